Context: an optimization exercise on an open-source flow, tuned for small area and a short achievable clock period. The choices shown serve that exercise and are no tape-out recipe. RTL that was checked went through simulation tests only; none was proved equivalent to the original. Order is by start time. A run may have started before the one above it ended, and the first run may already hold edits. The series may have gaps, and a smaller design here may also do less where the tests do not look. The RTL of runs 4 to 9 and 18 to 20 was laid out without a check of its function. Power is estimated from default activity; no workload was simulated.

==> flow/design.v <==
package battlePkg;
    typedef logic [9:0]  pixelCoord_t;   
    typedef logic [3:0]  tileIdx_t;      
    typedef logic [1:0]  tileCode_t;     
    typedef logic [11:0] rgb_t;          
    typedef struct packed {
        pixelCoord_t x;                  
        pixelCoord_t y;                  
        logic        active;             
        logic        hsync;              
        logic        vsync;              
    } rasterPos_t;
    typedef struct packed {
        logic      board;                
        tileIdx_t  row;
        tileIdx_t  col;
        tileCode_t code;
    } tileWrite_t;
    typedef struct packed {
        logic       enable;
        tileIdx_t   row;                 
        tileIdx_t   col;                 
        logic       vertical;            
        logic [2:0] len;                 
    } ghostCfg_t;
endpackage
`timescale 1ns/10ps
module displayTiming (
    input  logic                  clk,
    input  logic                  rstN,
    output battlePkg::rasterPos_t pos
);
    battlePkg::pixelCoord_t hCnt;                   
    battlePkg::pixelCoord_t vCnt;                   
    logic        lineEnd;
    logic        frameEnd;
    assign lineEnd  = (hCnt == battlePkg::pixelCoord_t'((640 + 16 + 96 + 48) - 1));
    assign frameEnd = (vCnt == battlePkg::pixelCoord_t'((480 + 10 + 2 + 33) - 1));
    always_ff @(posedge clk) begin
        if (!rstN) begin
            hCnt <= '0;
            vCnt <= '0;
        end else begin
            if (lineEnd) begin
                hCnt <= '0;
                vCnt <= frameEnd ? '0 : vCnt + 1'b1;  
            end else begin
                hCnt <= hCnt + 1'b1;
            end
        end
    end
    assign pos.x      = hCnt;
    assign pos.y      = vCnt;
    assign pos.active = (hCnt < 640) && (vCnt < 480);
    assign pos.hsync = !((hCnt >= (640 + 16)) &&
                         (hCnt <  (640 + 16 + 96)));
    assign pos.vsync = !((vCnt >= (480 + 10)) &&
                         (vCnt <  (480 + 10 + 2)));
endmodule
`timescale 1ns/10ps
module tileMemory (
    input  logic                 clk,
    input  logic                 we,
    input  logic [7:0]           wAddr,      
    input  battlePkg::tileCode_t wData,
    input  logic [7:0]           rAddr,
    output battlePkg::tileCode_t rData
);
    localparam int Depth = 16 * 16;  
    battlePkg::tileCode_t mem [Depth];
    always_ff @(posedge clk) begin
        if (we) begin
            mem[wAddr] <= wData;
        end
    end
    always_ff @(posedge clk) begin
        rData <= mem[rAddr];
    end
endmodule
`timescale 1ns/10ps
module boardRenderer (
    input  logic                  clk,
    input  logic                  rstN,
    input  battlePkg::rasterPos_t pos,
    input  battlePkg::tileWrite_t tileWr,
    input  logic                  tileWrValid,
    output logic                  tileWrReady,
    output battlePkg::rasterPos_t posD,
    output logic                  onUs,
    output logic                  onThem,
    output battlePkg::tileCode_t  tileCode
);
    battlePkg::pixelCoord_t usRelX;                 
    battlePkg::pixelCoord_t themRelX;
    logic        inUs;
    logic        inThem;
    battlePkg::tileIdx_t    tileRow;
    logic [7:0]  usRAddr;
    logic [7:0]  themRAddr;
    logic [7:0]  wAddr;
    logic        wrAccept;
    battlePkg::tileCode_t   usData;
    battlePkg::tileCode_t   themData;
    assign usRelX   = pos.x - battlePkg::pixelCoord_t'(0);    
    assign themRelX = pos.x - battlePkg::pixelCoord_t'(256);
    assign inUs     = pos.active && (pos.y < (16 << 4)) && (usRelX < (16 << 4));
    assign inThem   = pos.active && (pos.y < (16 << 4)) && (themRelX < (16 << 4));
    assign tileRow   = battlePkg::tileIdx_t'(pos.y >> 4);
    assign usRAddr   = {tileRow, battlePkg::tileIdx_t'(usRelX >> 4)};
    assign themRAddr = {tileRow, battlePkg::tileIdx_t'(themRelX >> 4)};
    assign tileWrReady = !pos.active;
    assign wrAccept    = tileWrValid && tileWrReady;
    assign wAddr       = {tileWr.row, tileWr.col};
    tileMemory usMem_i (
        .clk   (clk),
        .we    (wrAccept && !tileWr.board),
        .wAddr (wAddr),
        .wData (tileWr.code),
        .rAddr (usRAddr),
        .rData (usData)
    );
    tileMemory themMem_i (
        .clk   (clk),
        .we    (wrAccept && tileWr.board),
        .wAddr (wAddr),
        .wData (tileWr.code),
        .rAddr (themRAddr),
        .rData (themData)
    );
    always_ff @(posedge clk) begin
        if (!rstN) begin
            onUs   <= 1'b0;
            onThem <= 1'b0;
        end else begin
            onUs   <= inUs;
            onThem <= inThem;
        end
    end
    always_ff @(posedge clk) begin
        posD <= pos;                     
    end
    assign tileCode = onUs   ? usData   :
                      onThem ? themData : 2'd0;
endmodule
`timescale 1ns/10ps
module ghostShip (
    input  logic                  clk,
    input  logic                  rstN,
    input  battlePkg::rasterPos_t pos,
    input  battlePkg::ghostCfg_t  ghostCfg,
    output logic                  ghostHit
);
    battlePkg::ghostCfg_t   cfgQ;                   
    battlePkg::ghostCfg_t   cfgCur;
    logic        atOrigin;
    battlePkg::pixelCoord_t relX;
    logic        inUs;
    battlePkg::tileIdx_t    tileRow;
    battlePkg::tileIdx_t    tileCol;
    logic [4:0]  runEnd;                 
    logic        hitH;
    logic        hitV;
    assign atOrigin = (pos.x == '0) && (pos.y == '0);
    assign cfgCur   = atOrigin ? ghostCfg : cfgQ;  
    always_ff @(posedge clk) begin
        if (!rstN) begin
            cfgQ <= '0;                  
        end else if (atOrigin) begin
            cfgQ <= ghostCfg;
        end
    end
    assign relX    = pos.x - battlePkg::pixelCoord_t'(0);
    assign inUs    = pos.active && (pos.y < (16 << 4)) && (relX < (16 << 4));
    assign tileRow = battlePkg::tileIdx_t'(pos.y >> 4);
    assign tileCol = battlePkg::tileIdx_t'(relX >> 4);
    assign runEnd = (cfgCur.vertical ? {1'b0, cfgCur.row} : {1'b0, cfgCur.col})
                    + {2'b00, cfgCur.len};
    assign hitH = !cfgCur.vertical && (tileRow == cfgCur.row) &&
                  (tileCol >= cfgCur.col) && ({1'b0, tileCol} < runEnd);
    assign hitV = cfgCur.vertical && (tileCol == cfgCur.col) &&
                  (tileRow >= cfgCur.row) && ({1'b0, tileRow} < runEnd);
    always_ff @(posedge clk) begin
        if (!rstN) begin
            ghostHit <= 1'b0;
        end else begin
            ghostHit <= cfgCur.enable && inUs && (hitH || hitV);
        end
    end
endmodule
`timescale 1ns/10ps
module pixelMixer (
    input  logic                  clk,
    input  logic                  rstN,
    input  battlePkg::rasterPos_t posD,
    input  logic                  onUs,
    input  logic                  onThem,
    input  logic                  ghostHit,
    input  battlePkg::tileCode_t  tileCode,
    output battlePkg::rgb_t       rgb,
    output logic                  hsync,
    output logic                  vsync
);
    battlePkg::rgb_t tileColor;
    battlePkg::rgb_t pixColor;
    always_comb begin
        case (tileCode)
            2'd1: tileColor = 12'h888;
            2'd2:  tileColor = 12'hF00;
            2'd3: tileColor = 12'hFFF;
            default:   tileColor = 12'h028;
        endcase
    end
    always_comb begin
        if (!posD.active) begin
            pixColor = 12'h000;
        end else if (ghostHit) begin
            pixColor = 12'h0F0;
        end else if (onUs || onThem) begin
            pixColor = tileColor;
        end else begin
            pixColor = 12'h222;
        end
    end
    always_ff @(posedge clk) begin
        if (!rstN) begin
            rgb   <= 12'h000;
            hsync <= 1'b1;               
            vsync <= 1'b1;
        end else begin
            rgb   <= pixColor;
            hsync <= posD.hsync;
            vsync <= posD.vsync;
        end
    end
endmodule
`timescale 1ns/10ps
module battleVideoTop (
    input  logic                  clk,
    input  logic                  rstN,
    input  battlePkg::tileWrite_t tileWr,
    input  logic                  tileWrValid,
    output logic                  tileWrReady,
    input  battlePkg::ghostCfg_t  ghostCfg,
    output battlePkg::rgb_t       rgb,
    output logic                  hsync,
    output logic                  vsync
);
    battlePkg::rasterPos_t pos;                     
    battlePkg::rasterPos_t posD;                    
    battlePkg::tileCode_t  tileCode;
    logic       onUs;
    logic       onThem;
    logic       ghostHit;
    displayTiming timing_i (
        .clk  (clk),
        .rstN (rstN),
        .pos  (pos)
    );
    boardRenderer render_i (
        .clk         (clk),
        .rstN        (rstN),
        .pos         (pos),
        .tileWr      (tileWr),
        .tileWrValid (tileWrValid),
        .tileWrReady (tileWrReady),
        .posD        (posD),
        .onUs        (onUs),
        .onThem      (onThem),
        .tileCode    (tileCode)
    );
    ghostShip ghost_i (
        .clk      (clk),
        .rstN     (rstN),
        .pos      (pos),
        .ghostCfg (ghostCfg),
        .ghostHit (ghostHit)
    );
    pixelMixer mixer_i (
        .clk      (clk),
        .rstN     (rstN),
        .posD     (posD),
        .onUs     (onUs),
        .onThem   (onThem),
        .ghostHit (ghostHit),
        .tileCode (tileCode),
        .rgb      (rgb),
        .hsync    (hsync),
        .vsync    (vsync)
    );
endmodule
==> flow/run.sh <==
#!/bin/bash
# synth_recipe.tcl (not shown) runs the flow's synth.tcl, then flattens the netlist and writes it again
# the make line also repeats each setting of config.mk as NAME=value (left out here)
make -C /OpenROAD-flow-scripts/flow DESIGN_CONFIG=/design/flow/config.mk WORK_HOME=/design/flow/orfs CLKGATE_MAP_FILE= SYNTH_SCRIPT=/design/flow/synth_recipe.tcl finish
==> flow/config.mk <==
export PLATFORM = sky130hd
export DESIGN_NAME = battleVideoTop
export DESIGN_NICKNAME = battleVideoTop
export VERILOG_FILES = /design/flow/design.v
export SDC_FILE = /design/flow/constraint.sdc
export NUM_CORES = 4
export LEC_CHECK = 0
export CAP_MARGIN = 20
export CORE_MARGIN = 2
export CORE_UTILIZATION = 40
export SLEW_MARGIN = 20
==> flow/constraint.sdc <==
create_clock -name core_clock -period 5.0 [get_ports {clk}]
set_input_delay 1.0000 -clock core_clock [delete_from_list [all_inputs] [get_ports {clk}]]
set_output_delay 1.0000 -clock core_clock [all_outputs]
set_load 0.01 [all_outputs]
==> results.txt, run 1 <==
status no timing/DRC/antenna violations; post-synthesis xor/xnor area fraction less than 1%; DRC viols 0; Max Root-Sink Buffers 3; HP Start render_i.posD[0]$_DFF_P_; average wire per standard cell roughly 26 um; Num Clock Sinks about 1100; H-tree levels 3; Pleak between 10 and 15 nW; Pwr per Cell Area approximately 380 nW/um^2; mux contribution to synthesized area between 10% and 20%; element type at the critical path end flip-flop; Syn Area/Cell approximately 17 sq um; Die Width ~340 um; TritonCTS Buffers 107; Final Skew 0.0318 ns; CTS tree done; simple logic cell fraction of the synthesized area roughly 7.0%; TritonRoute pass-1 iters 5; setup TNS 0 ns; Synth Register Bits between 1000 and 1500; critical path required time between 5 and 6 ns; Post-synth ARST share 0%; RSZ-0062 raised after global routing false; GR Overflow Total 0; root buf cell clkbuf_16; Startpoint Class flip-flop; share of layout cells above drive strength 1 about 19%; Hold/Removal Path Class flip-flop to flip-flop; DP HPWL around 60000 um; vias per cell roughly 5.7; crit path DAT 4.61 ns; adder-cell share of the synthesized area 0.696%; gpl congestion between 0.7 and 0.8; PnR worst setup slack around 0.96 ns; peak fanout along the critical path 15; layout net count about 2600; sequential fraction of the synthesis area between 70% and 80%; max cap viols 0; Final Critical Period a little over 4 ns; Max Slew Vio Count 0; post-CTS sizing 0; clock latency (worst-skew pair) ~0.68 ns; pin count of the biggest net entering global routing 138; # Post-CTS Setup Buffers 0; dominant cell type by area after synthesis edfxtp_1; Post-synth EDFFs between 1000 and 1500; Mapped Cells about 2600; pre-CTS WS approximately 0.81 ns; Filler Cells Inserted about 9200; first-pass GRT wire length between 150000 and 200000 um; register clock-pin slew on the reported worst setup and hold paths ~0.060 ns; Synth Cell Area around 44000 sq um; Post-Route WL 106000 um; RR Startpoint timing_i.hCnt[7]$_SDFF_PP0_; Die Y-Extent roughly 340 um; Syn. warnings 5; Worst-Margin Slew between 1 and 1.5 ns; Mapped Nets 2611; antenna violations before repair 11; main flop type after synthesis edfxtp_1; die area around 110000 sq um; core area between 100000 and 150000 sq um; top cell type's share of synthesized area between 70% and 80%; worst setup path start timing_i.hCnt[7]$_SDFF_PP0_; IO Pins 42; period utilization between 80% and 90%; vias after detailed routing around 24000; total track usage between 10% and 20%; VDD IR-drop max between 0.0002 and 0.00025 V; Cell variety after synth between 50 and 60; ANT nets after route 0; Setup CP Type flip-flop to flip-flop; synth top area cells edfxtp_1, mux4_2, nor2_1; Hold Fails Final Rpt 0; hold-fix buffers at CTS 0; fmax 247 MHz; relative slew slack slightly below 30%; vias in the first global route 24800; post-synthesis compound-gate area fraction about 3.7%; num rows about 120; area delta synth->final 13.2%; final setup fails 0; initial DRC count 2660; main combinational cell family by area after synthesis multiplexers; input/output buffers 41; Starting Density roughly two fifths
-- state kept, by name, summed over array words and instances (netlist names) --
name	count
mixer_i.hsync	1
mixer_i.rgb	9
render_i.themMem_i.rData	2
mixer_i.vsync	1
timing_i.vCnt	10
ghost_i.cfgQ	13
ghost_i.ghostHit	1
render_i.onUs	1
render_i.onThem	1
timing_i.hCnt	10
render_i.usMem_i.rData	2
render_i.themMem_i.mem	512
render_i.usMem_i.mem	512
render_i.posD	3
-- routing by layer --
metal | global-route usage, % | share of wire, % | up-vias
met5 | 0 | 0.080 | -
met4 | 5.98 | 2.9 | 12
li1 | - | - | 10100
met1 | 24.1 | 39 | 12300
met3 | 4.86 | 8.7 | 199
met2 | 31.6 | 49 | 893
-- placed cells by master (no fill, tap or decap), types with 4 or more instances in the layout --
cell and count:
a22o_1 32, clkinv_1 18, o22ai_1 8, inv_1 19
nor2b_1 25, buf_12 12, nand3_1 38, or3_1 12
mux4_2 256, nor3_1 11, o21ai_0 5, dfxtp_1 52
diode_2 4, and2_1 7, clkinv_2 23, nand2b_1 7
nand4_1 18, a221oi_1 32, clkbuf_1 12, a22oi_1 69
clkdlybuf4s50_1 39, o221ai_1 12, ha_1 21, xnor2_1 7
nor2_1 554, edfxtp_1 1024, clkinv_4 7, nand2_1 42
buf_4 61, bufinv_16 17, xor2_1 11, clkbuf_16 109
mux2i_1 20, clkinvlp_4 11, a21oi_1 45
-- cell type report --
| cell class | instances | area (sq um) | share of cell area, % |
|---|---|---|---|
| Multi-Input combinational cell | 1276 | 11200 | 22.5 |
| Sequential cell | 1078 | 31800 | 64.1 |
| Timing Repair Buffer | 114 | 1120 | 2.25 |
| Clock inverter | 81 | 903 | 1.82 |
| Antenna cell | 4 | 10.0 | 0.0202 |
| Tap cell | 1414 | 1770 | 3.56 |
| Clock buffer | 121 | 2770 | 5.58 |
| Inverter | 20 | 75.1 | 0.151 |
-- power by group --
group / switching (W) / internal (W) / total [W] / leakage (nW)
clock network: 0.00342 / 0.00488 / 0.00830 / 1.77
logic: 0.000312 / 0.000127 / 0.000439 / 3.37
registers: 0.00000879 / 0.00989 / 0.00989 / 9.64
total: 0.00374 / 0.0149 / 0.0186 / 14.8
-- cell usage after synthesis, types with 12 or more instances --
master    number
dfxtp_1       54
nor2_1       556
clkbuf_1     127
a22oi_1       69
nor2b_1       26
a21oi_1       45
nand3_1       38
o221ai_1      12
buf_1         17
buf_2         26
edfxtp_1    1024
mux4_2       256
a22o_1        32
mux2i_1       20
a221oi_1      32
buf_4         14
nand4_1       18
or3_1         12
nand2_1       42
inv_1         19
ha_1          21
-- critical path, stage by stage (launching register included) --
cell,delay [ns]
dfxtp_1,0.47
nor4_1,0.36
nand3_1,0.16
nor3_4,0.20
buf_4,0.31
mux2i_1,0.36
mux2i_1,0.12
ha_1,0.23
inv_1,0.07
fa_1,0.45
ha_1,0.30
a21oi_1,0.06
a21oi_1,0.12
o21a_1,0.13
a21oi_1,0.04
maj3_2,0.32
o21ai_0,0.16
nand2_1,0.06
-- metrics by stage --
stage | cell area [sq um] | instances | total power (W) | hold WS [ns] | util (%)
after floorplan | 43900 | 2562 | 0.0103 | 0.386 | -
after global placement | 46000 | 3902 | 0.0105 | 0.399 | 42.2
after detailed placement | 46000 | 3902 | 0.0105 | 0.402 | 42.2
after CTS | 49700 | 4104 | 0.0188 | 0.422 | 45.6
after global routing | 49700 | 4105 | 0.0192 | 0.439 | 45.6
final | 49700 | 4108 | 0.0186 | 0.419 | 45.6
-- cell families after synthesis --
family / Yosys count
AO/OA/AOI/OAI: 220
XOR/XNOR: 18
adder cells (fa/ha/maj): 24
buffers and inverters: 208
flip-flops: 1078
multiplexers: 278
AND/OR/NAND/NOR: 736
-- path summary, 6_finish.rpt --
check | endpoint | slack, ns | depth (start not counted)
setup / recovery | ghost_i.ghostHit$_SDFF_PN0_ | 0.96 | 17
hold / removal | mixer_i.vsync$_SDFF_PN1_ | 0.42 | 1
setup reg to reg | ghost_i.ghostHit$_SDFF_PN0_ | 0.96 | 17
hold reg to reg | mixer_i.vsync$_SDFF_PN1_ | 0.42 | 1
==> run 2, diff against run 1 <==
==> flow/design.v (replaced) <==
package battlePkg;
    typedef logic [9:0]  pixelCoord_t;   
    typedef logic [3:0]  tileIdx_t;      
    typedef logic [1:0]  tileCode_t;     
    typedef logic [11:0] rgb_t;          
    typedef struct packed {
        pixelCoord_t x;                  
        pixelCoord_t y;                  
        logic        active;             
        logic        hsync;              
        logic        vsync;              
    } rasterPos_t;
    typedef struct packed {
        logic      board;                
        tileIdx_t  row;
        tileIdx_t  col;
        tileCode_t code;
    } tileWrite_t;
    typedef struct packed {
        logic       enable;
        tileIdx_t   row;                 
        tileIdx_t   col;                 
        logic       vertical;            
        logic [2:0] len;                 
    } ghostCfg_t;
endpackage
`timescale 1ns/10ps
module battleVideoTop (
    input  logic                  clk,
    input  logic                  rstN,
    input  battlePkg::tileWrite_t tileWr,
    input  logic                  tileWrValid,
    output logic                  tileWrReady,
    input  battlePkg::ghostCfg_t  ghostCfg,
    output battlePkg::rgb_t       rgb,
    output logic                  hsync,
    output logic                  vsync
);
    logic [9:0] hN;
    logic [9:0] vN;
    always_ff @(posedge clk) begin
        if (!rstN) begin
            hN <= 10'd1;
            vN <= 10'd0;
        end else if (hN == 10'((640 + 16 + 96 + 48) - 1)) begin
            hN <= 10'd0;
            vN <= (vN == 10'((480 + 10 + 2 + 33) - 1)) ? 10'd0 : vN + 10'd1;
        end else begin
            hN <= hN + 10'd1;
        end
    end
    logic hAct, vAct, hUs, hBoard, vBoard, hSyncF, vSyncF, atOrigin, readyQ;
    logic [3:0] rowP, colP;               
    always_ff @(posedge clk) begin
        if (!rstN) begin
            hAct     <= 1'b1;
            vAct     <= 1'b1;
            hUs      <= 1'b1;
            hBoard   <= 1'b1;
            vBoard   <= 1'b1;
            hSyncF   <= 1'b1;
            vSyncF   <= 1'b1;
            atOrigin <= 1'b1;
            readyQ   <= 1'b0;
        end else begin
            hAct     <= hN < 10'(640);
            vAct     <= vN < 10'(480);
            hUs      <= hN < 10'((16 << 4));
            hBoard   <= hN < 10'(256 + (16 << 4));
            vBoard   <= vN < 10'((16 << 4));
            hSyncF   <= !((hN >= 10'(640 + 16)) &&
                          (hN <  10'(640 + 16 + 96)));
            vSyncF   <= !((vN >= 10'(480 + 10)) &&
                          (vN <  10'(480 + 10 + 2)));
            atOrigin <= (hN == 10'd0) && (vN == 10'd0);
            readyQ   <= !((hN < 10'(640)) && (vN < 10'(480)));
        end
    end
    always_ff @(posedge clk) begin
        rowP <= vN[7:4];
        colP <= hN[7:4];
    end
    assign tileWrReady = readyQ;
    logic [1:0] mem [512];
    logic       wrAcc;
    logic [8:0] wAddr;
    assign wrAcc = tileWrValid && readyQ;
    assign wAddr = {tileWr.board, tileWr.row, tileWr.col};
    always_ff @(posedge clk) begin
        if (wrAcc) begin
            mem[wAddr] <= tileWr.code;
        end
    end
    logic [1:0] lineA [8];
    always_ff @(posedge clk) begin
        for (int k = 0; k < 8; k++) begin
            lineA[k] <= mem[{hN[8], vN[7:4], hN[7], 3'(k)}];
        end
    end
    logic       byHit;
    logic [1:0] byCode;
    always_ff @(posedge clk) begin
        byHit  <= wrAcc && (wAddr == {hN[8], vN[7:4], hN[7:4]});
        byCode <= tileWr.code;
    end
    logic [1:0] tileCode;
    always_ff @(posedge clk) begin
        tileCode <= byHit ? byCode : lineA[colP[2:0]];
    end
    battlePkg::ghostCfg_t cfgQ;
    logic       hitOrigin;
    logic [4:0] runEnd;
    logic       hitH, hitV;
    logic       ghostHit;
    always_ff @(posedge clk) begin
        if (!rstN) begin
            cfgQ <= '0;
        end else if (atOrigin) begin
            cfgQ <= ghostCfg;
        end
    end
    assign hitOrigin = ghostCfg.enable && (ghostCfg.row == 4'd0) &&
                       (ghostCfg.col == 4'd0) && (ghostCfg.len != 3'd0);
    assign runEnd = (cfgQ.vertical ? {1'b0, cfgQ.row} : {1'b0, cfgQ.col}) + {2'b00, cfgQ.len};
    assign hitH   = !cfgQ.vertical && (rowP == cfgQ.row) &&
                    (colP >= cfgQ.col) && ({1'b0, colP} < runEnd);
    assign hitV   = cfgQ.vertical && (colP == cfgQ.col) &&
                    (rowP >= cfgQ.row) && ({1'b0, rowP} < runEnd);
    always_ff @(posedge clk) begin
        if (!rstN) begin
            ghostHit <= 1'b0;
        end else if (atOrigin) begin
            ghostHit <= hitOrigin;
        end else begin
            ghostHit <= cfgQ.enable && hUs && vBoard && (hitH || hitV);
        end
    end
    logic onBoard, actD, hsD, vsD;
    always_ff @(posedge clk) begin
        if (!rstN) begin
            onBoard <= 1'b0;
        end else begin
            onBoard <= hBoard && vBoard;
        end
    end
    always_ff @(posedge clk) begin
        actD <= hAct && vAct;
        hsD  <= hSyncF;
        vsD  <= vSyncF;
    end
    battlePkg::rgb_t tileColor;
    battlePkg::rgb_t pixColor;
    always_comb begin
        case (tileCode)
            2'd1: tileColor = 12'h888;
            2'd2:  tileColor = 12'hF00;
            2'd3: tileColor = 12'hFFF;
            default:   tileColor = 12'h028;
        endcase
    end
    always_comb begin
        if (!actD) begin
            pixColor = 12'h000;
        end else if (ghostHit) begin
            pixColor = 12'h0F0;
        end else if (onBoard) begin
            pixColor = tileColor;
        end else begin
            pixColor = 12'h222;
        end
    end
    always_ff @(posedge clk) begin
        if (!rstN) begin
            rgb   <= 12'h000;
            hsync <= 1'b1;
            vsync <= 1'b1;
        end else begin
            rgb   <= pixColor;
            hsync <= hsD;
            vsync <= vsD;
        end
    end
endmodule
==> results.txt, run 2 <==
status no timing/DRC/antenna violations; Max Root-Sink Buffers 3 (unchanged); Post-synth ARST share 0% (unchanged); main flop type after synthesis edfxtp_1; mux contribution to synthesized area 15.2% (+1.6 points); Synth Cell Area 45100 sq um (+2.9%); vias after detailed routing 23700 (+0.76%); pin count of the biggest net entering global routing 154 (+12%); relative slew slack 23.0% (-6.8 points); first-pass GRT wire length 160000 um (+2.0%); max reg flops around 1000; Syn. warnings 2 (-3); Syn Area/Cell 16.8 sq um (-2.2%); fin cells 4304 (+4.8%); Critical path destination mem[509][0]$_DFFE_PP_; Final Critical Period 3.26 ns (-0.778 ns); element type at the critical path end flip-flop; VDD IR-drop max 0.000283 V (+16%); Final Skew 0.0183 ns (-0.0135 ns); Post-Route WL 108000 um (+1.1%); most common cell in the synthesized netlist edfxtp_1; Max Slew Vio Count 0 (unchanged); Hold Path Stages 0 (-1); average wire per standard cell 25.0 um (-3.5%); H-tree levels 3 (unchanged); num rows 123 (+1.7%); Num Clock Sinks 1111 (+3.1%); post-synthesis xor/xnor area fraction 0.524% (+0.16 points); root buf cell clkbuf_16; # Post-CTS Setup Buffers 0 (unchanged); Synth top cells by count edfxtp_1, nor2_1, mux4_2; period utilization 65.3% (-16 points); placed insts 4094 (+4.9%); IO Pins 42 (unchanged); Die Width 340 um (+1.4%); crit-path cells clkdlybuf4s50_1, nand3_1, nor2_1, nand3_1, buf_4, nor2_1; DRC viols 0 (unchanged); area delta synth->final 12.4%; leading registers by flop count mem (1024), lineA (16), cfgQ (13); Pwr per Cell Area 370 nW/um^2 (-1.5%); stages on the worst setup path 6 (-11); Hold Fails Final Rpt 0 (unchanged); Mapped Nets 2744 (+5.1%); vias in the first global route 25000 (+0.86%); vias per cell 5.50 (-3.8%); Mapped Cells 2694 (+5.2%); CTS tree done; setup TNS 0 ns (unchanged); hold-fix buffers at CTS 0 (unchanged); Die Y-Extent 340 um (+1.4%); initial DRC count 2125 (-20%); Cell variety after synth 54 (-1.8%); worst setup path start tileWr[2]; post-synthesis compound-gate area fraction 2.34% (-1.3 points); antenna violations before repair 0 (-11); share of layout cells above drive strength 1 17.4% (-2.0 points); DP HPWL 65700 um (+10%); sequential fraction of the synthesis area 72.0% (-0.55 points); Post-synth EDFFs 1024 (unchanged); Worst-Margin Slew 1.15 ns (+0.103 ns); TritonCTS Buffers 112 (+4.7%); Setup CP Type input pin to flip-flop; CP Buf/Inv Count 2 (unchanged); fmax 306 MHz (+24%); Hold/Removal Path Class flip-flop to flip-flop; clock latency (worst-skew pair) 0.68 ns (about the same); TritonRoute pass-1 iters 6 (+1); register clock-pin slew on the reported worst setup and hold paths 0.06 ns (about the same); Startpoint Class input pin; dominant cell type by area after synthesis edfxtp_1; PnR worst setup slack 1.74 ns (+0.778 ns); diode count 0 (-4); post-layout util 45.2% (-0.39 points); R2R setup slack 1.81 ns (+0.85 ns); pre-CTS WS 1.10 ns (+0.289 ns); RSZ-0062 raised after global routing false; total track usage 18.5% (-0.37 points); RR Startpoint cfgQ[3]$_SDFFE_PN0P_; input/output buffers 41 (unchanged); main combinational cell family by area after synthesis multiplexers; largest register by flop count mem; CP delay by family, top simple AND/OR/NAND/NOR gates; ANT nets after route 0 (unchanged); synth top area cells edfxtp_1, mux4_2, nor2_1; final setup fails 0 (unchanged); critical path required time 5.34 ns (-0.23 ns); Critical R2R Capture ghostHit$_SDFF_PN0_; Slowest-stage cell, CP nand3_1; simple logic cell fraction of the synthesized area 7.07% (+0.041 points); post-CTS sizing 0 (unchanged); die area 116000 sq um (+2.8%); layout net count 2758 (+4.2%); top cell type's share of synthesized area 68.1% (-1.9 points); Synth Register Bits 1111 (+3.1%); PnR Total Power 0.0188 W (+0.63%); adder-cell share of the synthesized area 0.721% (+0.025 points); GR Overflow Total 0 (unchanged); gpl congestion 0.810 (+1.4%); peak per-stage delay on the critical path 0.87 ns (+0.40 ns); commonest non-fill, non-tap cells in the layout edfxtp_1, nor2_1, mux4_2; peak fanout along the critical path 17 (+2); R2R depth 10 (-7); Starting Density 40.2% (-0.083 points); Pleak 15.0 nW (+1.4%); core area 112000 sq um (+3.1%); crit path DAT 3.61 ns (-1.00 ns); leading cell type in the layout, fill and taps excluded edfxtp_1; max cap viols 0 (unchanged)
## run 2: how the worst min path moves through the flow
stage	endpoint	slack (ns)	startpoint
finish	vsD$_DFF_P_	0.33	vSyncF$_SDFF_PN1_
global route	vsD$_DFF_P_	0.34	vSyncF$_SDFF_PN1_
CTS	vsD$_DFF_P_	0.33	vSyncF$_SDFF_PN1_
detailed placement	vsD$_DFF_P_	0.32	vSyncF$_SDFF_PN1_
global placement	vsD$_DFF_P_	0.32	vSyncF$_SDFF_PN1_
floorplan	hsD$_DFF_P_	0.31	hSyncF$_SDFF_PN1_
## run 2: kinds of logic (layout without fill, tap and decap cells)
kind of cell             after synthesis  after routing
buffers and inverters                219            329
flip-flops                          1111           1111
multiplexers                         371            371
AO/OA/AOI/OAI                        168            168
AND/OR/NAND/NOR                      772            772
XOR/XNOR                              27             27
adder cells (fa/ha/maj)               26             26
## run 2: cell type report
type / count / area [sq um]
clock inverters: 64 / 559
flip-flops and latches: 1111 / 32500
fillers: 9510 / 61400
repair buffers: 95 / 951
multi-input cells: 1364 / 11700
clock buffers: 146 / 3090
well taps: 1500 / 1880
inverters: 24 / 90.1
## run 2: stage by stage
step | hold WS (ns) | instance area [sq um]
global route | 0.342 | 50700
CTS | 0.329 | 50700
finish | 0.327 | 50700
global placement | 0.320 | 47100
floorplan | 0.310 | 45100
detailed placement | 0.315 | 47100
## run 2: metal layers
metal  wire length (um)  GRT usage [%]  vias to the layer above
met5                  0              0                        -
met3               7100           2.92                      161
met4               2700           5.37                        0
met1              44300           24.7                    12300
met2              53400           31.4                      807
li1                   -              -                    10400
## run 2: report_power, final
group          total (W)  switching [W]  leakage, nW  internal (W)
Combinational   0.000307       0.000225         3.30     0.0000821
Sequential        0.0102      0.0000186         9.92        0.0101
Clock            0.00828        0.00347         1.79       0.00481
==> run 3, diff against run 2 <==
--- a/flow/config.mk
+++ b/flow/config.mk
@@ -8,4 +8,5 @@
 export CAP_MARGIN = 20
 export CORE_MARGIN = 2
 export CORE_UTILIZATION = 40
+export SETUP_SLACK_MARGIN = 2.8
 export SLEW_MARGIN = 20
==> results.txt, run 3 <==
total track usage 19.2% (+0.69 points); clock latency (worst-skew pair) 0.70 ns (+0.02 ns); top cell type's share of synthesized area 68.1% (unchanged); ANT nets after route 0 (unchanged); GR Util met2 31.5% (+0.10 points); peak fanout along the critical path 2 (-15); Die Y-Extent 340 um (unchanged); setup TNS 0 ns (unchanged); gpl congestion 0.811 (about the same); status no timing/DRC/antenna violations; Final Skew 0.0283 ns (+0.0100 ns); critical path required time 5.61 ns (+0.27 ns); DP HPWL 64000 um (-2.6%); max cap viols 0 (unchanged); die area 116000 sq um (unchanged); input/output buffers 41 (unchanged); num rows 123 (unchanged); vias after detailed routing 24600 (+4.0%); Num Clock Sinks 1111 (unchanged); PnR worst setup slack 2.33 ns (+0.592 ns); Syn Area/Cell 16.8 sq um (unchanged); Hold/Removal Path Class flip-flop to flip-flop; leading cell type in the layout, fill and taps excluded edfxtp_1; Hold Fails Final Rpt 0 (unchanged); Slowest-stage cell, CP fa_1; Worst-Margin Slew 0.961 ns (-0.191 ns); commonest non-fill, non-tap cells in the layout edfxtp_1, nor2_1, mux4_2; dominant cell type by area after synthesis edfxtp_1; critical path's most frequent cell maj3_2; Setup CP Type flip-flop to flip-flop; placed cell areas 47400 sq um (+0.66%); Post-Route WL 113000 um (+5.0%); Final Critical Period 2.67 ns (-0.592 ns); IO Pins 42 (unchanged); GR peak layer met2; Startpoint Class flip-flop; M3 GR Usage 3.25% (+0.32 points); leading registers by flop count mem (1024), lineA (16), cfgQ (13); root buf cell clkbuf_16; crit path DAT 3.29 ns (-0.32 ns); area delta synth->final 17.1%; Post-synth EDFFs 1024 (unchanged); Global Route met1 Usage 26.7% (+2.0 points); HP Start vSyncF$_SDFF_PN1_; Final Cell Area 52800 sq um (+4.1%); TritonCTS Buffers 112 (unchanged); hold-fix buffers at CTS 0 (unchanged); most common cell in the synthesized netlist edfxtp_1; largest register by flop count mem; VDD IR-drop max 0.000290 V (+2.4%); relative slew slack 35.9% (+13 points); pre-CTS WS 1.22 ns (+0.118 ns); Post-synth ARST share 0% (unchanged); Die Width 340 um (unchanged); vias per cell 5.62 (+2.1%); core area 112000 sq um (unchanged); vias in the first global route 25300 (+1.2%); H-tree levels 3 (unchanged); Mapped Cells 2694 (unchanged); RSZ-0062 raised after global routing true; average wire per standard cell 25.8 um (+3.1%); final setup fails 0 (unchanged); Synth Register Bits 1111 (unchanged); CTS tree done; antenna violations before repair 1 (+1); fmax 374 MHz (+22%); Mapped Nets 2744 (unchanged); DRC viols 0 (unchanged); first-pass GRT wire length 165000 um (+3.2%); worst setup path start cfgQ[3]$_SDFFE_PN0P_; Max Slew Vio Count 0 (unchanged); element type at the critical path end flip-flop; RR Startpoint cfgQ[3]$_SDFFE_PN0P_; synth top area cells edfxtp_1, mux4_2, nor2_1; GR Overflow Total 0 (unchanged); main flop type after synthesis edfxtp_1; max reg flops 1024 (unchanged); share of layout cells above drive strength 1 25.9% (+8.6 points); sequential fraction of the synthesis area 72.0% (unchanged); pin count of the biggest net entering global routing 155 (+0.65%); Synth top cells by count edfxtp_1, nor2_1, mux4_2; layout net count 2840 (+3.0%); Cell variety after synth 54 (unchanged); crit-path cells mux2_4, ha_4, inv_2, fa_1, ha_1, a21o_1, maj3_2, maj3_2, o22ai_2, o21bai_1; Synth Cell Area 45100 sq um (unchanged); initial DRC count 2657 (+25%); period utilization 53.4% (-12 points); peak per-stage delay on the critical path 0.45 ns (-0.42 ns); Max Root-Sink Buffers 3 (unchanged); register clock-pin slew on the reported worst setup and hold paths 0.06 ns (about the same); Syn. warnings 2 (unchanged); Pwr per Cell Area 350 nW/um^2 (-5.4%); TritonRoute pass-1 iters 5 (-1); Starting Density 40.2% (unchanged); Pleak 16.0 nW (+6.6%)
-- run 3: what timing repair did --
item                                    4_1_cts  5_1_grt
gates cloned                                 17        4
pin swaps                                    29       22
setup buffers                                47       13
endpoints found under the setup margin     1077      694
gates resized for setup                     234       57
hold endpoints to repair                      0        0
-- run 3: logic make-up (layout without fill, tap and decap cells) --
| kind of cell | count (synthesis) | in the layout | synth area share (%) |
|---|---|---|---|
| multiplexers | 371 | 371 | 15.2 |
| flip-flops | 1111 | 1111 | 72.0 |
| adder cells (fa/ha/maj) | 26 | 26 | 0.721 |
| AO/OA/AOI/OAI | 168 | 168 | 2.34 |
| AND/OR/NAND/NOR | 772 | 772 | 7.07 |
| other | 0 | 1 | 0 |
| XOR/XNOR | 27 | 27 | 0.524 |
| buffers and inverters | 219 | 406 | 2.15 |
-- run 3: final cells by class --
class | count | area [sq um]
Timing Repair Buffer | 177 | 2380
Multi-Input combinational cell | 1364 | 12500
Sequential cell | 1111 | 32500
Fill cell | 9348 | 59400
Antenna cell | 1 | 2.50
Tap cell | 1500 | 1880
Inverter | 24 | 90.1
Clock buffer | 140 | 2970
Clock inverter | 65 | 493
-- run 3: where the power goes --
group	switching, W	leakage (nW)	total (W)	internal [W]
Clock	0.00345	1.71	0.00796	0.00451
Combinational	0.000248	4.37	0.000345	0.0000966
Sequential	0.0000180	9.92	0.0102	0.0101
-- run 3: stage by stage --
step / power [W] / utilization, % / hold slack (ns) / cells
5_1_grt: 0.0190 / 47.1 / 0.343 / 4381
6_report: 0.0185 / 47.1 / 0.329 / 4382
4_1_cts: 0.0186 / 46.7 / 0.332 / 4364
2_1_floorplan: 0.0105 / - / 0.310 / 2694
3_3_place_gp: 0.0107 / 42.3 / 0.318 / 4095
3_5_place_dp: 0.0107 / 42.3 / 0.315 / 4095
-- run 3: path summary, 6_finish.rpt --
kind | endpoint | slack [ns] | cells past startpoint
worst max-delay path | ghostHit$_SDFF_PN0_ | 2.33 | 10
worst min register to register | vsD$_DFF_P_ | 0.33 | 0
worst max register to register | ghostHit$_SDFF_PN0_ | 2.33 | 10
worst min-delay path | vsD$_DFF_P_ | 0.33 | 0
-- run 3: per-layer routing --
| layer | up-vias | routed length, um | part of all wire [%] |
|---|---|---|---|
| li1 | 10600 | - | - |
| met4 | 0 | 2560 | 2.3 |
| met3 | 174 | 8370 | 7.4 |
| met5 | - | 0 | 0 |
| met2 | 964 | 55000 | 49 |
| met1 | 12900 | 46900 | 42 |
-- run 3: worst max-delay path, delay by kind of cell (launching register included) --
kind / cells / cell delay [ns]
compound gates: 3 / 0.37
fa+ha+maj: 5 / 1.52
buf+inv: 1 / 0.05
flops: 1 / 0.35
mux: 1 / 0.31
==> run 4, diff against run 3 <==
--- a/flow/design.v
+++ b/flow/design.v
@@ -84,55 +84,78 @@
     logic [1:0] mem [512];
     logic       wrAcc;
     logic [8:0] wAddr;
-    assign wrAcc = tileWrValid && readyQ;
-    assign wAddr = {tileWr.board, tileWr.row, tileWr.col};
-    always_ff @(posedge clk) begin
-        if (wrAcc) begin
-            mem[wAddr] <= tileWr.code;
+    logic [8:0] rAddrN;                   
+    logic       pendValid;                
+    logic [8:0] pendAddr;
+    logic [1:0] pendCode;
+    assign wrAcc  = tileWrValid && readyQ;
+    assign wAddr  = {tileWr.board, tileWr.row, tileWr.col};
+    assign rAddrN = {hN[8], vN[7:4], hN[7:4]};
+    always_ff @(posedge clk) begin
+        pendValid <= wrAcc;
+        pendAddr  <= wAddr;
+        pendCode  <= tileWr.code;
+    end
+    always_ff @(posedge clk) begin
+        if (pendValid) begin
+            mem[pendAddr] <= pendCode;
         end
     end
     logic [1:0] lineA [8];
     always_ff @(posedge clk) begin
         for (int k = 0; k < 8; k++) begin
-            lineA[k] <= mem[{hN[8], vN[7:4], hN[7], 3'(k)}];
+            lineA[k] <= mem[{rAddrN[8:4], rAddrN[3], 3'(k)}];
         end
     end
     logic       byHit;
     logic [1:0] byCode;
-    always_ff @(posedge clk) begin
-        byHit  <= wrAcc && (wAddr == {hN[8], vN[7:4], hN[7:4]});
-        byCode <= tileWr.code;
+    logic       hitNew, hitPend;
+    assign hitNew  = wrAcc && (wAddr == rAddrN);
+    assign hitPend = pendValid && (pendAddr == rAddrN);
+    always_ff @(posedge clk) begin
+        byHit  <= hitNew || hitPend;
+        byCode <= hitNew ? tileWr.code : pendCode;
     end
     logic [1:0] tileCode;
     always_ff @(posedge clk) begin
         tileCode <= byHit ? byCode : lineA[colP[2:0]];
     end
-    battlePkg::ghostCfg_t cfgQ;
+    logic       gEn;                      
+    logic       gVert;                    
+    logic [3:0] gCross;                   
+    logic [3:0] gStart;                   
+    logic [4:0] gEnd;                     
     logic       hitOrigin;
-    logic [4:0] runEnd;
-    logic       hitH, hitV;
+    logic [3:0] along, across;
     logic       ghostHit;
     always_ff @(posedge clk) begin
         if (!rstN) begin
-            cfgQ <= '0;
+            gEn    <= 1'b0;              
+            gVert  <= 1'b0;
+            gCross <= 4'd0;
+            gStart <= 4'd0;
+            gEnd   <= 5'd0;
         end else if (atOrigin) begin
-            cfgQ <= ghostCfg;
+            gEn    <= ghostCfg.enable;
+            gVert  <= ghostCfg.vertical;
+            gCross <= ghostCfg.vertical ? ghostCfg.col : ghostCfg.row;
+            gStart <= ghostCfg.vertical ? ghostCfg.row : ghostCfg.col;
+            gEnd   <= (ghostCfg.vertical ? {1'b0, ghostCfg.row} : {1'b0, ghostCfg.col})
+                      + {2'b00, ghostCfg.len};
         end
     end
     assign hitOrigin = ghostCfg.enable && (ghostCfg.row == 4'd0) &&
                        (ghostCfg.col == 4'd0) && (ghostCfg.len != 3'd0);
-    assign runEnd = (cfgQ.vertical ? {1'b0, cfgQ.row} : {1'b0, cfgQ.col}) + {2'b00, cfgQ.len};
-    assign hitH   = !cfgQ.vertical && (rowP == cfgQ.row) &&
-                    (colP >= cfgQ.col) && ({1'b0, colP} < runEnd);
-    assign hitV   = cfgQ.vertical && (colP == cfgQ.col) &&
-                    (rowP >= cfgQ.row) && ({1'b0, rowP} < runEnd);
+    assign along  = gVert ? rowP : colP;
+    assign across = gVert ? colP : rowP;
     always_ff @(posedge clk) begin
         if (!rstN) begin
             ghostHit <= 1'b0;
         end else if (atOrigin) begin
             ghostHit <= hitOrigin;
         end else begin
-            ghostHit <= cfgQ.enable && hUs && vBoard && (hitH || hitV);
+            ghostHit <= gEn && hUs && vBoard && (across == gCross) &&
+                        (along >= gStart) && ({1'b0, along} < gEnd);
         end
     end
     logic onBoard, actD, hsD, vsD;
==> results.txt, run 4 <==
max reg flops 1024 (unchanged); DRC viols 0 (unchanged); main flop type after synthesis edfxtp_1; GR peak layer met2; pre-CTS WS 1.57 ns (+0.351 ns); Synth top cells by count edfxtp_1, nor2_1, mux4_2; Syn. warnings 2 (unchanged); dominant cell type by area after synthesis edfxtp_1; die area 117000 sq um (+1.3%); relative slew slack 30.0% (-6.0 points); pin count of the biggest net entering global routing 249 (+61%); synth top area cells edfxtp_1, mux4_2, nor2_1; Syn Area/Cell 16.6 sq um (-0.71%); Num Clock Sinks 1125 (+1.3%); gpl congestion 0.867 (+6.9%); Hold Fails Final Rpt 0 (unchanged); Max Root-Sink Buffers 3 (unchanged); Final Skew 0.0294 ns (+0.00108 ns); DP HPWL 67100 um (+4.8%); largest register by flop count mem; RSZ-0062 raised after global routing true; GR Overflow Total 0 (unchanged); max cap viols 0 (unchanged); peak fanout along the critical path 7 (+5); hold-fix buffers at CTS 0 (unchanged); Mapped Nets 2795 (+1.9%); num rows 124 (+0.81%); GR Util met2 32.5% (+0.95 points); antenna violations before repair 3 (+2); layout net count 2864 (+0.85%); leading cell type in the layout, fill and taps excluded edfxtp_1; input/output buffers 41 (unchanged); Synth Register Bits 1125 (+1.3%); setup TNS 0 ns (unchanged); core area 114000 sq um (+1.5%); IO Pins 42 (unchanged); top cell type's share of synthesized area 67.3% (-0.86 points); area delta synth->final 18.0%; critical path required time 5.65 ns (+0.04 ns); share of layout cells above drive strength 1 26.0% (+0.041 points); final setup fails 0 (unchanged); leading registers by flop count mem (1024), lineA (16); Max Slew Vio Count 0 (unchanged); Mapped Cells 2748 (+2.0%); Die Width 342 um (+0.63%); Post-Route WL 117000 um (+3.2%); average wire per standard cell 26.3 um (+2.2%); ANT nets after route 0 (unchanged); status no timing/DRC/antenna violations; fmax 427 MHz (+14%); total track usage 19.9% (+0.67 points); Pleak 16.5 nW (+3.2%); root buf cell clkbuf_16; Cell variety after synth 57 (+5.6%); crit path DAT 2.99 ns (-0.30 ns); H-tree levels 3 (unchanged); Pwr per Cell Area 362 nW/um^2 (+3.6%); Post-synth ARST share 0% (unchanged); vias in the first global route 26400 (+4.2%); first-pass GRT wire length 172000 um (+4.1%); vias per cell 5.64 (+0.39%); vias after detailed routing 25000 (+1.4%); clock latency (worst-skew pair) 0.70 ns (about the same); Starting Density 40.1% (-0.091 points); VDD IR-drop max 0.000272 V (-6.4%); Hold/Removal Path Class flip-flop to flip-flop; register clock-pin slew on the reported worst setup and hold paths 0.07 ns (about the same); Global Route met1 Usage 26.5% (-0.16 points); commonest non-fill, non-tap cells in the layout edfxtp_1, nor2_1, mux4_2; initial DRC count 3024 (+14%); most common cell in the synthesized netlist edfxtp_1; TritonRoute pass-1 iters 6 (+1); Synth Cell Area 45700 sq um (+1.3%); Setup CP Type flip-flop to flip-flop; sequential fraction of the synthesis area 71.7% (-0.29 points); element type at the critical path end flip-flop; Startpoint Class flip-flop; Die Y-Extent 342 um (+0.63%); M3 GR Usage 4.32% (+1.1 points); Filler Cells Inserted 9584 (+2.5%); TritonCTS Buffers 112 (unchanged); Worst-Margin Slew 1.05 ns (+0.0882 ns); Post-synth EDFFs 1024 (unchanged); PnR worst setup slack 2.66 ns (+0.331 ns); CTS tree done; period utilization 46.8% (-6.6 points); Final Critical Period 2.34 ns (-0.331 ns)
-- run 4: cell count changes in the layout (fill, tap and decap cells not counted), moves of 18 or more --
cell / delta
xor2_1: +18
mux2i_1: -76
nor2_1: +53
nor2_2: -55
nand2_1: +32
nand2_2: +19
-- run 4: cells by family (layout without fill, tap and decap cells) --
kind of cell	count (synthesis)	count (layout)	synth area share [%]
compound gates	207	207	3.28
xor+xnor	39	39	0.747
fa+ha+maj	20	20	0.564
buf+inv	233	400	2.37
flops	1125	1125	71.7
mux	319	319	14.0
other cells	0	1	0
simple gates	805	805	7.32
-- run 4: what timing repair did --
action | CTS | global route
resized for setup | 291 | 66
setup buffers | 50 | 9
gates cloned | 14 | 1
setup endpoints to repair | 1044 | 1343
pin swaps | 27 | 19
-- run 4: through the flow --
step	power (W)	hold WS [ns]	area (sq um)	instances	utilization, %
2_1_floorplan	0.0107	0.310	45800	2748	-
3_3_place_gp	0.0108	0.314	47600	4140	41.8
3_5_place_dp	0.0108	0.313	47600	4141	41.8
4_1_cts	0.0196	0.321	53500	4417	47.0
5_1_grt	0.0200	0.330	53900	4427	47.3
6_report	0.0195	0.332	53900	4428	47.3
-- run 4: worst paths after layout --
kind | from | end | slack, ns | depth (start not counted)
worst max register to register | hN[7]$_SDFF_PP0_ | lineA[6][0]$_DFF_P_ | 2.66 | 7
worst min register to register | hSyncF$_SDFF_PN1_ | hsD$_DFF_P_ | 0.33 | 0
worst min-delay path | hSyncF$_SDFF_PN1_ | hsD$_DFF_P_ | 0.33 | 0
worst max-delay path | hN[7]$_SDFF_PP0_ | lineA[6][0]$_DFF_P_ | 2.66 | 7
-- run 4: where the power goes --
| part | internal [W] | switching (W) | total (W) | leakage, nW |
|---|---|---|---|---|
| Clock | 0.00533 | 0.00356 | 0.00889 | 1.89 |
| Sequential | 0.0103 | 0.0000446 | 0.0103 | 10.0 |
| Combinational | 0.0000908 | 0.000229 | 0.000320 | 4.58 |
| Total | 0.0157 | 0.00383 | 0.0195 | 16.5 |
-- run 4: cell type report --
cell class / instances / area, sq um / area share [%]
well taps: 1512 / 1890 / 3.51
clock inverters: 68 / 868 / 1.61
diodes: 1 / 2.50 / 0.00464
clock buffers: 144 / 3020 / 5.60
repair buffers: 164 / 2320 / 4.30
multi-input cells: 1390 / 12900 / 23.9
flip-flops and latches: 1125 / 32800 / 60.9
inverters: 24 / 90.1 / 0.167
-- run 4: layer usage --
layer | up-vias | routed length [um]
li1 | 10700 | -
met1 | 13200 | 47000
met2 | 927 | 56700
met3 | 167 | 9460
met4 | 0 | 3420
met5 | - | 0
-- run 4: worst max-delay path, cell delays in order, from the launching register on --
cell,delay [ns]
dfxtp_4,0.41
buf_12,0.17
buf_16,0.15
buf_4,0.16
mux4_2,0.35
nand2_1,0.07
a311oi_2,0.72
o22a_1,0.25
==> run 5, diff against run 4 <==
--- a/flow/config.mk
+++ b/flow/config.mk
@@ -8,5 +8,7 @@
 export CAP_MARGIN = 20
 export CORE_MARGIN = 2
 export CORE_UTILIZATION = 40
+export CTS_BUF_LIST = sky130_fd_sc_hd__clkbuf_8
+export CTS_CLUSTER_SIZE = 30
 export SETUP_SLACK_MARGIN = 2.8
 export SLEW_MARGIN = 20
==> results.txt, run 5 <==
adder-cell share of the synthesized area 0.564% (unchanged); root buf cell clkbuf_8; vias in the first global route 26900 (+2.2%); clock power share 41.2% (-4.3 points); VDD IR-drop max 0.000249 V (-8.3%); average wire per standard cell 25.9 um (-1.7%); switching part of the total 21.8% (+2.1 points); sequential group share of total power 57.0% (+4.2 points); Final Skew 0.0493 ns (+0.0200 ns); input/output buffers 41 (unchanged); TritonCTS Buffers 182 (+63%); share of layout cells above drive strength 1 28.8% (+2.8 points); register clock-pin slew on the reported worst setup and hold paths 0.06 ns (about the same); Critical R2R Capture lineA[1][1]$_DFF_P_; Pwr per Cell Area 334 nW/um^2 (-7.8%); core area 114000 sq um (unchanged); relative slew slack 27.5% (-2.4 points); DP HPWL 67100 um (unchanged); RR Startpoint hN[7]$_SDFF_PP0_; simple logic cell fraction of the synthesized area 7.32% (unchanged); period utilization 47.5% (+0.66 points); Max Slew Vio Count 0 (unchanged); largest register by flop count mem; sequential fraction of the synthesis area 71.7% (unchanged); gpl congestion 0.867 (unchanged); synth top area cells edfxtp_1, mux4_2, nor2_1; main combinational cell family by area after synthesis multiplexers; Startpoint Class flip-flop; sw power 0.00394 W (+2.8%); Mapped Nets 2795 (unchanged); initial DRC count 2793 (-7.6%); element type at the critical path end output port; R2R depth 9 (+2); CTS tree done; clock latency (worst-skew pair) 0.86 ns (+0.16 ns); most common cell in the synthesized netlist edfxtp_1; Num Clock Sinks 1125 (unchanged); vias per cell 5.60 (-0.79%); Pleak 16.9 nW (+2.3%); Starting Density 40.1% (unchanged); pin count of the biggest net entering global routing 249 (unchanged); Die Y-Extent 342 um (unchanged); Max Root-Sink Buffers 3 (unchanged); setup TNS 0 ns (unchanged); Synth Register Bits 1125 (unchanged); Post-synth ARST share 0% (unchanged); post-layout util 47.6% (+0.25 points); crit path DAT 1.37 ns (-1.62 ns); leading registers by flop count mem (1024), lineA (16); DRC viols 0 (unchanged); dominant cell type by area after synthesis edfxtp_1; Die Width 342 um (unchanged); first-pass GRT wire length 173000 um (+0.87%); leading cell type in the layout, fill and taps excluded edfxtp_1; peak fanout along the critical path 2 (-5); max cap viols 0 (unchanged); worst setup path start rgb[10]$_SDFF_PP0_; Cell Int Power 0.0142 W (-9.8%); Worst-Margin Slew 1.09 ns (+0.0377 ns); Synth top cells by count edfxtp_1, nor2_1, mux4_2; area delta synth->final 18.6%; vias after detailed routing 25700 (+3.1%); final setup fails 0 (unchanged); commonest non-fill, non-tap cells in the layout edfxtp_1, nor2_1, mux4_2; IO Pins 42 (unchanged); max reg flops 1024 (unchanged); Final Critical Period 2.37 ns (+0.0330 ns); Mapped Cells 2748 (unchanged); critical path required time 4.00 ns (-1.65 ns); hold-fix buffers at CTS 0 (unchanged); R2R setup slack 2.64 ns (-0.02 ns); Comb power frac 1.8% (+0.2 points); Setup CP Type flip-flop to output port; Cell variety after synth 57 (unchanged); top cell type's share of synthesized area 67.3% (unchanged); total track usage 20.1% (+0.18 points); Post-synth EDFFs 1024 (unchanged); H-tree levels 4 (+1); Syn. warnings 2 (unchanged); num rows 124 (unchanged); TritonRoute pass-1 iters 5 (-1); main flop type after synthesis edfxtp_1; Critical path destination rgb[8]; antenna violations before repair 4 (+1); Post-Route WL 119000 um (+2.1%); Syn Area/Cell 16.6 sq um (unchanged); post-synthesis compound-gate area fraction 3.28% (unchanged); fmax 421 MHz (-1.4%); mux contribution to synthesized area 14.0% (unchanged); layout net count 2983 (+4.2%); RSZ-0062 raised after global routing true; Hold Fails Final Rpt 0 (unchanged); die area 117000 sq um (unchanged); post-synthesis xor/xnor area fraction 0.747% (unchanged); Hold/Removal Path Class flip-flop to flip-flop; status no timing/DRC/antenna violations; Filler Cells Inserted 9577 (-0.073%); GR Overflow Total 0 (unchanged); ANT nets after route 0 (unchanged); Synth Cell Area 45700 sq um (unchanged)
-- run 5: cell counts after synthesis --
No cell type changed its count.
-- run 5: metrics by stage --
| step | setup WS, ns | instances | area, sq um | total power, W | hold WS [ns] |
|---|---|---|---|---|---|
| 4_1_cts | 2.50 | 4534 | 52900 | 0.0182 | 0.330 |
| 3_3_place_gp | 1.50 | 4140 | 47600 | 0.0108 | 0.314 |
| 5_1_grt | 2.57 | 4599 | 54200 | 0.0187 | 0.334 |
| 2_1_floorplan | 2.23 | 2748 | 45800 | 0.0107 | 0.310 |
| 3_5_place_dp | 1.57 | 4141 | 47600 | 0.0108 | 0.313 |
| 6_report | 2.63 | 4600 | 54200 | 0.0181 | 0.331 |
-- run 5: final cells by class --
| type | instances | area (sq um) | share of cell area, % |
|---|---|---|---|
| Sequential cell | 1125 | 32800 | 60.6 |
| Tap cell | 1512 | 1890 | 3.49 |
| Timing Repair Buffer | 213 | 2910 | 5.37 |
| Clock buffer | 193 | 2660 | 4.90 |
| Multi-Input combinational cell | 1390 | 13100 | 24.1 |
| Inverter | 24 | 90.1 | 0.166 |
| Antenna cell | 3 | 7.51 | 0.0139 |
| Clock inverter | 140 | 756 | 1.39 |
-- run 5: cells by family after synthesis --
group,Yosys count
fa+ha+maj,20
mux,319
buf+inv,233
compound gates,207
xor+xnor,39
flops,1125
simple gates,805
-- run 5: timing repair --
action                                   CTS  global route
endpoints found under the setup margin  1042          1306
setup buffers                             48            58
pin swaps                                 28            56
cloned                                    12             5
gates resized for setup                  301           131
-- run 5: worst min-delay path by stage --
stage	startpoint	to	slack [ns]	depth (start not counted)
after floorplan	hSyncF$_SDFF_PN1_	hsD$_DFF_P_	0.31	0
after global placement	hSyncF$_SDFF_PN1_	hsD$_DFF_P_	0.31	0
after detailed placement	hSyncF$_SDFF_PN1_	hsD$_DFF_P_	0.31	0
after CTS	hSyncF$_SDFF_PN1_	hsD$_DFF_P_	0.33	0
after global routing	hSyncF$_SDFF_PN1_	hsD$_DFF_P_	0.33	0
final	hSyncF$_SDFF_PN1_	hsD$_DFF_P_	0.33	0
-- run 5: worst max-delay path: stages (launching register included) --
cell and delay [ns]:
dfxtp_2 0.33, buf_6 0.11, buf_6 0.11
-- run 5: power by group through the flow --
stage	Combinational [W]	Sequential (W)	Clock, W
finish	0.000321	0.0103	0.00746
global route	0.000352	0.0103	0.00801
CTS	0.000308	0.0103	0.00762
detailed placement	0.000296	0.0105	0
global placement	0.000288	0.0105	0
floorplan	0.000117	0.0106	0
-- run 5: routing by layer --
metal | vias up | global-route usage (%) | part of all wire (%)
li1 | 11000 | - | -
met1 | 13500 | 26.6 | 40
met2 | 1071 | 32.3 | 49
met3 | 223 | 4.64 | 8.3
met4 | 0 | 7.54 | 3.0
met5 | - | 0 | 0
==> run 6, diff against run 5 <==
--- a/flow/config.mk
+++ b/flow/config.mk
@@ -7,8 +7,8 @@
 export LEC_CHECK = 0
 export CAP_MARGIN = 20
 export CORE_MARGIN = 2
-export CORE_UTILIZATION = 40
-export CTS_BUF_LIST = sky130_fd_sc_hd__clkbuf_8
-export CTS_CLUSTER_SIZE = 30
+export CORE_UTILIZATION = 55
+export CTS_BUF_LIST = sky130_fd_sc_hd__clkbuf_4
+export CTS_CLUSTER_SIZE = 20
 export SETUP_SLACK_MARGIN = 2.8
 export SLEW_MARGIN = 20
==> results.txt, run 6 <==
Hold/Removal Path Class flip-flop to flip-flop; antenna violations before repair 4 (unchanged); relative slew slack 35.8% (+8.3 points); Max Root-Sink Buffers 4 (+1); Setup CP Type flip-flop to output port; Hold Path Stages 0 (unchanged); pin count of the biggest net entering global routing 189 (-24%); Num Clock Sinks 1125 (unchanged); Final Critical Period 2.58 ns (+0.202 ns); total track usage 28.1% (+8.0 points); vias in the first global route 27500 (+2.1%); Post-synth ARST share 0% (unchanged); leading cell type in the layout, fill and taps excluded edfxtp_1; Mapped Nets 2795 (unchanged); R2R depth 7 (-2); Synth Cell Area 45700 sq um (unchanged); Pwr per Cell Area 346 nW/um^2 (+3.6%); area delta synth->final 16.5%; multi-input logic area 12800 sq um (-1.9%); register clock-pin slew on the reported worst setup and hold paths 0.06 ns (about the same); Die Width 292 um (-15%); average wire per standard cell 27.4 um (+6.1%); max reg flops 1024 (unchanged); max cap viols 0 (unchanged); IO Pins 42 (unchanged); commonest non-fill, non-tap cells in the layout edfxtp_1, nor2_1, clkbuf_4; dominant cell type by area after synthesis edfxtp_1; Filler Cells Inserted 5868 (-39%); most common cell in the synthesized netlist edfxtp_1; Syn Area/Cell 16.6 sq um (unchanged); root buf cell clkbuf_4; core area 82200 sq um (-28%); TritonRoute pass-1 iters 8 (+3); num rows 105 (-15%); GR Overflow Total 0 (unchanged); critical path required time 4.00 ns (about the same); Startpoint Class flip-flop; ANT nets after route 0 (unchanged); Cell variety after synth 57 (unchanged); CP Buf/Inv Count 1 (-1); gpl congestion 0.805 (-7.2%); synth top area cells edfxtp_1, mux4_2, nor2_1; vias per cell 6.11 (+9.2%); Syn. warnings 2 (unchanged); hold-fix buffers at CTS 0 (unchanged); final setup fails 0 (unchanged); input/output buffers 41 (unchanged); Comb power frac 1.7% (about the same); Pleak 16.8 nW (-0.51%); peak fanout along the critical path 2 (unchanged); PnR Total Power 0.0184 W (+1.8%); fmax 388 MHz (-7.8%); CTS tree done; element type at the critical path end output port; Post-Route WL 118000 um (-0.93%); Die Y-Extent 292 um (-15%); Post-synth EDFFs 1024 (unchanged); stages on the worst setup path 1 (-1); Cell Int Power 0.0146 W (+2.9%); Final Cell Area 53300 sq um (-1.7%); Final Skew 0.0986 ns (+0.0493 ns); CP delay by family, top flip-flops; switching part of the total 20.9% (-0.84 points); die area 85400 sq um (-27%); placed cell areas 47100 sq um (-0.95%); sequential group share of total power 56.0% (-1.0 points); Synth top cells by count edfxtp_1, nor2_1, mux4_2; Starting Density 55.6% (+15 points); layout net count 3076 (+3.1%); share of layout cells above drive strength 1 33.1% (+4.4 points); status no timing/DRC/antenna violations; DP HPWL 64200 um (-4.3%); sequential fraction of the synthesis area 71.7% (unchanged); Synth Register Bits 1125 (unchanged); Seq. cell area 32800 sq um (about the same); VDD IR-drop max 0.000305 V (+22%); Mapped Cells 2748 (unchanged); sw power 0.00385 W (-2.2%); Max Slew Vio Count 0 (unchanged); period utilization 51.5% (+4.0 points); initial DRC count 2895 (+3.7%); crit path DAT 1.58 ns (+0.21 ns); Hold Fails Final Rpt 0 (unchanged); Worst-Margin Slew 0.963 ns (-0.125 ns); crit-path cells buf_6; main flop type after synthesis edfxtp_1; DRC viols 0 (unchanged); Final Hold Slack 0.329 ns (-0.00253 ns); setup TNS 0 ns (unchanged); Slowest-stage cell, CP dfxtp_2; TritonCTS Buffers 302 (+66%); peak per-stage delay on the critical path 0.35 ns (+0.02 ns); largest register by flop count mem; clock power share 42.3% (+1.1 points); RSZ-0062 raised after global routing true; clock latency (worst-skew pair) 1.22 ns (+0.36 ns); top cell type's share of synthesized area 67.3% (unchanged); H-tree levels 5 (+1); vias after detailed routing 26300 (+2.0%); first-pass GRT wire length 174000 um (+0.53%); leading registers by flop count mem (1024), lineA (16)
run 6: cell counts after synthesis:
Identical to the previous run, type by type.
run 6: repair_timing:
action,in CTS,in global routing
gates resized for setup,253,81
setup endpoints to repair,1073,287
pin swaps,21,30
setup buffers,50,23
gates cloned,18,4
run 6: path summary, 6_finish.rpt:
kind,from,to,slack (ns)
max,rgb[6]$_SDFF_PN0_,rgb[6],2.42
min,vSyncF$_SDFF_PN1_,vsD$_DFF_P_,0.33
max reg2reg,hN[7]$_SDFF_PP0_,lineA[2][0]$_DFF_P_,2.70
min reg2reg,vSyncF$_SDFF_PN1_,vsD$_DFF_P_,0.33
run 6: power by group through the flow:
stage          clock, W  sequential (W)  combinational, W
6_report        0.00779          0.0103          0.000314
5_1_grt         0.00848          0.0103          0.000346
4_1_cts         0.00796          0.0103          0.000300
3_5_place_dp          0          0.0105          0.000288
3_3_place_gp          0          0.0105          0.000286
2_1_floorplan         0          0.0106          0.000117
run 6: cell type report:
cell class,instances,area share [%]
Clock buffer,434,6.12
Tap cell,1070,2.51
Sequential cell,1125,61.6
Antenna cell,9,0.0423
Multi-Input combinational cell,1390,24.1
Clock inverter,58,0.672
Inverter,24,0.176
Timing Repair Buffer,186,4.82
run 6: metal layers:
layer  vias up  GRT usage, %  share of wire (%)
met5         -             0              0.022
met4         4          11.7                3.1
met3       209          6.06                7.9
met2      1159          44.2                 48
met1     13500          38.6                 41
li1      11300             -                  -
run 6: metrics by stage:
stage / util [%] / cells / setup slack, ns
after CTS: 63.9 / 4260 / 2.34
after detailed placement: 57.3 / 3700 / 1.74
after global routing: 64.8 / 4294 / 2.31
final: 64.8 / 4296 / 2.42
after global placement: 57.2 / 3699 / 1.71
after floorplan: - / 2748 / 2.23
run 6: cells by family after synthesis:
| group | Yosys count | share of synthesized area [%] |
|---|---|---|
| buf+inv | 233 | 2.37 |
| mux | 319 | 14.0 |
| xor+xnor | 39 | 0.747 |
| compound gates | 207 | 3.28 |
| simple gates | 805 | 7.32 |
| flops | 1125 | 71.7 |
| fa+ha+maj | 20 | 0.564 |
==> run 7, diff against run 6 <==
==> flow/design.v (replaced) <==
package battlePkg;
    typedef logic [9:0]  pixelCoord_t;   
    typedef logic [3:0]  tileIdx_t;      
    typedef logic [1:0]  tileCode_t;     
    typedef logic [11:0] rgb_t;          
    typedef struct packed {
        pixelCoord_t x;                  
        pixelCoord_t y;                  
        logic        active;             
        logic        hsync;              
        logic        vsync;              
    } rasterPos_t;
    typedef struct packed {
        logic      board;                
        tileIdx_t  row;
        tileIdx_t  col;
        tileCode_t code;
    } tileWrite_t;
    typedef struct packed {
        logic       enable;
        tileIdx_t   row;                 
        tileIdx_t   col;                 
        logic       vertical;            
        logic [2:0] len;                 
    } ghostCfg_t;
endpackage
`timescale 1ns/10ps
module battleVideoTop (
    input  logic                  clk,
    input  logic                  rstN,
    input  battlePkg::tileWrite_t tileWr,
    input  logic                  tileWrValid,
    output logic                  tileWrReady,
    input  battlePkg::ghostCfg_t  ghostCfg,
    output battlePkg::rgb_t       rgb,
    output logic                  hsync,
    output logic                  vsync
);
    logic [9:0] hCnt, vCnt;               
    logic [9:0] hNext, vNext;             
    always_comb begin
        if (!rstN) begin
            hNext = 10'd0;
            vNext = 10'd0;
        end else if (hCnt == 10'((640 + 16 + 96 + 48) - 1)) begin
            hNext = 10'd0;
            vNext = (vCnt == 10'((480 + 10 + 2 + 33) - 1)) ? 10'd0 : vCnt + 10'd1;
        end else begin
            hNext = hCnt + 10'd1;
            vNext = vCnt;
        end
    end
    logic       readyQ;                   
    logic [15:0] rowSel;                  
    always_ff @(posedge clk) begin
        hCnt   <= hNext;
        vCnt   <= vNext;
        readyQ <= !((hNext < 10'(640)) && (vNext < 10'(480)));
        rowSel <= 16'd1 << vNext[7:4];
    end
    assign tileWrReady = readyQ;
    logic active, onBoard0, inUs, atOrigin, hsync0, vsync0;
    assign active   = (hCnt < 10'(640)) && (vCnt < 10'(480));
    assign onBoard0 = (hCnt < 10'(256 + (16 << 4))) && (vCnt < 10'((16 << 4)));
    assign inUs     = (hCnt < 10'((16 << 4))) && (vCnt < 10'((16 << 4)));
    assign atOrigin = (hCnt == 10'd0) && (vCnt == 10'd0);
    assign hsync0   = !((hCnt >= 10'(640 + 16)) &&
                        (hCnt <  10'(640 + 16 + 96)));
    assign vsync0   = !((vCnt >= 10'(480 + 10)) &&
                        (vCnt <  10'(480 + 10 + 2)));
    logic [511:0][1:0] store;
    logic        wrAcc;
    logic [31:0] wrRow;                   
    logic [15:0] wrCol;                   
    assign wrAcc = tileWrValid && readyQ;
    assign wrRow = wrAcc ? (32'd1 << {tileWr.board, tileWr.row}) : 32'd0;
    assign wrCol = 16'd1 << tileWr.col;
    for (genvar w = 0; w < 512; w++) begin : gWord
        always_ff @(posedge clk) begin
            if (wrRow[w / 16] && wrCol[w % 16]) begin
                store[w] <= tileWr.code;
            end
        end
    end
    logic [3:0]  grpSel;                  
    logic [7:0][1:0] pick;
    logic [7:0][1:0] lineA;
    logic [2:0]  colB;
    assign grpSel = 4'd1 << {hCnt[8], hCnt[7]};
    always_comb begin
        pick = '0;
        for (int b = 0; b < 2; b++) begin
            for (int r = 0; r < 16; r++) begin
                for (int c3 = 0; c3 < 2; c3++) begin
                    for (int k = 0; k < 8; k++) begin
                        pick[k] = pick[k] | ({2{rowSel[r] && grpSel[b * 2 + c3]}} &
                                             store[b * 256 + r * 16 + c3 * 8 + k]);
                    end
                end
            end
        end
    end
    always_ff @(posedge clk) begin
        lineA <= pick;
        colB  <= hCnt[6:4];
    end
    logic       gEn;                      
    logic       gVert;                    
    logic [3:0] gCross;                   
    logic [3:0] gStart;                   
    logic [4:0] gEnd;                     
    logic       hitOrigin;
    logic [3:0] along, across;
    logic       ghostHit;
    always_ff @(posedge clk) begin
        if (!rstN) begin
            gEn    <= 1'b0;              
            gVert  <= 1'b0;
            gCross <= 4'd0;
            gStart <= 4'd0;
            gEnd   <= 5'd0;
        end else if (atOrigin) begin
            gEn    <= ghostCfg.enable;
            gVert  <= ghostCfg.vertical;
            gCross <= ghostCfg.vertical ? ghostCfg.col : ghostCfg.row;
            gStart <= ghostCfg.vertical ? ghostCfg.row : ghostCfg.col;
            gEnd   <= (ghostCfg.vertical ? {1'b0, ghostCfg.row} : {1'b0, ghostCfg.col})
                      + {2'b00, ghostCfg.len};
        end
    end
    assign hitOrigin = ghostCfg.enable && (ghostCfg.row == 4'd0) &&
                       (ghostCfg.col == 4'd0) && (ghostCfg.len != 3'd0);
    assign along  = gVert ? vCnt[7:4] : hCnt[7:4];
    assign across = gVert ? hCnt[7:4] : vCnt[7:4];
    always_ff @(posedge clk) begin
        if (!rstN) begin
            ghostHit <= 1'b0;
        end else if (atOrigin) begin
            ghostHit <= hitOrigin;
        end else begin
            ghostHit <= gEn && inUs && (across == gCross) &&
                        (along >= gStart) && ({1'b0, along} < gEnd);
        end
    end
    logic onBoard, actD, hsD, vsD;
    always_ff @(posedge clk) begin
        if (!rstN) begin
            onBoard <= 1'b0;
        end else begin
            onBoard <= onBoard0;
        end
    end
    always_ff @(posedge clk) begin
        actD <= active;
        hsD  <= hsync0;
        vsD  <= vsync0;
    end
    logic [1:0]      tileCode;
    battlePkg::rgb_t tileColor;
    battlePkg::rgb_t pixColor;
    assign tileCode = lineA[colB];
    always_comb begin
        case (tileCode)
            2'd1: tileColor = 12'h888;
            2'd2:  tileColor = 12'hF00;
            2'd3: tileColor = 12'hFFF;
            default:   tileColor = 12'h028;
        endcase
    end
    always_comb begin
        if (!actD) begin
            pixColor = 12'h000;
        end else if (ghostHit) begin
            pixColor = 12'h0F0;
        end else if (onBoard) begin
            pixColor = tileColor;
        end else begin
            pixColor = 12'h222;
        end
    end
    always_ff @(posedge clk) begin
        if (!rstN) begin
            rgb   <= 12'h000;
            hsync <= 1'b1;
            vsync <= 1'b1;
        end else begin
            rgb   <= pixColor;
            hsync <= hsD;
            vsync <= vsD;
        end
    end
endmodule
--- a/flow/config.mk
+++ b/flow/config.mk
@@ -7,8 +7,6 @@
 export LEC_CHECK = 0
 export CAP_MARGIN = 20
 export CORE_MARGIN = 2
-export CORE_UTILIZATION = 55
-export CTS_BUF_LIST = sky130_fd_sc_hd__clkbuf_4
-export CTS_CLUSTER_SIZE = 20
+export CORE_UTILIZATION = 40
 export SETUP_SLACK_MARGIN = 2.8
 export SLEW_MARGIN = 20
==> results.txt, run 7 <==
status no timing/DRC/antenna violations; IO Pins 42 (unchanged); Synth Cell Area 43400 sq um (-5.0%); peak fanout along the critical path 7 (+5); initial DRC count 5540 (+91%); Synth Register Bits 1111 (-1.2%); max reg flops 1024 (unchanged); Mapped Nets 3081 (+10%); Worst-Margin Slew 0.992 ns (+0.0290 ns); period utilization 46.1% (-5.4 points); register clock-pin slew on the reported worst setup and hold paths 0.06 ns (about the same); most common cell in the synthesized netlist edfxtp_1; synth top area cells edfxtp_1, nor2_1, dfxtp_1; element type at the critical path end flip-flop; Final Skew 0.0404 ns (-0.0582 ns); Die Y-Extent 334 um (+14%); H-tree levels 3 (-2); Die Width 334 um (+14%); Cell variety after synth 70 (+23%); Max Slew Vio Count 0 (unchanged); Final Critical Period 2.31 ns (-0.269 ns); TritonCTS Buffers 114 (-62%); TritonRoute pass-1 iters 7 (-1); area delta synth->final 20.5%; hold-fix buffers at CTS 0 (unchanged); Syn. warnings 1 (-1); Post-Route WL 154000 um (+31%); pin count of the biggest net entering global routing 132 (-30%); post-layout util 48.8% (-16 points); VDD IR-drop max 0.000272 V (-11%); RSZ-0062 raised after global routing true; average wire per standard cell 33.0 um (+20%); Pleak 16.2 nW (-3.8%); CTS tree done; Synth top cells by count edfxtp_1, nor2_1, a22oi_1; Seq. cell area 32600 sq um (-0.71%); multi-input logic area 11200 sq um (-12%); Num Clock Sinks 1111 (-1.2%); relative slew slack 33.8% (-2.1 points); gpl congestion 0.818 (+1.7%); Post-synth ARST share 0% (unchanged); ANT nets after route 0 (unchanged); DRC viols 0 (unchanged); GR Overflow Total 0 (unchanged); antenna violations before repair 9 (+5); total track usage 27.0% (-1.1 points); crit path DAT 2.89 ns (+1.31 ns); DP HPWL 78200 um (+22%); Post-synth EDFFs 1024 (unchanged); share of layout cells above drive strength 1 21.2% (-12 points); Startpoint Class flip-flop; Filler Cells Inserted 9190 (+57%); final setup fails 0 (unchanged); input/output buffers 41 (unchanged); Hold/Removal Path Class flip-flop to flip-flop; fin cells 4675 (+8.8%); Mapped Cells 3035 (+10%); core area 107000 sq um (+31%); fmax 433 MHz (+12%); max cap viols 0 (unchanged); main flop type after synthesis edfxtp_1; Syn Area/Cell 14.3 sq um (-14%); Pwr per Cell Area 367 nW/um^2 (+6.2%); die area 111000 sq um (+30%); Max Root-Sink Buffers 3 (-1); clock latency (worst-skew pair) 0.71 ns (-0.51 ns); Starting Density 40.5% (-15 points); vias after detailed routing 30100 (+15%); layout net count 3218 (+4.6%); leading registers by flop count store (1024), lineA (16), rowSel (16); placed insts 4325 (+17%); top cell type's share of synthesized area 70.8% (+3.5 points); Hold Fails Final Rpt 0 (unchanged); leading cell type in the layout, fill and taps excluded edfxtp_1; root buf cell clkbuf_16; setup TNS 0 ns (unchanged); sequential fraction of the synthesis area 74.8% (+3.1 points); vias per cell 6.44 (+5.4%); dominant cell type by area after synthesis edfxtp_1; vias in the first global route 28600 (+4.0%); Setup CP Type flip-flop to flip-flop; first-pass GRT wire length 214000 um (+23%); commonest non-fill, non-tap cells in the layout edfxtp_1, nor2_1, a22oi_1; critical path required time 5.58 ns (+1.58 ns); Final Hold Slack 0.409 ns (+0.0801 ns); largest register by flop count store; num rows 120 (+14%)
run 7: cell types whose count changed in the layout (fill, tap and decap cells not counted), moves of 51 or more:
cell and change:
nor2_2 +79, nand3_1 +51, a222oi_1 +88, buf_4 +79, mux4_2 -251, nor2_1 -115, nor2_4 +52, a221oi_1 +64
clkbuf_16 +115, clkbuf_4 -434, a22oi_1 +174
run 7: cell type report:
cell class	count	area share, %
flip-flops and latches	1111	62.3
multi-input cells	1653	21.5
clock buffers	168	6.24
repair buffers	270	5.72
well taps	1403	3.35
clock inverters	45	0.770
inverters	22	0.167
diodes	3	0.0143
run 7: path summary, 6_finish.rpt:
kind	startpoint	to	slack (ns)	cells past startpoint
setup reg to reg	rowSel[5]$_SDFF_PP0_	lineA[3]$_DFF_P_	2.69	5
hold reg to reg	hsD$_DFF_P_	hsync$_SDFF_PN1_	0.41	1
hold / removal	hsD$_DFF_P_	hsync$_SDFF_PN1_	0.41	1
setup / recovery	rowSel[5]$_SDFF_PP0_	lineA[3]$_DFF_P_	2.69	5
run 7: where the power goes:
| group | internal (W) | switching (W) |
|---|---|---|
| clock | 0.00474 | 0.00364 |
| sequential | 0.0102 | 0.0000327 |
| combinational | 0.000195 | 0.000454 |
| total | 0.0151 | 0.00413 |
run 7: per-stage QoR:
step | setup WS (ns) | instance area (sq um) | power, W
floorplan | 2.62 | 44100 | 0.0107
global placement | 1.37 | 46000 | 0.0110
detailed placement | 1.26 | 46100 | 0.0110
CTS | 2.69 | 51700 | 0.0192
global route | 2.58 | 52300 | 0.0196
finish | 2.69 | 52300 | 0.0192
run 7: critical path, cell delays in order, from the launching register on:
cell and delay, ns:
dfxtp_4 0.45, a222oi_1 0.61, a21oi_1 0.21, a2111oi_2 0.27, a21oi_1 0.08, or4_4 0.55
run 7: metal layers:
layer	up-vias	share of wire [%]	routed length (um)	track usage [%]
li1	12200	-	-	-
met4	8	3.9	5970	9.45
met5	-	0.032	49	0
met3	333	13	20300	6.38
met1	15300	38	58500	37.8
met2	2270	45	69500	41.3
run 7: cells by family (layout without fill, tap and decap cells):
logic type	count (synthesis)	in the layout	synth area share (%)
flops	1111	1111	74.8
simple gates	934	934	9.33
compound gates	648	648	11.5
buf+inv	271	505	2.50
mux	36	36	0.997
fa+ha+maj	19	19	0.565
xor+xnor	16	16	0.323
other cells	0	3	0
run 7: timing repair:
item,4_1_cts,5_1_grt
resized for setup,268,80
pin swaps,23,19
setup endpoints to repair,1041,859
setup buffers,103,25
cloned,3,3
==> run 8, diff against run 7 <==
--- a/flow/design.v
+++ b/flow/design.v
@@ -50,17 +50,28 @@
             vNext = vCnt;
         end
     end
-    logic       readyQ;                   
+    logic hAct, vAct;                     
+    logic lineEnd, hActNext, vActNext;
+    assign hAct     = hCnt < 10'(640);
+    assign vAct     = vCnt < 10'(480);
+    assign lineEnd  = hCnt == 10'((640 + 16 + 96 + 48) - 1);
+    assign hActNext = lineEnd || (hAct && (hCnt != 10'(640 - 1)));
+    assign vActNext = lineEnd ? ((vCnt == 10'((480 + 10 + 2 + 33) - 1)) ||
+                                 (vAct && (vCnt != 10'(480 - 1))))
+                              : vAct;
+    logic        readyQ;                  
+    logic        activeQ;                 
     logic [15:0] rowSel;                  
     always_ff @(posedge clk) begin
-        hCnt   <= hNext;
-        vCnt   <= vNext;
-        readyQ <= !((hNext < 10'(640)) && (vNext < 10'(480)));
-        rowSel <= 16'd1 << vNext[7:4];
+        hCnt    <= hNext;
+        vCnt    <= vNext;
+        readyQ  <= rstN && !(hActNext && vActNext);
+        activeQ <= !rstN || (hActNext && vActNext);
+        rowSel  <= 16'd1 << vNext[7:4];
     end
     assign tileWrReady = readyQ;
     logic active, onBoard0, inUs, atOrigin, hsync0, vsync0;
-    assign active   = (hCnt < 10'(640)) && (vCnt < 10'(480));
+    assign active   = hAct && vAct;
     assign onBoard0 = (hCnt < 10'(256 + (16 << 4))) && (vCnt < 10'((16 << 4)));
     assign inUs     = (hCnt < 10'((16 << 4))) && (vCnt < 10'((16 << 4)));
     assign atOrigin = (hCnt == 10'd0) && (vCnt == 10'd0);
@@ -72,7 +83,7 @@
     logic        wrAcc;
     logic [31:0] wrRow;                   
     logic [15:0] wrCol;                   
-    assign wrAcc = tileWrValid && readyQ;
+    assign wrAcc = tileWrValid && !activeQ;
     assign wrRow = wrAcc ? (32'd1 << {tileWr.board, tileWr.row}) : 32'd0;
     assign wrCol = 16'd1 << tileWr.col;
     for (genvar w = 0; w < 512; w++) begin : gWord
==> results.txt, run 8 <==
Critical R2R Capture lineA[13]$_DFF_P_; clock power share 44.4% (+0.8 points); worst setup path start hCnt[7]$_SDFF_PP0_; multi-input logic area 11400 sq um (+1.8%); VDD IR-drop max 0.000304 V (+12%); layout net count 3318 (+3.1%); RSZ-0062 raised after global routing true; Die Width 336 um (+0.63%); register clock-pin slew on the reported worst setup and hold paths 0.06 ns (about the same); leading registers by flop count store (1024), lineA (16), rowSel (16); Starting Density 40.4% (-0.11 points); Max Slew Vio Count 0 (unchanged); hold-fix buffers at CTS 0 (unchanged); H-tree levels 3 (unchanged); Syn Area/Cell 14.0 sq um (-2.0%); IO Pins 42 (unchanged); num rows 121 (+0.83%); Pleak 16.3 nW (+0.80%); Seq. cell area 32600 sq um (about the same); Routed met2 length 72800 um (+4.7%); Syn. warnings 1 (unchanged); Cell Int Power 0.0150 W (-0.62%); DRC viols 0 (unchanged); placed cell areas 46200 sq um (+0.23%); Slowest-stage cell, CP dfxtp_4; crit path DAT 2.77 ns (-0.12 ns); fmax 436 MHz (+0.68%); leading cell type in the layout, fill and taps excluded edfxtp_1; max cap viols 0 (unchanged); share of layout cells above drive strength 1 19.8% (-1.4 points); vias after detailed routing 31600 (+4.9%); Post-synth EDFFs 1024 (unchanged); Final Critical Period 2.29 ns (-0.0157 ns); largest register by flop count store; peak per-stage delay on the critical path 0.40 ns (-0.21 ns); TritonRoute pass-1 iters 8 (+1); Max Root-Sink Buffers 3 (unchanged); element type at the critical path end flip-flop; period utilization 45.8% (-0.31 points); Startpoint Class flip-flop; Pwr per Cell Area 358 nW/um^2 (-2.5%); area delta synth->final 20.3%; Cell variety after synth 74 (+5.7%); Final Skew 0.0346 ns (-0.00577 ns); root buf cell clkbuf_16; antenna violations before repair 6 (-3); sequential fraction of the synthesis area 73.9% (-0.89 points); main flop type after synthesis edfxtp_1; synth top area cells edfxtp_1, nor2_1, dfxtp_1; Comb power frac 2.0% (-1.4 points); Final Cell Area 52900 sq um (+1.1%); sequential group share of total power 53.6% (+0.6 points); Hold Fails Final Rpt 0 (unchanged); final setup fails 0 (unchanged); Synth Cell Area 44000 sq um (+1.3%); top sig layer met5; Filler Cells Inserted 9246 (+0.61%); R2R depth 8 (+3); R2R setup slack 2.71 ns (+0.02 ns); DP HPWL 82800 um (+5.9%); crit-path cells buf_16, buf_12, nand2_1, buf_4, a21oi_1, a311oi_1, and3_1, nand4_1; placed insts 4418 (+2.2%); Mapped Nets 3183 (+3.3%); TritonCTS Buffers 110 (-3.5%); die area 113000 sq um (+1.3%); Setup CP Type flip-flop to flip-flop; Die Y-Extent 336 um (+0.63%); vias in the first global route 29500 (+3.2%); dominant cell type by area after synthesis edfxtp_1; commonest non-fill, non-tap cells in the layout edfxtp_1, nor2_1, a22oi_1; Critical path destination lineA[13]$_DFF_P_; Mapped Cells 3137 (+3.4%); RR Startpoint hCnt[7]$_SDFF_PP0_; Hold/Removal Path Class flip-flop to flip-flop; Post-synth ARST share 0% (unchanged); Post-Route WL 166000 um (+7.2%); core area 109000 sq um (+1.5%); input/output buffers 41 (unchanged); setup TNS 0 ns (unchanged); gpl congestion 0.873 (+6.7%); DR WL met3 24200 um (+19%); pin count of the biggest net entering global routing 143 (+8.3%); peak fanout along the critical path 10 (+3); vias per cell 6.61 (+2.5%); critical path required time 5.48 ns (-0.10 ns); max reg flops 1024 (unchanged); CTS tree done; clock latency (worst-skew pair) 0.71 ns (about the same); first-pass GRT wire length 224000 um (+4.6%); sw power 0.00395 W (-4.4%); status no timing/DRC/antenna violations; relative slew slack 41.2% (+7.4 points); ANT nets after route 0 (unchanged); Synth Register Bits 1112 (+0.090%); total track usage 28.2% (+1.1 points); initial DRC count 6453 (+16%); Synth top cells by count edfxtp_1, nor2_1, a22oi_1; Num Clock Sinks 1112 (+0.090%); GR Overflow Total 0 (unchanged); average wire per standard cell 34.6 um (+4.8%); most common cell in the synthesized netlist edfxtp_1; wl on met1 60200 um (+2.8%); fin cells 4783 (+2.3%); top cell type's share of synthesized area 69.9% (-0.89 points); switching part of the total 20.8% (-0.65 points); Worst-Margin Slew 0.882 ns (-0.109 ns)
==> run 8: worst min-delay path by stage <==
stage               cells past startpoint               start          endpoint  slack (ns)
floorplan                               0  hCnt[4]$_SDFF_PP0_   colB[0]$_DFF_P_        0.33
global placement                        1         vsD$_DFF_P_  vsync$_SDFF_PN1_        0.39
detailed placement                      1         vsD$_DFF_P_  vsync$_SDFF_PN1_        0.41
CTS                                     1         vsD$_DFF_P_  vsync$_SDFF_PN1_        0.42
global route                            1         hsD$_DFF_P_  hsync$_SDFF_PN1_        0.45
finish                                  1         hsD$_DFF_P_  hsync$_SDFF_PN1_        0.42
==> run 8: kinds of logic after synthesis <==
family	share of synthesized area, %
simple gates	9.62
fa+ha+maj	0.558
mux	1.08
compound gates	11.7
xor+xnor	0.438
buf+inv	2.65
flops	73.9
==> run 8: repair_timing <==
item | 4_1_cts | 5_1_grt
gates resized for setup | 259 | 133
setup buffers | 98 | 46
pin swaps | 25 | 24
endpoints found under the setup margin | 1095 | 449
gates cloned | 8 | 4
==> run 8: final cells by class <==
cell class,instances,share of cell area [%]
repair buffers,291,6.35
clock inverters,56,1.08
flip-flops and latches,1112,61.6
diodes,5,0.0237
inverters,23,0.199
well taps,1414,3.34
clock buffers,148,5.76
multi-input cells,1734,21.6
==> run 8: critical path, delay by kind of cell, from the launching register on <==
kind / cells / cell delay [ns]
buf+inv: 3 / 0.68
compound gates: 2 / 0.42
simple gates: 3 / 0.55
flops: 1 / 0.40
==> run 8: metrics by stage <==
step           hold WS [ns]  worst slack (ns)  utilization (%)  total power [W]
4_1_cts               0.422              2.69             47.6           0.0189
5_1_grt               0.453              2.71             48.5           0.0193
6_report              0.415              2.71             48.5           0.0190
3_3_place_gp          0.391              1.11             42.4           0.0107
2_1_floorplan         0.326              2.56                -           0.0105
3_5_place_dp          0.408              1.03             42.4           0.0107
==> run 8: power by group through the flow <==
stage	clock network [W]	logic (W)	registers [W]
final	0.00841	0.000376	0.0102
after global routing	0.00877	0.000407	0.0102
after CTS	0.00840	0.000363	0.0102
after detailed placement	0	0.000345	0.0104
after global placement	0	0.000346	0.0104
after floorplan	0	0.000130	0.0104
==> run 8: routing by layer <==
metal  track usage, %  vias up
met5                0        -
met4             12.5        4
met3             6.95      503
met2             42.3     2746
met1             38.8    15800
li1                 -    12500
==> run 9, diff against run 8 <==
--- a/flow/config.mk
+++ b/flow/config.mk
@@ -8,5 +8,7 @@
 export CAP_MARGIN = 20
 export CORE_MARGIN = 2
 export CORE_UTILIZATION = 40
+export CTS_CLUSTER_DIAMETER = 70
+export CTS_CLUSTER_SIZE = 22
 export SETUP_SLACK_MARGIN = 2.8
 export SLEW_MARGIN = 20
==> results.txt, run 9 <==
placed insts 4418 (unchanged); Mapped Cells 3137 (unchanged); core area 109000 sq um (unchanged); Final Skew 0.0251 ns (-0.00949 ns); critical path required time 5.56 ns (+0.08 ns); first-pass GRT wire length 217000 um (-3.0%); PnR Total Power 0.0159 W (-16%); gpl congestion 0.873 (unchanged); Synth Register Bits 1112 (unchanged); RSZ-0062 raised after global routing true; Post-Route WL 162000 um (-2.3%); num rows 121 (unchanged); Die Width 336 um (unchanged); total track usage 27.3% (-0.91 points); leading registers by flop count store (1024), lineA (16), rowSel (16); Mapped Nets 3183 (unchanged); leading cell type in the layout, fill and taps excluded edfxtp_1; fmax 429 MHz (-1.6%); synth top area cells edfxtp_1, nor2_1, dfxtp_1; register clock-pin slew on the reported worst setup and hold paths 0.09 ns (+0.03 ns); Syn Area/Cell 14.0 sq um (unchanged); dominant cell type by area after synthesis edfxtp_1; Starting Density 40.4% (unchanged); ANT nets after route 0 (unchanged); largest register by flop count store; peak per-stage delay on the critical path 0.55 ns (+0.15 ns); initial DRC count 6247 (-3.2%); PnR worst setup slack 2.67 ns (-0.0375 ns); Pwr per Cell Area 312 nW/um^2 (-13%); max cap viols 0 (unchanged); peak fanout along the critical path 17 (+7); sequential fraction of the synthesis area 73.9% (unchanged); Worst-Margin Slew 0.857 ns (-0.0256 ns); pin count of the biggest net entering global routing 143 (unchanged); setup TNS 0 ns (unchanged); die area 113000 sq um (unchanged); Hold/Removal Path Class flip-flop to flip-flop; VDD IR-drop max 0.000265 V (-13%); input/output buffers 41 (unchanged); crit path DAT 2.89 ns (+0.12 ns); max reg flops 1024 (unchanged); H-tree levels 2 (-1); Final Critical Period 2.33 ns (+0.0375 ns); Startpoint Class flip-flop; TritonRoute pass-1 iters 6 (-2); Synth Cell Area 44000 sq um (unchanged); fin cells 4683 (-2.1%); Setup CP Type flip-flop to flip-flop; DRC viols 0 (unchanged); Post-synth EDFFs 1024 (unchanged); layout net count 3265 (-1.6%); Slowest-stage cell, CP or4_4; DP HPWL 82800 um (unchanged); root buf cell clkbuf_16; Num Clock Sinks 1112 (unchanged); Die Y-Extent 336 um (unchanged); top cell type's share of synthesized area 69.9% (unchanged); GR Overflow Total 0 (unchanged); final setup fails 0 (unchanged); Pleak 15.4 nW (-5.6%); crit-path cells buf_4, a22oi_1, nand3_4, a31oi_1, o2111ai_2, or4_4; Max Root-Sink Buffers 3 (unchanged); clock latency (worst-skew pair) 0.70 ns (about the same); IO Pins 42 (unchanged); Post-synth ARST share 0% (unchanged); vias in the first global route 28700 (-2.8%); relative slew slack 42.9% (+1.7 points); element type at the critical path end flip-flop; main flop type after synthesis edfxtp_1; commonest non-fill, non-tap cells in the layout edfxtp_1, nor2_1, a22oi_1; Syn. warnings 1 (unchanged); share of layout cells above drive strength 1 17.7% (-2.1 points); Cell variety after synth 74 (unchanged); status no timing/DRC/antenna violations; vias after detailed routing 31000 (-2.0%); TritonCTS Buffers 59 (-46%); area delta synth->final 16.1%; vias per cell 6.61 (+0.11%); period utilization 46.6% (+0.75 points); Hold Fails Final Rpt 0 (unchanged); Max Slew Vio Count 0 (unchanged); average wire per standard cell 34.5 um (-0.24%); CTS tree done; pre-CTS WS 1.03 ns (unchanged); Synth top cells by count edfxtp_1, nor2_1, a22oi_1; most common cell in the synthesized netlist edfxtp_1; antenna violations before repair 7 (+1)
[run 9: final timing paths]
check | end | from | slack [ns] | cells past startpoint
setup / recovery | lineA[8]$_DFF_P_ | rowSel[14]$_SDFF_PN0_ | 2.67 | 6
hold / removal | hsync$_SDFF_PN1_ | hsD$_DFF_P_ | 0.42 | 1
setup reg to reg | lineA[8]$_DFF_P_ | rowSel[14]$_SDFF_PN0_ | 2.67 | 6
hold reg to reg | hsync$_SDFF_PN1_ | hsD$_DFF_P_ | 0.42 | 1
[run 9: cell families (layout without fill, tap and decap cells)]
group	count (synthesis)	count (layout)	share of synthesized area [%]
AO/OA/AOI/OAI	678	678	11.7
XOR/XNOR	22	22	0.438
adder cells (fa/ha/maj)	19	19	0.558
buffers and inverters	291	422	2.65
flip-flops	1112	1112	73.9
multiplexers	40	40	1.08
other	0	1	0
AND/OR/NAND/NOR	975	975	9.62
[run 9: critical path: cells and delay by family, from the launching register on]
kind	cells	cell delay, ns
DFF	1	0.49
AOI/OAI and AO/OA	3	0.75
buffers and inverters	1	0.28
and+or+nand+nor	2	0.67
[run 9: layer usage]
metal / vias to the layer above / GRT usage, % / share of wire (%)
met2: 2618 / 41.9 / 44
met1: 15600 / 37.8 / 37
met4: 6 / 10.5 / 5.1
li1: 12300 / - / -
met3: 434 / 6.01 / 14
met5: - / 0 / 0.045
[run 9: report_power, final]
| group | switching, W | leakage (nW) | internal (W) | total (W) |
|---|---|---|---|---|
| registers | 0.0000159 | 9.94 | 0.0101 | 0.0102 |
| clock network | 0.00308 | 0.844 | 0.00234 | 0.00542 |
| logic | 0.000273 | 4.61 | 0.000102 | 0.000375 |
| total | 0.00337 | 15.4 | 0.0126 | 0.0159 |
[run 9: what timing repair did]
| item | in CTS | in global routing |
|---|---|---|
| hold buffers | 0 | 0 |
| setup endpoints to repair | 1093 | 442 |
| setup buffers | 69 | 75 |
| pin swaps | 26 | 41 |
| gates resized for setup | 256 | 153 |
| gates cloned | 5 | 5 |
[run 9: cell type report]
| type | count | area (sq um) |
|---|---|---|
| antenna | 1 | 2.50 |
| clock buffer | 103 | 1690 |
| clock inverter | 7 | 85.1 |
| fill | 9486 | 58000 |
| inverter | 23 | 101 |
| multi-input combinational | 1734 | 11500 |
| sequential | 1112 | 32600 |
| tap | 1414 | 1770 |
| timing repair buffer | 289 | 3290 |
[run 9: per-stage QoR]
stage	area, sq um	util, %	hold slack, ns
5_1_grt	51100	46.8	0.448
3_5_place_dp	46200	42.4	0.408
6_report	51100	46.8	0.421
3_3_place_gp	46200	42.4	0.391
4_1_cts	49600	45.5	0.430
2_1_floorplan	44300	-	0.326
==> run 10, diff against run 9 <==
--- a/flow/design.v
+++ b/flow/design.v
@@ -61,13 +61,13 @@
                               : vAct;
     logic        readyQ;                  
     logic        activeQ;                 
-    logic [15:0] rowSel;                  
+    logic [31:0] grpSel;                  
     always_ff @(posedge clk) begin
         hCnt    <= hNext;
         vCnt    <= vNext;
         readyQ  <= rstN && !(hActNext && vActNext);
         activeQ <= !rstN || (hActNext && vActNext);
-        rowSel  <= 16'd1 << vNext[7:4];
+        grpSel  <= 32'd1 << {hNext[8], vNext[7:4]};
     end
     assign tileWrReady = readyQ;
     logic active, onBoard0, inUs, atOrigin, hsync0, vsync0;
@@ -93,27 +93,20 @@
             end
         end
     end
-    logic [3:0]  grpSel;                  
-    logic [7:0][1:0] pick;
-    logic [7:0][1:0] lineA;
-    logic [2:0]  colB;
-    assign grpSel = 4'd1 << {hCnt[8], hCnt[7]};
+    logic [15:0][1:0] pick;
+    logic [15:0][1:0] lineA;
+    logic [3:0]  colB;
     always_comb begin
         pick = '0;
-        for (int b = 0; b < 2; b++) begin
-            for (int r = 0; r < 16; r++) begin
-                for (int c3 = 0; c3 < 2; c3++) begin
-                    for (int k = 0; k < 8; k++) begin
-                        pick[k] = pick[k] | ({2{rowSel[r] && grpSel[b * 2 + c3]}} &
-                                             store[b * 256 + r * 16 + c3 * 8 + k]);
-                    end
-                end
+        for (int g = 0; g < 32; g++) begin
+            for (int c = 0; c < 16; c++) begin
+                pick[c] = pick[c] | ({2{grpSel[g]}} & store[g * 16 + c]);
             end
         end
     end
     always_ff @(posedge clk) begin
         lineA <= pick;
-        colB  <= hCnt[6:4];
+        colB  <= hCnt[7:4];
     end
     logic       gEn;                      
     logic       gVert;                    
==> results.txt, run 10 <==
relative slew slack 38.1% (-4.8 points); status no timing/DRC/antenna violations; core area 107000 sq um (-1.5%); fin cells 4421 (-5.6%); largest register by flop count store; Die Y-Extent 333 um (-0.63%); antenna violations before repair 3 (-4); vias in the first global route 27600 (-3.9%); GR Overflow Total 0 (unchanged); Hold Fails Final Rpt 0 (unchanged); Cell variety after synth 58 (-22%); period utilization 45.5% (-1.1 points); Num Clock Sinks 1145 (+3.0%); Startpoint Class flip-flop; CP Buf/Inv Count 1 (unchanged); DP HPWL 77200 um (-6.8%); clock power share 35.3% (+1.3 points); Syn. warnings 1 (unchanged); layout net count 3016 (-7.6%); Synth top cells by count edfxtp_1, nor2_1, a22oi_1; critical path required time 5.57 ns (about the same); post-layout util 46.0% (-0.86 points); Final Skew 0.0385 ns (+0.0134 ns); gpl congestion 0.871 (-0.23%); Synth Register Bits 1145 (+3.0%); switching part of the total 21.0% (-0.081 points); synth top area cells edfxtp_1, a22oi_1, dfxtp_1; peak per-stage delay on the critical path 0.64 ns (+0.09 ns); input/output buffers 41 (unchanged); Cell Int Power 0.0132 W (+4.9%); sequential fraction of the synthesis area 76.4% (+2.5 points); critical path's most frequent cell mux4_2; H-tree levels 3 (+1); vias after detailed routing 28400 (-8.5%); Hold/Removal Path Class flip-flop to flip-flop; Synth Cell Area 43400 sq um (-1.3%); Die Width 333 um (-0.63%); Filler Cells Inserted 9187 (-3.2%); placed cell areas 45800 sq um (-0.90%); Post-synth ARST share 0% (unchanged); vias per cell 6.41 (-3.0%); total track usage 25.5% (-1.8 points); register clock-pin slew on the reported worst setup and hold paths 0.09 ns (about the same); Slowest-stage cell, CP mux4_2; sequential group share of total power 62.4% (-1.3 points); Pwr per Cell Area 339 nW/um^2 (+8.4%); dominant cell type by area after synthesis edfxtp_1; root buf cell clkbuf_16; placed insts 4251 (-3.8%); first-pass GRT wire length 202000 um (-6.9%); TritonRoute pass-1 iters 6 (unchanged); R2R depth 5 (-1); Final Cell Area 49400 sq um (-3.3%); leading registers by flop count store (1024), grpSel (32), lineA (32); stages on the worst setup path 5 (-1); clock latency (worst-skew pair) 0.67 ns (-0.03 ns); crit-path cells mux4_2, mux4_2, inv_2, ha_4, a31oi_4; Comb power frac 2.3% (about the same); pin count of the biggest net entering global routing 164 (+15%); max reg flops 1024 (unchanged); Pleak 14.7 nW (-4.6%); hold-fix buffers at CTS 0 (unchanged); Mapped Cells 2931 (-6.6%); Syn Area/Cell 14.8 sq um (+5.7%); Final Hold Slack 0.412 ns (-0.00893 ns); average wire per standard cell 33.0 um (-4.4%); Max Root-Sink Buffers 3 (unchanged); TritonCTS Buffers 66 (+12%); num rows 120 (-0.83%); Final Critical Period 2.27 ns (-0.0540 ns); final setup fails 0 (unchanged); leading cell type in the layout, fill and taps excluded edfxtp_1; setup TNS 0 ns (unchanged); Seq. cell area 33200 sq um (+2.0%); Mapped Nets 2977 (-6.5%); share of layout cells above drive strength 1 17.3% (-0.38 points); RSZ-0062 raised after global routing true; Hold Path Stages 1 (unchanged); Setup CP Type flip-flop to flip-flop; CTS tree done; peak fanout along the critical path 8 (-9); Worst-Margin Slew 0.928 ns (+0.0715 ns); most common cell in the synthesized netlist edfxtp_1; max cap viols 0 (unchanged); Max Slew Vio Count 0 (unchanged); IO Pins 42 (unchanged); top cell type's share of synthesized area 70.8% (+0.91 points); DRC viols 0 (unchanged); Post-Route WL 146000 um (-9.8%); element type at the critical path end flip-flop; area delta synth->final 13.7%; ANT nets after route 0 (unchanged); main flop type after synthesis edfxtp_1; crit path DAT 2.85 ns (-0.04 ns); initial DRC count 4740 (-24%); Post-synth EDFFs 1024 (unchanged); Starting Density 40.4% (+0.096 points); sw power 0.00351 W (+4.4%); VDD IR-drop max 0.000256 V (-3.4%); CP delay by family, top multiplexers; multi-input logic area 10700 sq um (-7.0%); commonest non-fill, non-tap cells in the layout edfxtp_1, a22oi_1, nor2_1; fmax 440 MHz (+2.4%); die area 111000 sq um (-1.3%)
==> run 10: final timing paths <==
kind,startpoint,to,slack (ns)
setup / recovery,colB[0]$_DFF_P_,rgb[5]$_SDFF_PN0_,2.73
setup reg to reg,colB[0]$_DFF_P_,rgb[5]$_SDFF_PN0_,2.73
hold / removal,vsD$_DFF_P_,vsync$_SDFF_PN1_,0.41
hold reg to reg,vsD$_DFF_P_,vsync$_SDFF_PN1_,0.41
==> run 10: power groups by stage <==
stage / Clock (W) / Combinational [W] / Sequential (W)
5_1_grt: 0.00622 / 0.000415 / 0.0104
4_1_cts: 0.00593 / 0.000372 / 0.0104
3_5_place_dp: 0 / 0.000343 / 0.0106
3_3_place_gp: 0 / 0.000335 / 0.0106
2_1_floorplan: 0 / 0.000127 / 0.0106
6_report: 0.00590 / 0.000384 / 0.0104
==> run 10: through the flow <==
stage / total power (W) / worst slack, ns
global placement: 0.0110 / 1.43
global route: 0.0171 / 2.70
finish: 0.0167 / 2.73
CTS: 0.0167 / 2.77
floorplan: 0.0108 / 2.56
detailed placement: 0.0110 / 1.34
==> run 10: cell type report <==
class / count / share of cell area (%)
inverters: 21 / 0.167
clock buffers: 96 / 3.64
well taps: 1403 / 3.56
multi-input cells: 1568 / 21.7
repair buffers: 168 / 3.05
diodes: 2 / 0.0101
flip-flops and latches: 1145 / 67.3
clock inverters: 18 / 0.512
==> run 10: cell families (layout without fill, tap and decap cells) <==
family	after synthesis	after routing	share of synthesized area, %
muxes	30	30	0.968
buffers and inverters	225	303	2.00
adders and majority gates	19	19	0.565
xor gates and xnor gates	24	25	0.519
and+or+nand+nor	928	934	9.87
other	0	2	0
DFF	1145	1145	76.4
AOI/OAI and AO/OA	560	560	9.69
==> run 10: what timing repair did <==
item	4_1_cts	5_1_grt
setup buffers	37	10
gates cloned	3	4
pin swaps	22	13
setup endpoints to repair	1093	383
endpoints found under the hold margin	0	0
gates resized for setup	240	127
==> run 10: per-layer routing <==
layer	vias to the layer above	share of wire, %	track usage (%)
met3	341	12	4.85
li1	11400	-	-
met5	-	0.0055	0
met4	2	5.0	12.0
met2	2132	47	40.8
met1	14400	36	33.6
==> run 11, diff against run 10 <==
--- a/flow/config.mk
+++ b/flow/config.mk
@@ -7,7 +7,7 @@
 export LEC_CHECK = 0
 export CAP_MARGIN = 20
 export CORE_MARGIN = 2
-export CORE_UTILIZATION = 40
+export CORE_UTILIZATION = 55
 export CTS_CLUSTER_DIAMETER = 70
 export CTS_CLUSTER_SIZE = 22
 export SETUP_SLACK_MARGIN = 2.8
==> results.txt, run 11 <==
leading registers by flop count store (1024), grpSel (32), lineA (32); relative slew slack 20.8% (-17 points); Final Cell Area 48700 sq um (-1.3%); average wire per standard cell 35.7 um (+8.2%); Starting Density 55.2% (+15 points); Setup CP Type flip-flop to flip-flop; leading cell type in the layout, fill and taps excluded edfxtp_1; first-pass GRT wire length 202000 um (-0.14%); Final Critical Period 2.22 ns (-0.0554 ns); Post-Route WL 145000 um (-0.57%); peak per-stage delay on the critical path 0.63 ns (about the same); TritonCTS Buffers 60 (-9.1%); antenna violations before repair 2 (-1); die area 81200 sq um (-27%); initial DRC count 4749 (+0.19%); Worst-Margin Slew 1.19 ns (+0.259 ns); Pwr per Cell Area 336 nW/um^2 (-0.85%); dominant cell type by area after synthesis edfxtp_1; GR Overflow Total 0 (unchanged); Synth Register Bits 1145 (unchanged); Synth top cells by count edfxtp_1, nor2_1, a22oi_1; CTS tree done; area delta synth->final 12.2%; Die Y-Extent 285 um (-15%); core area 78600 sq um (-27%); total track usage 35.3% (+9.9 points); Die Width 285 um (-15%); share of layout cells above drive strength 1 17.4% (+0.078 points); gpl congestion 0.882 (+1.2%); H-tree levels 2 (-1); Mapped Nets 2977 (unchanged); Post-synth ARST share 0% (unchanged); Syn Area/Cell 14.8 sq um (unchanged); Max Slew Vio Count 0 (unchanged); commonest non-fill, non-tap cells in the layout edfxtp_1, a22oi_1, nor2_1; largest register by flop count store; most common cell in the synthesized netlist edfxtp_1; element type at the critical path end flip-flop; CP delay by family, top multiplexers; CP Buf/Inv Count 0 (-1); pin count of the biggest net entering global routing 165 (+0.61%); Pleak 14.7 nW (+0.22%); sequential fraction of the synthesis area 76.4% (unchanged); num rows 103 (-14%); final setup fails 0 (unchanged); placed cell areas 45300 sq um (-0.99%); crit path DAT 2.77 ns (-0.08 ns); period utilization 44.4% (-1.1 points); critical path's most frequent cell mux4_2; Slowest-stage cell, CP mux4_2; register clock-pin slew on the reported worst setup and hold paths 0.09 ns (about the same); Hold/Removal Path Class flip-flop to flip-flop; IO Pins 42 (unchanged); setup TNS 0 ns (unchanged); main flop type after synthesis edfxtp_1; top cell type's share of synthesized area 70.8% (unchanged); post-layout util 62.0% (+16 points); diode count 0 (-2); crit-path cells mux4_2, mux4_2, ha_4, nor2_4, a211oi_2; clock latency (worst-skew pair) 0.68 ns (about the same); Max Root-Sink Buffers 3 (unchanged); Final Skew 0.0248 ns (-0.0137 ns); Startpoint Class flip-flop; input/output buffers 41 (unchanged); DP HPWL 77400 um (+0.30%); Cell variety after synth 58 (unchanged); RSZ-0062 raised after global routing true; PnR Total Power 0.0164 W (-2.1%); Synth Cell Area 43400 sq um (unchanged); Mapped Cells 2931 (unchanged); layout net count 3008 (-0.27%); Syn. warnings 1 (unchanged); Post-synth EDFFs 1024 (unchanged); DRC viols 0 (unchanged); vias after detailed routing 28100 (-0.93%); TritonRoute pass-1 iters 6 (unchanged); fmax 451 MHz (+2.5%); synth top area cells edfxtp_1, a22oi_1, dfxtp_1; status no timing/DRC/antenna violations; max cap viols 0 (unchanged); root buf cell clkbuf_16; vias in the first global route 27400 (-0.74%); max reg flops 1024 (unchanged); vias per cell 6.91 (+7.8%); ANT nets after route 0 (unchanged); critical path required time 5.55 ns (-0.02 ns); peak fanout along the critical path 7 (-1); VDD IR-drop max 0.000292 V (+14%); Num Clock Sinks 1145 (unchanged); Hold Fails Final Rpt 0 (unchanged)
[run 11: cell families (layout without fill, tap and decap cells)]
group,Yosys count,after routing,share of synthesized area (%)
muxes,30,30,0.968
AOI/OAI and AO/OA,560,560,9.69
and+or+nand+nor,928,931,9.87
buffers and inverters,225,305,2.00
xor gates and xnor gates,24,24,0.519
DFF,1145,1145,76.4
adders and majority gates,19,19,0.565
[run 11: final timing paths]
check	start	to	slack (ns)	cells past startpoint
worst min-delay path	hsD$_DFF_P_	hsync$_SDFF_PN1_	0.41	1
worst min register to register	hsD$_DFF_P_	hsync$_SDFF_PN1_	0.41	1
worst max register to register	colB[0]$_DFF_P_	rgb[9]$_SDFF_PP0_	2.78	5
worst max-delay path	colB[0]$_DFF_P_	rgb[9]$_SDFF_PP0_	2.78	5
[run 11: layout make-up]
type,count,area [sq um]
Sequential cell,1145,33200
Fill cell,5956,29900
Multi-Input combinational cell,1564,10600
Clock buffer,105,1810
Timing Repair Buffer,170,1620
Tap cell,1050,1310
Clock inverter,9,80.1
Inverter,21,78.8
[run 11: timing repair]
action,CTS,global route
setup buffers,36,8
setup endpoints to repair,1088,174
hold buffers,0,0
gates cloned,4,1
pin swaps,23,11
resized for setup,332,43
[run 11: per-stage QoR]
stage,hold slack (ns),instances,setup slack [ns]
5_1_grt,0.437,4064,2.74
3_5_place_dp,0.394,3901,1.10
2_1_floorplan,0.326,2931,2.56
6_report,0.413,4064,2.78
4_1_cts,0.414,4055,2.77
3_3_place_gp,0.392,3901,1.21
[run 11: routing by layer]
layer  vias to the layer above  wire, um  track usage (%)
li1                      11400         -                -
met1                     14300     53500             48.1
met2                      2022     67800             56.3
met3                       329     16800             7.29
met4                         4      6950             14.1
met5                         -        54                0
[run 11: power breakdown]
part | total [W] | switching, W | internal, W
Sequential | 0.0104 | 0.0000153 | 0.0104
Clock | 0.00555 | 0.00306 | 0.00249
Combinational | 0.000384 | 0.000285 | 0.0000995
Total | 0.0164 | 0.00336 | 0.0130
==> run 12, diff against run 11 <==
--- a/flow/design.v
+++ b/flow/design.v
@@ -80,22 +80,34 @@
     assign vsync0   = !((vCnt >= 10'(480 + 10)) &&
                         (vCnt <  10'(480 + 10 + 2)));
     logic [511:0][1:0] store;
-    logic        wrAcc;
+    logic        pendValid;
+    logic [8:0]  pendAddr;
+    logic [1:0]  pendCode;
     logic [31:0] wrRow;                   
     logic [15:0] wrCol;                   
-    assign wrAcc = tileWrValid && !activeQ;
-    assign wrRow = wrAcc ? (32'd1 << {tileWr.board, tileWr.row}) : 32'd0;
-    assign wrCol = 16'd1 << tileWr.col;
+    always_ff @(posedge clk) begin
+        pendValid <= tileWrValid && !activeQ;
+        pendAddr  <= {tileWr.board, tileWr.row, tileWr.col};
+        pendCode  <= tileWr.code;
+    end
+    assign wrRow = pendValid ? (32'd1 << pendAddr[8:4]) : 32'd0;
+    assign wrCol = 16'd1 << pendAddr[3:0];
     for (genvar w = 0; w < 512; w++) begin : gWord
         always_ff @(posedge clk) begin
             if (wrRow[w / 16] && wrCol[w % 16]) begin
-                store[w] <= tileWr.code;
+                store[w] <= pendCode;
             end
         end
+    end
+    logic       byHit;
+    logic [1:0] byCode;
+    assign byHit = pendValid && (pendAddr == {hCnt[8], vCnt[7:4], hCnt[7:4]});
+    always_ff @(posedge clk) begin
+        byCode <= byHit ? pendCode : 2'd0;
     end
     logic [15:0][1:0] pick;
     logic [15:0][1:0] lineA;
-    logic [3:0]  colB;
+    logic [15:0] colSel;                  
     always_comb begin
         pick = '0;
         for (int g = 0; g < 32; g++) begin
@@ -106,7 +118,7 @@
     end
     always_ff @(posedge clk) begin
         lineA <= pick;
-        colB  <= hCnt[7:4];
+        colSel <= byHit ? 16'd0 : (16'd1 << hCnt[7:4]);
     end
     logic       gEn;                      
     logic       gVert;                    
@@ -159,10 +171,15 @@
         hsD  <= hsync0;
         vsD  <= vsync0;
     end
-    logic [1:0]      tileCode;
+    logic [1:0]      tileCode;           
     battlePkg::rgb_t tileColor;
     battlePkg::rgb_t pixColor;
-    assign tileCode = lineA[colB];
+    always_comb begin
+        tileCode = byCode;
+        for (int c = 0; c < 16; c++) begin
+            tileCode = tileCode | ({2{colSel[c]}} & lineA[c]);
+        end
+    end
     always_comb begin
         case (tileCode)
             2'd1: tileColor = 12'h888;
==> results.txt, run 12 <==
pin count of the biggest net entering global routing 170 (+3.0%); Syn. warnings 1 (unchanged); Slowest-stage cell, CP or4_1; synth top area cells edfxtp_1, a22oi_1, dfxtp_1; Post-synth ARST share 0% (unchanged); Mapped Nets 3038 (+2.0%); period utilization 44.5% (+0.12 points); max reg flops 1024 (unchanged); Synth Cell Area 43900 sq um (+1.2%); antenna violations before repair 1 (-1); layout net count 3020 (+0.40%); Pleak 14.6 nW (-0.90%); Max Slew Vio Count 0 (unchanged); Num Clock Sinks 1171 (+2.3%); pre-CTS WS 1.82 ns (+0.715 ns); main flop type after synthesis edfxtp_1; relative slew slack 37.2% (+16 points); root buf cell clkbuf_16; Hold Fails Final Rpt 0 (unchanged); Final Critical Period 2.23 ns (+0.00606 ns); sequential group share of total power 65.0% (+1.3 points); peak fanout along the critical path 18 (+11); Final Skew 0.0205 ns (-0.00427 ns); VDD IR-drop max 0.000333 V (+14%); clock latency (worst-skew pair) 0.68 ns (about the same); Die Width 287 um (+0.58%); total track usage 34.7% (-0.60 points); max cap viols 0 (unchanged); Startpoint Class flip-flop; PnR worst setup slack 2.77 ns (-0.00606 ns); dominant cell type by area after synthesis edfxtp_1; Comb power frac 2.1% (-0.2 points); first-pass GRT wire length 200000 um (-0.88%); clock power share 32.9% (-1.0 points); DP HPWL 79300 um (+2.4%); ANT nets after route 0 (unchanged); Post-Route WL 144000 um (-1.0%); Cell Int Power 0.0130 W (+0.39%); HP Start activeQ$_DFF_P_; vias in the first global route 27100 (-0.84%); commonest non-fill, non-tap cells in the layout edfxtp_1, nor2_1, a22oi_1; Worst-Margin Slew 0.942 ns (-0.245 ns); vias after detailed routing 28400 (+1.1%); Cell variety after synth 61 (+5.2%); RR Startpoint grpSel[18]$_SDFF_PN0_; sw power 0.00336 W (about the same); Synth Register Bits 1171 (+2.3%); diode count 0 (unchanged); final setup fails 0 (unchanged); Filler Cells Inserted 6043 (+1.5%); setup TNS 0 ns (unchanged); main combinational cell family by area after synthesis simple AND/OR/NAND/NOR gates; RSZ-0062 raised after global routing false; mux contribution to synthesized area 0.493% (-0.48 points); share of layout cells above drive strength 1 10.3% (-7.2 points); adder-cell share of the synthesized area 0.558% (-0.0066 points); hold-fix buffers at CTS 0 (unchanged); switching part of the total 20.5% (-0.071 points); TritonRoute pass-1 iters 7 (+1); Hold Path Stages 1 (unchanged); post-synthesis xor/xnor area fraction 0.655% (+0.14 points); CTS tree done; Max Root-Sink Buffers 3 (unchanged); average wire per standard cell 35.2 um (-1.3%); DRC viols 0 (unchanged); sequential fraction of the synthesis area 76.7% (+0.29 points); leading registers by flop count store (1024), grpSel (32), lineA (32); Starting Density 55.6% (+0.38 points); input/output buffers 41 (unchanged); TritonCTS Buffers 60 (unchanged); crit-path cells buf_4, a22oi_1, nand4_1, or4_1; IO Pins 42 (unchanged); die area 82200 sq um (+1.2%); leading cell type in the layout, fill and taps excluded edfxtp_1; R2R depth 4 (-1); simple logic cell fraction of the synthesized area 9.78% (-0.093 points); core area 79000 sq um (+0.49%); Mapped Cells 2992 (+2.1%); Syn Area/Cell 14.7 sq um (-0.87%); Setup CP Type flip-flop to flip-flop; H-tree levels 2 (unchanged); initial DRC count 5122 (+7.9%); element type at the critical path end flip-flop; Critical R2R Capture lineA[5]$_DFF_P_; Pwr per Cell Area 342 nW/um^2 (+1.8%); crit path DAT 2.73 ns (-0.04 ns); vias per cell 6.97 (+0.86%); top cell type's share of synthesized area 70.0% (-0.83 points); Hold/Removal Path Class flip-flop to flip-flop; Synth top cells by count edfxtp_1, nor2_1, a22oi_1; critical path required time 5.50 ns (-0.05 ns); post-synthesis compound-gate area fraction 9.73% (+0.040 points); most common cell in the synthesized netlist edfxtp_1; area delta synth->final 9.19%; largest register by flop count store; register clock-pin slew on the reported worst setup and hold paths 0.10 ns (about the same); hold endpoint pendValid$_DFF_P_; Post-synth EDFFs 1024 (unchanged); R2R setup slack 2.77 ns (about the same); Die Y-Extent 287 um (+0.58%); fmax 449 MHz (-0.27%); gpl congestion 0.850 (-3.6%); num rows 103 (unchanged); GR Overflow Total 0 (unchanged); peak per-stage delay on the critical path 0.67 ns (+0.04 ns); status no timing/DRC/antenna violations
-- run 12: layer usage --
layer | global-route usage [%] | up-vias | part of all wire (%)
li1 | - | 11500 | -
met1 | 48.6 | 14600 | 38
met2 | 55.0 | 1938 | 46
met3 | 5.97 | 337 | 12
met5 | 0 | - | 0.016
met4 | 13.2 | 4 | 4.3
-- run 12: worst max-delay path, delay by kind of cell, from the launching register on --
| family | cells | cell delay [ns] |
|---|---|---|
| AO/OA/AOI/OAI | 1 | 0.28 |
| AND/OR/NAND/NOR | 2 | 0.79 |
| flip-flops | 1 | 0.57 |
| buffers and inverters | 1 | 0.38 |
-- run 12: repair_timing --
item | in CTS | in global routing
setup buffers | 5 | 25
setup endpoints to repair | 1150 | 633
pin swaps | 1 | 9
resized for setup | 148 | 33
-- run 12: metrics by stage --
| step | std cells | power, W | utilization (%) | cell area, sq um | hold slack (ns) |
|---|---|---|---|---|---|
| 2_1_floorplan | 2992 | 0.0111 | - | 44000 | 0.367 |
| 5_1_grt | 4073 | 0.0168 | 60.7 | 48000 | 0.427 |
| 6_report | 4073 | 0.0164 | 60.7 | 48000 | 0.406 |
| 3_5_place_dp | 3932 | 0.0112 | 57.6 | 45500 | 0.391 |
| 3_3_place_gp | 3931 | 0.0112 | 57.6 | 45500 | 0.391 |
| 4_1_cts | 4048 | 0.0164 | 60.3 | 47600 | 0.413 |
-- run 12: worst max path at each step --
stage	from	endpoint	slack, ns	depth (start not counted)
floorplan	pendCode[0]$_DFF_P_	store[0]$_DFFE_PP_	2.23	0
global placement	rstN	grpSel[9]$_SDFF_PP0_	1.85	6
detailed placement	rstN	grpSel[3]$_SDFF_PP0_	1.82	6
CTS	pendAddr[8]$_DFF_P_	store[475]$_DFFE_PP_	2.61	5
global route	pendAddr[8]$_DFF_P_	store[22]$_DFFE_PP_	2.79	5
finish	grpSel[18]$_SDFF_PN0_	lineA[5]$_DFF_P_	2.77	4
-- run 12: layout make-up --
cell class / instances / area, sq um / share of cell area, %
Clock buffer: 104 / 1700 / 3.54
Clock inverter: 7 / 47.5 / 0.0991
Inverter: 22 / 86.3 / 0.180
Multi-Input combinational cell: 1586 / 9930 / 20.7
Sequential cell: 1171 / 33800 / 70.4
Tap cell: 1050 / 1310 / 2.74
Timing Repair Buffer: 133 / 1130 / 2.37
-- run 12: power groups by stage --
stage,Sequential (W),Combinational [W],Clock (W)
floorplan,0.0109,0.000142,0
global placement,0.0109,0.000306,0
detailed placement,0.0109,0.000314,0
CTS,0.0107,0.000331,0.00540
global route,0.0107,0.000373,0.00573
finish,0.0107,0.000344,0.00539
-- run 12: logic make-up after synthesis --
group | Yosys count
DFF | 1171
and+or+nand+nor | 942
AOI/OAI and AO/OA | 572
buffers and inverters | 235
xor gates and xnor gates | 32
muxes | 21
adders and majority gates | 19
==> run 13, diff against run 12 <==
--- a/flow/config.mk
+++ b/flow/config.mk
@@ -10,5 +10,5 @@
 export CORE_UTILIZATION = 55
 export CTS_CLUSTER_DIAMETER = 70
 export CTS_CLUSTER_SIZE = 22
-export SETUP_SLACK_MARGIN = 2.8
+export SETUP_SLACK_MARGIN = 3.0
 export SLEW_MARGIN = 20
==> results.txt, run 13 <==
Max Root-Sink Buffers 3 (unchanged); GR Overflow Total 0 (unchanged); critical path required time 5.53 ns (+0.03 ns); Post-Route WL 145000 um (+0.90%); CP delay by family, top compound AO/OA/AOI/OAI gates; Worst-Margin Slew 0.829 ns (-0.113 ns); dominant cell type by area after synthesis edfxtp_1; RSZ-0062 raised after global routing true; Max Slew Vio Count 0 (unchanged); Slowest-stage cell, CP a2111o_1; core area 79000 sq um (unchanged); element type at the critical path end flip-flop; Pleak 14.8 nW (+1.3%); Mapped Nets 3038 (unchanged); post-synthesis xor/xnor area fraction 0.655% (unchanged); Final Critical Period 2.14 ns (-0.0844 ns); Synth Register Bits 1171 (unchanged); Synth Cell Area 43900 sq um (unchanged); relative slew slack 44.7% (+7.6 points); fin cells 4098 (+0.61%); Setup CP Type flip-flop to flip-flop; IO Pins 42 (unchanged); max cap viols 0 (unchanged); Syn. warnings 1 (unchanged); CP Buf/Inv Count 0 (-1); TritonRoute pass-1 iters 6 (-1); Seq. cell area 33800 sq um (+0.19%); CTS tree done; vias in the first global route 27200 (+0.25%); Pwr per Cell Area 339 nW/um^2 (-0.74%); synth top area cells edfxtp_1, a22oi_1, dfxtp_1; Num Clock Sinks 1171 (unchanged); DRC viols 0 (unchanged); vias per cell 6.94 (-0.47%); total track usage 34.9% (+0.13 points); setup TNS 0 ns (unchanged); crit-path cells a222oi_1, nand3_1, a2111o_1, ha_1, nor2_1, a21oi_1; peak fanout along the critical path 4 (-14); Hold Fails Final Rpt 0 (unchanged); period utilization 42.8% (-1.7 points); VDD IR-drop max 0.000269 V (-19%); fmax 467 MHz (+3.9%); peak per-stage delay on the critical path 0.54 ns (-0.13 ns); Die Width 287 um (unchanged); PnR worst setup slack 2.86 ns (+0.0844 ns); share of layout cells above drive strength 1 13.5% (+3.2 points); final setup fails 0 (unchanged); gpl congestion 0.848 (-0.25%); Mapped Cells 2992 (unchanged); first-pass GRT wire length 202000 um (+0.67%); post-synthesis compound-gate area fraction 9.73% (unchanged); Die Y-Extent 287 um (unchanged); Post-synth ARST share 0% (unchanged); simple logic cell fraction of the synthesized area 9.78% (unchanged); hold-fix buffers at CTS 0 (unchanged); commonest non-fill, non-tap cells in the layout edfxtp_1, nor2_1, a22oi_1; leading registers by flop count store (1024), grpSel (32), lineA (32); placed insts 3928 (-0.10%); TritonCTS Buffers 61 (+1.7%); Syn Area/Cell 14.7 sq um (unchanged); num rows 103 (unchanged); Starting Density 55.6% (unchanged); DP HPWL 77100 um (-2.7%); largest register by flop count store; area delta synth->final 11.4%; root buf cell clkbuf_16; layout net count 3046 (+0.86%); pre-CTS WS 1.68 ns (-0.144 ns); PnR Total Power 0.0166 W (+1.3%); Filler Cells Inserted 5977 (-1.1%); main flop type after synthesis edfxtp_1; sequential fraction of the synthesis area 76.7% (unchanged); mux contribution to synthesized area 0.493% (unchanged); H-tree levels 2 (unchanged); input/output buffers 41 (unchanged); post-layout util 62.0% (+1.2 points); Final Skew 0.0262 ns (+0.00567 ns); most common cell in the synthesized netlist edfxtp_1; max reg flops 1024 (unchanged); clock latency (worst-skew pair) 0.68 ns (about the same); adder-cell share of the synthesized area 0.558% (unchanged); average wire per standard cell 35.3 um (+0.29%); Startpoint Class flip-flop; top cell type's share of synthesized area 70.0% (unchanged); die area 82200 sq um (unchanged); leading cell type in the layout, fill and taps excluded edfxtp_1; status no timing/DRC/antenna violations; Hold/Removal Path Class flip-flop to flip-flop; initial DRC count 4810 (-6.1%); register clock-pin slew on the reported worst setup and hold paths 0.09 ns (about the same); main combinational cell family by area after synthesis simple AND/OR/NAND/NOR gates; crit path DAT 2.67 ns (-0.06 ns); vias after detailed routing 28400 (+0.14%); antenna violations before repair 2 (+1); Cell variety after synth 61 (unchanged); ANT nets after route 0 (unchanged); Post-synth EDFFs 1024 (unchanged); multi-input logic area 10300 sq um (+3.5%); Synth top cells by count edfxtp_1, nor2_1, a22oi_1; pin count of the biggest net entering global routing 167 (-1.8%)
## run 13: cell count changes in the layout (fill, tap and decap cells not counted), moves of 13 or more
cell,change
dfxtp_4,+15
dfxtp_1,-21
nand2_8,+13
buf_6,+29
nor2_1,-30
nor2_2,+30
## run 13: path summary, 6_finish.rpt
| path | slack (ns) | start | cells after the start | end |
|---|---|---|---|---|
| worst min register to register | 0.42 | vsD$_DFF_P_ | 1 | vsync$_SDFF_PN1_ |
| worst min-delay path | 0.42 | vsD$_DFF_P_ | 1 | vsync$_SDFF_PN1_ |
| worst max-delay path | 2.86 | colSel[4]$_SDFF_PP0_ | 6 | rgb[5]$_SDFF_PN0_ |
| worst max register to register | 2.86 | colSel[4]$_SDFF_PP0_ | 6 | rgb[5]$_SDFF_PN0_ |
## run 13: power by group
part / switching (W) / total (W) / internal, W / leakage [nW]
logic: 0.000255 / 0.000372 / 0.000117 / 3.44
clock network: 0.00310 / 0.00559 / 0.00249 / 0.883
registers: 0.0000454 / 0.0107 / 0.0106 / 10.4
## run 13: cells by family (layout without fill, tap and decap cells)
family	Yosys count	in the layout
AO/OA/AOI/OAI	572	572
XOR/XNOR	32	32
buffers and inverters	235	288
multiplexers	21	21
other	0	2
adder cells (fa/ha/maj)	19	19
AND/OR/NAND/NOR	942	943
flip-flops	1171	1171
## run 13: cell type report
class,count,area share [%]
Sequential cell,1171,69.1
Multi-Input combinational cell,1587,21.0
Clock buffer,98,3.44
Timing Repair Buffer,157,3.30
Tap cell,1050,2.68
Clock inverter,11,0.307
Inverter,22,0.176
Antenna cell,2,0.0102
## run 13: repair_timing
action,4_1_cts,5_1_grt
endpoints found under the hold margin,0,0
gates cloned,0,1
setup buffers,23,35
gates resized for setup,231,99
pin swaps,19,20
endpoints found under the setup margin,1137,1171
## run 13: metal layers
layer  vias up  GRT usage, %  part of all wire, %
li1      11600             -                    -
met1     14700          48.6                   38
met2      1849          55.4                   47
met3       306          6.33                   11
met4         2          12.6                  4.4
met5         -         0.930                0.034
## run 13: through the flow
step	hold WS (ns)	cell area, sq um
global route	0.437	49000
detailed placement	0.385	45500
floorplan	0.367	44000
finish	0.419	49000
global placement	0.395	45500
CTS	0.419	48300
==> run 14, diff against run 13 <==
==> flow/flow/run.sh (new file) <==
#!/bin/bash
# Layout flow: the standard flow, with the clock tree built without
# dummy balancing loads. Each tool's output goes to a log file here.
set -e
export CTS_ARGS="-sink_clustering_enable -repair_clock_nets -sink_clustering_size 22 -sink_clustering_max_diameter 70 -dont_use_dummy_load"
bash standard.sh > standard.log 2>&1
==> flow/standard.sh (new file) <==
#!/bin/bash
# synth_recipe.tcl (not shown) runs the flow's synth.tcl, then flattens the netlist and writes it again
# the make line also repeats each setting of config.mk as NAME=value (left out here)
make -C /OpenROAD-flow-scripts/flow DESIGN_CONFIG=/design/flow/config.mk WORK_HOME=/design/flow/orfs CLKGATE_MAP_FILE= SYNTH_SCRIPT=/design/flow/synth_recipe.tcl "${@:-finish}"
removed: flow/run.sh
==> results.txt, run 14 <==
status no timing/DRC/antenna violations; crit path DAT 2.68 ns (about the same); synth top area cells edfxtp_1, a22oi_1, dfxtp_1; pin count of the biggest net entering global routing 167 (unchanged); register clock-pin slew on the reported worst setup and hold paths 0.09 ns (about the same); Mapped Nets 3038 (unchanged); setup TNS 0 ns (unchanged); commonest non-fill, non-tap cells in the layout edfxtp_1, nor2_1, a22oi_1; Pleak 14.6 nW (-1.0%); fmax 465 MHz (-0.38%); hold endpoint vsync$_SDFF_PN1_; GR Overflow Total 0 (unchanged); Setup CP Type flip-flop to flip-flop; Pwr per Cell Area 333 nW/um^2 (-1.9%); vias in the first global route 27200 (-0.14%); RSZ-0062 raised after global routing true; hold-fix buffers at CTS 0 (unchanged); top cell type's share of synthesized area 70.0% (unchanged); R2R depth 6 (unchanged); Mapped Cells 2992 (unchanged); vias per cell 6.90 (-0.50%); largest register by flop count store; Starting Density 55.6% (unchanged); Post-Route WL 144000 um (-0.44%); antenna violations before repair 4 (+2); ANT nets after route 0 (unchanged); first-pass GRT wire length 201000 um (-0.26%); Synth Cell Area 43900 sq um (unchanged); Synth Register Bits 1171 (unchanged); Hold/Removal Path Class flip-flop to flip-flop; fin cells 4047 (-1.2%); final setup fails 0 (unchanged); Max Root-Sink Buffers 3 (unchanged); area delta synth->final 10.4%; main flop type after synthesis edfxtp_1; Slowest-stage cell, CP a2111o_1; switching part of the total 20.2% (-0.27 points); Max Slew Vio Count 0 (unchanged); gpl congestion 0.848 (unchanged); vias after detailed routing 27900 (-1.7%); Die Y-Extent 287 um (unchanged); dominant cell type by area after synthesis edfxtp_1; TritonRoute pass-1 iters 6 (unchanged); sw power 0.00326 W (-4.1%); num rows 103 (unchanged); Post-synth ARST share 0% (unchanged); Hold Path Stages 1 (unchanged); leading registers by flop count store (1024), grpSel (32), lineA (32); max cap viols 0 (unchanged); critical path required time 5.53 ns (about the same); Final Skew 0.0297 ns (+0.00352 ns); Startpoint Class flip-flop; H-tree levels 2 (unchanged); total track usage 34.9% (about the same); placed insts 3928 (unchanged); clock power share 31.7% (-1.9 points); Cell variety after synth 61 (unchanged); leading cell type in the layout, fill and taps excluded edfxtp_1; Final Critical Period 2.15 ns (+0.00824 ns); Cell Int Power 0.0129 W (-2.5%); Seq. cell area 33800 sq um (unchanged); R2R setup slack 2.85 ns (about the same); root buf cell clkbuf_16; relative slew slack 45.2% (+0.45 points); sequential fraction of the synthesis area 76.7% (unchanged); Die Width 287 um (unchanged); Filler Cells Inserted 6008 (+0.52%); DP HPWL 77100 um (unchanged); RR Startpoint colSel[4]$_SDFF_PP0_; TritonCTS Buffers 61 (unchanged); peak per-stage delay on the critical path 0.54 ns (about the same); Synth top cells by count edfxtp_1, nor2_1, a22oi_1; initial DRC count 4322 (-10%); peak fanout along the critical path 4 (unchanged); Comb power frac 2.3% (about the same); HP Start vsD$_DFF_P_; element type at the critical path end flip-flop; average wire per standard cell 35.6 um (+0.82%); CTS tree done; Critical R2R Capture rgb[5]$_SDFF_PN0_; crit-path cells a222oi_1, nand3_1, a2111o_1, ha_1, nor2_1, a21oi_1; share of layout cells above drive strength 1 12.4% (-1.1 points); VDD IR-drop max 0.000265 V (-1.4%); IO Pins 42 (unchanged); Post-synth EDFFs 1024 (unchanged); core area 79000 sq um (unchanged); sequential group share of total power 66.0% (+1.9 points); most common cell in the synthesized netlist edfxtp_1; Syn. warnings 1 (unchanged); period utilization 43.0% (+0.16 points); die area 82200 sq um (unchanged); DRC viols 0 (unchanged); Worst-Margin Slew 0.822 ns (-0.00670 ns); max reg flops 1024 (unchanged); clock latency (worst-skew pair) 0.68 ns (about the same); input/output buffers 41 (unchanged); multi-input logic area 10200 sq um (-0.82%); layout net count 3042 (-0.13%); Num Clock Sinks 1171 (unchanged); Hold Fails Final Rpt 0 (unchanged); Syn Area/Cell 14.7 sq um (unchanged)
-- run 14: repair_timing --
action                     in CTS  in global routing
gates resized for setup       228                 77
pin swaps                      18                 22
setup endpoints to repair    1137               1081
gates cloned                    0                  1
setup buffers                  27                 27
hold endpoints to repair        0                  0
-- run 14: how the worst max path moves through the flow --
stage	startpoint	end	slack, ns	cells after the start
6_report	colSel[4]$_SDFF_PP0_	rgb[5]$_SDFF_PN0_	2.85	6
5_1_grt	rgb[10]$_SDFF_PP0_	rgb[10]	2.84	1
4_1_cts	rgb[2]$_SDFF_PP0_	rgb[0]	2.85	1
3_5_place_dp	rstN	grpSel[31]$_SDFF_PN0_	1.68	5
3_3_place_gp	rstN	grpSel[27]$_SDFF_PN0_	1.69	5
2_1_floorplan	pendCode[0]$_DFF_P_	store[0]$_DFFE_PP_	2.23	0
-- run 14: final cells by class --
class	instances	area share, %
clock buffers	61	3.15
inverters	22	0.178
flip-flops and latches	1171	69.7
well taps	1050	2.71
repair buffers	153	3.19
multi-input cells	1587	21.0
diodes	3	0.0155
-- run 14: per-stage QoR --
step           utilization (%)  worst slack (ns)  hold WS [ns]  instance area [sq um]  power [W]
2_1_floorplan                -              2.23         0.367                  44000     0.0111
3_3_place_gp              57.6              1.69         0.395                  45500     0.0112
3_5_place_dp              57.6              1.68         0.385                  45500     0.0112
6_report                  61.4              2.85         0.418                  48500     0.0161
5_1_grt                   61.4              2.84         0.443                  48500     0.0165
4_1_cts                   60.7              2.85         0.420                  48000     0.0161
-- run 14: power groups by stage --
stage	clock network, W	logic [W]	registers [W]
finish	0.00512	0.000372	0.0107
global route	0.00547	0.000403	0.0107
CTS	0.00513	0.000339	0.0107
detailed placement	0	0.000313	0.0109
global placement	0	0.000305	0.0109
floorplan	0	0.000142	0.0109
-- run 14: cells by family (layout without fill, tap and decap cells) --
logic type / count (synthesis) / in the layout / share of synthesized area, %
adders and majority gates: 19 / 19 / 0.558
other: 0 / 3 / 0
xor gates and xnor gates: 32 / 32 / 0.655
and+or+nand+nor: 942 / 943 / 9.78
AOI/OAI and AO/OA: 572 / 572 / 9.73
muxes: 21 / 21 / 0.493
DFF: 1171 / 1171 / 76.7
buffers and inverters: 235 / 236 / 2.12
-- run 14: metal layers --
metal	vias up	share of wire, %	GRT usage, %
met5	-	0.13	1.16
met4	5	4.7	12.6
met3	343	11	6.92
met2	1674	47	56.0
met1	14400	38	47.6
li1	11500	-	-
-- run 14: worst max-delay path, delay by kind of cell, from the launching register on --
family | cells | cell delay [ns]
compound gates | 3 | 1.06
fa+ha+maj | 1 | 0.34
flops | 1 | 0.33
simple gates | 2 | 0.27
==> run 15, diff against run 14 <==
--- a/flow/config.mk
+++ b/flow/config.mk
@@ -7,8 +7,9 @@
 export LEC_CHECK = 0
 export CAP_MARGIN = 20
 export CORE_MARGIN = 2
-export CORE_UTILIZATION = 55
+export CORE_UTILIZATION = 65
 export CTS_CLUSTER_DIAMETER = 70
 export CTS_CLUSTER_SIZE = 22
+export PLACE_DENSITY = 0.7
 export SETUP_SLACK_MARGIN = 3.0
 export SLEW_MARGIN = 20
==> results.txt, run 15 <==
R2R setup slack 2.97 ns (+0.12 ns); peak per-stage delay on the critical path 0.33 ns (-0.21 ns); Post-synth ARST share 0% (unchanged); Synth top cells by count edfxtp_1, nor2_1, a22oi_1; vias in the first global route 26900 (-0.83%); Final Skew 0.0565 ns (+0.0268 ns); HP Start activeQ$_DFF_P_; CP Buf/Inv Count 1 (+1); Starting Density 65.5% (+9.9 points); leading registers by flop count store (1024), grpSel (32), lineA (32); Hold/Removal Path Class flip-flop to flip-flop; area delta synth->final 9.88%; Hold Fails Final Rpt 0 (unchanged); TritonCTS Buffers 60 (-1.6%); hold-fix buffers at CTS 0 (unchanged); Filler Cells Inserted 4267 (-29%); PnR worst setup slack 2.92 ns (+0.0659 ns); element type at the critical path end output port; CP delay by family, top flip-flops; pin count of the biggest net entering global routing 191 (+14%); Setup CP Type flip-flop to output port; crit path DAT 1.08 ns (-1.60 ns); DR WL met3 20600 um (+36%); share of layout cells above drive strength 1 12.8% (+0.40 points); DP HPWL 71100 um (-7.9%); max cap viols 0 (unchanged); largest register by flop count store; H-tree levels 2 (unchanged); GR Overflow Total 0 (unchanged); Routed met2 length 61700 um (-8.9%); RR Startpoint grpSel[29]$_SDFF_PN0_; main combinational cell family by area after synthesis simple AND/OR/NAND/NOR gates; simple logic cell fraction of the synthesized area 9.78% (unchanged); Die Y-Extent 264 um (-7.9%); total track usage 38.9% (+4.0 points); core area 67000 sq um (-15%); critical path required time 4.00 ns (-1.53 ns); adder-cell share of the synthesized area 0.558% (unchanged); fmax 480 MHz (+3.2%); R2R depth 4 (-2); diode count 0 (-3); Slowest-stage cell, CP dfxtp_2; final setup fails 0 (unchanged); CTS tree done; Num Clock Sinks 1171 (unchanged); post-synthesis xor/xnor area fraction 0.655% (unchanged); post-layout util 72.0% (+11 points); clock latency (worst-skew pair) 0.68 ns (about the same); Mapped Cells 2992 (unchanged); relative slew slack 35.1% (-10 points); synth top area cells edfxtp_1, a22oi_1, dfxtp_1; top sig layer met5; Pwr per Cell Area 333 nW/um^2 (about the same); Final Critical Period 2.08 ns (-0.0659 ns); Post-Route WL 138000 um (-4.4%); num rows 95 (-7.8%); layout net count 3043 (+0.033%); RSZ-0062 raised after global routing true; first-pass GRT wire length 192000 um (-4.7%); top cell type's share of synthesized area 70.0% (unchanged); mux contribution to synthesized area 0.493% (unchanged); max reg flops 1024 (unchanged); Max Slew Vio Count 0 (unchanged); VDD IR-drop max 0.000330 V (+24%); initial DRC count 6337 (+47%); Syn. warnings 1 (unchanged); crit-path cells buf_6; Synth Cell Area 43900 sq um (unchanged); Max Root-Sink Buffers 3 (unchanged); Cell variety after synth 61 (unchanged); dominant cell type by area after synthesis edfxtp_1; post-synthesis compound-gate area fraction 9.73% (unchanged); Critical R2R Capture lineA[29]$_DFF_P_; Syn Area/Cell 14.7 sq um (unchanged); period utilization 41.7% (-1.3 points); Pleak 14.5 nW (-0.58%); Mapped Nets 3038 (unchanged); IO Pins 42 (unchanged); DRC viols 0 (unchanged); setup TNS 0 ns (unchanged); vias per cell 7.46 (+8.1%); sequential fraction of the synthesis area 76.7% (unchanged); vias after detailed routing 28900 (+3.3%); leading cell type in the layout, fill and taps excluded edfxtp_1; gpl congestion 0.868 (+2.3%); TritonRoute pass-1 iters 9 (+3); Synth Register Bits 1171 (unchanged); die area 69700 sq um (-15%); Hold Path Stages 1 (unchanged); hold endpoint pendValid$_DFF_P_; main flop type after synthesis edfxtp_1; ANT nets after route 0 (unchanged); average wire per standard cell 35.6 um (about the same); stages on the worst setup path 1 (-5); root buf cell clkbuf_16; PnR Total Power 0.0161 W (-0.57%); register clock-pin slew on the reported worst setup and hold paths 0.09 ns (about the same); antenna violations before repair 3 (-1); Startpoint Class flip-flop; most common cell in the synthesized netlist edfxtp_1; Post-synth EDFFs 1024 (unchanged); input/output buffers 41 (unchanged); wl on met1 47500 um (-13%); commonest non-fill, non-tap cells in the layout edfxtp_1, nor2_1, a22oi_1; status no timing/DRC/antenna violations; pre-CTS WS 1.70 ns (+0.0220 ns); peak fanout along the critical path 1 (-3); Die Width 264 um (-7.9%); Final Hold Slack 0.393 ns (-0.0248 ns); Worst-Margin Slew 0.973 ns (+0.151 ns)
[run 15: worst max-delay path by stage]
| stage | slack, ns | start | to |
|---|---|---|---|
| after global routing | 2.91 | rgb[6]$_SDFF_PN0_ | rgb[6] |
| after CTS | 2.88 | vCnt[1]$_SDFFE_PN0P_ | grpSel[19]$_SDFF_PN0_ |
| after detailed placement | 1.70 | rstN | grpSel[19]$_SDFF_PN0_ |
| final | 2.92 | rgb[5]$_SDFF_PN0_ | rgb[5] |
| after floorplan | 2.23 | pendCode[0]$_DFF_P_ | store[0]$_DFFE_PP_ |
| after global placement | 1.83 | rstN | grpSel[27]$_SDFF_PN0_ |
[run 15: layout make-up]
type	count	area [sq um]	area share, %
Tap cell	873	1090	2.26
Clock buffer	60	1500	3.11
Multi-Input combinational cell	1587	10300	21.3
Timing Repair Buffer	155	1510	3.13
Inverter	22	86.3	0.179
Sequential cell	1171	33800	70.0
[run 15: routing by layer]
metal  GRT usage [%]  vias to the layer above
li1                -                    11500
met3            8.19                      444
met4            18.4                        6
met1            55.1                    14400
met5               0                        -
met2            58.6                     2552
[run 15: report_power, final]
group          internal, W  switching (W)
clock network      0.00212        0.00289
registers           0.0106      0.0000411
logic             0.000120       0.000264
total               0.0129        0.00320
[run 15: worst register-to-register path, delay by kind of cell, from the launching register on]
family	cells	cell delay, ns
buffers and inverters	1	0.34
flip-flops	1	0.32
AO/OA/AOI/OAI	1	0.41
AND/OR/NAND/NOR	2	0.84
[run 15: per-stage QoR]
step,std cells,area [sq um]
after floorplan,2992,44000
after global placement,3746,45200
after detailed placement,3746,45300
after CTS,3834,47800
after global routing,3868,48300
final,3868,48300
[run 15: kinds of logic after synthesis]
family / count (synthesis)
xor+xnor: 32
buf+inv: 235
simple gates: 942
compound gates: 572
mux: 21
flops: 1171
fa+ha+maj: 19
[run 15: what timing repair did]
action | in CTS | in global routing
setup endpoints to repair | 1165 | 448
gates cloned | 0 | 3
gates resized for setup | 219 | 78
setup buffers | 28 | 31
pin swaps | 12 | 17
==> run 16, diff against run 15 <==
--- a/flow/config.mk
+++ b/flow/config.mk
@@ -7,9 +7,9 @@
 export LEC_CHECK = 0
 export CAP_MARGIN = 20
 export CORE_MARGIN = 2
-export CORE_UTILIZATION = 65
+export CORE_UTILIZATION = 75
 export CTS_CLUSTER_DIAMETER = 70
 export CTS_CLUSTER_SIZE = 22
-export PLACE_DENSITY = 0.7
+export PLACE_DENSITY = 0.8
 export SETUP_SLACK_MARGIN = 3.0
 export SLEW_MARGIN = 20
==> results.txt, run 16 <==
Synth top cells by count edfxtp_1, nor2_1, a22oi_1; Die Width 246 um (-6.8%); first-pass GRT wire length 192000 um (+0.34%); max reg flops 1024 (unchanged); input/output buffers 41 (unchanged); Final Critical Period 2.36 ns (+0.276 ns); share of layout cells above drive strength 1 13.6% (+0.86 points); setup TNS 0 ns (unchanged); hold-fix buffers at CTS 0 (unchanged); Filler Cells Inserted 2743 (-36%); Post-Route WL 139000 um (+0.60%); dominant cell type by area after synthesis edfxtp_1; core area 57800 sq um (-14%); max cap viols 0 (unchanged); layout net count 3052 (+0.30%); Starting Density 76.0% (+10 points); sw power 0.00315 W (-1.4%); crit path DAT 2.91 ns (+1.83 ns); HP Start hCnt[0]$_SDFF_PP0_; Worst-Margin Slew 1.34 ns (+0.368 ns); most common cell in the synthesized netlist edfxtp_1; DRC viols 0 (unchanged); VDD IR-drop max 0.000312 V (-5.4%); clock latency (worst-skew pair) 0.69 ns (about the same); top cell type's share of synthesized area 70.0% (unchanged); average wire per standard cell 36.8 um (+3.2%); R2R depth 5 (+1); adder-cell share of the synthesized area 0.558% (unchanged); Mapped Cells 2992 (unchanged); die area 60500 sq um (-13%); critical path required time 5.55 ns (+1.55 ns); synth top area cells edfxtp_1, a22oi_1, dfxtp_1; Syn. warnings 1 (unchanged); simple logic cell fraction of the synthesized area 9.78% (unchanged); main flop type after synthesis edfxtp_1; area delta synth->final 9.75%; element type at the critical path end flip-flop; relative slew slack 10.6% (-25 points); Post-synth ARST share 0% (unchanged); Synth Register Bits 1171 (unchanged); largest register by flop count store; R2R setup slack 2.64 ns (-0.33 ns); Synth Cell Area 43900 sq um (unchanged); RSZ-0062 raised after global routing true; fmax 424 MHz (-12%); Num Clock Sinks 1171 (unchanged); Pleak 14.6 nW (+0.62%); Cell variety after synth 61 (unchanged); DP HPWL 71600 um (+0.75%); Max Slew Vio Count 0 (unchanged); root buf cell clkbuf_16; register clock-pin slew on the reported worst setup and hold paths 0.10 ns (about the same); PnR worst setup slack 2.64 ns (-0.276 ns); Max Root-Sink Buffers 3 (unchanged); pin count of the biggest net entering global routing 244 (+28%); Syn Area/Cell 14.7 sq um (unchanged); hold endpoint hCnt[0]$_SDFF_PP0_; ANT nets after route 0 (unchanged); Hold/Removal Path Class flip-flop to flip-flop; Cell Int Power 0.0128 W (-0.31%); sequential fraction of the synthesis area 76.7% (unchanged); pre-CTS WS 1.67 ns (-0.0237 ns); gpl congestion 0.893 (+2.9%); main combinational cell family by area after synthesis simple AND/OR/NAND/NOR gates; post-synthesis compound-gate area fraction 9.73% (unchanged); Post-synth EDFFs 1024 (unchanged); Comb power frac 2.3% (about the same); Setup CP Type flip-flop to flip-flop; status no timing/DRC/antenna violations; antenna violations before repair 2 (-1); TritonRoute pass-1 iters 9 (unchanged); Final Hold Slack 0.458 ns (+0.0653 ns); commonest non-fill, non-tap cells in the layout edfxtp_1, nor2_1, a22oi_1; mux contribution to synthesized area 0.493% (unchanged); RR Startpoint hCnt[6]$_SDFF_PP0_; clock power share 30.9% (-0.3 points); Critical R2R Capture grpSel[20]$_SDFF_PN0_; vias per cell 7.84 (+5.1%); period utilization 47.2% (+5.5 points); IO Pins 42 (unchanged); switching part of the total 19.7% (-0.18 points); Hold Path Stages 1 (unchanged); initial DRC count 6029 (-4.9%); Pwr per Cell Area 331 nW/um^2 (-0.42%); Die Y-Extent 246 um (-6.8%); leading registers by flop count store (1024), grpSel (32), lineA (32); peak fanout along the critical path 6 (+5); final setup fails 0 (unchanged); TritonCTS Buffers 59 (-1.7%); Final Skew 0.0352 ns (-0.0213 ns); vias after detailed routing 29600 (+2.4%); post-synthesis xor/xnor area fraction 0.655% (unchanged); CTS tree done; Startpoint Class flip-flop; vias in the first global route 28400 (+5.6%); total track usage 45.5% (+6.6 points); leading cell type in the layout, fill and taps excluded edfxtp_1; H-tree levels 2 (unchanged); num rows 88 (-7.4%); GR Overflow Total 0 (unchanged); sequential group share of total power 66.7% (+0.3 points); Hold Fails Final Rpt 0 (unchanged); Mapped Nets 3038 (unchanged)
run 16: cell counts after synthesis:
Identical to the previous run, type by type.
run 16: cell families after synthesis:
group	Yosys count
and+or+nand+nor	942
muxes	21
buffers and inverters	235
xor gates and xnor gates	32
AOI/OAI and AO/OA	572
adders and majority gates	19
DFF	1171
run 16: worst max-delay path by stage:
| stage | from | slack (ns) | end |
|---|---|---|---|
| 3_3_place_gp | rstN | 1.73 | grpSel[21]$_SDFF_PN0_ |
| 6_report | hCnt[6]$_SDFF_PP0_ | 2.64 | grpSel[20]$_SDFF_PN0_ |
| 5_1_grt | hCnt[6]$_SDFF_PP0_ | 2.66 | grpSel[0]$_SDFF_PP0_ |
| 4_1_cts | rgb[6]$_SDFF_PN0_ | 2.87 | rgb[6] |
| 3_5_place_dp | rstN | 1.67 | grpSel[17]$_SDFF_PN0_ |
| 2_1_floorplan | pendCode[0]$_DFF_P_ | 2.23 | store[0]$_DFFE_PP_ |
run 16: metal layers:
layer	routed length [um]	track usage [%]	up-vias
li1	-	-	11500
met1	42300	59.3	14100
met2	60100	67.2	3141
met3	24200	14.7	815
met4	11900	28.6	6
met5	83	0.327	-
run 16: critical path, cell delays in order, from the launching register on:
cell and delay, ns:
dfxtp_4 0.39, nand4bb_4 0.29, or4_4 0.65, xor2_4 0.35
nand4_1 0.27, nor2_1 0.29
run 16: final cells by class:
type	count	area, sq um	area share [%]
tap	765	957	1.98
antenna	2	5.00	0.0104
timing repair buffer	165	1580	3.27
multi-input combinational	1587	10300	21.4
inverter	22	86.3	0.179
clock buffer	59	1480	3.06
sequential	1171	33800	70.1
run 16: power groups by stage:
stage                     clock network (W)  registers (W)  logic, W
after floorplan                           0         0.0109  0.000142
after global placement                    0         0.0109  0.000303
after detailed placement                  0         0.0109  0.000314
after CTS                           0.00485         0.0107  0.000341
after global routing                0.00519         0.0107  0.000397
final                               0.00494         0.0107  0.000373
run 16: repair_timing:
action / 4_1_cts / 5_1_grt
pin swaps: 10 / 35
resized for setup: 233 / 94
cloned: 0 / 1
setup buffers: 34 / 37
endpoints found under the setup margin: 1054 / 895
run 16: through the flow:
step / area (sq um) / total power, W / util (%) / std cells
5_1_grt: 48200 / 0.0162 / 83.4 / 3769
6_report: 48200 / 0.0160 / 83.4 / 3771
2_1_floorplan: 44000 / 0.0111 / - / 2992
4_1_cts: 47600 / 0.0158 / 82.3 / 3731
3_3_place_gp: 45100 / 0.0112 / 78.0 / 3637
3_5_place_dp: 45100 / 0.0112 / 78.0 / 3638
==> run 17, diff against run 16 <==
--- a/flow/config.mk
+++ b/flow/config.mk
@@ -7,9 +7,9 @@
 export LEC_CHECK = 0
 export CAP_MARGIN = 20
 export CORE_MARGIN = 2
-export CORE_UTILIZATION = 75
+export CORE_UTILIZATION = 65
 export CTS_CLUSTER_DIAMETER = 70
 export CTS_CLUSTER_SIZE = 22
-export PLACE_DENSITY = 0.8
-export SETUP_SLACK_MARGIN = 3.0
+export PLACE_DENSITY = 0.7
+export SETUP_SLACK_MARGIN = 3.2
 export SLEW_MARGIN = 20
==> results.txt, run 17 <==
CP Buf/Inv Count 1 (+1); PnR worst setup slack 2.82 ns (+0.180 ns); Post-Route WL 148000 um (+6.5%); switching part of the total 20.3% (+0.58 points); Syn Area/Cell 14.7 sq um (unchanged); sw power 0.00328 W (+4.1%); Post-synth ARST share 0% (unchanged); dominant cell type by area after synthesis edfxtp_1; final setup fails 0 (unchanged); Slowest-stage cell, CP or4_4; multi-input logic area 11200 sq um (+8.2%); Hold Fails Final Rpt 0 (unchanged); Mapped Cells 2992 (unchanged); pin count of the biggest net entering global routing 190 (-22%); max cap viols 0 (unchanged); IO Pins 42 (unchanged); Synth Register Bits 1171 (unchanged); pre-CTS WS 1.81 ns (+0.138 ns); Cell variety after synth 61 (unchanged); antenna violations before repair 5 (+3); Max Slew Vio Count 0 (unchanged); DR WL met3 23000 um (-5.3%); share of layout cells above drive strength 1 21.1% (+7.5 points); TritonRoute pass-1 iters 8 (-1); Setup CP Type flip-flop to flip-flop; period utilization 43.6% (-3.6 points); Starting Density 65.5% (-10 points); Synth top cells by count edfxtp_1, nor2_1, a22oi_1; register clock-pin slew on the reported worst setup and hold paths 0.10 ns (about the same); DRC viols 0 (unchanged); input/output buffers 41 (unchanged); Final Skew 0.0512 ns (+0.0160 ns); element type at the critical path end flip-flop; leading cell type in the layout, fill and taps excluded edfxtp_1; CP delay by family, top simple AND/OR/NAND/NOR gates; TritonCTS Buffers 60 (+1.7%); first-pass GRT wire length 196000 um (+1.8%); relative slew slack 45.8% (+35 points); Comb power frac 2.7% (+0.4 points); core area 67000 sq um (+16%); crit path DAT 2.75 ns (-0.16 ns); fin cells 3942 (+4.5%); CTS tree done; Num Clock Sinks 1171 (unchanged); vias after detailed routing 29600 (+0.27%); crit-path cells nand4bb_4, or4_4, xor2_4, buf_6, nand4_1, nor2_1; GR Overflow Total 0 (unchanged); synth top area cells edfxtp_1, a22oi_1, dfxtp_1; PnR Total Power 0.0162 W (+1.1%); status no timing/DRC/antenna violations; Die Width 264 um (+7.3%); largest register by flop count store; placed insts 3746 (+3.0%); peak fanout along the critical path 9 (+3); num rows 95 (+8.0%); VDD IR-drop max 0.000314 V (+0.62%); Pwr per Cell Area 321 nW/um^2 (-3.0%); H-tree levels 2 (unchanged); ANT nets after route 0 (unchanged); DP HPWL 74500 um (+4.0%); wl on met1 48200 um (+14%); main flop type after synthesis edfxtp_1; Mapped Nets 3038 (unchanged); Cell Int Power 0.0129 W (+0.42%); top sig layer met5; clock power share 31.3% (+0.4 points); vias per cell 7.52 (-4.1%); sequential group share of total power 65.9% (-0.8 points); top cell type's share of synthesized area 70.0% (unchanged); setup TNS 0 ns (unchanged); Final Critical Period 2.18 ns (-0.180 ns); Max Root-Sink Buffers 3 (unchanged); Die Y-Extent 264 um (+7.3%); Hold/Removal Path Class flip-flop to flip-flop; fmax 459 MHz (+8.2%); max reg flops 1024 (unchanged); Pleak 15.2 nW (+3.7%); critical path required time 5.57 ns (+0.02 ns); Syn. warnings 1 (unchanged); Worst-Margin Slew 0.813 ns (-0.529 ns); total track usage 39.8% (-5.7 points); Post-synth EDFFs 1024 (unchanged); root buf cell clkbuf_16; Filler Cells Inserted 4012 (+46%); RSZ-0062 raised after global routing true; peak per-stage delay on the critical path 0.54 ns (-0.11 ns); gpl congestion 0.876 (-1.8%); leading registers by flop count store (1024), grpSel (32), lineA (32); post-layout util 75.0% (-8.5 points); average wire per standard cell 37.5 um (+1.9%); Startpoint Class flip-flop; layout net count 3115 (+2.1%); vias in the first global route 27700 (-2.7%); die area 69700 sq um (+15%); area delta synth->final 14.4%; Synth Cell Area 43900 sq um (unchanged); Seq. cell area 33900 sq um (+0.28%); Routed met2 length 66200 um (+10%); commonest non-fill, non-tap cells in the layout edfxtp_1, a22oi_1, nor2_1; sequential fraction of the synthesis area 76.7% (unchanged); initial DRC count 5855 (-2.9%); clock latency (worst-skew pair) 0.69 ns (about the same); most common cell in the synthesized netlist edfxtp_1
-- run 17: changes by cell type in the layout (fill, tap and decap cells not counted), sizes merged --
cell | before | now
nand2 | 70 | 79
clkdlybuf4s15 | 1 | 2
clkdlybuf4s50 | 19 | 15
clkinvlp | 1 | 0
buf | 139 | 192
dlygate4sd2 | 3 | 5
inv | 21 | 22
dlymetal6s2s | 2 | 0
clkbuf | 60 | 64
-- run 17: repair_timing --
item	4_1_cts	5_1_grt
setup endpoints to repair	1689	1092
setup buffers	63	57
pin swaps	51	41
hold buffers	0	0
gates resized for setup	372	267
cloned	1	13
-- run 17: metal layers --
metal	GRT usage, %	vias to the layer above
met1	54.0	14700
li1	-	11700
met5	0	-
met2	60.8	2719
met4	19.0	4
met3	10.6	572
-- run 17: per-stage QoR --
step / area (sq um) / hold WS [ns]
after detailed placement: 45400 / 0.396
after global routing: 50300 / 0.393
final: 50300 / 0.387
after CTS: 48600 / 0.411
after global placement: 45300 / 0.395
after floorplan: 44200 / 0.367
-- run 17: cell type report --
cell class / count / share of cell area (%)
tap: 873 / 2.17
clock buffer: 60 / 2.99
timing repair buffer: 218 / 4.99
multi-input combinational: 1596 / 22.2
antenna: 2 / 0.00996
sequential: 1171 / 67.5
inverter: 22 / 0.169
-- run 17: kinds of logic (layout without fill, tap and decap cells) --
logic type / after synthesis / count (layout) / share of synthesized area (%)
buffers and inverters: 235 / 300 / 2.12
adders and majority gates: 19 / 19 / 0.558
and+or+nand+nor: 942 / 952 / 9.78
AOI/OAI and AO/OA: 572 / 572 / 9.73
muxes: 21 / 21 / 0.493
xor gates and xnor gates: 32 / 32 / 0.655
other: 0 / 2 / 0
DFF: 1171 / 1171 / 76.7
-- run 17: path summary, 6_finish.rpt --
| check | slack, ns | start | cells past startpoint | endpoint |
|---|---|---|---|---|
| max | 2.82 | hCnt[6]$_SDFF_PP0_ | 6 | grpSel[2]$_SDFF_PP0_ |
| min | 0.39 | activeQ$_DFF_P_ | 1 | pendValid$_DFF_P_ |
| max reg2reg | 2.82 | hCnt[6]$_SDFF_PP0_ | 6 | grpSel[2]$_SDFF_PP0_ |
| min reg2reg | 0.39 | activeQ$_DFF_P_ | 1 | pendValid$_DFF_P_ |
-- run 17: power by group through the flow --
stage / logic [W] / registers, W / clock network (W)
3_3_place_gp: 0.000303 / 0.0109 / 0
2_1_floorplan: 0.000144 / 0.0109 / 0
5_1_grt: 0.000469 / 0.0106 / 0.00532
6_report: 0.000443 / 0.0106 / 0.00506
4_1_cts: 0.000366 / 0.0106 / 0.00498
3_5_place_dp: 0.000311 / 0.0109 / 0
==> run 18, diff against run 17 <==
--- a/flow/design.v
+++ b/flow/design.v
@@ -59,6 +59,10 @@
     assign vActNext = lineEnd ? ((vCnt == 10'((480 + 10 + 2 + 33) - 1)) ||
                                  (vAct && (vCnt != 10'(480 - 1))))
                               : vAct;
+    logic       boardNext;
+    logic [3:0] rowNext;
+    assign boardNext = !hCnt[9] && (hCnt[8] || (hCnt[7:0] == 8'hFF));
+    assign rowNext   = vCnt[7:4] + 4'(lineEnd && (vCnt[3:0] == 4'hF));
     logic        readyQ;                  
     logic        activeQ;                 
     logic [31:0] grpSel;                  
@@ -67,7 +71,7 @@
         vCnt    <= vNext;
         readyQ  <= rstN && !(hActNext && vActNext);
         activeQ <= !rstN || (hActNext && vActNext);
-        grpSel  <= 32'd1 << {hNext[8], vNext[7:4]};
+        grpSel  <= 32'd1 << {boardNext, rowNext};
     end
     assign tileWrReady = readyQ;
     logic active, onBoard0, inUs, atOrigin, hsync0, vsync0;
--- a/flow/config.mk
+++ b/flow/config.mk
@@ -11,5 +11,5 @@
 export CTS_CLUSTER_DIAMETER = 70
 export CTS_CLUSTER_SIZE = 22
 export PLACE_DENSITY = 0.7
-export SETUP_SLACK_MARGIN = 3.2
+export SETUP_SLACK_MARGIN = 3.0
 export SLEW_MARGIN = 20
==> results.txt, run 18 <==
sequential fraction of the synthesis area 76.7% (about the same); R2R setup slack 2.93 ns (+0.11 ns); CP delay by family, top flip-flops; Die Y-Extent 264 um (about the same); register clock-pin slew on the reported worst setup and hold paths 0.08 ns (-0.02 ns); GR Overflow Total 0 (unchanged); crit-path cells buf_2; RR Startpoint hCnt[7]$_SDFF_PP0_; commonest non-fill, non-tap cells in the layout edfxtp_1, nor2_1, a22oi_1; TritonRoute pass-1 iters 8 (unchanged); CTS tree done; pin count of the biggest net entering global routing 209 (+10%); crit path DAT 1.10 ns (-1.65 ns); layout net count 3044 (-2.3%); total track usage 39.5% (-0.34 points); Synth Register Bits 1171 (unchanged); setup TNS 0 ns (unchanged); vias after detailed routing 29000 (-2.1%); Max Root-Sink Buffers 3 (unchanged); VDD IR-drop max 0.000364 V (+16%); root buf cell clkbuf_16; period utilization 42.0% (-1.6 points); Synth Cell Area 44000 sq um (about the same); Post-synth EDFFs 1024 (unchanged); RSZ-0062 raised after global routing true; stages on the worst setup path 1 (-5); Hold/Removal Path Class flip-flop to flip-flop; PnR Total Power 0.0161 W (-0.30%); R2R depth 8 (+2); Worst-Margin Slew 0.856 ns (+0.0427 ns); Hold Path Stages 1 (unchanged); status no timing/DRC/antenna violations; largest register by flop count store; TritonCTS Buffers 60 (unchanged); Mapped Cells 2980 (-0.40%); multi-input logic area 10500 sq um (-6.3%); Num Clock Sinks 1171 (unchanged); Syn Area/Cell 14.7 sq um (+0.43%); core area 67000 sq um (unchanged); most common cell in the synthesized netlist edfxtp_1; Filler Cells Inserted 4321 (+7.7%); placed insts 3744 (-0.053%); main flop type after synthesis edfxtp_1; Post-synth ARST share 0% (unchanged); fin cells 3867 (-1.9%); relative slew slack 43.0% (-2.8 points); share of layout cells above drive strength 1 13.4% (-7.7 points); vias per cell 7.51 (-0.16%); Startpoint Class flip-flop; Hold Fails Final Rpt 0 (unchanged); peak fanout along the critical path 2 (-7); CP Buf/Inv Count 1 (unchanged); Post-Route WL 139000 um (-5.7%); top cell type's share of synthesized area 70.0% (about the same); initial DRC count 5646 (-3.6%); Max Slew Vio Count 0 (unchanged); peak per-stage delay on the critical path 0.33 ns (-0.21 ns); Slowest-stage cell, CP dfxtp_2; Setup CP Type flip-flop to output port; Starting Density 65.6% (about the same); IO Pins 42 (unchanged); antenna violations before repair 4 (-1); Mapped Nets 3029 (-0.30%); leading cell type in the layout, fill and taps excluded edfxtp_1; fmax 476 MHz (+3.7%); critical path required time 4.00 ns (-1.57 ns); post-layout util 72.3% (-2.6 points); Cell variety after synth 66 (+8.2%); input/output buffers 41 (unchanged); element type at the critical path end output port; max reg flops 1024 (unchanged); H-tree levels 2 (unchanged); Syn. warnings 1 (unchanged); DRC viols 0 (unchanged); Final Skew 0.0447 ns (-0.00653 ns); Final Critical Period 2.10 ns (-0.0777 ns); average wire per standard cell 36.0 um (-3.9%); HP Start activeQ$_DFF_P_; clock latency (worst-skew pair) 0.69 ns (about the same); max cap viols 0 (unchanged); worst setup path start rgb[10]$_SDFF_PP0_; Seq. cell area 33800 sq um (-0.31%); final setup fails 0 (unchanged); Synth top cells by count edfxtp_1, nor2_1, a22oi_1; first-pass GRT wire length 195000 um (-0.53%); Die Width 264 um (about the same); leading registers by flop count store (1024), grpSel (32), lineA (32); area delta synth->final 10.3%; Pleak 14.6 nW (-3.8%); num rows 95 (unchanged); DP HPWL 73200 um (-1.7%); die area 69700 sq um (about the same); gpl congestion 0.891 (+1.6%); ANT nets after route 0 (unchanged); synth top area cells edfxtp_1, a22oi_1, dfxtp_1; vias in the first global route 27600 (-0.30%); dominant cell type by area after synthesis edfxtp_1; Pwr per Cell Area 332 nW/um^2 (+3.3%)
[run 18: kinds of logic (layout without fill, tap and decap cells)]
group | Yosys count | after routing | synth area share, %
compound gates | 560 | 560 | 9.51
xor+xnor | 33 | 33 | 0.658
fa+ha+maj | 22 | 22 | 0.643
buf+inv | 228 | 240 | 2.03
flops | 1171 | 1171 | 76.7
mux | 29 | 29 | 0.689
other cells | 0 | 1 | 0
simple gates | 937 | 938 | 9.82
[run 18: per-stage QoR]
stage	setup slack (ns)	instance area, sq um	hold slack [ns]
after CTS	2.87	48100	0.393
final	2.90	48500	0.395
after global routing	2.86	48500	0.416
after detailed placement	1.86	45400	0.378
after floorplan	2.23	44100	0.367
after global placement	1.89	45400	0.381
[run 18: timing repair]
item	4_1_cts	5_1_grt
pin swaps	36	23
cloned	0	1
setup buffers	41	20
resized for setup	246	65
setup endpoints to repair	1215	1064
hold buffers	0	0
[run 18: cell type report]
cell class                      instances  area share, %
Inverter                               22          0.170
Clock buffer                           60           3.10
Timing Repair Buffer                  158           3.19
Antenna cell                            1        0.00516
Tap cell                              873           2.25
Sequential cell                      1171           69.7
Multi-Input combinational cell       1582           21.6
[run 18: path summary, 6_finish.rpt]
kind                                               to
worst min-delay path                pendValid$_DFF_P_
worst min register to register      pendValid$_DFF_P_
worst max-delay path                          rgb[10]
worst max register to register  grpSel[11]$_SDFF_PP0_
[run 18: metal layers]
metal	part of all wire [%]	GRT usage, %	up-vias
met2	45	58.8	2631
met5	0.022	0	-
met1	35	55.8	14500
met4	5.3	18.2	4
met3	15	9.66	431
li1	-	-	11500
[run 18: power breakdown]
| part | total (W) | switching, W | internal [W] |
|---|---|---|---|
| clock network | 0.00506 | 0.00293 | 0.00213 |
| logic | 0.000387 | 0.000256 | 0.000131 |
| registers | 0.0107 | 0.0000475 | 0.0106 |
| total | 0.0161 | 0.00324 | 0.0129 |
==> run 19, diff against run 18 <==
--- a/flow/design.v
+++ b/flow/design.v
@@ -61,8 +61,8 @@
                               : vAct;
     logic       boardNext;
     logic [3:0] rowNext;
-    assign boardNext = !hCnt[9] && (hCnt[8] || (hCnt[7:0] == 8'hFF));
-    assign rowNext   = vCnt[7:4] + 4'(lineEnd && (vCnt[3:0] == 4'hF));
+    assign boardNext = rstN && !hCnt[9] && (hCnt[8] || (hCnt[7:0] == 8'hFF));
+    assign rowNext   = rstN ? vCnt[7:4] + 4'(lineEnd && (vCnt[3:0] == 4'hF)) : 4'd0;
     logic        readyQ;                  
     logic        activeQ;                 
     logic [31:0] grpSel;                  
==> results.txt, run 19 <==
die area 69700 sq um (about the same); Cell variety after synth 53 (-20%); Worst-Margin Slew 1.17 ns (+0.314 ns); most common cell in the synthesized netlist edfxtp_1; VDD IR-drop max 0.000315 V (-13%); period utilization 41.9% (-0.15 points); crit path DAT 2.67 ns (+1.57 ns); PnR Total Power 0.0160 W (-0.50%); Post-synth EDFFs 1024 (unchanged); Mapped Cells 3002 (+0.74%); pin count of the biggest net entering global routing 200 (-4.3%); dominant cell type by area after synthesis edfxtp_1; Starting Density 65.6% (about the same); hold-fix buffers at CTS 0 (unchanged); Synth top cells by count edfxtp_1, nor2_1, a22oi_1; gpl congestion 0.869 (-2.4%); leading cell type in the layout, fill and taps excluded edfxtp_1; max cap viols 0 (unchanged); Post-synth ARST share 0% (unchanged); Final Skew 0.0773 ns (+0.0326 ns); Cell Int Power 0.0129 W (-0.15%); area delta synth->final 9.74%; largest register by flop count store; DRC viols 0 (unchanged); average wire per standard cell 35.5 um (-1.5%); element type at the critical path end flip-flop; Die Width 264 um (about the same); DP HPWL 72200 um (-1.4%); Post-Route WL 137000 um (-1.3%); TritonCTS Buffers 60 (unchanged); H-tree levels 2 (unchanged); vias in the first global route 27200 (-1.6%); register clock-pin slew on the reported worst setup and hold paths 0.08 ns (about the same); Hold Fails Final Rpt 0 (unchanged); clock power share 31.3% (about the same); switching part of the total 19.8% (-0.28 points); Max Root-Sink Buffers 3 (unchanged); GR Overflow Total 0 (unchanged); input/output buffers 41 (unchanged); Max Slew Vio Count 0 (unchanged); leading registers by flop count store (1024), grpSel (32), lineA (32); relative slew slack 22.0% (-21 points); Mapped Nets 3051 (+0.73%); first-pass GRT wire length 193000 um (-1.1%); Synth Register Bits 1171 (unchanged); CTS tree done; Synth Cell Area 43900 sq um (about the same); total track usage 39.1% (-0.31 points); vias per cell 7.40 (-1.4%); sequential group share of total power 66.5% (+0.3 points); final setup fails 0 (unchanged); synth top area cells edfxtp_1, a22oi_1, dfxtp_1; Startpoint Class flip-flop; commonest non-fill, non-tap cells in the layout edfxtp_1, nor2_1, a22oi_1; Pwr per Cell Area 332 nW/um^2 (about the same); Pleak 14.5 nW (-0.54%); Filler Cells Inserted 4325 (+0.093%); fmax 477 MHz (+0.36%); root buf cell clkbuf_16; Setup CP Type flip-flop to flip-flop; vias after detailed routing 28700 (-1.3%); critical path required time 5.58 ns (+1.58 ns); status no timing/DRC/antenna violations; RSZ-0062 raised after global routing true; setup TNS 0 ns (unchanged); layout net count 3049 (+0.16%); clock latency (worst-skew pair) 0.69 ns (about the same); Final Cell Area 48200 sq um (-0.53%); max reg flops 1024 (unchanged); main flop type after synthesis edfxtp_1; num rows 95 (unchanged); Final Critical Period 2.10 ns (-0.00746 ns); placed cell areas 45400 sq um (-0.13%); Comb power frac 2.2% (-0.2 points); antenna violations before repair 3 (-1); share of layout cells above drive strength 1 12.5% (-0.92 points); Syn Area/Cell 14.6 sq um (-0.74%); ANT nets after route 0 (unchanged); peak fanout along the critical path 8 (+6); Syn. warnings 1 (unchanged); initial DRC count 5641 (-0.089%); core area 67000 sq um (unchanged); IO Pins 42 (unchanged); sequential fraction of the synthesis area 76.7% (about the same); top cell type's share of synthesized area 70.0% (about the same); Num Clock Sinks 1171 (unchanged); Hold/Removal Path Class flip-flop to flip-flop; TritonRoute pass-1 iters 6 (-2); Die Y-Extent 264 um (about the same); sw power 0.00318 W (-1.9%)
## run 19: cell types whose count changed after synthesis, sizes merged, moves of 5 or more
cell,change
a21boi,+11
buf,+5
mux2i,-11
nand2,+16
nand3,+12
nor2,+6
nor2b,-13
## run 19: worst max-delay path: stages, from the launching register on
cell	delay, ns
dfxtp_2	0.43
nand4b_1	0.23
nor4_4	0.18
buf_4	0.15
and2_4	0.16
ha_4	0.15
nand3_4	0.10
xor2_4	0.21
nand2b_4	0.22
nand2_8	0.10
nor2_2	0.12
## run 19: through the flow
step / std cells / hold slack, ns / setup WS (ns) / utilization (%)
finish: 3873 / 0.408 / 2.90 / 71.9
detailed placement: 3769 / 0.391 / 1.88 / 67.7
global placement: 3768 / 0.390 / 1.89 / 67.6
CTS: 3856 / 0.410 / 2.88 / 71.3
global route: 3871 / 0.449 / 2.76 / 71.9
floorplan: 3002 / 0.367 / 2.23 / -
## run 19: area by class of cell
| type | instances | area (sq um) | area share (%) |
|---|---|---|---|
| timing repair buffer | 145 | 1420 | 2.93 |
| sequential | 1171 | 33800 | 70.1 |
| clock buffer | 60 | 1500 | 3.11 |
| multi-input combinational | 1602 | 10300 | 21.4 |
| inverter | 20 | 75.1 | 0.156 |
| tap | 873 | 1090 | 2.26 |
| antenna | 2 | 5.00 | 0.0104 |
## run 19: layer usage
layer,wire [um],vias up,global-route usage (%)
met2,62200,2462,60.1
met1,46900,14200,54.2
li1,-,11500,-
met4,7920,4,17.5
met3,20300,463,9.18
met5,27,-,0
## run 19: worst paths after layout
path                      start               endpoint  slack, ns  depth (start not counted)
max          hCnt[9]$_SDFF_PP0_  grpSel[16]$_SDFF_PN0_       2.90                         10
min reg2reg         hsD$_DFF_P_       hsync$_SDFF_PN1_       0.41                          1
max reg2reg  hCnt[9]$_SDFF_PP0_  grpSel[16]$_SDFF_PN0_       2.90                         10
min                 hsD$_DFF_P_       hsync$_SDFF_PN1_       0.41                          1
## run 19: cells by family after synthesis
kind of cell               synth area share [%]
and+or+nand+nor                            9.98
muxes                                     0.438
buffers and inverters                      2.02
AOI/OAI and AO/OA                          9.60
DFF                                        76.7
xor gates and xnor gates                  0.658
adders and majority gates                 0.643
## run 19: repair_timing
| action | 4_1_cts | 5_1_grt |
|---|---|---|
| setup buffers | 27 | 15 |
| gates resized for setup | 242 | 72 |
| setup endpoints to repair | 1003 | 790 |
| gates cloned | 0 | 0 |
| pin swaps | 19 | 26 |
## run 19: power groups by stage
stage | clock [W] | combinational [W] | sequential, W
after floorplan | 0 | 0.000129 | 0.0109
after global routing | 0.00531 | 0.000383 | 0.0107
after global placement | 0 | 0.000290 | 0.0109
final | 0.00502 | 0.000351 | 0.0107
after CTS | 0.00500 | 0.000320 | 0.0107
after detailed placement | 0 | 0.000297 | 0.0109
==> run 20, diff against run 19 <==
--- a/flow/config.mk
+++ b/flow/config.mk
@@ -7,9 +7,9 @@
 export LEC_CHECK = 0
 export CAP_MARGIN = 20
 export CORE_MARGIN = 2
-export CORE_UTILIZATION = 65
+export CORE_UTILIZATION = 70
 export CTS_CLUSTER_DIAMETER = 70
 export CTS_CLUSTER_SIZE = 22
-export PLACE_DENSITY = 0.7
+export PLACE_DENSITY = 0.75
 export SETUP_SLACK_MARGIN = 3.0
 export SLEW_MARGIN = 20
==> results.txt, run 20 <==
fmax 465 MHz (-2.6%); Final Critical Period 2.15 ns (+0.0566 ns); Startpoint Class flip-flop; leading cell type in the layout, fill and taps excluded edfxtp_1; top cell type's share of synthesized area 70.0% (unchanged); status no timing/DRC/antenna violations; placed insts 3726 (-1.1%); Cell variety after synth 53 (unchanged); synth top area cells edfxtp_1, a22oi_1, dfxtp_1; GR Overflow Total 0 (unchanged); Final Skew 0.0399 ns (-0.0374 ns); Mapped Nets 3051 (unchanged); Post-Route WL 135000 um (-1.8%); max reg flops 1024 (unchanged); vias in the first global route 27300 (+0.59%); Pleak 14.5 nW (-0.30%); element type at the critical path end flip-flop; max cap viols 0 (unchanged); Filler Cells Inserted 3586 (-17%); initial DRC count 5805 (+2.9%); vias per cell 7.50 (+1.4%); placed cell areas 45300 sq um (-0.20%); RSZ-0062 raised after global routing true; final setup fails 0 (unchanged); DRC viols 0 (unchanged); sequential fraction of the synthesis area 76.7% (unchanged); antenna violations before repair 4 (+1); ANT nets after route 0 (unchanged); Syn Area/Cell 14.6 sq um (unchanged); Max Slew Vio Count 0 (unchanged); VDD IR-drop max 0.000315 V (-0.15%); IO Pins 42 (unchanged); total track usage 41.8% (+2.6 points); switching part of the total 19.8% (-0.026 points); Setup CP Type flip-flop to flip-flop; Starting Density 71.0% (+5.4 points); clock latency (worst-skew pair) 0.67 ns (-0.02 ns); sequential group share of total power 66.8% (+0.3 points); largest register by flop count store; core area 61900 sq um (-7.6%); leading registers by flop count store (1024), grpSel (32), lineA (32); RR Startpoint hCnt[1]$_SDFF_PP0_; Comb power frac 2.1% (about the same); Die Width 255 um (-3.6%); gpl congestion 0.919 (+5.7%); vias after detailed routing 28700 (+0.31%); layout net count 3040 (-0.30%); commonest non-fill, non-tap cells in the layout edfxtp_1, nor2_1, a22oi_1; Num Clock Sinks 1171 (unchanged); Hold Path Stages 1 (unchanged); hold endpoint hsync$_SDFF_PN1_; TritonCTS Buffers 59 (-1.7%); Pwr per Cell Area 331 nW/um^2 (-0.33%); average wire per standard cell 35.2 um (-0.68%); critical path required time 5.53 ns (-0.05 ns); pin count of the biggest net entering global routing 193 (-3.5%); root buf cell clkbuf_16; main flop type after synthesis edfxtp_1; setup TNS 0 ns (unchanged); Synth top cells by count edfxtp_1, nor2_1, a22oi_1; PnR Total Power 0.0160 W (-0.37%); fin cells 3831 (-1.1%); DP HPWL 72100 um (-0.17%); Mapped Cells 3002 (unchanged); Synth Cell Area 43900 sq um (unchanged); H-tree levels 2 (unchanged); most common cell in the synthesized netlist edfxtp_1; Cell Int Power 0.0128 W (-0.34%); Final Hold Slack 0.414 ns (+0.00608 ns); Max Root-Sink Buffers 3 (unchanged); period utilization 43.0% (+1.1 points); Hold Fails Final Rpt 0 (unchanged); R2R setup slack 2.85 ns (-0.06 ns); register clock-pin slew on the reported worst setup and hold paths 0.09 ns (about the same); HP Start hsD$_DFF_P_; input/output buffers 41 (unchanged); sw power 0.00316 W (-0.50%); R2R depth 10 (unchanged); share of layout cells above drive strength 1 13.2% (+0.71 points); Post-synth EDFFs 1024 (unchanged); Syn. warnings 1 (unchanged); Critical R2R Capture grpSel[24]$_SDFF_PN0_; die area 64800 sq um (-7.0%); first-pass GRT wire length 189000 um (-1.7%); dominant cell type by area after synthesis edfxtp_1; Post-synth ARST share 0% (unchanged); relative slew slack 38.4% (+16 points); Die Y-Extent 255 um (-3.6%); Synth Register Bits 1171 (unchanged); CTS tree done; Hold/Removal Path Class flip-flop to flip-flop; Final Cell Area 48200 sq um (about the same); Worst-Margin Slew 0.923 ns (-0.246 ns); num rows 91 (-4.2%); clock power share 31.1% (-0.2 points); crit path DAT 2.69 ns (+0.02 ns); peak fanout along the critical path 4 (-4); area delta synth->final 9.70% (about the same); TritonRoute pass-1 iters 6 (unchanged)
==> run 20: cell count changes in the layout (fill, tap and decap cells not counted), moves of 3 or more <==
cell and delta:
dfxtp_4 +7, buf_4 -18, nor2_1 -22, clkdlybuf4s50_1 -3, a22oi_1 -3, dfxtp_2 -5, diode_2 +3, buf_12 -4
nor2_2 +21, buf_6 +17, a22oi_2 +3
==> run 20: stage by stage <==
step | util [%] | setup slack [ns]
floorplan | - | 2.23
global placement | 73.1 | 1.90
detailed placement | 73.1 | 1.87
CTS | 76.9 | 2.89
global route | 77.8 | 2.77
finish | 77.8 | 2.85
==> run 20: layout make-up <==
class | instances | area [sq um] | share of cell area [%]
clock buffer | 59 | 1480 | 3.06
sequential | 1171 | 33800 | 70.2
tap | 837 | 1050 | 2.17
multi-input combinational | 1602 | 10400 | 21.6
timing repair buffer | 137 | 1370 | 2.83
inverter | 20 | 75.1 | 0.156
antenna | 5 | 12.5 | 0.0260
==> run 20: timing repair <==
action,in CTS,in global routing
pin swaps,24,17
hold buffers,0,0
setup buffers,24,17
cloned,0,0
gates resized for setup,244,111
setup endpoints to repair,1018,606
==> run 20: critical path, cell delays in order (launching register included) <==
cell and delay (ns):
dfxtp_2 0.36, ha_4 0.16, nand3_4 0.09, nor4_4 0.21
buf_4 0.15, and2_4 0.15, ha_4 0.14, ha_4 0.17
xor2_4 0.22, o31a_1 0.30, nor2_1 0.09
==> run 20: logic make-up (layout without fill, tap and decap cells) <==
group	count (synthesis)	after routing	share of synthesized area (%)
muxes	18	18	0.438
and+or+nand+nor	964	964	9.98
buffers and inverters	229	216	2.02
DFF	1171	1171	76.7
other	0	5	0
AOI/OAI and AO/OA	565	565	9.60
xor gates and xnor gates	33	33	0.658
adders and majority gates	22	22	0.643
==> run 20: power by group through the flow <==
stage               registers (W)  clock network, W  logic [W]
floorplan                  0.0109                 0   0.000129
global placement           0.0109                 0   0.000287
detailed placement         0.0109                 0   0.000295
CTS                        0.0107           0.00492   0.000312
global route               0.0107           0.00521   0.000369
finish                     0.0107           0.00497   0.000343
==> run 20: worst max-delay path by stage <==
stage,from,to,slack (ns),cells past startpoint
global route,hCnt[1]$_SDFF_PP0_,grpSel[31]$_SDFF_PN0_,2.77,11
global placement,ghostCfg[3],gEnd[4]$_SDFFE_PN0P_,1.90,9
floorplan,pendCode[0]$_DFF_P_,store[0]$_DFFE_PP_,2.23,0
detailed placement,ghostCfg[3],gEnd[4]$_SDFFE_PN0P_,1.87,9
finish,hCnt[1]$_SDFF_PP0_,grpSel[24]$_SDFF_PN0_,2.85,10
CTS,rgb[10]$_SDFF_PP0_,rgb[8],2.89,1
==> run 20: routing by layer <==
metal | global-route usage [%] | up-vias | share of wire [%]
met5 | 0 | - | 0.010
met4 | 22.3 | 2 | 6.3
met3 | 10.3 | 508 | 16
met2 | 63.5 | 2581 | 45
met1 | 56.7 | 14200 | 33
li1 | - | 11500 | -
==> run 21, diff against run 20 <==
--- a/flow/design.v
+++ b/flow/design.v
@@ -59,10 +59,6 @@
     assign vActNext = lineEnd ? ((vCnt == 10'((480 + 10 + 2 + 33) - 1)) ||
                                  (vAct && (vCnt != 10'(480 - 1))))
                               : vAct;
-    logic       boardNext;
-    logic [3:0] rowNext;
-    assign boardNext = rstN && !hCnt[9] && (hCnt[8] || (hCnt[7:0] == 8'hFF));
-    assign rowNext   = rstN ? vCnt[7:4] + 4'(lineEnd && (vCnt[3:0] == 4'hF)) : 4'd0;
     logic        readyQ;                  
     logic        activeQ;                 
     logic [31:0] grpSel;                  
@@ -71,7 +67,7 @@
         vCnt    <= vNext;
         readyQ  <= rstN && !(hActNext && vActNext);
         activeQ <= !rstN || (hActNext && vActNext);
-        grpSel  <= 32'd1 << {boardNext, rowNext};
+        grpSel  <= 32'd1 << {hNext[8], vNext[7:4]};
     end
     assign tileWrReady = readyQ;
     logic active, onBoard0, inUs, atOrigin, hsync0, vsync0;
--- a/flow/config.mk
+++ b/flow/config.mk
@@ -7,9 +7,9 @@
 export LEC_CHECK = 0
 export CAP_MARGIN = 20
 export CORE_MARGIN = 2
-export CORE_UTILIZATION = 70
+export CORE_UTILIZATION = 68
 export CTS_CLUSTER_DIAMETER = 70
 export CTS_CLUSTER_SIZE = 22
-export PLACE_DENSITY = 0.75
+export PLACE_DENSITY = 0.72
 export SETUP_SLACK_MARGIN = 3.0
 export SLEW_MARGIN = 20
==> results.txt, run 21 <==
status no timing/DRC/antenna violations; Num Clock Sinks 1171 (unchanged); Final Critical Period 2.12 ns (-0.0288 ns); Hold/Removal Path Class flip-flop to flip-flop; sequential fraction of the synthesis area 76.7% (about the same); ANT nets after route 0 (unchanged); first-pass GRT wire length 192000 um (+1.4%); GR peak layer met2; largest register by flop count store; IO Pins 42 (unchanged); RR Startpoint hCnt[7]$_SDFF_PP0_; HP Start vsD$_DFF_P_; M3 GR Usage 9.14% (-1.2 points); Die Y-Extent 258 um (+1.4%); Synth Cell Area 43900 sq um (about the same); Cell variety after synth 61 (+15%); leading registers by flop count store (1024), grpSel (32), lineA (32); Max Slew Vio Count 0 (unchanged); Global Route met1 Usage 56.5% (-0.25 points); pin count of the biggest net entering global routing 168 (-13%); total track usage 41.0% (-0.76 points); Max Root-Sink Buffers 3 (unchanged); final setup fails 0 (unchanged); Post-synth ARST share 0% (unchanged); average wire per standard cell 35.9 um (+1.8%); R2R depth 8 (-2); register clock-pin slew on the reported worst setup and hold paths 0.09 ns (about the same); Mapped Cells 2992 (-0.33%); RSZ-0062 raised after global routing true; max reg flops 1024 (unchanged); DP HPWL 72300 um (+0.36%); leading cell type in the layout, fill and taps excluded edfxtp_1; most common cell in the synthesized netlist edfxtp_1; PnR worst setup slack 2.88 ns (+0.0288 ns); Post-synth EDFFs 1024 (unchanged); vias after detailed routing 28700 (-0.18%); TritonCTS Buffers 60 (+1.7%); Syn Area/Cell 14.7 sq um (+0.31%); Pleak 14.6 nW (+0.62%); period utilization 42.5% (-0.58 points); top cell type's share of synthesized area 70.0% (about the same); share of layout cells above drive strength 1 13.2% (+0.033 points); Critical R2R Capture grpSel[5]$_SDFF_PP0_; relative slew slack 47.4% (+8.9 points); max cap viols 0 (unchanged); GR Overflow Total 0 (unchanged); fmax 471 MHz (+1.4%); Hold Fails Final Rpt 0 (unchanged); pre-CTS WS 1.58 ns (-0.287 ns); Starting Density 68.5% (-2.4 points); vias in the first global route 27300 (+0.0037%); area delta synth->final 9.97%; Final Skew 0.0542 ns (+0.0143 ns); Synth top cells by count edfxtp_1, nor2_1, a22oi_1; GR Util met2 62.3% (-1.2 points); CTS tree done; TritonRoute pass-1 iters 9 (+3); Synth Register Bits 1171 (unchanged); gpl congestion 0.879 (-4.4%); Pwr per Cell Area 332 nW/um^2 (+0.35%); core area 64100 sq um (+3.5%); hold-fix buffers at CTS 0 (unchanged); synth top area cells edfxtp_1, a22oi_1, dfxtp_1; Hold Path Stages 1 (unchanged); main flop type after synthesis edfxtp_1; Mapped Nets 3038 (-0.43%); Filler Cells Inserted 3883 (+8.3%); element type at the critical path end flip-flop; setup TNS 0 ns (unchanged); peak fanout along the critical path 5 (+1); post-layout util 75.4% (-2.5 points); Die Width 258 um (+1.4%); H-tree levels 2 (unchanged); dominant cell type by area after synthesis edfxtp_1; crit path DAT 2.70 ns (about the same); die area 66700 sq um (+2.9%); Startpoint Class flip-flop; num rows 93 (+2.2%); DRC viols 0 (unchanged); Syn. warnings 1 (unchanged); critical path required time 5.58 ns (+0.05 ns); clock latency (worst-skew pair) 0.70 ns (+0.03 ns); Setup CP Type flip-flop to flip-flop; commonest non-fill, non-tap cells in the layout edfxtp_1, nor2_1, a22oi_1; antenna violations before repair 1 (-3); initial DRC count 5607 (-3.4%); R2R setup slack 2.88 ns (+0.03 ns); Worst-Margin Slew 0.790 ns (-0.134 ns); layout net count 3037 (-0.099%); root buf cell clkbuf_16; Post-Route WL 138000 um (+2.2%); input/output buffers 41 (unchanged); VDD IR-drop max 0.000349 V (+11%); vias per cell 7.46 (-0.54%); hold endpoint vsync$_SDFF_PN1_
[run 21: worst max path at each step]
| stage | to | depth (start not counted) | from |
|---|---|---|---|
| final | grpSel[5]$_SDFF_PP0_ | 8 | hCnt[7]$_SDFF_PP0_ |
| after global routing | grpSel[7]$_SDFF_PP0_ | 8 | hCnt[7]$_SDFF_PP0_ |
| after CTS | store[736]$_DFFE_PP_ | 5 | pendAddr[5]$_DFF_P_ |
| after detailed placement | grpSel[20]$_SDFF_PN0_ | 5 | rstN |
| after global placement | grpSel[21]$_SDFF_PN0_ | 5 | rstN |
| after floorplan | store[0]$_DFFE_PP_ | 0 | pendCode[0]$_DFF_P_ |
[run 21: per-stage QoR]
step	power (W)	instances	hold WS (ns)	instance area (sq um)
global route	0.0164	3844	0.448	48300
global placement	0.0112	3724	0.390	45200
CTS	0.0160	3811	0.414	47700
finish	0.0161	3845	0.413	48300
detailed placement	0.0112	3725	0.392	45200
floorplan	0.0111	2992	0.367	44000
[run 21: power by group]
| group | internal (W) | switching [W] |
|---|---|---|
| registers | 0.0106 | 0.0000475 |
| logic | 0.000116 | 0.000257 |
| clock network | 0.00213 | 0.00290 |
| total | 0.0129 | 0.00320 |
[run 21: layout make-up]
class	count	area [sq um]	share of cell area, %
tap	855	1070	2.21
antenna	1	2.50	0.00518
timing repair buffer	149	1490	3.09
inverter	22	86.3	0.179
multi-input combinational	1587	10300	21.4
sequential	1171	33800	70.0
clock buffer	60	1500	3.11
[run 21: critical path, stage by stage, from the launching register on]
cell      delay [ns]
dfxtp_4         0.36
buf_12          0.13
buf_4           0.13
nor4bb_2        0.33
a21boi_0        0.17
o221ai_2        0.29
buf_4           0.20
nand4_1         0.23
nor2_1          0.20
[run 21: cell families (layout without fill, tap and decap cells)]
group                    after synthesis  after routing  synth area share [%]
flip-flops                          1171           1171                  76.7
AND/OR/NAND/NOR                      942            943                  9.78
AO/OA/AOI/OAI                        572            572                  9.73
buffers and inverters                235            231                  2.12
XOR/XNOR                              32             32                 0.655
multiplexers                          21             21                 0.493
adder cells (fa/ha/maj)               19             19                 0.558
other                                  0              1                     0
[run 21: layer usage]
metal,routed length (um),up-vias
met2,61800,2508
met5,0,-
met4,9430,0
met1,46700,14200
met3,19900,515
li1,-,11500
[run 21: repair_timing]
item,4_1_cts,5_1_grt
setup endpoints to repair,1139,1010
resized for setup,238,102
cloned,0,4
setup buffers,26,29
pin swaps,13,33
==> run 22, diff against run 21 <==
==> flow/run.sh (new file) <==
#!/bin/bash
# synth_recipe.tcl (not shown) runs the flow's synth.tcl, then flattens the netlist and writes it again
# the make line also repeats each setting of config.mk as NAME=value (left out here)
make -C /OpenROAD-flow-scripts/flow DESIGN_CONFIG=/design/flow/config.mk WORK_HOME=/design/flow/orfs CLKGATE_MAP_FILE= SYNTH_SCRIPT=/design/flow/synth_recipe.tcl finish
--- a/flow/config.mk
+++ b/flow/config.mk
@@ -7,9 +7,9 @@
 export LEC_CHECK = 0
 export CAP_MARGIN = 20
 export CORE_MARGIN = 2
-export CORE_UTILIZATION = 68
+export CORE_UTILIZATION = 65
 export CTS_CLUSTER_DIAMETER = 70
 export CTS_CLUSTER_SIZE = 22
-export PLACE_DENSITY = 0.72
+export PLACE_DENSITY = 0.7
 export SETUP_SLACK_MARGIN = 3.0
 export SLEW_MARGIN = 20
removed: flow/flow/run.sh
removed: flow/standard.sh
==> results.txt, run 22 <==
Post-synth EDFFs 1024 (unchanged); ANT nets after route 0 (unchanged); Post-synth ARST share 0% (unchanged); post-synthesis compound-gate area fraction 9.73% (unchanged); Cell Int Power 0.0131 W (+2.0%); RR Startpoint grpSel[24]$_SDFF_PN0_; Hold/Removal Path Class flip-flop to flip-flop; clock power share 32.9% (+1.6 points); R2R depth 4 (-4); top cell type's share of synthesized area 70.0% (unchanged); pre-CTS WS 1.70 ns (+0.116 ns); area delta synth->final 10.4%; peak fanout along the critical path 2 (-3); Final Critical Period 2.10 ns (-0.0181 ns); core area 67000 sq um (+4.6%); sequential group share of total power 64.8% (-1.6 points); Post-Route WL 137000 um (-0.36%); main combinational cell family by area after synthesis simple AND/OR/NAND/NOR gates; largest register by flop count store; Pleak 14.7 nW (+0.84%); placed cell areas 45300 sq um (about the same); Max Slew Vio Count 0 (unchanged); element type at the critical path end output port; VDD IR-drop max 0.000313 V (-10%); PnR worst setup slack 2.90 ns (+0.0181 ns); Cell variety after synth 61 (unchanged); Die Width 264 um (+2.2%); first-pass GRT wire length 192000 um (about the same); pin count of the biggest net entering global routing 191 (+14%); CTS tree done; Starting Density 65.5% (-3.0 points); Setup CP Type flip-flop to output port; initial DRC count 6609 (+18%); vias after detailed routing 28900 (+0.83%); RSZ-0062 raised after global routing true; dominant cell type by area after synthesis edfxtp_1; gpl congestion 0.868 (-1.3%); Final Skew 0.0361 ns (-0.0181 ns); R2R setup slack 2.97 ns (+0.09 ns); adder-cell share of the synthesized area 0.558% (unchanged); Synth top cells by count edfxtp_1, nor2_1, a22oi_1; status no timing/DRC/antenna violations; register clock-pin slew on the reported worst setup and hold paths 0.09 ns (about the same); Startpoint Class flip-flop; Syn. warnings 1 (unchanged); placed insts 3746 (+0.56%); worst setup path start rgb[10]$_SDFF_PP0_; Slowest-stage cell, CP dfxtp_2; input/output buffers 41 (unchanged); CP Buf/Inv Count 1 (-2); fin cells 3922 (+2.0%); setup TNS 0 ns (unchanged); layout net count 3039 (+0.066%); relative slew slack 38.7% (-8.6 points); leading cell type in the layout, fill and taps excluded edfxtp_1; Critical R2R Capture lineA[26]$_DFF_P_; main flop type after synthesis edfxtp_1; die area 69700 sq um (+4.5%); sw power 0.00333 W (+4.0%); total track usage 38.9% (-2.2 points); Final Cell Area 48500 sq um (+0.38%); mux contribution to synthesized area 0.493% (unchanged); Critical path destination rgb[8]; synth top area cells edfxtp_1, a22oi_1, dfxtp_1; CP delay by family, top flip-flops; TritonRoute pass-1 iters 7 (-2); Num Clock Sinks 1171 (unchanged); hold-fix buffers at CTS 0 (unchanged); Synth Register Bits 1171 (unchanged); average wire per standard cell 35.0 um (-2.3%); crit-path cells buf_2; simple logic cell fraction of the synthesized area 9.78% (unchanged); Max Root-Sink Buffers 3 (unchanged); Syn Area/Cell 14.7 sq um (unchanged); most common cell in the synthesized netlist edfxtp_1; Mapped Nets 3038 (unchanged); IO Pins 42 (unchanged); stages on the worst setup path 1 (-7); post-synthesis xor/xnor area fraction 0.655% (unchanged); share of layout cells above drive strength 1 12.4% (-0.80 points); vias per cell 7.38 (-1.2%); H-tree levels 2 (unchanged); vias in the first global route 27100 (-0.74%); clock latency (worst-skew pair) 0.68 ns (-0.02 ns); Worst-Margin Slew 0.919 ns (+0.129 ns); GR Overflow Total 0 (unchanged); Final Hold Slack 0.403 ns (-0.0103 ns); Pwr per Cell Area 339 nW/um^2 (+2.0%); max reg flops 1024 (unchanged); final setup fails 0 (unchanged); max cap viols 0 (unchanged); crit path DAT 1.10 ns (-1.60 ns); Hold Fails Final Rpt 0 (unchanged); Comb power frac 2.3% (about the same); commonest non-fill, non-tap cells in the layout edfxtp_1, nor2_1, a22oi_1; TritonCTS Buffers 60 (unchanged); switching part of the total 20.3% (+0.30 points); DRC viols 0 (unchanged); peak per-stage delay on the critical path 0.32 ns (-0.04 ns); DP HPWL 71100 um (-1.8%); Die Y-Extent 264 um (+2.2%); num rows 95 (+2.2%); antenna violations before repair 2 (+1); Synth Cell Area 43900 sq um (unchanged); fmax 475 MHz (+0.86%); leading registers by flop count store (1024), grpSel (32), lineA (32); sequential fraction of the synthesis area 76.7% (unchanged); critical path required time 4.00 ns (-1.58 ns); period utilization 42.1% (-0.36 points); Mapped Cells 2992 (unchanged); root buf cell clkbuf_16
-- run 22: worst min-delay path by stage --
stage	from	to	slack, ns	cells past startpoint
floorplan	activeQ$_DFF_P_	pendValid$_DFF_P_	0.37	1
global placement	vsD$_DFF_P_	vsync$_SDFF_PN1_	0.39	1
detailed placement	activeQ$_DFF_P_	pendValid$_DFF_P_	0.38	1
CTS	activeQ$_DFF_P_	pendValid$_DFF_P_	0.42	1
global route	activeQ$_DFF_P_	pendValid$_DFF_P_	0.42	1
finish	activeQ$_DFF_P_	pendValid$_DFF_P_	0.40	1
-- run 22: cell type report --
class | instances | area [sq um]
diodes | 4 | 10.0
clock buffers | 108 | 1740
clock inverters | 6 | 67.6
fillers | 4251 | 18500
inverters | 22 | 86.3
multi-input cells | 1586 | 10200
flip-flops and latches | 1171 | 33800
well taps | 873 | 1090
repair buffers | 152 | 1480
-- run 22: timing repair --
action                                  in CTS  in global routing
pin swaps                                   12                 22
gates cloned                                 0                  0
endpoints found under the setup margin    1173                512
setup buffers                               26                 32
resized for setup                          210                 71
-- run 22: kinds of logic (layout without fill, tap and decap cells) --
kind of cell,count (synthesis),count (layout)
AO/OA/AOI/OAI,572,572
XOR/XNOR,32,32
adder cells (fa/ha/maj),19,19
buffers and inverters,235,288
flip-flops,1171,1171
multiplexers,21,21
other,0,4
AND/OR/NAND/NOR,942,942
-- run 22: per-layer routing --
layer | up-vias | global-route usage [%] | wire length, um
met4 | 6 | 18.2 | 7710
met5 | - | 0 | 41
met3 | 471 | 8.26 | 19800
met2 | 2560 | 59.2 | 62200
met1 | 14300 | 54.5 | 47700
li1 | 11600 | - | -
-- run 22: per-stage QoR --
stage	utilization, %	total power, W
floorplan	-	0.0111
global placement	67.5	0.0112
detailed placement	67.5	0.0112
CTS	71.6	0.0164
global route	72.3	0.0168
finish	72.4	0.0164
-- run 22: power by group through the flow --
| stage | combinational (W) | sequential, W | clock [W] |
|---|---|---|---|
| global placement | 0.000309 | 0.0109 | 0 |
| floorplan | 0.000142 | 0.0109 | 0 |
| detailed placement | 0.000318 | 0.0109 | 0 |
| CTS | 0.000346 | 0.0107 | 0.00538 |
| global route | 0.000400 | 0.0107 | 0.00573 |
| finish | 0.000373 | 0.0107 | 0.00542 |
==> run 23, diff against run 22 <==
==> flow/flow/run.sh (new file) <==
#!/bin/bash
# Layout flow: the standard flow, with the clock tree built without
# dummy balancing loads. Each tool's output goes to a log file here.
set -e
export CTS_ARGS="-sink_clustering_enable -repair_clock_nets -sink_clustering_size 26 -sink_clustering_max_diameter 60 -dont_use_dummy_load"
bash standard.sh > standard.log 2>&1
==> flow/standard.sh (new file) <==
#!/bin/bash
# synth_recipe.tcl (not shown) runs the flow's synth.tcl, then flattens the netlist and writes it again
# the make line also repeats each setting of config.mk as NAME=value (left out here)
make -C /OpenROAD-flow-scripts/flow DESIGN_CONFIG=/design/flow/config.mk WORK_HOME=/design/flow/orfs CLKGATE_MAP_FILE= SYNTH_SCRIPT=/design/flow/synth_recipe.tcl "${@:-finish}"
--- a/flow/config.mk
+++ b/flow/config.mk
@@ -8,8 +8,8 @@
 export CAP_MARGIN = 20
 export CORE_MARGIN = 2
 export CORE_UTILIZATION = 65
-export CTS_CLUSTER_DIAMETER = 70
-export CTS_CLUSTER_SIZE = 22
+export CTS_CLUSTER_DIAMETER = 60
+export CTS_CLUSTER_SIZE = 26
 export PLACE_DENSITY = 0.7
 export SETUP_SLACK_MARGIN = 3.0
 export SLEW_MARGIN = 20
removed: flow/run.sh
==> results.txt, run 23 <==
VDD IR-drop max 0.000334 V (+6.6%); area delta synth->final 10.6%; core area 67000 sq um (unchanged); most common cell in the synthesized netlist edfxtp_1; Setup CP Type flip-flop to output port; fmax 483 MHz (+1.7%); input/output buffers 41 (unchanged); hold-fix buffers at CTS 0 (unchanged); final setup fails 0 (unchanged); Cell variety after synth 61 (unchanged); peak fanout along the critical path 1 (-1); Pwr per Cell Area 337 nW/um^2 (-0.51%); Final Skew 0.0592 ns (+0.0231 ns); Final Hold Slack 0.391 ns (-0.0116 ns); average wire per standard cell 35.4 um (+1.0%); num rows 95 (unchanged); Slowest-stage cell, CP dfxtp_2; vias after detailed routing 28700 (-0.83%); largest register by flop count store; period utilization 41.4% (-0.72 points); dominant cell type by area after synthesis edfxtp_1; IO Pins 42 (unchanged); Final Critical Period 2.07 ns (-0.0361 ns); leading registers by flop count store (1024), grpSel (32), lineA (32); clock latency (worst-skew pair) 0.64 ns (-0.04 ns); DP HPWL 71100 um (unchanged); PnR Total Power 0.0164 W (-0.29%); vias in the first global route 27200 (+0.38%); CP delay by family, top flip-flops; Hold Fails Final Rpt 0 (unchanged); crit path DAT 1.07 ns (-0.03 ns); Synth Register Bits 1171 (unchanged); root buf cell clkbuf_16; peak per-stage delay on the critical path 0.33 ns (about the same); RSZ-0062 raised after global routing true; Num Clock Sinks 1171 (unchanged); Syn Area/Cell 14.7 sq um (unchanged); Starting Density 65.5% (unchanged); DRC viols 0 (unchanged); crit-path cells buf_6; die area 69700 sq um (unchanged); leading cell type in the layout, fill and taps excluded edfxtp_1; H-tree levels 3 (+1); Post-Route WL 137000 um (about the same); PnR worst setup slack 2.93 ns (+0.0361 ns); Hold/Removal Path Class flip-flop to flip-flop; initial DRC count 6202 (-6.2%); TritonCTS Buffers 68 (+13%); Worst-Margin Slew 1.04 ns (+0.124 ns); top cell type's share of synthesized area 70.0% (unchanged); Max Root-Sink Buffers 3 (unchanged); commonest non-fill, non-tap cells in the layout edfxtp_1, nor2_1, a22oi_1; relative slew slack 30.5% (-8.3 points); share of layout cells above drive strength 1 13.3% (+0.89 points); CTS tree done; setup TNS 0 ns (unchanged); first-pass GRT wire length 192000 um (about the same); Mapped Cells 2992 (unchanged); ANT nets after route 0 (unchanged); max reg flops 1024 (unchanged); placed insts 3746 (unchanged); pre-CTS WS 1.70 ns (unchanged); TritonRoute pass-1 iters 8 (+1); Post-synth ARST share 0% (unchanged); layout net count 3054 (+0.49%); gpl congestion 0.868 (unchanged); element type at the critical path end output port; max cap viols 0 (unchanged); Filler Cells Inserted 4236 (-0.35%); critical path required time 4.00 ns (about the same); pin count of the biggest net entering global routing 191 (unchanged); Synth top cells by count edfxtp_1, nor2_1, a22oi_1; register clock-pin slew on the reported worst setup and hold paths 0.09 ns (about the same); Post-synth EDFFs 1024 (unchanged); main flop type after synthesis edfxtp_1; Pleak 14.7 nW (-0.11%); Mapped Nets 3038 (unchanged); Max Slew Vio Count 0 (unchanged); total track usage 39.1% (+0.19 points); status no timing/DRC/antenna violations; Synth Cell Area 43900 sq um (unchanged); Startpoint Class flip-flop; fin cells 3881 (-1.0%); sequential fraction of the synthesis area 76.7% (unchanged); Die Width 264 um (unchanged); CP Buf/Inv Count 1 (unchanged); Syn. warnings 1 (unchanged); antenna violations before repair 1 (-1); Die Y-Extent 264 um (unchanged); vias per cell 7.39 (+0.22%); synth top area cells edfxtp_1, a22oi_1, dfxtp_1; GR Overflow Total 0 (unchanged)
run 23: cell counts after synthesis:
No cell type changed its count.
run 23: path summary, 6_finish.rpt:
check                                           start           endpoint  slack [ns]  cells past startpoint
worst max register to register  grpSel[16]$_SDFF_PN0_   lineA[3]$_DFF_P_        2.97                      4
worst max-delay path                rgb[5]$_SDFF_PN0_             rgb[5]        2.93                      1
worst min register to register        activeQ$_DFF_P_  pendValid$_DFF_P_        0.39                      1
worst min-delay path                  activeQ$_DFF_P_  pendValid$_DFF_P_        0.39                      1
run 23: cells by family (layout without fill, tap and decap cells):
group,Yosys count,in the layout,synth area share [%]
flops,1171,1171,76.7
simple gates,942,943,9.78
compound gates,572,572,9.73
buf+inv,235,248,2.12
xor+xnor,32,32,0.655
mux,21,21,0.493
fa+ha+maj,19,19,0.558
other cells,0,2,0
run 23: worst register-to-register path, cell delays in order, from the launching register on:
cell	delay [ns]
dfxtp_4	0.50
buf_4	0.33
a22oi_1	0.34
nand4_1	0.15
or4_1	0.60
run 23: routing by layer:
layer / share of wire, % / wire [um] / vias up / GRT usage [%]
li1: - / - / 11500 / -
met1: 35 / 47800 / 14200 / 54.9
met2: 45 / 61700 / 2497 / 58.8
met3: 14 / 19800 / 451 / 8.58
met4: 5.8 / 7920 / 2 / 19.0
met5: 0.0095 / 13 / - / 0
run 23: through the flow:
stage | area, sq um | util, %
2_1_floorplan | 44000 | -
3_3_place_gp | 45200 | 67.5
3_5_place_dp | 45300 | 67.5
4_1_cts | 48100 | 71.7
5_1_grt | 48600 | 72.5
6_report | 48600 | 72.5
run 23: area by class of cell:
class / instances / area, sq um / area share [%]
Timing Repair Buffer: 158 / 1570 / 3.22
Tap cell: 873 / 1090 / 2.25
Clock buffer: 68 / 1700 / 3.50
Antenna cell: 2 / 5.00 / 0.0103
Sequential cell: 1171 / 33800 / 69.6
Multi-Input combinational cell: 1587 / 10300 / 21.3
Inverter: 22 / 86.3 / 0.178
run 23: repair_timing:
item	4_1_cts	5_1_grt
pin swaps	15	18
resized for setup	234	89
setup buffers	37	27
endpoints found under the setup margin	1165	710
gates cloned	0	1
run 23: power by group:
part | internal, W | total [W] | switching [W]
Combinational | 0.000117 | 0.000373 | 0.000257
Clock | 0.00243 | 0.00537 | 0.00294
Sequential | 0.0106 | 0.0107 | 0.0000423
Total | 0.0132 | 0.0164 | 0.00324

-- static timing again, ports no longer ideal --
How much do the figures lean on ideal ports? The routed layouts below were timed once more, with nothing changed but the port constraints.
Step 1, drivers: a clkbuf_16 drives clk and a buf_2 each remaining input, both assumed.
Step 2 adds t to the input delays and takes it off the output delays; t is the mean of the earliest and latest rising clock arrival at the registers after step 1. Input paths then give back, and output paths get back, about the clock's delay inside the block.
Slacks: ideal ports / drivers / drivers and shift; pairs: ideal ports / drivers.
run | t, ns | slack for setup (ns) | clock arrival spread, ns | worst data-port slew with drivers (ns) | pins driven straight from the clock port
run 1 | 0.730 | 0.958 / 0.958 / 0.787 | 0.038 / 0.039 | 0.15 | 1
run 2 | 0.745 | 1.736 / 1.779 / 1.034 | 0.030 / 0.030 | 0.07 | 1
run 3 | 0.758 | 2.328 / 2.328 / 2.096 | 0.029 / 0.029 | 0.11 | 1
run 4 | 0.748 | 2.659 / 2.659 / 2.126 | 0.029 / 0.029 | 0.05 | 1
run 5 | 0.897 | 2.626 / 2.562 / 1.995 | 0.052 / 0.053 | 0.05 | 1
run 6 | 1.229 | 2.424 / 2.364 / 2.092 | 0.102 / 0.102 | 0.07 | 1
run 7 | 0.768 | 2.693 / 2.693 / 2.143 | 0.046 / 0.045 | 0.13 | 1
run 8 | 0.766 | 2.709 / 2.709 / 2.017 | 0.037 / 0.037 | 0.07 | 1
run 9 | 0.756 | 2.671 / 2.671 / 2.037 | 0.037 / 0.037 | 0.07 | 1
run 10 | 0.726 | 2.725 / 2.725 / 2.133 | 0.046 / 0.045 | 0.07 | 1
run 11 | 0.736 | 2.780 / 2.780 / 2.108 | 0.028 / 0.028 | 0.05 | 1
run 12 | 0.734 | 2.774 / 2.774 / 2.257 | 0.023 / 0.023 | 0.04 | 1
run 13 | 0.736 | 2.859 / 2.816 / 2.385 | 0.030 / 0.029 | 0.04 | 1
run 14 | 0.723 | 2.851 / 2.821 / 2.423 | 0.036 / 0.036 | 0.05 | 1
run 15 | 0.711 | 2.916 / 2.852 / 2.395 | 0.068 / 0.068 | 0.05 | 1
run 16 | 0.734 | 2.640 / 2.640 / 2.221 | 0.043 / 0.043 | 0.06 | 1
run 17 | 0.725 | 2.820 / 2.820 / 2.340 | 0.059 / 0.060 | 0.05 | 1
run 18 | 0.724 | 2.898 / 2.833 / 2.352 | 0.057 / 0.057 | 0.04 | 1
run 19 | 0.716 | 2.905 / 2.848 / 2.361 | 0.080 / 0.080 | 0.05 | 1
run 20 | 0.712 | 2.848 / 2.848 / 2.358 | 0.042 / 0.042 | 0.05 | 1
run 21 | 0.720 | 2.877 / 2.826 / 2.339 | 0.083 / 0.084 | 0.07 | 1
run 22 | 0.728 | 2.895 / 2.832 / 2.384 | 0.038 / 0.039 | 0.04 | 1
run 23 | 0.682 | 2.931 / 2.867 / 2.423 | 0.066 / 0.066 | 0.07 | 1
After both steps every run listed still meets setup and hold. For run 2, which loses most, drivers alone change the setup slack by +0.043 ns; drivers and shift together by -0.702 ns.
